This design comes from an exercise in tuning for small area, a short achievable clock period and few clock cycles per item on the open sky130 flow, not from production work. RTL that was checked went through simulation tests only; none was proved equivalent to the original. Runs are listed by start time; runs that overlapped did not see each other's results, and the first one shown may already differ from the original design. Not every run is shown, and edits may drop behaviour that the tests do not exercise. The RTL of runs 15 to 17 was laid out without a check of its function. Power figures rest on the tool's default switching activity, not on a simulated workload.

==> flow/design.v <==
`default_nettype none
package dfas_pkg;
  localparam int DIGITS_DEF = 16;
  localparam int MANT_W     = 64;
  localparam int EXP_W      = 11;
  localparam int EXP_WIDE_W = 13;
  localparam logic signed [EXP_WIDE_W-1:0] EXP_MIN = -13'sd1024;
  localparam logic signed [EXP_WIDE_W-1:0] EXP_MAX = 13'sd1023;
  typedef struct packed {
    logic                         valid;
    logic                         sign;
    logic                         sub;
    logic signed [EXP_WIDE_W-1:0] exp;
  } dfas_ctl_t;
  function automatic logic [3:0] clamp_digit(input logic [3:0] d);
    clamp_digit = (d > 4'd9) ? 4'd9 : d;
  endfunction
  function automatic logic [4:0] digit_add(input logic [3:0] a, input logic [3:0] b,
                                           input logic cin);
    logic [4:0] s;
    s = 5'(a) + 5'(b) + 5'(cin);
    if (s > 5'd9) begin
      digit_add = {1'b1, 4'(s - 5'd10)};
    end else begin
      digit_add = {1'b0, s[3:0]};
    end
  endfunction
endpackage
`default_nettype wire
`default_nettype none
module dfas_align #(
  parameter int DIGITS = dfas_pkg::DIGITS_DEF
) (
  input  wire logic                   clk,
  input  wire logic                   rst,
  input  wire logic                   en,
  input  wire logic                   in_valid,
  output logic                        in_ready,
  input  wire logic                   command,
  input  wire logic                   a_sign,
  input  wire logic signed [10:0]     a_exponent,
  input  wire logic [63:0]            a_digits,
  input  wire logic                   b_sign,
  input  wire logic signed [10:0]     b_exponent,
  input  wire logic [63:0]            b_digits,
  output dfas_pkg::dfas_ctl_t         ctl,
  output logic [4*DIGITS-1:0]         x,
  output logic [4*DIGITS-1:0]         y
);
  localparam int W  = 4 * DIGITS;
  localparam int SW = $clog2(DIGITS + 1);
  localparam int EW = dfas_pkg::EXP_WIDE_W;
  logic [W-1:0]          da, db;
  logic                  za, zb, sb, a_ge;
  logic signed [EW-1:0]  ea, eb, ea_use, eb_use;
  logic [EW-1:0]         diff;
  logic [SW-1:0]         shift;
  logic                  v1;
  logic [W-1:0]          x1, y1;
  logic [SW-1:0]         sh1;
  logic signed [EW-1:0]  e1;
  logic                  sx1, sy1;
  assign in_ready = en;
  always_comb begin
    for (int i = 0; i < DIGITS; i++) begin
      da[4*i +: 4] = dfas_pkg::clamp_digit(a_digits[4*i +: 4]);
      db[4*i +: 4] = dfas_pkg::clamp_digit(b_digits[4*i +: 4]);
    end
    za     = (da == '0);
    zb     = (db == '0);
    sb     = b_sign ^ command;
    ea     = EW'(a_exponent);
    eb     = EW'(b_exponent);
    ea_use = za ? eb : ea;
    eb_use = zb ? ea : eb;
    a_ge   = (ea_use >= eb_use);
    diff   = a_ge ? EW'(ea_use - eb_use) : EW'(eb_use - ea_use);
    shift  = (diff >= EW'(DIGITS)) ? SW'(DIGITS) : diff[SW-1:0];
  end
  always_ff @(posedge clk) begin
    if (rst) begin
      v1        <= 1'b0;
      ctl.valid <= 1'b0;
    end else if (en) begin
      v1        <= in_valid;
      ctl.valid <= v1;
    end
  end
  always_ff @(posedge clk) begin
    if (en) begin
      x1       <= a_ge ? da : db;
      y1       <= a_ge ? db : da;
      sh1      <= shift;
      e1       <= a_ge ? ea_use : eb_use;
      sx1      <= a_ge ? a_sign : sb;
      sy1      <= a_ge ? sb : a_sign;
      x        <= x1;
      y        <= y1 >> {sh1, 2'b00};
      ctl.sign <= sx1;
      ctl.sub  <= sx1 ^ sy1;
      ctl.exp  <= e1;
    end
  end
endmodule
`default_nettype wire
`default_nettype none
module dfas_addsub #(
  parameter int DIGITS = dfas_pkg::DIGITS_DEF
) (
  input  wire logic                   clk,
  input  wire logic                   rst,
  input  wire logic                   en,
  input  wire dfas_pkg::dfas_ctl_t    ctl_in,
  input  wire logic [4*DIGITS-1:0]    x,
  input  wire logic [4*DIGITS-1:0]    y,
  output dfas_pkg::dfas_ctl_t         ctl,
  output logic [4*DIGITS-1:0]         sum,
  output logic                        cout
);
  localparam int W  = 4 * DIGITS;
  localparam int LO = DIGITS / 2;
  localparam int HI = DIGITS - LO;
  logic                 swap;
  dfas_pkg::dfas_ctl_t  ctl3, ctl4;
  logic [W-1:0]         big3, small3, small_eff;
  logic [4*LO-1:0]      lo_sum, lo4;
  logic                 lo_c, c4;
  logic [4*HI-1:0]      big_hi4, small_hi4, hi_sum;
  logic                 hi_c;
  logic [4:0]           r_lo, r_hi;
  assign swap = ctl_in.sub && (y > x);
  always_comb begin
    for (int i = 0; i < DIGITS; i++) begin
      small_eff[4*i +: 4] = ctl3.sub ? 4'(4'd9 - small3[4*i +: 4]) : small3[4*i +: 4];
    end
    lo_c   = ctl3.sub;
    lo_sum = '0;
    r_lo   = '0;
    for (int i = 0; i < LO; i++) begin
      r_lo            = dfas_pkg::digit_add(big3[4*i +: 4], small_eff[4*i +: 4], lo_c);
      lo_sum[4*i +: 4] = r_lo[3:0];
      lo_c            = r_lo[4];
    end
    hi_c   = c4;
    hi_sum = '0;
    r_hi   = '0;
    for (int i = 0; i < HI; i++) begin
      r_hi             = dfas_pkg::digit_add(big_hi4[4*i +: 4], small_hi4[4*i +: 4], hi_c);
      hi_sum[4*i +: 4] = r_hi[3:0];
      hi_c             = r_hi[4];
    end
  end
  always_ff @(posedge clk) begin
    if (rst) begin
      ctl3.valid <= 1'b0;
      ctl4.valid <= 1'b0;
      ctl.valid  <= 1'b0;
    end else if (en) begin
      ctl3.valid <= ctl_in.valid;
      ctl4.valid <= ctl3.valid;
      ctl.valid  <= ctl4.valid;
    end
  end
  always_ff @(posedge clk) begin
    if (en) begin
      big3      <= swap ? y : x;
      small3    <= swap ? x : y;
      ctl3.sign <= ctl_in.sign ^ swap;
      ctl3.sub  <= ctl_in.sub;
      ctl3.exp  <= ctl_in.exp;
      lo4       <= lo_sum;
      c4        <= lo_c;
      big_hi4   <= big3[W-1 -: 4*HI];
      small_hi4 <= small_eff[W-1 -: 4*HI];
      ctl4.sign <= ctl3.sign;
      ctl4.sub  <= ctl3.sub;
      ctl4.exp  <= ctl3.exp;
      sum       <= {hi_sum, lo4};
      cout      <= hi_c && !ctl4.sub;
      ctl.sign  <= ctl4.sign;
      ctl.sub   <= ctl4.sub;
      ctl.exp   <= ctl4.exp;
    end
  end
endmodule
`default_nettype wire
`default_nettype none
module dfas_norm #(
  parameter int DIGITS = dfas_pkg::DIGITS_DEF
) (
  input  wire logic                   clk,
  input  wire logic                   rst,
  input  wire logic                   en,
  input  wire dfas_pkg::dfas_ctl_t    ctl_in,
  input  wire logic [4*DIGITS-1:0]    sum,
  input  wire logic                   cout,
  output logic                        out_valid,
  output logic                        result_sign,
  output logic signed [10:0]          result_exponent,
  output logic [63:0]                 result_digits,
  output logic                        exponent_out_of_range
);
  localparam int W  = 4 * DIGITS;
  localparam int SW = $clog2(DIGITS + 1);
  localparam int EW = dfas_pkg::EXP_WIDE_W;
  logic [W-1:0]         m, mn;
  logic signed [EW-1:0] e, en_exp;
  logic [SW-1:0]        lz;
  logic                 zero;
  always_comb begin
    m  = cout ? {4'd1, sum[W-1:4]} : sum;
    e  = ctl_in.exp + EW'(cout);
    lz = SW'(DIGITS);
    for (int i = 0; i < DIGITS; i++) begin
      if (m[4*i +: 4] != 4'd0) begin
        lz = SW'(DIGITS - 1 - i);
      end
    end
    zero   = (m == '0);
    mn     = m << {lz, 2'b00};
    en_exp = e - $signed(EW'(lz));
  end
  always_ff @(posedge clk) begin
    if (rst) begin
      out_valid <= 1'b0;
    end else if (en) begin
      out_valid <= ctl_in.valid;
    end
  end
  always_ff @(posedge clk) begin
    if (en) begin
      result_sign           <= zero ? 1'b0 : ctl_in.sign;
      result_exponent       <= zero ? 11'sd0 : en_exp[10:0];
      result_digits         <= dfas_pkg::MANT_W'(mn);
      exponent_out_of_range <= !zero &&
        ((en_exp < dfas_pkg::EXP_MIN) || (en_exp > dfas_pkg::EXP_MAX));
    end
  end
endmodule
`default_nettype wire
`default_nettype none
module decimal_float_add_subtract #(
  parameter int DIGITS = dfas_pkg::DIGITS_DEF
) (
  input  wire logic               clk,
  input  wire logic               rst,
  input  wire logic               in_valid,
  output logic                    in_ready,
  input  wire logic               command,
  input  wire logic               a_sign,
  input  wire logic signed [10:0] a_exponent,
  input  wire logic [63:0]        a_digits,
  input  wire logic               b_sign,
  input  wire logic signed [10:0] b_exponent,
  input  wire logic [63:0]        b_digits,
  output logic                    out_valid,
  input  wire logic               out_ready,
  output logic                    result_sign,
  output logic signed [10:0]      result_exponent,
  output logic [63:0]             result_digits,
  output logic                    exponent_out_of_range
);
  localparam int W = 4 * DIGITS;
  logic                en;
  dfas_pkg::dfas_ctl_t ctl_al, ctl_as;
  logic [W-1:0]        x, y, sum;
  logic                cout;
  assign en = !out_valid || out_ready;
  dfas_align #(.DIGITS(DIGITS)) u_align (
    .clk(clk), .rst(rst), .en(en),
    .in_valid(in_valid), .in_ready(in_ready), .command(command),
    .a_sign(a_sign), .a_exponent(a_exponent), .a_digits(a_digits),
    .b_sign(b_sign), .b_exponent(b_exponent), .b_digits(b_digits),
    .ctl(ctl_al), .x(x), .y(y)
  );
  dfas_addsub #(.DIGITS(DIGITS)) u_addsub (
    .clk(clk), .rst(rst), .en(en), .ctl_in(ctl_al), .x(x), .y(y),
    .ctl(ctl_as), .sum(sum), .cout(cout)
  );
  dfas_norm #(.DIGITS(DIGITS)) u_norm (
    .clk(clk), .rst(rst), .en(en), .ctl_in(ctl_as), .sum(sum), .cout(cout),
    .out_valid(out_valid), .result_sign(result_sign), .result_exponent(result_exponent),
    .result_digits(result_digits), .exponent_out_of_range(exponent_out_of_range)
  );
endmodule
`default_nettype wire
==> flow/run.sh <==
#!/bin/bash
# synth_recipe.tcl (not shown) runs the flow's synth.tcl, then flattens the netlist and writes it again
# the make line also repeats each setting of config.mk as NAME=value (left out here)
make -C /OpenROAD-flow-scripts/flow DESIGN_CONFIG=/design/flow/config.mk WORK_HOME=/design/flow/orfs CLKGATE_MAP_FILE= SYNTH_SCRIPT=/design/flow/synth_recipe.tcl finish
==> flow/config.mk <==
export PLATFORM = sky130hd
export DESIGN_NAME = decimal_float_add_subtract
export DESIGN_NICKNAME = decimal_float_add_subtract
export VERILOG_FILES = /design/flow/design.v
export SDC_FILE = /design/flow/constraint.sdc
export NUM_CORES = 4
export LEC_CHECK = 0
export CAP_MARGIN = 20
export CORE_MARGIN = 2
export CORE_UTILIZATION = 40
export SLEW_MARGIN = 20
==> flow/constraint.sdc <==
create_clock -name core_clock -period 16.0 [get_ports {clk}]
set_input_delay 3.2000 -clock core_clock [delete_from_list [all_inputs] [get_ports {clk}]]
set_output_delay 3.2000 -clock core_clock [all_outputs]
set_load 0.01 [all_outputs]
==> results of run 1 <==
[critical path: cells and delay by family, from the launching register on]
kind / cells / cell delay, ns
fa+ha+maj: 24 / 8.25
compound gates: 17 / 3.51
xor+xnor: 9 / 1.77
simple gates: 7 / 0.55
flops: 1 / 0.43
buf+inv: 3 / 0.32
[cell families (layout without fill, tap and decap cells)]
group	Yosys count	in the layout
AOI/OAI and AO/OA	623	623
xor gates and xnor gates	111	111
adders and majority gates	230	230
buffers and inverters	345	632
DFF	698	698
muxes	412	412
and+or+nand+nor	824	824
[timing repair]
item / in CTS / in global routing
pin swaps: 2 / 19
resized for setup: 2 / 17
gates cloned: 0 / 0
setup buffers: 2 / 10
setup endpoints to repair: 5 / 8
[area by class of cell]
class	count	area (um^2)
Fill cell	8795	51100
Timing Repair Buffer	297	2820
Clock buffer	91	1960
Tap cell	1276	1600
Sequential cell	698	20900
Multi-Input combinational cell	2200	17000
Clock inverter	50	628
Inverter	194	728
[metal layers]
layer / vias up / part of all wire, % / GRT usage (%)
met5: - / 0 / 0
met4: 0 / 3.6 / 7.54
met3: 176 / 4.3 / 2.83
met2: 726 / 45 / 31.9
met1: 12345 / 47 / 28.4
li1: 12556 / - / -
[synth_stat cells, drive strengths merged, types with 11 or more instances]
cell,count,area (um^2)
and4,11,98.8
a221oi,31,369
mux2,161,1810
mux2i,251,2520
xnor2,80,701
nand2,263,987
nor3,26,141
nor2b,37,231
o21a,45,338
a21o,72,541
or4,11,90.1
edfxtp,692,20800
clkbuf,80,300
o21ai,107,536
a211oi,62,465
nand2b,79,494
xor2,31,272
buf,71,355
a31oi,23,144
fa,34,681
nor2,237,907
nand4,27,169
o22ai,11,68.8
nand3,34,170
a21oi,146,742
ha,196,2450
nor4,51,344
and2,20,125
o211ai,17,128
o221ai,13,126
inv,193,724
[per-stage QoR]
stage	std cells	setup TNS [ns]	setup slack (ns)	instance area (um^2)	hold slack, ns
2_1_floorplan	3243	0	0.150	39000	0.400
3_3_place_gp	4653	0	0.0798	42800	0.401
3_5_place_dp	4653	-1.83	-0.561	42800	0.405
4_1_cts	4796	0	0.00117	45400	0.395
5_1_grt	4806	-0.355	-0.127	45600	0.410
6_report	4806	0	0.882	45600	0.408
[where the power goes]
part	total, uW	internal [uW]	leakage (uW)	switching, uW
Clock	1790	1040	0.00123	752
Combinational	2450	1100	0.00957	1350
Sequential	2840	2560	0.00773	275
[sequential cells by signal (all words and copies together) (netlist names), 5 cells and up]
name / flops
u_addsub.small3: 64
u_align.e1: 11
u_addsub.small_hi4: 32
u_addsub.big_hi4: 32
u_addsub.lo4: 32
u_norm.result_exponent: 11
u_align.x1: 64
u_addsub.ctl: 13
u_addsub.big3: 64
u_addsub.sum: 64
u_align.ctl: 14
u_addsub.ctl4: 14
u_align.y: 64
u_addsub.ctl3: 14
u_align.y1: 64
u_align.x: 64
u_norm.result_digits: 64
u_align.sh1: 5
[worst paths after layout]
path	to	startpoint	slack (ns)
worst max-delay path	u_addsub.lo4[31]$_DFFE_PP_	u_addsub.small3[1]$_DFFE_PP_	0.88
worst min-delay path	u_addsub.ctl[4]$_DFFE_PP_	u_addsub.ctl4[4]$_DFFE_PP_	0.41
worst max register to register	u_addsub.lo4[31]$_DFFE_PP_	u_addsub.small3[1]$_DFFE_PP_	0.88
worst min register to register	u_addsub.ctl[4]$_DFFE_PP_	u_addsub.ctl4[4]$_DFFE_PP_	0.41
==> impl_metrics.env, run 1 <==
export IMPL_synth_comb_area_leader="multiplexers"
export IMPL_num_rows=114
export IMPL_core_area_mm2=0.0967
export IMPL_power_density_mw_per_mm2=155
export IMPL_vias=25803
export IMPL_synth_fa_ha_area_share_pct=8.03
export IMPL_area_growth_pct=16.8
export IMPL_reg2regPathDepth=60
export IMPL_max_freq_mhz=66.1
export IMPL_final_common_cell="edfxtp_1"
export IMPL_fin_worst_skew_ns=0.0370
export IMPL_dr_first_iter_drc_count=2085
export IMPL_dieArea_mm2=0.100
export IMPL_p_total_uw=7080
export IMPL_finalCriticalPeriod_ns=15.12
export IMPL_tightest_slew_ns=1.06
export IMPL_netlist_area_mm2=0.0390
export IMPL_wl_um=102000
export IMPL_synth_compound_area_share_pct=11.0
export IMPL_final_util_pct=47.1
export IMPL_avgRoutedWirePerCell_um=21.2
export IMPL_root_buffer="clkbuf_16"
export IMPL_worst_path_most_repeated_cell="fa_1"
export IMPL_grt_max_degree=87
export IMPL_viasPerCell=5.37
export IMPL_maxCapViolCount=0
export IMPL_antenna_found_initial=1
export IMPL_max_stage_delay_ns=0.45
export IMPL_dr_pass1_iters=6
export IMPL_n_antenna_cell=0
export IMPL_final_cell_mix="edfxtp_1, nand2_1, mux2i_1"
export IMPL_avgSynthCellArea_um2=12.0
export IMPL_drc=0
export IMPL_hold_class="flop to flop"
export IMPL_hold_violations=0
export IMPL_synth_edf_count=692
export IMPL_start_kind="flop"
export IMPL_crit_fanout=4
export IMPL_cts_tree="done"
export IMPL_initial_utilization_pct=40.3
export IMPL_grt_pass1_vias=24983
export IMPL_grt_overflow=0
export IMPL_yosys_area_share_simple_pct=10.2
export IMPL_nets=3854
export IMPL_hold_depth=0
export IMPL_layout_drive_gt1_share_pct=11.5
export IMPL_synth_yosys_warnings=3
export IMPL_syn_inst=3243
export IMPL_crit_type="flop to flop"
export IMPL_io_buffers=235
export IMPL_required_ns=16.38
export IMPL_ys_seq_area_share_pct=53.6
export IMPL_synth_ff_type="edfxtp_1"
export IMPL_clock_sinks=698
export IMPL_slew_viol_final=0
export IMPL_post_route_period_util_pct=94.5
export IMPL_max_slew_margin_rel_pct=29.5
export IMPL_hpwl_um=77300
export IMPL_die_height_um=316
export IMPL_clock_latency_ns=0.65
export IMPL_cts_max_level=3
export IMPL_die_width_um=316
export IMPL_synth_area_mux_share_pct=11.1
export IMPL_ant_nets=0
export IMPL_synth_xor_xnor_area_share_pct=2.49
export IMPL_cts_buffers=76
export IMPL_ir_drop_mv=0.0892
export IMPL_async_flop_share_pct=0
export IMPL_outcome="timing/DRC/antenna clean"
export IMPL_routabilityCongestion=0.997
export IMPL_io_pin_count=236
export IMPL_cp_arrival_ns=15.50
export IMPL_power_leakage_uw=0.0185
export IMPL_synth_seq_cells=698
export IMPL_hold_buffers=0
export IMPL_grt_pass1_wl_um=154000
export IMPL_endpoint_kind="flop"
export IMPL_synth_cell_types=91
export IMPL_clk_pin_slew_ns=0.06
export IMPL_setup_viol=0
export IMPL_cpMaxStageDelayCell="fa_1"
export IMPL_clock_path_buffers=3
export IMPL_gr_usage_all_layers_pct=20.2
export IMPL_synth_nets=3630
Testbench counts, summed over its fixed seeds: cycles 16,048, items 16,000.
==> run 2: changes to the inputs <==
==> flow/design.v (replaced) <==
`default_nettype none
package dfas_pkg;
  localparam int DIGITS_DEF = 16;
  localparam int MANT_W     = 64;
  localparam int EXP_W      = 11;
  function automatic logic [3:0] clamp_digit(input logic [3:0] d);
    clamp_digit = (d[3] && (d[2] || d[1])) ? 4'd9 : d;
  endfunction
  function automatic logic [3:0] nines(input logic [3:0] d);
    nines = {!(d[3] || d[2] || d[1]), d[2] ^ d[1], d[1], !d[0]};
  endfunction
endpackage
`default_nettype wire
`default_nettype none
module dfas_align (
  input  wire logic [63:0] a_digits,
  input  wire logic [63:0] b_digits,
  input  wire logic [10:0] a_exponent,
  input  wire logic [10:0] b_exponent,
  input  wire logic        a_sign,
  input  wire logic        b_sign,      
  output logic [63:0]      x,           
  output logic [63:0]      y,           
  output logic [10:0]      e,           
  output logic             sx,          
  output logic             sub          
);
  logic [63:0] da, db, yr;
  logic        za, zb, a_ge_raw, a_ge, sel_a;
  logic [11:0] dab, dba, ad;
  logic [4:0]  shift;
  always_comb begin
    for (int i = 0; i < 16; i++) begin
      da[4*i +: 4] = dfas_pkg::clamp_digit(a_digits[4*i +: 4]);
      db[4*i +: 4] = dfas_pkg::clamp_digit(b_digits[4*i +: 4]);
    end
    za       = (a_digits == '0);
    zb       = (b_digits == '0);
    dab      = {a_exponent[10], a_exponent} - {b_exponent[10], b_exponent};
    dba      = {b_exponent[10], b_exponent} - {a_exponent[10], a_exponent};
    a_ge_raw = !dab[11];
    a_ge     = za || zb || a_ge_raw;
    sel_a    = zb || (!za && a_ge_raw);
    ad       = a_ge_raw ? dab : dba;
    shift    = (za || zb) ? 5'd0 : (ad >= 12'd16) ? 5'd16 : ad[4:0];
    x        = a_ge ? da : db;
    yr       = a_ge ? db : da;
    y        = yr >> {shift, 2'b00};
    e        = sel_a ? a_exponent : b_exponent;
    sx       = a_ge ? a_sign : b_sign;
    sub      = a_sign ^ b_sign;
  end
endmodule
`default_nettype wire
`default_nettype none
module dfas_addsub (
  input  wire logic [63:0] x,
  input  wire logic [63:0] y,
  input  wire logic        sx,
  input  wire logic        sub,
  output logic [63:0]      r,       
  output logic             cdig,    
  output logic             sign
);
  logic [15:0] g, p;
  logic [3:0]  s0 [16];
  logic [3:0]  s1 [16];
  logic [15:0] gg [5];
  logic [15:0] pp [5];
  logic [16:0] c;
  logic        gall, cin, neg;
  always_comb begin
    for (int i = 0; i < 16; i++) begin
      logic [3:0] yd;
      logic [4:0] t;
      yd    = sub ? dfas_pkg::nines(y[4*i +: 4]) : y[4*i +: 4];
      t     = 5'(x[4*i +: 4]) + 5'(yd);
      g[i]  = (t >= 5'd10);
      p[i]  = (t == 5'd9);
      s0[i] = g[i] ? 4'(t - 5'd10) : t[3:0];
      s1[i] = (t >= 5'd9) ? 4'(t - 5'd9) : 4'(t + 5'd1);
    end
    gg[0] = g;
    pp[0] = p;
    for (int k = 1; k < 5; k++) begin
      for (int i = 0; i < 16; i++) begin
        if (i >= (1 << (k - 1))) begin
          gg[k][i] = gg[k-1][i] | (pp[k-1][i] & gg[k-1][i - (1 << (k - 1))]);
          pp[k][i] = pp[k-1][i] & pp[k-1][i - (1 << (k - 1))];
        end else begin
          gg[k][i] = gg[k-1][i];
          pp[k][i] = pp[k-1][i];
        end
      end
    end
    gall = gg[4][15];
    cin  = sub && gall;    
    neg  = sub && !gall;   
    c[0] = cin;
    for (int i = 1; i <= 16; i++) c[i] = gg[4][i-1] | (pp[4][i-1] & cin);
    for (int i = 0; i < 16; i++) begin
      logic [3:0] d;
      d = c[i] ? s1[i] : s0[i];
      r[4*i +: 4] = neg ? dfas_pkg::nines(d) : d;
    end
    cdig = !sub && gall;
    sign = sx ^ neg;
  end
endmodule
`default_nettype wire
`default_nettype none
module dfas_norm (
  input  wire logic [63:0] r,
  input  wire logic        cdig,
  input  wire logic [10:0] e,
  input  wire logic        sign,
  output logic             res_sign,
  output logic [10:0]      res_exp,
  output logic [63:0]      res_digits,
  output logic             res_oor
);
  logic [15:0] nz;
  logic [3:0]  lz;
  logic        zero;
  logic [63:0] mn;
  logic [12:0] en;
  always_comb begin
    for (int i = 0; i < 16; i++) nz[i] = (r[4*i +: 4] != 4'd0);
    lz = 4'd0;
    for (int i = 0; i < 16; i++) if (nz[i]) lz = 4'(15 - i);
    zero = !cdig && (nz == '0);
    mn   = r << {lz, 2'b00};
    en   = cdig ? 13'({e[10], e[10], e} + 13'd1) : 13'({e[10], e[10], e} - {9'd0, lz});
    res_digits = cdig ? {4'd1, r[63:4]} : mn;
    res_sign   = zero ? 1'b0 : sign;
    res_exp    = zero ? 11'd0 : en[10:0];
    res_oor    = !zero && ($signed(en) < -13'sd1024 || $signed(en) > 13'sd1023);
  end
endmodule
`default_nettype wire
`default_nettype none
module decimal_float_add_subtract (
  input  wire logic               clk,
  input  wire logic               rst,
  input  wire logic               in_valid,
  output logic                    in_ready,
  input  wire logic               command,
  input  wire logic               a_sign,
  input  wire logic signed [10:0] a_exponent,
  input  wire logic [63:0]        a_digits,
  input  wire logic               b_sign,
  input  wire logic signed [10:0] b_exponent,
  input  wire logic [63:0]        b_digits,
  output logic                    out_valid,
  input  wire logic               out_ready,
  output logic                    result_sign,
  output logic signed [10:0]      result_exponent,
  output logic [63:0]             result_digits,
  output logic                    exponent_out_of_range
);
  logic        adv;
  logic        v0, sa0, sb0;
  logic [63:0] a0, b0;
  logic [10:0] ea0, eb0;
  logic        v1, sx1, sub1;
  logic [63:0] x1, y1;
  logic [10:0] e1;
  logic        v2, cd2, s2;
  logic [63:0] r2;
  logic [10:0] e2;
  logic        kv, k_sign, k_oor;
  logic [10:0] k_exp;
  logic [63:0] k_digits;
  logic [63:0] xa, ya;
  logic [10:0] ea;
  logic        sxa, suba;
  logic [63:0] rb;
  logic        cdb, sgb;
  logic        zs, zo;
  logic [10:0] ze;
  logic [63:0] zd;
  logic        o_free;
  assign adv      = !kv;
  assign in_ready = adv;
  assign o_free   = !out_valid || out_ready;
  dfas_align u_align (
    .a_digits(a0), .b_digits(b0), .a_exponent(ea0), .b_exponent(eb0),
    .a_sign(sa0), .b_sign(sb0), .x(xa), .y(ya), .e(ea), .sx(sxa), .sub(suba)
  );
  dfas_addsub u_addsub (
    .x(x1), .y(y1), .sx(sx1), .sub(sub1), .r(rb), .cdig(cdb), .sign(sgb)
  );
  dfas_norm u_norm (
    .r(r2), .cdig(cd2), .e(e2), .sign(s2),
    .res_sign(zs), .res_exp(ze), .res_digits(zd), .res_oor(zo)
  );
  always_ff @(posedge clk) begin
    if (rst) begin
      v0        <= 1'b0;
      v1        <= 1'b0;
      v2        <= 1'b0;
      kv        <= 1'b0;
      out_valid <= 1'b0;
    end else begin
      if (adv) begin
        v0 <= in_valid;
        v1 <= v0;
        v2 <= v1;
      end
      if (kv) begin
        if (o_free) begin
          kv        <= 1'b0;
          out_valid <= 1'b1;
        end
      end else if (o_free) begin
        out_valid <= v2;
      end else begin
        kv <= v2;
      end
    end
  end
  always_ff @(posedge clk) begin
    if (adv) begin
      a0   <= a_digits;
      b0   <= b_digits;
      ea0  <= a_exponent;
      eb0  <= b_exponent;
      sa0  <= a_sign;
      sb0  <= b_sign ^ command;
      x1   <= xa;
      y1   <= ya;
      e1   <= ea;
      sx1  <= sxa;
      sub1 <= suba;
      r2   <= rb;
      cd2  <= cdb;
      s2   <= sgb;
      e2   <= e1;
      k_sign   <= zs;
      k_exp    <= ze;
      k_digits <= zd;
      k_oor    <= zo;
    end
    if (o_free) begin
      result_sign           <= kv ? k_sign   : zs;
      result_exponent       <= kv ? k_exp    : ze;
      result_digits         <= kv ? k_digits : zd;
      exponent_out_of_range <= kv ? k_oor    : zo;
    end
  end
endmodule
`default_nettype wire
==> impl_metrics.env, run 2 <==
export IMPL_outcome="timing/DRC/antenna clean"
export IMPL_maxCapViolCount=0
export IMPL_routabilityCongestion=0.980
export IMPL_fin_tns_setup_ns=0
export IMPL_grt_overflow=0
export IMPL_final_cell_mix="edfxtp_1, nand2_1, mux2i_1"
export IMPL_grt_pass1_vias=24635
export IMPL_ir_drop_mv=0.0950
export IMPL_gr_usage_met3_pct=2.37
export IMPL_worstReg2RegEnd="r2[59]$_DFFE_PN_"
export IMPL_hold_buffers=0
export IMPL_max_freq_mhz=149
export IMPL_grt_met2_usage_pct=36.3
export IMPL_clock_latency_ns=0.65
export IMPL_io_pin_count=236
export IMPL_post_route_period_util_pct=42.1
export IMPL_synth_top_cells_by_area="edfxtp_1, mux2i_1, ha_1"
export IMPL_dr_first_iter_drc_count=2098
export IMPL_reg2regPathDepth=17
export IMPL_synth_cell_types=83
export IMPL_cp_cell_sequence="buf_4, xor2_1, ha_1, fa_1, a21o_1, a21oi_1, nor4b_1, nand4_1, nor4_1, a22oi_2, nand2_2, a21o_1, a21o_1, a21o_1, mux2_1, mux2i_1, mux2_2"
export IMPL_cp_startpoint="sub1$_DFFE_PN_"
export IMPL_required_ns=16.37
export IMPL_netlist_area_mm2=0.0331
export IMPL_hold_violations=0
export IMPL_root_buffer="clkbuf_16"
export IMPL_cts_buffers=60
export IMPL_ant_nets=0
export IMPL_syn_inst=3255
export IMPL_power_leakage_uw=0.0157
export IMPL_num_rows=105
export IMPL_grt_max_degree=132
export IMPL_dp_slack_ns=9.34
export IMPL_synth_seq_cells=529
export IMPL_layout_drive_gt1_share_pct=6.25
export IMPL_final_util_pct=47.1
export IMPL_synth_yosys_warnings=8
export IMPL_ys_top_cells_by_count="edfxtp_1, nand2_1, mux2i_1, nor2_1, a21oi_1"
export IMPL_fin_worst_skew_ns=0.0397
export IMPL_synth_top_area_share_pct=40.6
export IMPL_ys_seq_area_share_pct=45.6
export IMPL_setup_viol=0
export IMPL_wl_um=99400
export IMPL_slew_viol_final=0
export IMPL_crit_type="flop to flop"
export IMPL_met1_usage_pct=31.2
export IMPL_max_slew_margin_rel_pct=28.7
export IMPL_viasPerCell=5.61
export IMPL_post_synth_top_area_cell="edfxtp_1"
export IMPL_die_height_um=291
export IMPL_hold_ws_ns=0.419
export IMPL_top_usage_layer="met2"
export IMPL_worst_path_most_repeated_cell="a21o_1"
export IMPL_start_kind="flop"
export IMPL_cts_tree="done"
export IMPL_synth_most_common_cell="edfxtp_1"
export IMPL_io_buffers=235
export IMPL_cts_max_level=2
export IMPL_n_antenna_cell=0
export IMPL_async_flop_share_pct=0
export IMPL_fill_cells=7685
export IMPL_die_width_um=291
export IMPL_hpwl_um=76100
export IMPL_synth_ff_type="edfxtp_1"
export IMPL_vias=25563
export IMPL_dr_pass1_iters=6
export IMPL_synth_edf_count=447
export IMPL_layout_setup_ws_ns=9.27
export IMPL_cts_resized=0
export IMPL_gr_usage_all_layers_pct=22.9
export IMPL_nets=3777
export IMPL_crit_path_end="r2[59]$_DFFE_PN_"
export IMPL_synth_nets=3594
export IMPL_r2r_start="sub1$_DFFE_PN_"
export IMPL_rsz0062_at_grt="false"
export IMPL_cp_arrival_ns=7.10
export IMPL_clock_sinks=529
export IMPL_cts_setup_buffers=0
export IMPL_finalCriticalPeriod_ns=6.73
export IMPL_final_common_cell="edfxtp_1"
export IMPL_antenna_found_initial=0
export IMPL_cpMaxStageDelayCell="nor4b_1"
export IMPL_drc=0
export IMPL_clock_path_buffers=3
export IMPL_tightest_slew_ns=1.06
export IMPL_grt_pass1_wl_um=151000
export IMPL_area_growth_pct=16.7
export IMPL_initial_utilization_pct=40.3
export IMPL_clk_pin_slew_ns=0.06
export IMPL_endpoint_kind="flop"
export IMPL_r2r_slack_ns=9.27
export IMPL_power_density_mw_per_mm2=160
export IMPL_core_area_mm2=0.0820
export IMPL_avgRoutedWirePerCell_um=21.8
export IMPL_dieArea_mm2=0.0849
export IMPL_avgSynthCellArea_um2=10.2
export IMPL_hold_class="flop to flop"
export IMPL_crit_fanout=43
export IMPL_max_stage_delay_ns=0.79
## run 2: cell types whose count changed in the layout (fill, tap and decap cells not counted), moves of 32 or more
cell / previous run / this run
dfxtp_1: 6 / 81
inv_1: 189 / 156
mux2_2: 160 / 38
o21ai_0: 99 / 210
a21oi_1: 144 / 216
ha_1: 196 / 147
edfxtp_1: 692 / 447
xnor2_1: 64 / 96
nand2_1: 262 / 317
## run 2: critical path: cells and delay by family, from the launching register on
kind | cells | cell delay [ns]
AND/OR/NAND/NOR | 4 | 1.76
adder cells (fa/ha/maj) | 2 | 0.63
buffers and inverters | 1 | 0.57
multiplexers | 3 | 0.85
XOR/XNOR | 1 | 0.13
flip-flops | 1 | 0.72
AO/OA/AOI/OAI | 6 | 1.78
## run 2: through the flow
stage | std cells | total power (uW) | cell area, um^2
floorplan | 3255 | 3800 | 33100
global placement | 4445 | 4700 | 36500
detailed placement | 4446 | 4720 | 36500
CTS | 4559 | 6190 | 38600
global route | 4559 | 6540 | 38600
finish | 4559 | 6170 | 38600
## run 2: how the worst min path moves through the flow
| stage | end | from | slack (ns) | cells after the start |
|---|---|---|---|---|
| 6_report | e2[1]$_DFFE_PN_ | e1[1]$_DFFE_PN_ | 0.42 | 0 |
| 5_1_grt | e2[8]$_DFFE_PN_ | e1[8]$_DFFE_PN_ | 0.43 | 0 |
| 4_1_cts | e2[4]$_DFFE_PN_ | e1[4]$_DFFE_PN_ | 0.42 | 0 |
| 3_5_place_dp | e2[4]$_DFFE_PN_ | e1[4]$_DFFE_PN_ | 0.41 | 0 |
| 3_3_place_gp | e2[4]$_DFFE_PN_ | e1[4]$_DFFE_PN_ | 0.41 | 0 |
| 2_1_floorplan | e2[0]$_DFFE_PN_ | e1[0]$_DFFE_PN_ | 0.40 | 0 |
## run 2: cell type report
class	count	area (um^2)	share of cell area [%]
clock buffer	72	1630	4.23
multi-input combinational	2417	16800	43.6
tap	1070	1340	3.47
clock inverter	41	479	1.24
inverter	158	601	1.56
timing repair buffer	272	2640	6.85
sequential	529	15100	39.1
## run 2: cell families (layout without fill, tap and decap cells)
| family | count (synthesis) | after routing | synth area share (%) |
|---|---|---|---|
| adder cells (fa/ha/maj) | 182 | 182 | 7.68 |
| XOR/XNOR | 137 | 137 | 3.63 |
| AO/OA/AOI/OAI | 862 | 862 | 16.5 |
| flip-flops | 529 | 529 | 45.6 |
| AND/OR/NAND/NOR | 918 | 918 | 13.1 |
| multiplexers | 318 | 318 | 9.78 |
| buffers and inverters | 309 | 543 | 3.72 |
## run 2: metal layers
| layer | wire, um | part of all wire [%] |
|---|---|---|
| met3 | 4720 | 4.7 |
| met1 | 44600 | 45 |
| met4 | 5280 | 5.3 |
| met2 | 44800 | 45 |
| met5 | 0 | 0 |
## run 2: report_power, final
| group | total (uW) | switching (uW) | internal [uW] |
|---|---|---|---|
| registers | 2230 | 276 | 1960 |
| logic | 2490 | 1430 | 1050 |
| clock network | 1450 | 582 | 863 |
| total | 6170 | 2290 | 3870 |
Testbench counts for the RTL of run 2, summed over its fixed seeds: cycles 16,032, items 16,000.
==> run 3: changes to the inputs <==
==> flow/design.v (replaced) <==
`default_nettype none
package dfas_pkg;
  function automatic logic [3:0] clamp_digit(input logic [3:0] d);
    clamp_digit = (d[3] && (d[2] || d[1])) ? 4'd9 : d;
  endfunction
  function automatic logic [3:0] nines(input logic [3:0] d);
    nines = {!(d[3] || d[2] || d[1]), d[2] ^ d[1], d[1], !d[0]};
  endfunction
  function automatic logic [9:0] digit_sum(input logic [3:0] x, input logic [3:0] y);
    logic [9:0] r;
    r[9] = (x[3] && y[2]) ||
        (x[1] && y[3]) ||
        (x[2] && x[1] && y[2]) ||
        (x[3] && y[1]) ||
        (x[3] && y[3]) ||
        (x[2] && y[3]) ||
        (x[2] && y[2] && y[1]) ||
        (x[0] && y[3] && y[0]) ||
        (x[3] && x[0] && y[0]) ||
        (x[2] && x[0] && y[2] && y[0]) ||
        (x[1] && x[0] && y[2] && y[1] && y[0]) ||
        (x[2] && x[1] && x[0] && y[1] && y[0]);
    r[8] = (x[2] && !x[1] && x[0] && y[2] && !y[1] && !y[0]) ||
        (x[2] && !x[1] && !x[0] && y[2] && !y[1] && y[0]) ||
        (x[2] && x[1] && x[0] && !y[2] && y[1] && !y[0]) ||
        (!x[3] && !x[2] && !x[1] && !x[0] && y[3] && y[0]) ||
        (!x[2] && x[1] && !x[0] && y[2] && y[1] && y[0]) ||
        (!x[3] && !x[2] && !x[1] && x[0] && y[3] && !y[0]) ||
        (x[3] && x[0] && !y[3] && !y[2] && !y[1] && !y[0]) ||
        (x[3] && !x[0] && !y[3] && !y[2] && !y[1] && y[0]) ||
        (x[2] && x[1] && !x[0] && !y[2] && y[1] && y[0]) ||
        (!x[2] && x[1] && x[0] && y[2] && y[1] && !y[0]);
    r[7] = (x[2] && !x[1] && y[2] && !y[1] && !y[0]) ||
        (!x[2] && x[1] && !x[0] && y[2] && y[1]) ||
        (x[2] && x[1] && !x[0] && !y[2] && y[1]) ||
        (!x[3] && !x[2] && !x[1] && !x[0] && y[3]) ||
        (x[3] && !x[0] && !y[3] && !y[2] && !y[1]) ||
        (x[3] && x[0] && y[3] && y[0]) ||
        (!x[2] && x[1] && y[2] && y[1] && !y[0]) ||
        (x[2] && x[1] && !y[2] && y[1] && !y[0]) ||
        (x[3] && !y[3] && !y[2] && !y[1] && !y[0]) ||
        (!x[3] && !x[2] && !x[1] && y[3] && !y[0]) ||
        (x[2] && !x[1] && !x[0] && y[2] && !y[1]) ||
        (!x[2] && x[1] && x[0] && y[2] && !y[1] && y[0]) ||
        (x[2] && !x[1] && x[0] && !y[2] && y[1] && y[0]) ||
        (x[2] && x[1] && x[0] && !y[3] && !y[2] && !y[1] && y[0]) ||
        (!x[3] && !x[2] && !x[1] && x[0] && y[2] && y[1] && y[0]);
    r[6] = (x[2] && x[1] && y[3]) ||
        (x[3] && y[2] && y[1]) ||
        (!x[2] && x[1] && !y[2] && y[1]) ||
        (!x[3] && !x[2] && !x[1] && y[2] && !y[0]) ||
        (x[2] && !x[1] && !y[3] && !y[2] && !y[1]) ||
        (!x[3] && !x[2] && !x[0] && y[2] && !y[1]) ||
        (x[3] && !x[0] && y[3]) ||
        (x[2] && !x[1] && !y[2] && y[1] && !y[0]) ||
        (x[2] && x[1] && !x[0] && !y[2] && !y[1]) ||
        (!x[2] && !x[1] && x[0] && y[2] && !y[1] && y[0]) ||
        (x[3] && y[3] && !y[0]) ||
        (x[2] && x[0] && y[3] && y[0]) ||
        (!x[2] && !x[1] && !x[0] && y[2] && y[1]) ||
        (!x[2] && x[1] && y[2] && !y[1] && !y[0]) ||
        (x[2] && !x[1] && !x[0] && !y[3] && !y[2]) ||
        (x[2] && x[1] && !y[2] && !y[1] && !y[0]) ||
        (x[2] && x[1] && x[0] && y[2] && y[1] && y[0]) ||
        (!x[2] && x[1] && x[0] && !y[3] && !y[2] && y[0]) ||
        (!x[3] && !x[2] && x[0] && !y[2] && y[1] && y[0]);
    r[5] = (!x[3] && !x[1] && !y[2] && y[1] && !y[0]) ||
        (!x[2] && x[1] && !x[0] && !y[3] && !y[1]) ||
        (!x[3] && !x[2] && !x[1] && !x[0] && y[1]) ||
        (x[1] && !y[3] && !y[2] && !y[1] && !y[0]) ||
        (x[3] && !x[0] && y[3]) ||
        (x[3] && x[0] && y[1] && y[0]) ||
        (x[2] && !x[1] && !x[0] && y[3]) ||
        (x[3] && !x[0] && y[2] && !y[1]) ||
        (x[1] && x[0] && y[3] && y[0]) ||
        (x[2] && x[1] && y[2] && y[1] && !y[0]) ||
        (!x[3] && !x[1] && x[0] && !y[3] && !y[2] && !y[1] && y[0]) ||
        (x[3] && y[3] && !y[0]) ||
        (x[2] && !x[1] && y[3] && !y[0]) ||
        (x[3] && y[2] && !y[1] && !y[0]) ||
        (!x[2] && x[1] && y[2] && !y[1] && !y[0]) ||
        (!x[3] && !x[2] && !x[1] && y[1] && !y[0]) ||
        (x[1] && !x[0] && !y[3] && !y[2] && !y[1]) ||
        (x[2] && !x[1] && !x[0] && !y[2] && y[1]) ||
        (x[2] && x[1] && !x[0] && y[2] && y[1]) ||
        (x[2] && x[1] && x[0] && y[2] && !y[1] && y[0]) ||
        (x[2] && !x[1] && x[0] && y[2] && y[1] && y[0]) ||
        (!x[2] && x[1] && x[0] && !y[2] && y[1] && y[0]) ||
        (!x[3] && !x[2] && !x[1] && x[0] && y[2] && !y[1] && y[0]);
    r[4] = (!x[0] && y[0]) ||
        (x[0] && !y[0]);
    r[3] = (x[3] && x[0] && y[3]) ||
        (x[2] && !x[1] && !y[2] && y[1] && y[0]) ||
        (!x[2] && x[1] && x[0] && y[2] && !y[1]) ||
        (x[2] && x[1] && x[0] && !y[3] && !y[2] && !y[1]) ||
        (!x[3] && !x[2] && !x[1] && x[0] && y[2] && y[1]) ||
        (x[3] && y[3] && y[0]) ||
        (x[2] && !x[1] && x[0] && !y[2] && y[1]) ||
        (!x[2] && x[1] && y[2] && !y[1] && y[0]) ||
        (!x[2] && x[1] && !x[0] && y[2] && y[1] && !y[0]) ||
        (x[2] && x[1] && !x[0] && !y[2] && y[1] && !y[0]) ||
        (x[3] && !x[0] && !y[3] && !y[2] && !y[1] && !y[0]) ||
        (!x[3] && !x[2] && !x[1] && !x[0] && y[3] && !y[0]) ||
        (!x[3] && !x[2] && !x[1] && y[2] && y[1] && y[0]) ||
        (x[2] && !x[1] && !x[0] && y[2] && !y[1] && !y[0]) ||
        (x[2] && x[1] && !y[3] && !y[2] && !y[1] && y[0]);
    r[2] = (x[2] && y[3] && y[0]) ||
        (x[3] && x[0] && y[2]) ||
        (!x[2] && x[1] && !y[2] && y[1]) ||
        (x[2] && !x[1] && !y[3] && !y[2] && !y[1]) ||
        (!x[3] && !x[2] && !x[1] && y[2] && !y[1]) ||
        (x[2] && x[0] && y[3]) ||
        (x[3] && y[2] && y[0]) ||
        (x[2] && x[1] && y[2] && y[1] && y[0]) ||
        (!x[3] && !x[2] && x[0] && !y[2] && y[1]) ||
        (!x[2] && x[1] && !y[3] && !y[2] && y[0]) ||
        (x[2] && x[1] && !x[0] && !y[2] && !y[1] && !y[0]) ||
        (!x[2] && !x[1] && !x[0] && y[2] && y[1] && !y[0]) ||
        (x[3] && !x[0] && y[3] && !y[0]) ||
        (x[2] && x[1] && x[0] && y[2] && y[1]) ||
        (!x[2] && x[1] && x[0] && !y[3] && !y[2]) ||
        (!x[3] && !x[2] && !y[2] && y[1] && y[0]) ||
        (x[2] && !x[1] && !x[0] && !y[3] && !y[2] && !y[0]) ||
        (!x[2] && x[1] && !x[0] && y[2] && !y[1] && !y[0]);
    r[1] = (x[3] && y[1] && y[0]) ||
        (x[1] && x[0] && y[3]) ||
        (!x[3] && !x[2] && !x[1] && !y[3] && !y[1] && y[0]) ||
        (!x[3] && !x[1] && x[0] && !y[3] && !y[2] && !y[1]) ||
        (x[3] && x[0] && y[1]) ||
        (x[1] && y[3] && y[0]) ||
        (!x[2] && x[1] && !y[2] && y[1] && y[0]) ||
        (x[2] && x[1] && y[2] && !y[1] && y[0]) ||
        (x[2] && !x[1] && x[0] && y[2] && y[1]) ||
        (x[1] && !x[0] && !y[3] && !y[2] && !y[1] && !y[0]) ||
        (!x[3] && !x[1] && !x[0] && !y[2] && y[1] && !y[0]) ||
        (x[3] && !x[0] && y[3] && !y[0]) ||
        (x[2] && !x[1] && !x[0] && y[3] && !y[0]) ||
        (!x[2] && x[1] && x[0] && !y[2] && y[1]) ||
        (x[2] && x[1] && x[0] && y[2] && !y[1]) ||
        (x[2] && !x[1] && y[2] && y[1] && y[0]) ||
        (x[3] && !x[0] && y[2] && !y[1] && !y[0]) ||
        (!x[3] && !x[2] && !x[1] && x[0] && y[2] && !y[1]) ||
        (x[2] && !x[1] && !y[3] && !y[2] && !y[1] && y[0]) ||
        (x[2] && x[1] && !x[0] && y[2] && y[1] && !y[0]) ||
        (!x[2] && x[1] && !x[0] && y[2] && !y[1] && !y[0]) ||
        (!x[3] && !x[2] && !x[1] && !x[0] && y[1] && !y[0]);
    r[0] = (!x[0] && !y[0]) ||
        (x[0] && y[0]);
    digit_sum = r;
  endfunction
endpackage
`default_nettype wire
`default_nettype none
module dfas_align (
  input  wire logic [63:0] a_digits,
  input  wire logic [63:0] b_digits,
  input  wire logic [10:0] a_exponent,
  input  wire logic [10:0] b_exponent,
  input  wire logic        a_sign,
  input  wire logic        b_sign,      
  output logic [63:0]      x,           
  output logic [63:0]      ye,          
  output logic [10:0]      e,           
  output logic             sx,          
  output logic             sub          
);
  logic [63:0] da, db, yr, ys;
  logic        za, zb, zany, a_ge_raw, a_ge, sel_a, sat;
  logic [11:0] dab, dba, ad;
  logic [3:0]  sh;
  always_comb begin
    for (int i = 0; i < 16; i++) begin
      da[4*i +: 4] = dfas_pkg::clamp_digit(a_digits[4*i +: 4]);
      db[4*i +: 4] = dfas_pkg::clamp_digit(b_digits[4*i +: 4]);
    end
    za       = (a_digits == '0);
    zb       = (b_digits == '0);
    zany     = za || zb;
    dab      = {a_exponent[10], a_exponent} - {b_exponent[10], b_exponent};
    dba      = {b_exponent[10], b_exponent} - {a_exponent[10], a_exponent};
    a_ge_raw = !dab[11];
    a_ge     = zany || a_ge_raw;
    sel_a    = zb || (!za && a_ge_raw);
    ad       = a_ge_raw ? dab : dba;
    sh       = zany ? 4'd0 : ad[3:0];
    sat      = !zany && (ad[11:4] != '0);
    x        = a_ge ? da : db;
    yr       = a_ge ? db : da;
    ys       = yr >> {sh, 2'b00};
    for (int i = 0; i < 16; i++) begin
      logic [3:0] d;
      d = sat ? 4'd0 : ys[4*i +: 4];
      ye[4*i +: 4] = sub ? dfas_pkg::nines(d) : d;
    end
    e        = sel_a ? a_exponent : b_exponent;
    sx       = a_ge ? a_sign : b_sign;
    sub      = a_sign ^ b_sign;
  end
endmodule
`default_nettype wire
`default_nettype none
module dfas_addsub (
  input  wire logic [63:0] x,
  input  wire logic [63:0] ye,
  input  wire logic [10:0] e,
  input  wire logic        sx,
  input  wire logic        sub,
  output logic [63:0]      m,       
  output logic [10:0]      em,      
  output logic             ovf,     
  output logic             sign
);
  logic [15:0] g, p;
  logic [15:0][3:0] s0, s1;
  logic [4:0][15:0] gg, pp;
  logic [15:0] c;
  logic [63:0] r, d;
  logic        gall, cin, neg, cdig;
  always_comb begin
    for (int i = 0; i < 16; i++) begin
      logic [4:0] t;
      t     = {1'b0, x[4*i +: 4]} + {1'b0, ye[4*i +: 4]};
      g[i]  = t[4] || (t[3] && (t[2] || t[1]));
      p[i]  = (t == 5'd9);
      s0[i] = g[i] ? 4'(t[3:0] + 4'd6) : t[3:0];
      s1[i] = p[i] ? 4'd0 : 4'(s0[i] + 4'd1);
    end
    gg[0] = g;
    pp[0] = p;
    for (int k = 1; k < 5; k++) begin
      for (int i = 0; i < 16; i++) begin
        if (i >= (1 << (k - 1))) begin
          gg[k][i] = gg[k-1][i] | (pp[k-1][i] & gg[k-1][i - (1 << (k - 1))]);
          pp[k][i] = pp[k-1][i] & pp[k-1][i - (1 << (k - 1))];
        end else begin
          gg[k][i] = gg[k-1][i];
          pp[k][i] = pp[k-1][i];
        end
      end
    end
    gall = gg[4][15];
    cin  = sub && gall;    
    neg  = sub && !gall;   
    cdig = !sub && gall;   
    c[0] = cin;
    for (int i = 1; i < 16; i++) c[i] = gg[4][i-1] | (pp[4][i-1] & cin);
    for (int i = 0; i < 16; i++) begin
      d[4*i +: 4] = c[i] ? s1[i] : s0[i];
      r[4*i +: 4] = neg ? dfas_pkg::nines(d[4*i +: 4]) : d[4*i +: 4];
    end
    m    = cdig ? {4'd1, d[63:4]} : r;
    em   = cdig ? 11'(e + 11'd1) : e;
    ovf  = cdig && (e == 11'h3FF);
    sign = sx ^ neg;
  end
endmodule
`default_nettype wire
`default_nettype none
module dfas_norm (
  input  wire logic [63:0] m,
  input  wire logic [10:0] em,
  input  wire logic        ovf,
  input  wire logic        sign,
  output logic             res_sign,
  output logic [10:0]      res_exp,
  output logic [63:0]      res_digits,
  output logic             res_oor
);
  logic [15:0] nz;
  logic [7:0]  v2;
  logic [3:0]  v4;
  logic [1:0]  v8;
  logic [7:0]  l2;
  logic [7:0]  l4;        
  logic [5:0]  l8;        
  logic [3:0]  lz;
  logic        zero, borrow, ulow;
  logic [63:0] m1, m2, m3;
  logic [4:0]  lo;
  logic [6:0]  hi, hi_m1;
  logic [10:0] ue;
  always_comb begin
    for (int i = 0; i < 16; i++) nz[i] = (m[4*i +: 4] != 4'd0);
    for (int j = 0; j < 8; j++) begin
      v2[j] = nz[2*j+1] | nz[2*j];
      l2[j] = !nz[2*j+1];
    end
    for (int j = 0; j < 4; j++) begin
      v4[j] = v2[2*j+1] | v2[2*j];
      l4[2*j +: 2] = v2[2*j+1] ? {1'b0, l2[2*j+1]} : {1'b1, l2[2*j]};
    end
    for (int j = 0; j < 2; j++) begin
      v8[j] = v4[2*j+1] | v4[2*j];
      l8[3*j +: 3] = v4[2*j+1] ? {1'b0, l4[4*j+2 +: 2]} : {1'b1, l4[4*j +: 2]};
    end
    zero = !(v8[1] | v8[0]);
    lz   = v8[1] ? {1'b0, l8[5:3]} : {1'b1, l8[2:0]};
    m1 = lz[3] ? {m[31:0], 32'd0} : m;
    m2 = lz[2] ? {m1[47:0], 16'd0} : m1;
    m3 = lz[1] ? {m2[55:0], 8'd0} : m2;
    res_digits = lz[0] ? {m3[59:0], 4'd0} : m3;
    lo     = {1'b0, em[3:0]} - {1'b0, lz};
    borrow = lo[4];
    hi_m1  = em[10:4] - 7'd1;
    hi     = borrow ? hi_m1 : em[10:4];
    ue     = {!em[10], em[9:0]};
    ulow  = (ue[10:4] == '0);
    res_sign = zero ? 1'b0 : sign;
    res_exp  = zero ? 11'd0 : {hi, lo[3:0]};
    res_oor  = !zero && (ovf || (ulow && borrow));
  end
endmodule
`default_nettype wire
`default_nettype none
module decimal_float_add_subtract (
  input  wire logic               clk,
  input  wire logic               rst,
  input  wire logic               in_valid,
  output logic                    in_ready,
  input  wire logic               command,
  input  wire logic               a_sign,
  input  wire logic signed [10:0] a_exponent,
  input  wire logic [63:0]        a_digits,
  input  wire logic               b_sign,
  input  wire logic signed [10:0] b_exponent,
  input  wire logic [63:0]        b_digits,
  output logic                    out_valid,
  input  wire logic               out_ready,
  output logic                    result_sign,
  output logic signed [10:0]      result_exponent,
  output logic [63:0]             result_digits,
  output logic                    exponent_out_of_range
);
  logic        adv, o_free;
  logic        v0, sa0, sb0;
  logic [63:0] a0, b0;
  logic [10:0] ea0, eb0;
  logic        v1, sx1, sub1;
  logic [63:0] x1, y1;
  logic [10:0] e1;
  logic        v2, ovf2, s2;
  logic [63:0] m2;
  logic [10:0] e2;
  logic        kv, k_ovf, k_s;
  logic [63:0] k_m;
  logic [10:0] k_e;
  logic [63:0] xa, ya, mb;
  logic [10:0] ea, eb;
  logic        sxa, suba, ovfb, sb;
  logic        zs, zo;
  logic [10:0] ze;
  logic [63:0] zd;
  logic        rdy;    
  assign adv      = !kv;
  assign in_ready = rdy;
  assign o_free   = !out_valid || out_ready;
  dfas_align u_align (
    .a_digits(a0), .b_digits(b0), .a_exponent(ea0), .b_exponent(eb0),
    .a_sign(sa0), .b_sign(sb0), .x(xa), .ye(ya), .e(ea), .sx(sxa), .sub(suba)
  );
  dfas_addsub u_addsub (
    .x(x1), .ye(y1), .e(e1), .sx(sx1), .sub(sub1),
    .m(mb), .em(eb), .ovf(ovfb), .sign(sb)
  );
  dfas_norm u_norm (
    .m(m2), .em(e2), .ovf(ovf2), .sign(s2),
    .res_sign(zs), .res_exp(ze), .res_digits(zd), .res_oor(zo)
  );
  always_ff @(posedge clk) begin
    if (rst) begin
      v0        <= 1'b0;
      v1        <= 1'b0;
      v2        <= 1'b0;
      kv        <= 1'b0;
      rdy       <= 1'b1;
      out_valid <= 1'b0;
    end else begin
      if (adv) begin
        v0 <= in_valid;
        v1 <= v0;
      end
      if (o_free) begin
        out_valid <= v2;
        v2        <= kv || v1;
        kv        <= 1'b0;
        rdy       <= 1'b1;
      end else if (!kv) begin
        kv  <= v1;
        rdy <= !v1;
      end
    end
  end
  always_ff @(posedge clk) begin
    if (adv) begin
      a0    <= a_digits;
      b0    <= b_digits;
      ea0   <= a_exponent;
      eb0   <= b_exponent;
      sa0   <= a_sign;
      sb0   <= b_sign ^ command;
      x1    <= xa;
      y1    <= ya;
      e1    <= ea;
      sx1   <= sxa;
      sub1  <= suba;
      k_m   <= mb;
      k_e   <= eb;
      k_ovf <= ovfb;
      k_s   <= sb;
    end
    if (o_free) begin
      m2    <= kv ? k_m   : mb;
      e2    <= kv ? k_e   : eb;
      ovf2  <= kv ? k_ovf : ovfb;
      s2    <= kv ? k_s   : sb;
      result_sign           <= zs;
      result_exponent       <= ze;
      result_digits         <= zd;
      exponent_out_of_range <= zo;
    end
  end
endmodule
`default_nettype wire
==> impl_metrics.env, run 3 <==
export IMPL_outcome="timing/DRC/antenna clean"
export IMPL_num_rows=107
export IMPL_antenna_found_initial=0
export IMPL_cts_max_level=2
export IMPL_cp_startpoint="m2[62]$_DFFE_PP_"
export IMPL_power_leakage_uw=0.0155
export IMPL_final_cell_mix="edfxtp_1, nand2_1, nor2_1"
export IMPL_post_route_period_util_pct=37.5
export IMPL_gr_usage_all_layers_pct=24.1
export IMPL_hold_buffers=0
export IMPL_synth_top_area_share_pct=39.4
export IMPL_final_common_cell="edfxtp_1"
export IMPL_pwr_share_clk_pct=21.9
export IMPL_nets=3959
export IMPL_fin_tns_setup_ns=0
export IMPL_synth_seq_cells=530
export IMPL_wl_um=106000
export IMPL_postLayoutCellArea_mm2=0.0397
export IMPL_fill_cells=8066
export IMPL_grt_pass1_vias=26751
export IMPL_hpwl_um=82200
export IMPL_ys_seq_area_share_pct=44.2
export IMPL_endpoint_kind="flop"
export IMPL_ys_top_cells_by_count="edfxtp_1, nand2_1, nor2_1, a21oi_1, o21ai_0"
export IMPL_grt_overflow=0
export IMPL_crit_type="flop to flop"
export IMPL_hold_ws_ns=0.447
export IMPL_combinationalPowerShare_pct=43.6
export IMPL_worstReg2RegEnd="result_exponent[10]$_SDFFCE_PN0P_"
export IMPL_vias=27505
export IMPL_slew_viol_final=0
export IMPL_cts_buffers=57
export IMPL_start_kind="flop"
export IMPL_reg2regPathDepth=16
export IMPL_fin_worst_skew_ns=0.0810
export IMPL_grt_max_degree=104
export IMPL_p_seq_share_pct=34.5
export IMPL_p_sw_share_pct=39.6
export IMPL_dieArea_mm2=0.0876
export IMPL_tightest_slew_ns=1.06
export IMPL_netlist_area_mm2=0.0341
export IMPL_power_density_mw_per_mm2=164
export IMPL_cp_arrival_ns=6.40
export IMPL_drc=0
export IMPL_layout_drive_gt1_share_pct=8.02
export IMPL_r2r_start="m2[62]$_DFFE_PP_"
export IMPL_avgSynthCellArea_um2=9.82
export IMPL_io_pin_count=236
export IMPL_post_synth_top_area_cell="edfxtp_1"
export IMPL_syn_inst=3474
export IMPL_cts_resized=0
export IMPL_synth_nets=3790
export IMPL_ir_drop_mv=0.0982
export IMPL_p_int_uw=3930
export IMPL_synth_most_common_cell="edfxtp_1"
export IMPL_rsz0062_at_grt="false"
export IMPL_max_slew_margin_rel_pct=29.4
export IMPL_crit_path_end="result_exponent[10]$_SDFFCE_PN0P_"
export IMPL_dr_first_iter_drc_count=2466
export IMPL_clock_latency_ns=0.66
export IMPL_ant_nets=0
export IMPL_synth_top_cells_by_area="edfxtp_1, mux2i_1, ha_1"
export IMPL_setup_viol=0
export IMPL_cts_setup_buffers=0
export IMPL_grt_pass1_wl_um=162000
export IMPL_clock_path_buffers=3
export IMPL_die_width_um=296
export IMPL_cts_tree="done"
export IMPL_synth_yosys_warnings=4
export IMPL_n_antenna_cell=0
export IMPL_finalCriticalPeriod_ns=6.00
export IMPL_synth_cell_types=114
export IMPL_clock_sinks=530
export IMPL_core_area_mm2=0.0849
export IMPL_final_util_pct=46.7
export IMPL_p_total_uw=6510
export IMPL_place_area_mm2=0.0376
export IMPL_hold_class="flop to flop"
export IMPL_initial_utilization_pct=40.2
export IMPL_viasPerCell=5.69
export IMPL_area_growth_pct=16.3
export IMPL_max_freq_mhz=167
export IMPL_power_switching_uw=2580
export IMPL_maxCapViolCount=0
export IMPL_clk_pin_slew_ns=0.07
export IMPL_required_ns=16.40
export IMPL_hold_violations=0
export IMPL_r2r_slack_ns=10.0
export IMPL_async_flop_share_pct=0
export IMPL_avgRoutedWirePerCell_um=22.0
export IMPL_root_buffer="clkbuf_16"
export IMPL_routabilityCongestion=0.993
export IMPL_synth_edf_count=447
export IMPL_io_buffers=235
export IMPL_crit_fanout=22
export IMPL_die_height_um=296
export IMPL_dr_pass1_iters=6
export IMPL_synth_ff_type="edfxtp_1"
-- run 3: changes by cell type after synthesis, sizes merged, moves of 29 or more --
cell and change:
nand2 +103, mux2i -88, nor2b +54, nor2 +47, and2 +31, mux2 +30
a21o -29
-- run 3: metrics by stage --
step | setup WS [ns] | std cells
after floorplan | 6.13 | 3474
after global placement | 10.01 | 4728
after detailed placement | 9.93 | 4728
after CTS | 9.99 | 4836
after global routing | 9.53 | 4836
final | 10.0 | 4836
-- run 3: metal layers --
| metal | GRT usage [%] | vias to the layer above | wire [um] |
|---|---|---|---|
| li1 | - | 13234 | - |
| met1 | 31.2 | 12943 | 45700 |
| met2 | 39.6 | 1034 | 49000 |
| met3 | 2.99 | 294 | 5410 |
| met4 | 12.6 | 0 | 6170 |
| met5 | 0 | - | 0 |
-- run 3: logic make-up (layout without fill, tap and decap cells) --
group	Yosys count	after routing	synth area share [%]
AOI/OAI and AO/OA	881	881	17.2
xor gates and xnor gates	126	126	3.28
adders and majority gates	159	159	6.25
buffers and inverters	303	521	3.58
DFF	530	530	44.2
muxes	267	267	8.40
and+or+nand+nor	1208	1208	17.1
-- run 3: power by group through the flow --
stage,Sequential [uW],Clock [uW],Combinational [uW]
after CTS,2240,1460,2810
after global placement,2270,0,2780
final,2250,1430,2840
after detailed placement,2270,0,2800
after floorplan,2170,0,1840
after global routing,2280,1510,3130
-- run 3: final cells by class --
| class | instances | area, um^2 | share of cell area, % |
|---|---|---|---|
| Sequential cell | 530 | 15100 | 38.0 |
| Tap cell | 1144 | 1430 | 3.61 |
| Multi-Input combinational cell | 2641 | 17900 | 45.1 |
| Inverter | 134 | 510 | 1.29 |
| Timing Repair Buffer | 279 | 2680 | 6.76 |
| Clock buffer | 68 | 1540 | 3.88 |
| Clock inverter | 40 | 533 | 1.34 |
-- run 3: worst min-delay path by stage --
stage | end | slack [ns] | startpoint | cells past startpoint
6_report | out_valid$_SDFFE_PP0P_ | 0.45 | v2$_SDFFE_PP0P_ | 2
3_5_place_dp | out_valid$_SDFFE_PP0P_ | 0.44 | v2$_SDFFE_PP0P_ | 2
3_3_place_gp | k_m[20]$_DFF_P_ | 0.43 | k_m[20]$_DFF_P_ | 1
5_1_grt | k_m[60]$_DFF_P_ | 0.49 | k_m[60]$_DFF_P_ | 1
4_1_cts | out_valid$_SDFFE_PP0P_ | 0.45 | v2$_SDFFE_PP0P_ | 2
2_1_floorplan | k_m[50]$_DFF_P_ | 0.42 | k_m[50]$_DFF_P_ | 2
-- run 3: critical path, cell delays in order, from the launching register on --
cell and delay [ns]:
edfxtp_1 0.40, nor4_2 0.60, and2_1 0.37, nand3_1 0.73
nor2_2 0.33, inv_1 0.18, or3_1 0.57, nand2_1 0.41
inv_1 0.30, ha_1 0.40, a21o_1 0.19, a21oi_1 0.38
nand2_1 0.14, or3_1 0.35, nor3_1 0.25, xnor2_1 0.16
nor2_1 0.06
Testbench counts for the RTL of run 3, summed over its fixed seeds: cycles 16,032, items 16,000.
==> run 4: changes to the inputs <==
==> flow/flow/run.sh (new file) <==
#!/bin/bash
# Own layout flow: the standard ORFS flow (standard.sh: unchanged synthesis and
# steps, the standard flow's constraint.sdc and clock period), with two changes to how the layout
# is made: the timing repair is asked to leave extra setup slack, so the layout is
# optimised for a shorter achieved period, and the port buffers are buf_4 cells
# instead of the default delay-buffer cell. Every port still gets its buffer.
# make's full output is in run_standard.log; each step's tool log is in orfs/logs/.
set -euo pipefail
bash standard.sh SETUP_SLACK_MARGIN=11 \
  "BUFFER_PORTS_ARGS=-buffer_cell sky130_fd_sc_hd__buf_4" finish > run_standard.log 2>&1
test -f out/final.def
==> flow/standard.sh (new file) <==
#!/bin/bash
# synth_recipe.tcl (not shown) runs the flow's synth.tcl, then flattens the netlist and writes it again
# the make line also repeats each setting of config.mk as NAME=value (left out here)
make -C /OpenROAD-flow-scripts/flow DESIGN_CONFIG=/design/flow/config.mk WORK_HOME=/design/flow/orfs CLKGATE_MAP_FILE= SYNTH_SCRIPT=/design/flow/synth_recipe.tcl "${@:-finish}"
removed: flow/run.sh
==> impl_metrics.env, run 4 <==
export IMPL_cts_buffers=57
export IMPL_synth_comb_area_leader="compound AO/OA/AOI/OAI gates"
export IMPL_async_flop_share_pct=0
export IMPL_dieArea_mm2=0.0876
export IMPL_synth_top_area_share_pct=39.4
export IMPL_synth_cell_types=114
export IMPL_gr_usage_all_layers_pct=24.2
export IMPL_num_rows=107
export IMPL_area_growth_pct=18.3
export IMPL_synth_fa_ha_area_share_pct=6.25
export IMPL_grt_overflow=0
export IMPL_ir_drop_mv=0.107
export IMPL_postLayoutCellArea_mm2=0.0403
export IMPL_ys_top_cells_by_count="edfxtp_1, nand2_1, nor2_1, a21oi_1, o21ai_0"
export IMPL_synth_nets=3790
export IMPL_cts_max_level=2
export IMPL_fin_tns_setup_ns=0
export IMPL_clock_latency_ns=0.65
export IMPL_netlist_area_mm2=0.0341
export IMPL_hold_violations=0
export IMPL_crit_fanout=48
export IMPL_n_antenna_cell=0
export IMPL_hpwl_um=82400
export IMPL_power_density_mw_per_mm2=165
export IMPL_synth_compound_area_share_pct=17.2
export IMPL_ant_nets=0
export IMPL_endpoint_kind="flop"
export IMPL_io_pin_count=236
export IMPL_routabilityCongestion=0.980
export IMPL_final_common_cell="edfxtp_1"
export IMPL_yosys_area_share_simple_pct=17.1
export IMPL_grt_pass1_wl_um=162000
export IMPL_final_cell_mix="edfxtp_1, nand2_1, buf_4"
export IMPL_outcome="timing/DRC/antenna clean"
export IMPL_start_kind="flop"
export IMPL_avgSynthCellArea_um2=9.82
export IMPL_synth_seq_cells=530
export IMPL_synth_yosys_warnings=4
export IMPL_post_synth_top_area_cell="edfxtp_1"
export IMPL_synth_edf_count=447
export IMPL_cts_tree="done"
export IMPL_syn_inst=3474
export IMPL_grt_pass1_vias=26520
export IMPL_clk_pin_slew_ns=0.07
export IMPL_maxCapViolCount=0
export IMPL_initial_utilization_pct=40.2
export IMPL_post_route_period_util_pct=31.4
export IMPL_hold_ws_ns=0.446
export IMPL_finalNonFillerCells=4893
export IMPL_layout_drive_gt1_share_pct=18.2
export IMPL_place_area_mm2=0.0370
export IMPL_die_height_um=296
export IMPL_crit_type="flop to flop"
export IMPL_fill_cells=8062
export IMPL_final_util_pct=47.5
export IMPL_avgRoutedWirePerCell_um=22.2
export IMPL_rsz0062_at_grt="true"
export IMPL_vias=27625
export IMPL_synth_most_common_cell="edfxtp_1"
export IMPL_setup_viol=0
export IMPL_nets=4017
export IMPL_hold_class="flop to flop"
export IMPL_fin_worst_skew_ns=0.0700
export IMPL_viasPerCell=5.65
export IMPL_antenna_found_initial=0
export IMPL_dpl_cell_count=4728
export IMPL_clock_sinks=530
export IMPL_required_ns=16.39
export IMPL_max_slew_margin_rel_pct=33.6
export IMPL_wl_um=108000
export IMPL_max_freq_mhz=199
export IMPL_ys_seq_area_share_pct=44.2
export IMPL_drc=0
export IMPL_synth_xor_xnor_area_share_pct=3.28
export IMPL_hold_buffers=0
export IMPL_synth_area_mux_share_pct=8.40
export IMPL_die_width_um=296
export IMPL_cp_arrival_ns=5.41
export IMPL_clock_path_buffers=3
export IMPL_slew_viol_final=0
export IMPL_power_leakage_uw=0.0161
export IMPL_finalCriticalPeriod_ns=5.02
export IMPL_synth_ff_type="edfxtp_1"
export IMPL_core_area_mm2=0.0849
export IMPL_dr_pass1_iters=6
export IMPL_dr_first_iter_drc_count=2342
export IMPL_io_buffers=235
export IMPL_root_buffer="clkbuf_16"
export IMPL_grt_max_degree=95
export IMPL_synth_top_cells_by_area="edfxtp_1, mux2i_1, ha_1"
export IMPL_tightest_slew_ns=0.997
run 4: changes by cell type in the layout (fill, tap and decap cells not counted), moves of 7 or more:
| cell | before | now |
|---|---|---|
| nor4_2 | 5 | 16 |
| xor2_1 | 38 | 27 |
| o21ai_0 | 196 | 188 |
| nor4_1 | 54 | 41 |
| mux2i_2 | 1 | 8 |
| buf_4 | 44 | 316 |
| xor2_2 | 2 | 13 |
| clkdlybuf4s50_1 | 235 | 0 |
| buf_6 | 0 | 8 |
| mux2i_1 | 189 | 179 |
run 4: report_power, final:
| group | total (uW) | internal [uW] | switching, uW |
|---|---|---|---|
| Clock | 1380 | 802 | 577 |
| Sequential | 2250 | 1960 | 286 |
| Combinational | 3020 | 1220 | 1800 |
| Total | 6640 | 3980 | 2660 |
run 4: area by class of cell:
class	instances	area (um^2)	share of cell area, %
clock buffer	72	1530	3.80
clock inverter	35	460	1.14
inverter	134	510	1.27
multi-input combinational	2643	18600	46.2
sequential	530	15100	37.4
tap	1144	1430	3.55
timing repair buffer	335	2660	6.60
run 4: through the flow:
stage                     setup slack, ns  power (uW)
after floorplan                     11.05        4010
after global placement               8.90        5000
after detailed placement             8.75        5030
after CTS                           10.95        6540
after global routing                10.95        7030
final                               10.98        6640
run 4: cells by family after synthesis:
group           Yosys count
buf+inv                 303
simple gates           1208
xor+xnor                126
mux                     267
fa+ha+maj               159
flops                   530
compound gates          881
run 4: path summary, 6_finish.rpt:
check	from	to	slack [ns]	cells after the start
worst min-delay path	v2$_SDFFE_PP0P_	out_valid$_SDFFE_PP0P_	0.45	2
worst max register to register	b0[63]$_DFFE_PN_	y1[7]$_DFFE_PN_	10.98	13
worst max-delay path	b0[63]$_DFFE_PN_	y1[7]$_DFFE_PN_	10.98	13
worst min register to register	v2$_SDFFE_PP0P_	out_valid$_SDFFE_PP0P_	0.45	2
run 4: per-layer routing:
metal | share of wire, % | track usage [%] | vias to the layer above
li1 | - | - | 13334
met1 | 43 | 31.2 | 13019
met2 | 46 | 40.0 | 985
met3 | 4.8 | 2.86 | 287
met4 | 5.7 | 12.5 | 0
met5 | 0 | 0 | -
run 4: critical path, stage by stage (launching register included):
cell,delay [ns]
edfxtp_1,0.63
nor4_2,0.43
nand4_1,0.29
or4_1,0.74
nand2_1,0.16
buf_6,0.36
nor2_4,0.04
clkbuf_8,0.27
a221oi_1,0.76
nand2_1,0.10
o311ai_0,0.15
o21ai_0,0.21
and2_1,0.20
a311o_1,0.35
run 4: timing repair:
item	4_1_cts	5_1_grt
resized for setup	90	88
pin swaps	20	33
setup buffers	24	31
setup endpoints to repair	234	196
gates cloned	2	1
==> run 5: changes to the inputs <==
==> flow/design.v (replaced) <==
`default_nettype none
package dfas_pkg;
  function automatic logic [3:0] clamp_digit(input logic [3:0] d);
    clamp_digit = (d[3] && (d[2] || d[1])) ? 4'd9 : d;
  endfunction
  function automatic logic [3:0] nines(input logic [3:0] d);
    nines = {!(d[3] || d[2] || d[1]), d[2] ^ d[1], d[1], !d[0]};
  endfunction
  function automatic logic [1:0] digit_gp(input logic [3:0] x, input logic [3:0] y);
    logic [1:0] r;
    r[1] = (x[3] && y[2]) ||
        (x[1] && y[3]) ||
        (x[2] && x[1] && y[2]) ||
        (x[3] && y[1]) ||
        (x[3] && y[3]) ||
        (x[2] && y[3]) ||
        (x[2] && y[2] && y[1]) ||
        (x[0] && y[3] && y[0]) ||
        (x[3] && x[0] && y[0]) ||
        (x[2] && x[0] && y[2] && y[0]) ||
        (x[1] && x[0] && y[2] && y[1] && y[0]) ||
        (x[2] && x[1] && x[0] && y[1] && y[0]);
    r[0] = (x[2] && !x[1] && x[0] && y[2] && !y[1] && !y[0]) ||
        (x[2] && !x[1] && !x[0] && y[2] && !y[1] && y[0]) ||
        (x[2] && x[1] && x[0] && !y[2] && y[1] && !y[0]) ||
        (!x[3] && !x[2] && !x[1] && !x[0] && y[3] && y[0]) ||
        (!x[2] && x[1] && !x[0] && y[2] && y[1] && y[0]) ||
        (!x[3] && !x[2] && !x[1] && x[0] && y[3] && !y[0]) ||
        (x[3] && x[0] && !y[3] && !y[2] && !y[1] && !y[0]) ||
        (x[3] && !x[0] && !y[3] && !y[2] && !y[1] && y[0]) ||
        (x[2] && x[1] && !x[0] && !y[2] && y[1] && y[0]) ||
        (!x[2] && x[1] && x[0] && y[2] && y[1] && !y[0]);
    digit_gp = r;
  endfunction
endpackage
`default_nettype wire
`default_nettype none
module dfas_align (
  input  wire logic [63:0] a_digits,
  input  wire logic [63:0] b_digits,
  input  wire logic [10:0] a_exponent,
  input  wire logic [10:0] b_exponent,
  input  wire logic        a_sign,
  input  wire logic        b_sign,      
  output logic [63:0]      x,           
  output logic [63:0]      ye,          
  output logic [10:0]      e,           
  output logic             sx,          
  output logic             sub          
);
  logic [63:0] da, db, yr, ys;
  logic        za, zb, zany, a_ge_raw, a_ge, sel_a, sat;
  logic [11:0] dab, dba, ad;
  logic [3:0]  sh;
  always_comb begin
    for (int i = 0; i < 16; i++) begin
      da[4*i +: 4] = dfas_pkg::clamp_digit(a_digits[4*i +: 4]);
      db[4*i +: 4] = dfas_pkg::clamp_digit(b_digits[4*i +: 4]);
    end
    za       = (a_digits == '0);
    zb       = (b_digits == '0);
    zany     = za || zb;
    dab      = {a_exponent[10], a_exponent} - {b_exponent[10], b_exponent};
    dba      = {b_exponent[10], b_exponent} - {a_exponent[10], a_exponent};
    a_ge_raw = !dab[11];
    a_ge     = zany || a_ge_raw;
    sel_a    = zb || (!za && a_ge_raw);
    ad       = a_ge_raw ? dab : dba;
    sh       = zany ? 4'd0 : ad[3:0];
    sat      = !zany && (ad[11:4] != '0);
    x        = a_ge ? da : db;
    yr       = a_ge ? db : da;
    ys       = yr >> {sh, 2'b00};
    for (int i = 0; i < 16; i++) begin
      logic [3:0] d;
      d = sat ? 4'd0 : ys[4*i +: 4];
      ye[4*i +: 4] = sub ? dfas_pkg::nines(d) : d;
    end
    e        = sel_a ? a_exponent : b_exponent;
    sx       = a_ge ? a_sign : b_sign;
    sub      = a_sign ^ b_sign;
  end
endmodule
`default_nettype wire
`default_nettype none
module dfas_addsub (
  input  wire logic [63:0] x,
  input  wire logic [63:0] ye,
  input  wire logic [10:0] e,
  input  wire logic        sx,
  input  wire logic        sub,
  output logic [63:0]      m,       
  output logic [10:0]      em,      
  output logic             ovf,     
  output logic             sign
);
  logic [15:0]      g, p;
  logic [15:0][3:0] s0, s1;
  logic [4:0][15:0] gg, pp;
  logic [16:0][3:0] da;        
  logic [15:0][3:0] db;        
  logic             gall;
  always_comb begin
    for (int i = 0; i < 16; i++) begin
      logic [1:0] gp;
      logic [4:0] t;
      gp    = dfas_pkg::digit_gp(x[4*i +: 4], ye[4*i +: 4]);
      g[i]  = gp[1];
      p[i]  = (ye[4*i +: 4] == dfas_pkg::nines(x[4*i +: 4]));
      t     = {1'b0, x[4*i +: 4]} + {1'b0, ye[4*i +: 4]};
      s0[i] = g[i] ? 4'(t[3:0] + 4'd6) : t[3:0];
      s1[i] = p[i] ? 4'd0 : 4'(s0[i] + 4'd1);
    end
    gg[0] = g;
    pp[0] = p;
    for (int k = 1; k < 5; k++) begin
      for (int i = 0; i < 16; i++) begin
        if (i >= (1 << (k - 1))) begin
          gg[k][i] = gg[k-1][i] | (pp[k-1][i] & gg[k-1][i - (1 << (k - 1))]);
          pp[k][i] = pp[k-1][i] & pp[k-1][i - (1 << (k - 1))];
        end else begin
          gg[k][i] = gg[k-1][i];
          pp[k][i] = pp[k-1][i];
        end
      end
    end
    gall = gg[4][15];
    da[0] = s0[0];
    db[0] = s1[0];
    for (int i = 1; i < 16; i++) begin
      da[i] = gg[4][i-1] ? s1[i] : s0[i];
      db[i] = (gg[4][i-1] || pp[4][i-1]) ? s1[i] : s0[i];
    end
    da[16] = 4'd1;
    for (int i = 0; i < 16; i++) begin
      logic [3:0] m1, m0;
      m1 = sub ? db[i] : da[i+1];
      m0 = sub ? dfas_pkg::nines(da[i]) : da[i];
      m[4*i +: 4] = gall ? m1 : m0;
    end
    em   = (gall && !sub) ? 11'(e + 11'd1) : e;
    ovf  = gall && !sub && (e == 11'h3FF);
    sign = sx ^ (sub && !gall);
  end
endmodule
`default_nettype wire
`default_nettype none
module dfas_norm (
  input  wire logic [63:0] m,
  input  wire logic [10:0] em,
  input  wire logic        ovf,
  input  wire logic        sign,
  output logic             res_sign,
  output logic [10:0]      res_exp,
  output logic [63:0]      res_digits,
  output logic             res_oor
);
  logic [15:0] nz;
  logic [7:0]  v2;
  logic [3:0]  v4;
  logic [1:0]  v8;
  logic [7:0]  l2;
  logic [7:0]  l4;        
  logic [5:0]  l8;        
  logic [3:0]  lz;
  logic        zero, borrow, ulow;
  logic [63:0] m1, m2, m3;
  logic [4:0]  lo;
  logic [15:0][4:0] lo_k;
  logic [6:0]  hi, hi_m1;
  logic [10:0] ue;
  always_comb begin
    for (int i = 0; i < 16; i++) nz[i] = (m[4*i +: 4] != 4'd0);
    for (int j = 0; j < 8; j++) begin
      v2[j] = nz[2*j+1] | nz[2*j];
      l2[j] = !nz[2*j+1];
    end
    for (int j = 0; j < 4; j++) begin
      v4[j] = v2[2*j+1] | v2[2*j];
      l4[2*j +: 2] = v2[2*j+1] ? {1'b0, l2[2*j+1]} : {1'b1, l2[2*j]};
    end
    for (int j = 0; j < 2; j++) begin
      v8[j] = v4[2*j+1] | v4[2*j];
      l8[3*j +: 3] = v4[2*j+1] ? {1'b0, l4[4*j+2 +: 2]} : {1'b1, l4[4*j +: 2]};
    end
    zero = !(v8[1] | v8[0]);
    lz   = v8[1] ? {1'b0, l8[5:3]} : {1'b1, l8[2:0]};
    m1 = lz[3] ? {m[31:0], 32'd0} : m;
    m2 = lz[2] ? {m1[47:0], 16'd0} : m1;
    m3 = lz[1] ? {m2[55:0], 8'd0} : m2;
    res_digits = lz[0] ? {m3[59:0], 4'd0} : m3;
    for (int k = 0; k < 16; k++) lo_k[k] = {1'b0, em[3:0]} - 5'(k);
    lo     = lo_k[lz];
    borrow = lo[4];
    hi_m1  = em[10:4] - 7'd1;
    hi     = borrow ? hi_m1 : em[10:4];
    ue     = {!em[10], em[9:0]};
    ulow  = (ue[10:4] == '0);
    res_sign = zero ? 1'b0 : sign;
    res_exp  = zero ? 11'd0 : {hi, lo[3:0]};
    res_oor  = !zero && (ovf || (ulow && borrow));
  end
endmodule
`default_nettype wire
`default_nettype none
module decimal_float_add_subtract (
  input  wire logic               clk,
  input  wire logic               rst,
  input  wire logic               in_valid,
  output logic                    in_ready,
  input  wire logic               command,
  input  wire logic               a_sign,
  input  wire logic signed [10:0] a_exponent,
  input  wire logic [63:0]        a_digits,
  input  wire logic               b_sign,
  input  wire logic signed [10:0] b_exponent,
  input  wire logic [63:0]        b_digits,
  output logic                    out_valid,
  input  wire logic               out_ready,
  output logic                    result_sign,
  output logic signed [10:0]      result_exponent,
  output logic [63:0]             result_digits,
  output logic                    exponent_out_of_range
);
  logic        adv, o_free;
  logic        rdy;    
  logic        v0, sa0, sb0;
  logic [63:0] a0, b0;
  logic [10:0] ea0, eb0;
  logic        v1, sx1, sub1;
  logic [63:0] x1, y1;
  logic [10:0] e1;
  logic        v2, ovf2, s2;
  logic [63:0] m2;
  logic [10:0] e2;
  logic        kv, k_sign, k_oor;
  logic [10:0] k_exp;
  logic [63:0] k_digits;
  logic [63:0] xa, ya, mb;
  logic [10:0] ea, eb;
  logic        sxa, suba, ovfb, sb;
  logic        zs, zo;
  logic [10:0] ze;
  logic [63:0] zd;
  assign adv      = !kv;
  assign in_ready = rdy;
  assign o_free   = !out_valid || out_ready;
  dfas_align u_align (
    .a_digits(a0), .b_digits(b0), .a_exponent(ea0), .b_exponent(eb0),
    .a_sign(sa0), .b_sign(sb0), .x(xa), .ye(ya), .e(ea), .sx(sxa), .sub(suba)
  );
  dfas_addsub u_addsub (
    .x(x1), .ye(y1), .e(e1), .sx(sx1), .sub(sub1),
    .m(mb), .em(eb), .ovf(ovfb), .sign(sb)
  );
  dfas_norm u_norm (
    .m(m2), .em(e2), .ovf(ovf2), .sign(s2),
    .res_sign(zs), .res_exp(ze), .res_digits(zd), .res_oor(zo)
  );
  always_ff @(posedge clk) begin
    if (rst) begin
      v0        <= 1'b0;
      v1        <= 1'b0;
      v2        <= 1'b0;
      kv        <= 1'b0;
      rdy       <= 1'b1;
      out_valid <= 1'b0;
    end else begin
      if (adv) begin
        v0 <= in_valid;
        v1 <= v0;
        v2 <= v1;
      end
      if (o_free) begin
        out_valid <= kv || v2;
        kv        <= 1'b0;
        rdy       <= 1'b1;
      end else if (!kv) begin
        kv  <= v2;
        rdy <= !v2;
      end
    end
  end
  always_ff @(posedge clk) begin
    if (adv) begin
      a0   <= a_digits;
      b0   <= b_digits;
      ea0  <= a_exponent;
      eb0  <= b_exponent;
      sa0  <= a_sign;
      sb0  <= b_sign ^ command;
      x1   <= xa;
      y1   <= ya;
      e1   <= ea;
      sx1  <= sxa;
      sub1 <= suba;
      m2   <= mb;
      e2   <= eb;
      ovf2 <= ovfb;
      s2   <= sb;
      k_sign   <= zs;
      k_exp    <= ze;
      k_digits <= zd;
      k_oor    <= zo;
    end
    if (o_free) begin
      result_sign           <= kv ? k_sign   : zs;
      result_exponent       <= kv ? k_exp    : ze;
      result_digits         <= kv ? k_digits : zd;
      exponent_out_of_range <= kv ? k_oor    : zo;
    end
  end
endmodule
`default_nettype wire
--- a/flow/flow/run.sh
+++ b/flow/flow/run.sh
@@ -6,6 +6,6 @@
 # instead of the default delay-buffer cell. Every port still gets its buffer.
 # make's full output is in run_standard.log; each step's tool log is in orfs/logs/.
 set -euo pipefail
-bash standard.sh SETUP_SLACK_MARGIN=11 \
+bash standard.sh SETUP_SLACK_MARGIN=11.5 \
   "BUFFER_PORTS_ARGS=-buffer_cell sky130_fd_sc_hd__buf_4" finish > run_standard.log 2>&1
 test -f out/final.def
==> impl_metrics.env, run 5 <==
export IMPL_max_freq_mhz=226
export IMPL_io_pin_count=236
export IMPL_fin_worst_skew_ns=0.0421
export IMPL_rsz0062_at_grt="true"
export IMPL_clk_pin_slew_ns=0.06
export IMPL_wl_um=120000
export IMPL_grt_met2_usage_pct=38.5
export IMPL_p_sw_share_pct=40.7
export IMPL_fin_tns_setup_ns=0
export IMPL_required_ns=12.80
export IMPL_synth_top_area_share_pct=37.0
export IMPL_clock_path_buffers=3
export IMPL_syn_inst=3899
export IMPL_outcome="timing/DRC/antenna clean"
export IMPL_max_slew_margin_rel_pct=24.3
export IMPL_grt_pass1_vias=29156
export IMPL_power_switching_uw=2680
export IMPL_p_int_uw=3900
export IMPL_synth_edf_count=447
export IMPL_netlist_area_mm2=0.0363
export IMPL_cp_arrival_ns=1.22
export IMPL_ir_drop_mv=0.0895
export IMPL_pwr_share_clk_pct=19.7
export IMPL_dieArea_mm2=0.0932
export IMPL_vias=31306
export IMPL_post_route_period_util_pct=27.6
export IMPL_synth_nets=4223
export IMPL_finalNonFillerCells=5273
export IMPL_io_buffers=235
export IMPL_slew_viol_final=0
export IMPL_setup_viol=0
export IMPL_met1_usage_pct=32.5
export IMPL_avgRoutedWirePerCell_um=22.7
export IMPL_final_cell_mix="nand2_1, edfxtp_1, o21ai_0"
export IMPL_clock_sinks=530
export IMPL_cp_top_family="flip-flops"
export IMPL_core_area_mm2=0.0900
export IMPL_nets=4382
export IMPL_ys_seq_area_share_pct=41.5
export IMPL_p_seq_share_pct=34.8
export IMPL_n_antenna_cell=0
export IMPL_cts_buffers=57
export IMPL_hpwl_um=90600
export IMPL_routabilityCongestion=1.00
export IMPL_area_growth_pct=15.3
export IMPL_ant_nets=0
export IMPL_post_synth_top_area_cell="edfxtp_1"
export IMPL_maxCapViolCount=0
export IMPL_power_leakage_uw=0.0161
export IMPL_hold_class="flop to flop"
export IMPL_synth_cell_types=110
export IMPL_hold_violations=0
export IMPL_endpoint_kind="output port"
export IMPL_synth_seq_cells=530
export IMPL_final_common_cell="nand2_1"
export IMPL_ys_top_cells_by_count="nand2_1, edfxtp_1, o21ai_0, a21oi_1, nor2_1"
export IMPL_dpl_cell_count=5145
export IMPL_grt_pass1_wl_um=179000
export IMPL_synth_yosys_warnings=4
export IMPL_synth_ff_type="edfxtp_1"
export IMPL_dr_pass1_iters=9
export IMPL_dr_first_iter_drc_count=2735
export IMPL_cts_max_level=2
export IMPL_crit_fanout=1
export IMPL_root_buffer="clkbuf_16"
export IMPL_cts_tree="done"
export IMPL_start_kind="flop"
export IMPL_max_stage_delay_ns=0.42
export IMPL_avgSynthCellArea_um2=9.31
export IMPL_combinationalPowerShare_pct=45.5
export IMPL_synth_top_cells_by_area="edfxtp_1, ha_1, nand2_1"
export IMPL_crit_type="flop to output port"
export IMPL_cpMaxStageDelayCell="edfxtp_1"
export IMPL_viasPerCell=5.94
export IMPL_gr_usage_all_layers_pct=24.6
export IMPL_tightest_slew_ns=1.13
export IMPL_cp_num_buf_inv=1
export IMPL_synth_most_common_cell="nand2_1"
export IMPL_die_height_um=305
export IMPL_num_rows=110
export IMPL_clock_latency_ns=0.65
export IMPL_gr_usage_met3_pct=3.00
export IMPL_layout_drive_gt1_share_pct=14.6
export IMPL_die_width_um=305
export IMPL_grt_max_degree=94
export IMPL_grt_overflow=0
export IMPL_cp_cell_sequence="buf_4"
export IMPL_async_flop_share_pct=0
export IMPL_power_density_mw_per_mm2=157
export IMPL_antenna_found_initial=2
export IMPL_top_usage_layer="met2"
export IMPL_drc=0
export IMPL_initial_utilization_pct=40.3
export IMPL_finalCriticalPeriod_ns=4.42
-- run 5: area by class of cell --
type | count | area (um^2)
fill | 8693 | 48100
clock buffer | 73 | 1570
sequential | 530 | 15100
timing repair buffer | 301 | 2460
clock inverter | 25 | 277
tap | 1176 | 1470
inverter | 131 | 499
multi-input combinational | 3037 | 20500
-- run 5: metal layers --
layer / vias up / part of all wire, % / wire, um
met5: - / 0.0092 / 11
met4: 2 / 7.0 / 8410
met3: 357 / 5.9 / 7080
met2: 1305 / 44 / 52900
met1: 14738 / 43 / 51100
li1: 14904 / - / -
-- run 5: what timing repair did --
action / 4_1_cts / 5_1_grt
setup endpoints to repair: 199 / 127
hold buffers: 0 / 0
cloned: 4 / 6
pin swaps: 5 / 9
hold endpoints to repair: 0 / 0
setup buffers: 3 / 17
gates resized for setup: 75 / 56
-- run 5: logic make-up after synthesis --
family	count (synthesis)	synth area share (%)
buf+inv	339	3.94
compound gates	1194	21.0
xor+xnor	177	4.27
flops	530	41.5
mux	211	6.15
simple gates	1281	17.0
fa+ha+maj	167	6.13
-- run 5: stage by stage --
stage	total power [uW]	hold WS (ns)	instance area, um^2	util [%]	setup slack, ns
after CTS	6510	0.455	41400	45.9	11.46
final	6580	0.450	41900	46.5	11.58
after detailed placement	5160	0.440	39100	43.4	10.48
after global routing	6990	0.471	41900	46.5	11.49
after floorplan	4190	0.422	36300	-	11.78
after global placement	5130	0.436	39100	43.4	10.0
-- run 5: final timing paths --
check                               from                    to  slack [ns]  cells after the start
max          result_digits[40]$_DFFE_PP_     result_digits[40]       11.58                      1
min                 k_digits[60]$_DFF_P_  k_digits[60]$_DFF_P_        0.45                      1
max reg2reg             ea0[6]$_DFFE_PN_       y1[2]$_DFFE_PN_       11.61                     15
min reg2reg         k_digits[60]$_DFF_P_  k_digits[60]$_DFF_P_        0.45                      1
-- run 5: power by group through the flow --
stage | Clock, uW | Combinational, uW | Sequential (uW)
3_3_place_gp | 0 | 2830 | 2290
5_1_grt | 1380 | 3300 | 2310
4_1_cts | 1330 | 2900 | 2280
3_5_place_dp | 0 | 2860 | 2300
2_1_floorplan | 0 | 2010 | 2180
6_report | 1300 | 2990 | 2290
Testbench counts for the RTL of run 5, summed over its fixed seeds: cycles 16,032, items 16,000.
==> run 6: changes to the inputs <==
--- a/flow/config.mk
+++ b/flow/config.mk
@@ -5,6 +5,7 @@
 export SDC_FILE = /design/flow/constraint.sdc
 export NUM_CORES = 4
 export LEC_CHECK = 0
+export ABC_AREA = 1
 export CAP_MARGIN = 20
 export CORE_MARGIN = 2
 export CORE_UTILIZATION = 40
==> impl_metrics.env, run 6 <==
export IMPL_outcome="timing/DRC/antenna clean"
export IMPL_ys_seq_area_share_pct=42.2
export IMPL_drc=0
export IMPL_crit_cells=1
export IMPL_ant_nets=0
export IMPL_synth_cell_types=58
export IMPL_ys_top_cells_by_count="nand2_1, nand3_1, inv_1, nor2_1, edfxtp_1"
export IMPL_reg2regPathDepth=15
export IMPL_p_sw_share_pct=42.7
export IMPL_dp_slack_ns=11.25
export IMPL_area_growth_pct=13.5
export IMPL_power_density_mw_per_mm2=162
export IMPL_cp_cell_sequence="buf_4"
export IMPL_dr_pass1_iters=8
export IMPL_num_rows=109
export IMPL_layout_drive_gt1_share_pct=8.99
export IMPL_final_cell_mix="nand2_1, nand3_1, inv_1"
export IMPL_routabilityCongestion=0.933
export IMPL_cp_arrival_ns=1.22
export IMPL_start_kind="flop"
export IMPL_rsz0062_at_grt="false"
export IMPL_vias=32065
export IMPL_cts_buffers=59
export IMPL_crit_fanout=1
export IMPL_hold_class="flop to flop"
export IMPL_cts_max_level=2
export IMPL_fin_tns_setup_ns=0
export IMPL_setup_viol=0
export IMPL_grt_pass1_wl_um=170000
export IMPL_crit_path_end="result_digits[58]"
export IMPL_clock_latency_ns=0.65
export IMPL_die_width_um=303
export IMPL_final_common_cell="nand2_1"
export IMPL_cpMaxStageDelayCell="edfxtp_1"
export IMPL_cp_num_buf_inv=1
export IMPL_core_area_mm2=0.0885
export IMPL_die_height_um=303
export IMPL_power_switching_uw=2810
export IMPL_slew_viol_final=0
export IMPL_max_stage_delay_ns=0.42
export IMPL_grt_overflow=0
export IMPL_wl_um=110000
export IMPL_synth_yosys_warnings=4
export IMPL_hold_buffers=0
export IMPL_r2r_slack_ns=11.74
export IMPL_grt_max_degree=147
export IMPL_cp_top_family="flip-flops"
export IMPL_r2r_start="x1[53]$_DFFE_PN_"
export IMPL_cts_setup_buffers=0
export IMPL_clk_pin_slew_ns=0.06
export IMPL_endpoint_kind="output port"
export IMPL_antenna_found_initial=1
export IMPL_avgRoutedWirePerCell_um=18.2
export IMPL_root_buffer="clkbuf_16"
export IMPL_combinationalPowerShare_pct=45.7
export IMPL_io_pin_count=236
export IMPL_hold_ws_ns=0.451
export IMPL_p_int_uw=3770
export IMPL_required_ns=12.80
export IMPL_synth_edf_count=447
export IMPL_post_synth_top_area_cell="edfxtp_1"
export IMPL_n_antenna_cell=0
export IMPL_crit_type="flop to output port"
export IMPL_maxCapViolCount=0
export IMPL_fin_worst_skew_ns=0.0440
export IMPL_worstReg2RegEnd="m2[60]$_DFFE_PN_"
export IMPL_max_freq_mhz=226
export IMPL_clock_sinks=530
export IMPL_synth_seq_cells=530
export IMPL_io_buffers=235
export IMPL_fill_cells=8783
export IMPL_finalCriticalPeriod_ns=4.42
export IMPL_async_flop_share_pct=0
export IMPL_post_route_period_util_pct=27.6
export IMPL_netlist_area_mm2=0.0358
export IMPL_max_slew_margin_rel_pct=28.6
export IMPL_synth_ff_type="edfxtp_1"
export IMPL_synth_top_cells_by_area="edfxtp_1, nand2_1, nand3_1"
export IMPL_nets=5179
export IMPL_cp_startpoint="result_digits[58]$_DFFE_PP_"
export IMPL_avgSynthCellArea_um2=7.62
export IMPL_dr_first_iter_drc_count=2721
export IMPL_ir_drop_mv=0.0924
export IMPL_clock_path_buffers=3
export IMPL_syn_inst=4694
export IMPL_dieArea_mm2=0.0919
export IMPL_gr_usage_all_layers_pct=23.7
export IMPL_pwr_share_clk_pct=21.0
export IMPL_layout_setup_ws_ns=11.58
export IMPL_synth_most_common_cell="nand2_1"
export IMPL_tightest_slew_ns=1.07
export IMPL_grt_pass1_vias=29589
export IMPL_synth_nets=5018
export IMPL_viasPerCell=5.28
export IMPL_p_seq_share_pct=33.4
export IMPL_power_leakage_uw=0.0185
export IMPL_hold_violations=0
export IMPL_synth_top_area_share_pct=37.5
export IMPL_initial_utilization_pct=40.4
export IMPL_final_util_pct=45.9
export IMPL_cts_tree="done"
export IMPL_hpwl_um=86700
run 6: layout make-up:
class / count / area, um^2 / area share, %
multi-input combinational: 3495 / 18100 / 44.6
sequential: 530 / 15100 / 37.2
timing repair buffer: 263 / 2030 / 4.99
inverter: 506 / 1930 / 4.75
clock buffer: 75 / 1620 / 3.99
tap: 1165 / 1460 / 3.59
clock inverter: 36 / 362 / 0.891
run 6: routing by layer:
metal	wire, um	GRT usage, %	share of wire [%]	up-vias
li1	-	-	-	16088
met1	48500	32.2	44	14608
met2	50500	38.4	46	1153
met3	6120	2.49	5.5	214
met4	5340	10.6	4.8	2
met5	11	0	0.010	-
run 6: through the flow:
step | total power [uW] | cells | instance area (um^2)
2_1_floorplan | 4170 | 4694 | 35800
3_3_place_gp | 5150 | 5958 | 38500
3_5_place_dp | 5180 | 5958 | 38500
4_1_cts | 6570 | 6069 | 40500
5_1_grt | 7070 | 6070 | 40600
6_report | 6580 | 6070 | 40600
run 6: logic make-up after synthesis:
kind of cell	after synthesis	share of synthesized area, %
compound gates	661	10.7
fa+ha+maj	167	6.22
xor+xnor	154	3.77
simple gates	2494	29.3
mux	18	0.504
buf+inv	670	7.37
flops	530	42.2
run 6: worst min-delay path by stage:
| stage | startpoint | to | depth (start not counted) |
|---|---|---|---|
| final | k_exp[5]$_DFF_P_ | k_exp[5]$_DFF_P_ | 2 |
| after global routing | k_exp[5]$_DFF_P_ | k_exp[5]$_DFF_P_ | 2 |
| after CTS | k_exp[9]$_DFF_P_ | k_exp[9]$_DFF_P_ | 2 |
| after detailed placement | k_exp[8]$_DFF_P_ | k_exp[8]$_DFF_P_ | 2 |
| after global placement | k_oor$_DFF_P_ | k_oor$_DFF_P_ | 2 |
| after floorplan | k_exp[9]$_DFF_P_ | k_exp[9]$_DFF_P_ | 2 |
run 6: worst reg2reg max path: cells and delay by family (launching register included):
kind | cells | cell delay [ns]
AOI/OAI and AO/OA | 3 | 0.94
xor gates and xnor gates | 1 | 0.13
adders and majority gates | 1 | 0.34
buffers and inverters | 4 | 1.00
DFF | 1 | 0.47
and+or+nand+nor | 6 | 1.09
run 6: power groups by stage:
stage	Sequential, uW	Combinational [uW]	Clock, uW
global placement	2220	2930	0
finish	2190	3000	1380
CTS	2200	2970	1410
detailed placement	2220	2950	0
floorplan	2150	2010	0
global route	2230	3370	1470
run 6: timing repair:
action                                  CTS  global route
endpoints found under the setup margin   33           171
pin swaps                                 0             1
cloned                                    0             1
hold endpoints to repair                  0             0
resized for setup                         5            24
==> run 7: changes to the inputs <==
--- a/flow/design.v
+++ b/flow/design.v
@@ -6,86 +6,108 @@
   function automatic logic [3:0] nines(input logic [3:0] d);
     nines = {!(d[3] || d[2] || d[1]), d[2] ^ d[1], d[1], !d[0]};
   endfunction
-  function automatic logic [1:0] digit_gp(input logic [3:0] x, input logic [3:0] y);
-    logic [1:0] r;
-    r[1] = (x[3] && y[2]) ||
-        (x[1] && y[3]) ||
-        (x[2] && x[1] && y[2]) ||
-        (x[3] && y[1]) ||
-        (x[3] && y[3]) ||
-        (x[2] && y[3]) ||
-        (x[2] && y[2] && y[1]) ||
-        (x[0] && y[3] && y[0]) ||
-        (x[3] && x[0] && y[0]) ||
-        (x[2] && x[0] && y[2] && y[0]) ||
-        (x[1] && x[0] && y[2] && y[1] && y[0]) ||
-        (x[2] && x[1] && x[0] && y[1] && y[0]);
-    r[0] = (x[2] && !x[1] && x[0] && y[2] && !y[1] && !y[0]) ||
-        (x[2] && !x[1] && !x[0] && y[2] && !y[1] && y[0]) ||
-        (x[2] && x[1] && x[0] && !y[2] && y[1] && !y[0]) ||
-        (!x[3] && !x[2] && !x[1] && !x[0] && y[3] && y[0]) ||
-        (!x[2] && x[1] && !x[0] && y[2] && y[1] && y[0]) ||
-        (!x[3] && !x[2] && !x[1] && x[0] && y[3] && !y[0]) ||
-        (x[3] && x[0] && !y[3] && !y[2] && !y[1] && !y[0]) ||
-        (x[3] && !x[0] && !y[3] && !y[2] && !y[1] && y[0]) ||
-        (x[2] && x[1] && !x[0] && !y[2] && y[1] && y[0]) ||
-        (!x[2] && x[1] && x[0] && y[2] && y[1] && !y[0]);
-    digit_gp = r;
+  function automatic logic [11:0] sub12(input logic [11:0] a, input logic [11:0] b);
+    logic [11:0] g, p, gn, pn, c;
+    g = a & ~b;
+    p = ~(a ^ b);
+    for (int k = 0; k < 4; k++) begin
+      for (int i = 0; i < 12; i++) begin
+        if (i >= (1 << k)) begin
+          gn[i] = g[i] | (p[i] & g[i - (1 << k)]);
+          pn[i] = p[i] & p[i - (1 << k)];
+        end else begin
+          gn[i] = g[i];
+          pn[i] = p[i];
+        end
+      end
+      g = gn;
+      p = pn;
+    end
+    c[0] = 1'b1;
+    for (int i = 1; i < 12; i++) c[i] = g[i-1] | p[i-1];
+    sub12 = ~(a ^ b) ^ c;
   endfunction
 endpackage
 `default_nettype wire
 `default_nettype none
-module dfas_align (
+module dfas_prep (
   input  wire logic [63:0] a_digits,
   input  wire logic [63:0] b_digits,
   input  wire logic [10:0] a_exponent,
   input  wire logic [10:0] b_exponent,
+  output logic [63:0]      da,          
+  output logic [63:0]      db,
+  output logic             za,          
+  output logic             zb,
+  output logic             a_ge,        
+  output logic [3:0]       sh_ab,       
+  output logic [3:0]       sh_ba,       
+  output logic             big_ab,      
+  output logic             big_ba       
+);
+  logic [11:0] dab, dba;
+  always_comb begin
+    for (int i = 0; i < 16; i++) begin
+      da[4*i +: 4] = dfas_pkg::clamp_digit(a_digits[4*i +: 4]);
+      db[4*i +: 4] = dfas_pkg::clamp_digit(b_digits[4*i +: 4]);
+    end
+    za     = (a_digits == '0);
+    zb     = (b_digits == '0);
+    dab    = dfas_pkg::sub12({a_exponent[10], a_exponent}, {b_exponent[10], b_exponent});
+    dba    = dfas_pkg::sub12({b_exponent[10], b_exponent}, {a_exponent[10], a_exponent});
+    a_ge   = !dab[11];
+    sh_ab  = dab[3:0];
+    sh_ba  = dba[3:0];
+    big_ab = (dab[11:4] != '0);
+    big_ba = (dba[11:4] != '0);
+  end
+endmodule
+module dfas_align (
+  input  wire logic [63:0] da,
+  input  wire logic [63:0] db,
+  input  wire logic        za,
+  input  wire logic        zb,
+  input  wire logic        a_ge_raw,
+  input  wire logic [3:0]  sh_ab,
+  input  wire logic [3:0]  sh_ba,
+  input  wire logic        big_ab,
+  input  wire logic        big_ba,
+  input  wire logic [10:0] a_exponent,
+  input  wire logic [10:0] b_exponent,
   input  wire logic        a_sign,
   input  wire logic        b_sign,      
-  output logic [63:0]      x,           
-  output logic [63:0]      ye,          
+  output logic [79:0]      t,           
   output logic [10:0]      e,           
   output logic             sx,          
   output logic             sub          
 );
-  logic [63:0] da, db, yr, ys;
-  logic        za, zb, zany, a_ge_raw, a_ge, sel_a, sat;
-  logic [11:0] dab, dba, ad;
+  logic [63:0] x, yr, ys;
+  logic        zany, a_ge, sel_a, sat;
   logic [3:0]  sh;
   always_comb begin
+    zany  = za || zb;
+    a_ge  = zany || a_ge_raw;
+    sel_a = zb || (!za && a_ge_raw);
+    sh    = zany ? 4'd0 : (a_ge_raw ? sh_ab : sh_ba);
+    sat   = !zany && (a_ge_raw ? big_ab : big_ba);
+    sub   = a_sign ^ b_sign;
+    x     = a_ge ? da : db;
+    yr    = a_ge ? db : da;
+    ys    = yr >> {sh, 2'b00};
     for (int i = 0; i < 16; i++) begin
-      da[4*i +: 4] = dfas_pkg::clamp_digit(a_digits[4*i +: 4]);
-      db[4*i +: 4] = dfas_pkg::clamp_digit(b_digits[4*i +: 4]);
+      logic [3:0] d, ye;
+      d  = sat ? 4'd0 : ys[4*i +: 4];
+      ye = sub ? dfas_pkg::nines(d) : d;
+      t[5*i +: 5] = {1'b0, x[4*i +: 4]} + {1'b0, ye};
     end
-    za       = (a_digits == '0);
-    zb       = (b_digits == '0);
-    zany     = za || zb;
-    dab      = {a_exponent[10], a_exponent} - {b_exponent[10], b_exponent};
-    dba      = {b_exponent[10], b_exponent} - {a_exponent[10], a_exponent};
-    a_ge_raw = !dab[11];
-    a_ge     = zany || a_ge_raw;
-    sel_a    = zb || (!za && a_ge_raw);
-    ad       = a_ge_raw ? dab : dba;
-    sh       = zany ? 4'd0 : ad[3:0];
-    sat      = !zany && (ad[11:4] != '0);
-    x        = a_ge ? da : db;
-    yr       = a_ge ? db : da;
-    ys       = yr >> {sh, 2'b00};
-    for (int i = 0; i < 16; i++) begin
-      logic [3:0] d;
-      d = sat ? 4'd0 : ys[4*i +: 4];
-      ye[4*i +: 4] = sub ? dfas_pkg::nines(d) : d;
-    end
-    e        = sel_a ? a_exponent : b_exponent;
-    sx       = a_ge ? a_sign : b_sign;
-    sub      = a_sign ^ b_sign;
+    e  = sel_a ? a_exponent : b_exponent;
+    sx = a_ge ? a_sign : b_sign;
   end
 endmodule
 `default_nettype wire
 `default_nettype none
 module dfas_addsub (
-  input  wire logic [63:0] x,
-  input  wire logic [63:0] ye,
+  input  wire logic [79:0] t,       
   input  wire logic [10:0] e,
   input  wire logic        sx,
   input  wire logic        sub,
@@ -102,13 +124,11 @@
   logic             gall;
   always_comb begin
     for (int i = 0; i < 16; i++) begin
-      logic [1:0] gp;
-      logic [4:0] t;
-      gp    = dfas_pkg::digit_gp(x[4*i +: 4], ye[4*i +: 4]);
-      g[i]  = gp[1];
-      p[i]  = (ye[4*i +: 4] == dfas_pkg::nines(x[4*i +: 4]));
-      t     = {1'b0, x[4*i +: 4]} + {1'b0, ye[4*i +: 4]};
-      s0[i] = g[i] ? 4'(t[3:0] + 4'd6) : t[3:0];
+      logic [4:0] u;
+      u     = t[5*i +: 5];
+      g[i]  = u[4] || (u[3] && (u[2] || u[1]));
+      p[i]  = (u == 5'd9);
+      s0[i] = g[i] ? 4'(u[3:0] + 4'd6) : u[3:0];
       s1[i] = p[i] ? 4'd0 : 4'(s0[i] + 4'd1);
     end
     gg[0] = g;
@@ -224,11 +244,12 @@
 );
   logic        adv, o_free;
   logic        rdy;    
-  logic        v0, sa0, sb0;
+  logic        v0, sa0, sb0, za0, zb0, ge0, bab0, bba0;
   logic [63:0] a0, b0;
   logic [10:0] ea0, eb0;
+  logic [3:0]  sab0, sba0;
   logic        v1, sx1, sub1;
-  logic [63:0] x1, y1;
+  logic [79:0] t1;
   logic [10:0] e1;
   logic        v2, ovf2, s2;
   logic [63:0] m2;
@@ -236,7 +257,10 @@
   logic        kv, k_sign, k_oor;
   logic [10:0] k_exp;
   logic [63:0] k_digits;
-  logic [63:0] xa, ya, mb;
+  logic [63:0] dap, dbp, mb;
+  logic        zap, zbp, gep, babp, bbap;
+  logic [3:0]  sabp, sbap;
+  logic [79:0] ta;
   logic [10:0] ea, eb;
   logic        sxa, suba, ovfb, sb;
   logic        zs, zo;
@@ -245,12 +269,18 @@
   assign adv      = !kv;
   assign in_ready = rdy;
   assign o_free   = !out_valid || out_ready;
+  dfas_prep u_prep (
+    .a_digits(a_digits), .b_digits(b_digits), .a_exponent(a_exponent),
+    .b_exponent(b_exponent), .da(dap), .db(dbp), .za(zap), .zb(zbp), .a_ge(gep),
+    .sh_ab(sabp), .sh_ba(sbap), .big_ab(babp), .big_ba(bbap)
+  );
   dfas_align u_align (
-    .a_digits(a0), .b_digits(b0), .a_exponent(ea0), .b_exponent(eb0),
-    .a_sign(sa0), .b_sign(sb0), .x(xa), .ye(ya), .e(ea), .sx(sxa), .sub(suba)
+    .da(a0), .db(b0), .za(za0), .zb(zb0), .a_ge_raw(ge0), .sh_ab(sab0), .sh_ba(sba0),
+    .big_ab(bab0), .big_ba(bba0), .a_exponent(ea0), .b_exponent(eb0),
+    .a_sign(sa0), .b_sign(sb0), .t(ta), .e(ea), .sx(sxa), .sub(suba)
   );
   dfas_addsub u_addsub (
-    .x(x1), .ye(y1), .e(e1), .sx(sx1), .sub(sub1),
+    .t(t1), .e(e1), .sx(sx1), .sub(sub1),
     .m(mb), .em(eb), .ovf(ovfb), .sign(sb)
   );
   dfas_norm u_norm (
@@ -283,14 +313,20 @@
   end
   always_ff @(posedge clk) begin
     if (adv) begin
-      a0   <= a_digits;
-      b0   <= b_digits;
+      a0   <= dap;
+      b0   <= dbp;
+      za0  <= zap;
+      zb0  <= zbp;
+      ge0  <= gep;
+      sab0 <= sabp;
+      sba0 <= sbap;
+      bab0 <= babp;
+      bba0 <= bbap;
       ea0  <= a_exponent;
       eb0  <= b_exponent;
       sa0  <= a_sign;
       sb0  <= b_sign ^ command;
-      x1   <= xa;
-      y1   <= ya;
+      t1   <= ta;
       e1   <= ea;
       sx1  <= sxa;
       sub1 <= suba;
==> impl_metrics.env, run 7 <==
export IMPL_outcome="timing/DRC/antenna clean"
export IMPL_num_rows=105
export IMPL_ir_drop_mv=0.0980
export IMPL_viasPerCell=5.12
export IMPL_endpoint_kind="flop"
export IMPL_final_cell_mix="nand2_1, inv_1, edfxtp_1"
export IMPL_netlist_area_mm2=0.0333
export IMPL_max_slew_margin_rel_pct=32.9
export IMPL_clock_path_buffers=3
export IMPL_power_switching_uw=2790
export IMPL_max_freq_mhz=223
export IMPL_post_route_period_util_pct=28.1
export IMPL_post_synth_top_area_cell="edfxtp_1"
export IMPL_dr_first_iter_drc_count=1777
export IMPL_p_int_uw=3640
export IMPL_initial_utilization_pct=40.5
export IMPL_synth_top_area_share_pct=37.0
export IMPL_clk_pin_slew_ns=0.06
export IMPL_fin_worst_skew_ns=0.0447
export IMPL_tightest_slew_ns=1.01
export IMPL_cts_tree="done"
export IMPL_finalCriticalPeriod_ns=4.49
export IMPL_ant_nets=0
export IMPL_p_total_uw=6420
export IMPL_root_buffer="clkbuf_16"
export IMPL_cp_arrival_ns=4.84
export IMPL_die_height_um=293
export IMPL_slew_viol_final=0
export IMPL_n_antenna_cell=0
export IMPL_core_area_mm2=0.0822
export IMPL_dieArea_mm2=0.0856
export IMPL_die_width_um=293
export IMPL_grt_pass1_wl_um=148000
export IMPL_area_growth_pct=13.2
export IMPL_combinationalPowerShare_pct=47.5
export IMPL_cts_max_level=2
export IMPL_final_common_cell="nand2_1"
export IMPL_place_area_mm2=0.0358
export IMPL_cts_buffers=53
export IMPL_dr_pass1_iters=7
export IMPL_synth_yosys_warnings=5
export IMPL_pwr_share_clk_pct=19.0
export IMPL_setup_viol=0
export IMPL_power_leakage_uw=0.0168
export IMPL_maxCapViolCount=0
export IMPL_ys_top_cells_by_count="nand2_1, inv_1, edfxtp_1, nor2_1, o21ai_0"
export IMPL_crit_fanout=3
export IMPL_fill_cells=8281
export IMPL_gr_usage_all_layers_pct=21.9
export IMPL_synth_cell_types=69
export IMPL_avgRoutedWirePerCell_um=17.7
export IMPL_grt_max_degree=85
export IMPL_postLayoutCellArea_mm2=0.0377
export IMPL_synth_top_cells_by_area="edfxtp_1, nand2_1, ha_1"
export IMPL_p_sw_share_pct=43.4
export IMPL_avgSynthCellArea_um2=8.03
export IMPL_nets=4598
export IMPL_hold_class="flop to flop"
export IMPL_synth_ff_type="edfxtp_1"
export IMPL_finalNonFillerCells=5388
export IMPL_largest_register="t1"
export IMPL_layout_drive_gt1_share_pct=13.9
export IMPL_wl_um=95200
export IMPL_synth_seq_cells=494
export IMPL_power_density_mw_per_mm2=170
export IMPL_dpl_cell_count=5279
export IMPL_start_kind="input pin"
export IMPL_synth_nets=4476
export IMPL_io_buffers=235
export IMPL_clock_sinks=494
export IMPL_crit_type="input pin to flop"
export IMPL_vias=27600
export IMPL_hold_violations=0
export IMPL_dp_slack_ns=10.82
export IMPL_antenna_found_initial=0
export IMPL_io_pin_count=236
export IMPL_async_flop_share_pct=0
export IMPL_drc=0
export IMPL_clock_latency_ns=0.64
export IMPL_synth_most_common_cell="nand2_1"
export IMPL_grt_pass1_vias=26032
export IMPL_routabilityCongestion=0.970
export IMPL_fin_tns_setup_ns=0
export IMPL_ys_seq_area_share_pct=42.0
export IMPL_grt_overflow=0
export IMPL_largest_reg_flops=80
export IMPL_rsz0062_at_grt="true"
export IMPL_hpwl_um=74600
export IMPL_synth_edf_count=411
export IMPL_syn_inst=4152
export IMPL_required_ns=16.35
export IMPL_p_seq_share_pct=33.4
export IMPL_layout_setup_ws_ns=11.51
-- run 7: changes by cell type after synthesis, sizes merged, moves of 43 or more --
cell   previous run  this run
inv             500       457
nand2          1320      1033
nand3           579       219
nor2            467       409
o21ai           290       454
-- run 7: worst max-delay path, cell delays in order --
cell and delay (ns):
buf_8 0.10, inv_6 0.03, ha_4 0.16, fa_2 0.36
nor2_4 0.14, o21ai_2 0.07, nand2_1 0.08, nand2_2 0.07
xor2_2 0.15, nor4_2 0.35, nand4_1 0.13
-- run 7: area by class of cell --
| class | count | area [um^2] | share of cell area [%] |
|---|---|---|---|
| clock inverters | 32 | 355 | 0.942 |
| well taps | 1070 | 1340 | 3.55 |
| repair buffers | 268 | 2050 | 5.43 |
| clock buffers | 67 | 1400 | 3.71 |
| inverters | 459 | 1760 | 4.65 |
| multi-input cells | 2998 | 16800 | 44.6 |
| flip-flops and latches | 494 | 14000 | 37.1 |
-- run 7: cells by family (layout without fill, tap and decap cells) --
logic type / count (synthesis) / count (layout) / share of synthesized area (%)
compound gates: 817 / 817 / 14.2
xor+xnor: 148 / 148 / 3.91
fa+ha+maj: 167 / 167 / 6.68
buf+inv: 662 / 826 / 8.29
flops: 494 / 494 / 42.0
mux: 40 / 40 / 1.27
simple gates: 1824 / 1826 / 23.7
-- run 7: final timing paths --
path | startpoint | end | slack (ns) | depth (start not counted)
worst max-delay path | b_exponent[0] | bab0$_DFFE_PN_ | 11.51 | 11
worst min-delay path | k_exp[4]$_DFF_P_ | k_exp[4]$_DFF_P_ | 0.45 | 2
worst max register to register | ge0$_DFFE_PN_ | t1[12]$_DFFE_PN_ | 11.78 | 15
worst min register to register | k_exp[4]$_DFF_P_ | k_exp[4]$_DFF_P_ | 0.45 | 2
-- run 7: power groups by stage --
stage | clock (uW) | sequential, uW | combinational [uW]
after floorplan | 0 | 2110 | 2120
after global placement | 0 | 2170 | 2980
after detailed placement | 0 | 2170 | 3000
after CTS | 1250 | 2150 | 3020
after global routing | 1300 | 2180 | 3450
final | 1220 | 2150 | 3050
-- run 7: timing repair --
item                                    in CTS  in global routing
pin swaps                                    2                 23
resized for setup                            3                 35
cloned                                       1                  1
setup buffers                                1                  7
endpoints found under the setup margin      24                 27
hold buffers                                 0                  0
-- run 7: through the flow --
step | hold WS, ns | util, %
final | 0.447 | 45.9
after floorplan | 0.418 | -
after CTS | 0.450 | 45.7
after global routing | 0.476 | 45.9
after detailed placement | 0.436 | 43.5
after global placement | 0.436 | 43.5
-- run 7: layer usage --
metal / wire (um) / track usage, % / vias to the layer above
li1: - / - / 14214
met1: 42600 / 28.8 / 12534
met2: 44100 / 36.7 / 694
met3: 4170 / 2.41 / 158
met4: 4280 / 8.92 / 0
met5: 0 / 0 / -
Testbench counts for the RTL of run 7, summed over its fixed seeds: cycles 16,032, items 16,000.
==> run 8: changes to the inputs <==
--- a/flow/design.v
+++ b/flow/design.v
@@ -41,11 +41,9 @@
   output logic             zb,
   output logic             a_ge,        
   output logic [3:0]       sh_ab,       
-  output logic [3:0]       sh_ba,       
-  output logic             big_ab,      
-  output logic             big_ba       
+  output logic [3:0]       sh_ba        
 );
-  logic [11:0] dab, dba;
+  logic [11:0] dab;
   always_comb begin
     for (int i = 0; i < 16; i++) begin
       da[4*i +: 4] = dfas_pkg::clamp_digit(a_digits[4*i +: 4]);
@@ -54,12 +52,9 @@
     za     = (a_digits == '0);
     zb     = (b_digits == '0);
     dab    = dfas_pkg::sub12({a_exponent[10], a_exponent}, {b_exponent[10], b_exponent});
-    dba    = dfas_pkg::sub12({b_exponent[10], b_exponent}, {a_exponent[10], a_exponent});
     a_ge   = !dab[11];
-    sh_ab  = dab[3:0];
-    sh_ba  = dba[3:0];
-    big_ab = (dab[11:4] != '0);
-    big_ba = (dba[11:4] != '0);
+    sh_ab  = 4'(a_exponent[3:0] - b_exponent[3:0]);
+    sh_ba  = 4'(b_exponent[3:0] - a_exponent[3:0]);
   end
 endmodule
 module dfas_align (
@@ -70,8 +65,6 @@
   input  wire logic        a_ge_raw,
   input  wire logic [3:0]  sh_ab,
   input  wire logic [3:0]  sh_ba,
-  input  wire logic        big_ab,
-  input  wire logic        big_ba,
   input  wire logic [10:0] a_exponent,
   input  wire logic [10:0] b_exponent,
   input  wire logic        a_sign,
@@ -84,12 +77,15 @@
   logic [63:0] x, yr, ys;
   logic        zany, a_ge, sel_a, sat;
   logic [3:0]  sh;
+  logic [11:0] dab, dba;
   always_comb begin
     zany  = za || zb;
     a_ge  = zany || a_ge_raw;
     sel_a = zb || (!za && a_ge_raw);
     sh    = zany ? 4'd0 : (a_ge_raw ? sh_ab : sh_ba);
-    sat   = !zany && (a_ge_raw ? big_ab : big_ba);
+    dab   = dfas_pkg::sub12({a_exponent[10], a_exponent}, {b_exponent[10], b_exponent});
+    dba   = dfas_pkg::sub12({b_exponent[10], b_exponent}, {a_exponent[10], a_exponent});
+    sat   = !zany && (a_ge_raw ? (dab[11:4] != '0) : (dba[11:4] != '0));
     sub   = a_sign ^ b_sign;
     x     = a_ge ? da : db;
     yr    = a_ge ? db : da;
@@ -119,9 +115,8 @@
   logic [15:0]      g, p;
   logic [15:0][3:0] s0, s1;
   logic [4:0][15:0] gg, pp;
-  logic [16:0][3:0] da;        
-  logic [15:0][3:0] db;        
-  logic             gall;
+  logic [16:0][3:0] d;         
+  logic             gall, cin, neg, cdig;
   always_comb begin
     for (int i = 0; i < 16; i++) begin
       logic [4:0] u;
@@ -145,22 +140,20 @@
       end
     end
     gall = gg[4][15];
-    da[0] = s0[0];
-    db[0] = s1[0];
-    for (int i = 1; i < 16; i++) begin
-      da[i] = gg[4][i-1] ? s1[i] : s0[i];
-      db[i] = (gg[4][i-1] || pp[4][i-1]) ? s1[i] : s0[i];
-    end
-    da[16] = 4'd1;
+    cin  = sub && gall;     
+    neg  = sub && !gall;    
+    cdig = !sub && gall;    
     for (int i = 0; i < 16; i++) begin
-      logic [3:0] m1, m0;
-      m1 = sub ? db[i] : da[i+1];
-      m0 = sub ? dfas_pkg::nines(da[i]) : da[i];
-      m[4*i +: 4] = gall ? m1 : m0;
+      logic c;
+      c = (i == 0) ? cin : (gg[4][i-1] || (pp[4][i-1] && cin));
+      d[i] = c ? s1[i] : s0[i];
     end
-    em   = (gall && !sub) ? 11'(e + 11'd1) : e;
-    ovf  = gall && !sub && (e == 11'h3FF);
-    sign = sx ^ (sub && !gall);
+    d[16] = 4'd1;
+    for (int i = 0; i < 16; i++)
+      m[4*i +: 4] = cdig ? d[i+1] : neg ? dfas_pkg::nines(d[i]) : d[i];
+    em   = cdig ? 11'(e + 11'd1) : e;
+    ovf  = cdig && (e == 11'h3FF);
+    sign = sx ^ neg;
   end
 endmodule
 `default_nettype wire
@@ -244,7 +237,7 @@
 );
   logic        adv, o_free;
   logic        rdy;    
-  logic        v0, sa0, sb0, za0, zb0, ge0, bab0, bba0;
+  logic        v0, sa0, sb0, za0, zb0, ge0;
   logic [63:0] a0, b0;
   logic [10:0] ea0, eb0;
   logic [3:0]  sab0, sba0;
@@ -258,7 +251,7 @@
   logic [10:0] k_exp;
   logic [63:0] k_digits;
   logic [63:0] dap, dbp, mb;
-  logic        zap, zbp, gep, babp, bbap;
+  logic        zap, zbp, gep;
   logic [3:0]  sabp, sbap;
   logic [79:0] ta;
   logic [10:0] ea, eb;
@@ -272,11 +265,11 @@
   dfas_prep u_prep (
     .a_digits(a_digits), .b_digits(b_digits), .a_exponent(a_exponent),
     .b_exponent(b_exponent), .da(dap), .db(dbp), .za(zap), .zb(zbp), .a_ge(gep),
-    .sh_ab(sabp), .sh_ba(sbap), .big_ab(babp), .big_ba(bbap)
+    .sh_ab(sabp), .sh_ba(sbap)
   );
   dfas_align u_align (
     .da(a0), .db(b0), .za(za0), .zb(zb0), .a_ge_raw(ge0), .sh_ab(sab0), .sh_ba(sba0),
-    .big_ab(bab0), .big_ba(bba0), .a_exponent(ea0), .b_exponent(eb0),
+    .a_exponent(ea0), .b_exponent(eb0),
     .a_sign(sa0), .b_sign(sb0), .t(ta), .e(ea), .sx(sxa), .sub(suba)
   );
   dfas_addsub u_addsub (
@@ -320,8 +313,6 @@
       ge0  <= gep;
       sab0 <= sabp;
       sba0 <= sbap;
-      bab0 <= babp;
-      bba0 <= bbap;
       ea0  <= a_exponent;
       eb0  <= b_exponent;
       sa0  <= a_sign;
==> flow/flow/run.sh (replaced) <==
#!/bin/bash
# Own layout flow: the standard ORFS flow (standard.sh: unchanged synthesis and
# steps, the standard flow's constraint.sdc and clock period), with two changes to how the layout
# is made: the timing repair is asked to leave extra setup slack, so the layout is
# optimised for a shorter achieved period, and the port buffers are buf_1 cells (sized up by the repair where timing needs it)
# instead of the default delay-buffer cell. Every port still gets its buffer.
# make's full output is in run_standard.log; each step's tool log is in orfs/logs/.
set -euo pipefail
bash standard.sh SETUP_SLACK_MARGIN=11.6 \
  "BUFFER_PORTS_ARGS=-buffer_cell sky130_fd_sc_hd__buf_1" finish > run_standard.log 2>&1
test -f out/final.def
--- a/flow/config.mk
+++ b/flow/config.mk
@@ -9,4 +9,6 @@
 export CAP_MARGIN = 20
 export CORE_MARGIN = 2
 export CORE_UTILIZATION = 40
+export CTS_CLUSTER_DIAMETER = 100
+export CTS_CLUSTER_SIZE = 20
 export SLEW_MARGIN = 20
==> impl_metrics.env, run 8 <==
export IMPL_synth_edf_count=409
export IMPL_post_synth_top_area_cell="edfxtp_1"
export IMPL_fin_tns_setup_ns=0
export IMPL_cpMaxStageDelayCell="edfxtp_1"
export IMPL_postLayoutCellArea_mm2=0.0361
export IMPL_pwr_share_clk_pct=14.5
export IMPL_ant_nets=0
export IMPL_nets=4647
export IMPL_synth_top_area_share_pct=37.1
export IMPL_netlist_area_mm2=0.0331
export IMPL_max_stage_delay_ns=0.42
export IMPL_num_rows=105
export IMPL_rsz0062_at_grt="true"
export IMPL_n_antenna_cell=0
export IMPL_p_int_uw=3110
export IMPL_initial_utilization_pct=40.4
export IMPL_async_flop_share_pct=0
export IMPL_power_leakage_uw=0.0164
export IMPL_reg2regPathDepth=17
export IMPL_wl_um=91700
export IMPL_max_slew_margin_rel_pct=31.2
export IMPL_hold_violations=0
export IMPL_final_cell_mix="nand2_1, inv_1, edfxtp_1"
export IMPL_grt_max_degree=179
export IMPL_die_width_um=292
export IMPL_core_area_mm2=0.0821
export IMPL_post_route_period_util_pct=27.5
export IMPL_synth_ff_type="edfxtp_1"
export IMPL_dr_pass1_iters=6
export IMPL_synth_top_cells_by_area="edfxtp_1, nand2_1, ha_1"
export IMPL_root_buffer="clkbuf_16"
export IMPL_syn_inst=4192
export IMPL_required_ns=12.80
export IMPL_hold_buffers=0
export IMPL_crit_cells=1
export IMPL_die_height_um=292
export IMPL_largest_register="t1"
export IMPL_synth_seq_cells=492
export IMPL_clock_latency_ns=0.62
export IMPL_maxCapViolCount=0
export IMPL_crit_type="flop to output port"
export IMPL_slew_viol_final=0
export IMPL_cp_arrival_ns=1.20
export IMPL_largest_reg_flops=80
export IMPL_hpwl_um=72700
export IMPL_power_switching_uw=2370
export IMPL_hold_class="flop to flop"
export IMPL_power_density_mw_per_mm2=152
export IMPL_synth_yosys_warnings=5
export IMPL_avgSynthCellArea_um2=7.91
export IMPL_layout_drive_gt1_share_pct=7.07
export IMPL_setup_viol=0
export IMPL_clk_pin_slew_ns=0.08
export IMPL_dp_slack_ns=10.74
export IMPL_grt_overflow=0
export IMPL_vias=27617
export IMPL_ir_drop_mv=0.0888
export IMPL_crit_fanout=1
export IMPL_fin_worst_skew_ns=0.0177
export IMPL_dpl_cell_count=5339
export IMPL_combinationalPowerShare_pct=47.4
export IMPL_avgRoutedWirePerCell_um=17.0
export IMPL_endpoint_kind="output port"
export IMPL_synth_cell_types=58
export IMPL_synth_nets=4528
export IMPL_cts_max_level=1
export IMPL_cp_cell_sequence="clkbuf_2"
export IMPL_routabilityCongestion=0.945
export IMPL_hold_ws_ns=0.453
export IMPL_antenna_found_initial=0
export IMPL_finalCriticalPeriod_ns=4.40
export IMPL_ys_top_cells_by_count="nand2_1, inv_1, edfxtp_1, o21ai_0, nor2_1"
export IMPL_max_freq_mhz=228
export IMPL_cts_tree="done"
export IMPL_cp_top_family="flip-flops"
export IMPL_io_pin_count=236
export IMPL_finalNonFillerCells=5400
export IMPL_ys_seq_area_share_pct=42.1
export IMPL_hold_depth=2
export IMPL_drc=0
export IMPL_io_buffers=235
export IMPL_outcome="timing/DRC/antenna clean"
export IMPL_clock_path_buffers=3
export IMPL_grt_pass1_wl_um=143000
export IMPL_cts_buffers=31
export IMPL_synth_most_common_cell="nand2_1"
export IMPL_layout_setup_ws_ns=11.60
export IMPL_tightest_slew_ns=1.03
export IMPL_start_kind="flop"
export IMPL_area_growth_pct=8.97
export IMPL_p_seq_share_pct=38.2
export IMPL_place_area_mm2=0.0349
export IMPL_final_common_cell="nand2_1"
export IMPL_dr_first_iter_drc_count=1990
export IMPL_fill_cells=8304
export IMPL_grt_pass1_vias=25539
export IMPL_clock_sinks=492
export IMPL_dieArea_mm2=0.0852
export IMPL_gr_usage_all_layers_pct=21.0
export IMPL_cp_num_buf_inv=1
export IMPL_viasPerCell=5.11
export IMPL_p_sw_share_pct=43.2
==> run 8: cell types whose count changed after synthesis, sizes merged, moves of 12 or more <==
| cell | change |
|---|---|
| nor2 | -49 |
| clkbuf | +22 |
| o21ai | -38 |
| nand2 | +37 |
| or2 | +14 |
| nand4 | +12 |
| buf | -35 |
| inv | +83 |
| a21oi | -33 |
| nand3 | +51 |
| ha | +13 |
| xor2 | -20 |
==> run 8: worst paths after layout <==
| path | end | slack, ns | start |
|---|---|---|---|
| hold reg to reg | v1$_SDFFE_PP0N_ | 0.45 | v0$_SDFFE_PP0N_ |
| hold / removal | v1$_SDFFE_PP0N_ | 0.45 | v0$_SDFFE_PP0N_ |
| setup / recovery | result_digits[52] | 11.60 | result_digits[52]$_DFFE_PP_ |
| setup reg to reg | t1[7]$_DFFE_PN_ | 11.89 | za0$_DFFE_PN_ |
==> run 8: repair_timing <==
item	in CTS	in global routing
pin swaps	5	13
setup buffers	0	7
resized for setup	26	62
cloned	0	2
endpoints found under the setup margin	95	84
endpoints found under the hold margin	0	0
==> run 8: per-layer routing <==
metal	up-vias	GRT usage (%)	share of wire, %
li1	14169	-	-
met1	12600	28.4	45
met2	670	35.2	47
met3	178	1.64	3.5
met4	0	8.00	4.3
met5	-	0	0
==> run 8: cell type report <==
| cell class | instances | area, um^2 | share of cell area [%] |
|---|---|---|---|
| Multi-Input combinational cell | 2963 | 16500 | 45.6 |
| Sequential cell | 492 | 13900 | 38.6 |
| Inverter | 547 | 2080 | 5.75 |
| Timing Repair Buffer | 276 | 1390 | 3.84 |
| Tap cell | 1070 | 1340 | 3.71 |
| Clock buffer | 42 | 817 | 2.26 |
| Clock inverter | 10 | 95.1 | 0.263 |
==> run 8: cell families (layout without fill, tap and decap cells) <==
group | Yosys count | after routing | share of synthesized area, %
multiplexers | 41 | 41 | 1.29
buffers and inverters | 737 | 875 | 8.70
flip-flops | 492 | 492 | 42.1
AND/OR/NAND/NOR | 1889 | 1889 | 24.8
AO/OA/AOI/OAI | 723 | 723 | 12.4
XOR/XNOR | 131 | 131 | 3.60
adder cells (fa/ha/maj) | 179 | 179 | 7.14
==> run 8: stage by stage <==
step | util (%) | power [uW]
after floorplan | - | 3890
after global placement | 42.4 | 4640
after detailed placement | 42.4 | 4680
after CTS | 43.7 | 5490
after global routing | 44.0 | 5940
final | 44.0 | 5480
==> run 8: power groups by stage <==
stage | clock, uW | combinational, uW | sequential, uW
3_5_place_dp | 0 | 2550 | 2130
2_1_floorplan | 0 | 1810 | 2090
5_1_grt | 863 | 2950 | 2130
6_report | 791 | 2600 | 2090
4_1_cts | 825 | 2570 | 2100
3_3_place_gp | 0 | 2520 | 2120
Testbench counts for the RTL of run 8, summed over its fixed seeds: cycles 16,032, items 16,000.
==> run 9: changes to the inputs <==
--- a/flow/config.mk
+++ b/flow/config.mk
@@ -9,6 +9,7 @@
 export CAP_MARGIN = 20
 export CORE_MARGIN = 2
 export CORE_UTILIZATION = 40
+export CTS_BUF_LIST = sky130_fd_sc_hd__clkbuf_8
 export CTS_CLUSTER_DIAMETER = 100
 export CTS_CLUSTER_SIZE = 20
 export SLEW_MARGIN = 20
==> impl_metrics.env, run 9 <==
export IMPL_maxCapViolCount=0
export IMPL_largest_register="t1"
export IMPL_post_route_period_util_pct=28.0
export IMPL_p_int_uw=2950
export IMPL_slew_viol_final=0
export IMPL_hold_buffers=0
export IMPL_r2r_slack_ns=11.87
export IMPL_fin_worst_skew_ns=0.0279
export IMPL_synth_most_common_cell="nand2_1"
export IMPL_hold_ws_ns=0.459
export IMPL_outcome="timing/DRC/antenna clean"
export IMPL_area_growth_pct=8.00
export IMPL_die_height_um=292
export IMPL_power_switching_uw=2340
export IMPL_clock_latency_ns=0.70
export IMPL_finalCriticalPeriod_ns=4.48
export IMPL_dieArea_mm2=0.0852
export IMPL_nets=4647
export IMPL_hold_violations=0
export IMPL_grt_overflow=0
export IMPL_setup_viol=0
export IMPL_io_pin_count=236
export IMPL_crit_fanout=1
export IMPL_cp_arrival_ns=1.28
export IMPL_grt_pass1_wl_um=143000
export IMPL_required_ns=12.80
export IMPL_dr_first_iter_drc_count=2081
export IMPL_avgRoutedWirePerCell_um=16.9
export IMPL_num_rows=105
export IMPL_power_density_mw_per_mm2=148
export IMPL_async_flop_share_pct=0
export IMPL_root_buffer="clkbuf_8"
export IMPL_synth_top_area_share_pct=37.1
export IMPL_clock_path_buffers=3
export IMPL_synth_seq_cells=492
export IMPL_max_freq_mhz=223
export IMPL_drc=0
export IMPL_core_area_mm2=0.0821
export IMPL_final_common_cell="nand2_1"
export IMPL_ys_seq_area_share_pct=42.1
export IMPL_gr_usage_all_layers_pct=20.9
export IMPL_post_synth_top_area_cell="edfxtp_1"
export IMPL_max_stage_delay_ns=0.44
export IMPL_synth_top_cells_by_area="edfxtp_1, nand2_1, ha_1"
export IMPL_ir_drop_mv=0.0626
export IMPL_syn_inst=4192
export IMPL_crit_type="flop to output port"
export IMPL_dr_pass1_iters=6
export IMPL_max_slew_margin_rel_pct=31.5
export IMPL_cp_cell_sequence="clkbuf_2"
export IMPL_cts_buffers=31
export IMPL_hold_class="flop to flop"
export IMPL_clock_sinks=492
export IMPL_grt_pass1_vias=25541
export IMPL_cts_max_level=1
export IMPL_endpoint_kind="output port"
export IMPL_synth_yosys_warnings=5
export IMPL_p_seq_share_pct=39.5
export IMPL_viasPerCell=5.11
export IMPL_pwr_share_clk_pct=11.1
export IMPL_synth_edf_count=409
export IMPL_routabilityCongestion=0.945
export IMPL_final_util_pct=43.6
export IMPL_hpwl_um=72700
export IMPL_p_sw_share_pct=44.2
export IMPL_ant_nets=0
export IMPL_wl_um=91400
export IMPL_cp_top_family="flip-flops"
export IMPL_p_total_uw=5280
export IMPL_antenna_found_initial=1
export IMPL_synth_ff_type="edfxtp_1"
export IMPL_power_leakage_uw=0.0164
export IMPL_final_cell_mix="nand2_1, inv_1, edfxtp_1"
export IMPL_avgSynthCellArea_um2=7.91
export IMPL_rsz0062_at_grt="true"
export IMPL_clk_pin_slew_ns=0.12
export IMPL_io_buffers=235
export IMPL_layout_drive_gt1_share_pct=7.99
export IMPL_synth_cell_types=58
export IMPL_die_width_um=292
export IMPL_cpMaxStageDelayCell="edfxtp_1"
export IMPL_tightest_slew_ns=1.03
export IMPL_synth_nets=4528
export IMPL_largest_reg_flops=80
export IMPL_fin_tns_setup_ns=0
export IMPL_combinationalPowerShare_pct=49.3
export IMPL_vias=27576
export IMPL_cp_num_buf_inv=1
export IMPL_netlist_area_mm2=0.0331
export IMPL_grt_max_degree=179
export IMPL_start_kind="flop"
export IMPL_initial_utilization_pct=40.4
export IMPL_ys_top_cells_by_count="nand2_1, inv_1, edfxtp_1, o21ai_0, nor2_1"
export IMPL_cts_tree="done"
[run 9: power groups by stage]
stage	sequential [uW]	clock, uW	combinational [uW]
4_1_cts	2100	620	2570
3_3_place_gp	2120	0	2520
5_1_grt	2130	659	2960
3_5_place_dp	2130	0	2550
2_1_floorplan	2090	0	1810
6_report	2090	589	2610
[run 9: area by class of cell]
class                   instances  area, um^2
fillers                      8374       46300
repair buffers                276        1450
inverters                     547        2070
clock inverters                21         135
multi-input cells            2963       16400
clock buffers                  31         427
flip-flops and latches        492       13900
well taps                    1070        1340
diodes                          1        2.50
[run 9: stage by stage]
step	cells	setup WS (ns)	cell area (um^2)
finish	5401	11.52	35800
CTS	5392	11.44	35500
detailed placement	5339	10.74	34900
floorplan	4192	9.99	33200
global placement	5339	10.74	34900
global route	5401	11.45	35800
[run 9: what timing repair did]
item                                    in CTS  in global routing
pin swaps                                    0                 11
gates cloned                                 0                  2
endpoints found under the hold margin        0                  0
endpoints found under the setup margin     152                143
setup buffers                                1                  6
resized for setup                           27                100
[run 9: worst paths after layout]
check,cells after the start,startpoint,end
worst max-delay path,1,result_digits[52]$_DFFE_PP_,result_digits[52]
worst min-delay path,2,v0$_SDFFE_PP0N_,v1$_SDFFE_PP0N_
worst max register to register,17,za0$_DFFE_PN_,t1[7]$_DFFE_PN_
worst min register to register,2,v0$_SDFFE_PP0N_,v1$_SDFFE_PP0N_
[run 9: cells by family (layout without fill, tap and decap cells)]
family / after synthesis / count (layout) / share of synthesized area [%]
and+or+nand+nor: 1889 / 1889 / 24.8
buffers and inverters: 737 / 875 / 8.70
AOI/OAI and AO/OA: 723 / 723 / 12.4
DFF: 492 / 492 / 42.1
adders and majority gates: 179 / 179 / 7.14
xor gates and xnor gates: 131 / 131 / 3.60
muxes: 41 / 41 / 1.29
other: 0 / 1 / 0
[run 9: layer usage]
layer	vias to the layer above	GRT usage [%]	wire length, um
met5	-	0	0
met4	0	7.86	3750
met3	163	1.61	3440
met2	684	35.2	42800
met1	12563	28.3	41400
li1	14166	-	-
==> run 10: changes to the inputs <==
--- a/flow/flow/run.sh
+++ b/flow/flow/run.sh
@@ -6,6 +6,6 @@
 # instead of the default delay-buffer cell. Every port still gets its buffer.
 # make's full output is in run_standard.log; each step's tool log is in orfs/logs/.
 set -euo pipefail
-bash standard.sh SETUP_SLACK_MARGIN=11.6 \
+bash standard.sh SETUP_SLACK_MARGIN=11.75 \
   "BUFFER_PORTS_ARGS=-buffer_cell sky130_fd_sc_hd__buf_1" finish > run_standard.log 2>&1
 test -f out/final.def
--- a/flow/config.mk
+++ b/flow/config.mk
@@ -9,7 +9,6 @@
 export CAP_MARGIN = 20
 export CORE_MARGIN = 2
 export CORE_UTILIZATION = 40
-export CTS_BUF_LIST = sky130_fd_sc_hd__clkbuf_8
 export CTS_CLUSTER_DIAMETER = 100
 export CTS_CLUSTER_SIZE = 20
 export SLEW_MARGIN = 20
==> impl_metrics.env, run 10 <==
export IMPL_outcome="timing/DRC/antenna clean"
export IMPL_async_flop_share_pct=0
export IMPL_grt_pass1_wl_um=143000
export IMPL_clock_sinks=492
export IMPL_layout_drive_gt1_share_pct=8.37
export IMPL_synth_top_cells_by_area="edfxtp_1, nand2_1, ha_1"
export IMPL_fin_worst_skew_ns=0.0185
export IMPL_ant_nets=0
export IMPL_clock_path_buffers=3
export IMPL_crit_fanout=1
export IMPL_vias=27680
export IMPL_netlist_area_mm2=0.0331
export IMPL_dr_first_iter_drc_count=2045
export IMPL_io_buffers=235
export IMPL_grt_pass1_vias=25585
export IMPL_num_rows=105
export IMPL_largest_register="t1"
export IMPL_cp_cell_sequence="clkbuf_2"
export IMPL_area_growth_pct=9.57
export IMPL_required_ns=12.80
export IMPL_cts_max_level=1
export IMPL_ir_drop_mv=0.0890
export IMPL_drc=0
export IMPL_cpMaxStageDelayCell="edfxtp_1"
export IMPL_setup_viol=0
export IMPL_avgSynthCellArea_um2=7.91
export IMPL_viasPerCell=5.12
export IMPL_io_pin_count=236
export IMPL_largest_reg_flops=80
export IMPL_start_kind="flop"
export IMPL_final_common_cell="nand2_1"
export IMPL_dieArea_mm2=0.0852
export IMPL_clk_pin_slew_ns=0.08
export IMPL_root_buffer="clkbuf_16"
export IMPL_power_density_mw_per_mm2=151
export IMPL_crit_type="flop to output port"
export IMPL_synth_ff_type="edfxtp_1"
export IMPL_cts_buffers=31
export IMPL_gr_usage_all_layers_pct=21.0
export IMPL_cts_tree="done"
export IMPL_nets=4653
export IMPL_antenna_found_initial=0
export IMPL_hpwl_um=72700
export IMPL_maxCapViolCount=0
export IMPL_endpoint_kind="output port"
export IMPL_hold_violations=0
export IMPL_max_stage_delay_ns=0.42
export IMPL_post_synth_top_area_cell="edfxtp_1"
export IMPL_synth_edf_count=409
export IMPL_final_util_pct=44.2
export IMPL_cp_top_family="flip-flops"
export IMPL_initial_utilization_pct=40.4
export IMPL_cp_num_buf_inv=1
export IMPL_n_antenna_cell=0
export IMPL_hold_class="flop to flop"
export IMPL_syn_inst=4192
export IMPL_fin_tns_setup_ns=0
export IMPL_rsz0062_at_grt="true"
export IMPL_synth_top_area_share_pct=37.1
export IMPL_routabilityCongestion=0.945
export IMPL_dr_pass1_iters=7
export IMPL_finalCriticalPeriod_ns=4.40
export IMPL_clock_latency_ns=0.62
export IMPL_synth_cell_types=58
export IMPL_tightest_slew_ns=1.04
export IMPL_synth_yosys_warnings=5
export IMPL_avgRoutedWirePerCell_um=17.1
export IMPL_slew_viol_final=0
export IMPL_max_slew_margin_rel_pct=30.7
export IMPL_grt_max_degree=179
export IMPL_grt_overflow=0
export IMPL_r2r_slack_ns=11.94
export IMPL_synth_most_common_cell="nand2_1"
export IMPL_cp_arrival_ns=1.20
export IMPL_final_cell_mix="nand2_1, inv_1, edfxtp_1"
export IMPL_wl_um=92200
export IMPL_synth_nets=4528
export IMPL_post_route_period_util_pct=27.5
export IMPL_core_area_mm2=0.0821
export IMPL_max_freq_mhz=227
export IMPL_ys_seq_area_share_pct=42.1
export IMPL_power_leakage_uw=0.0166
export IMPL_synth_seq_cells=492
export IMPL_die_height_um=292
export IMPL_die_width_um=292
export IMPL_ys_top_cells_by_count="nand2_1, inv_1, edfxtp_1, o21ai_0, nor2_1"
-- run 10: cell count changes in the layout (fill, tap and decap cells not counted), moves of 4 or more --
cell	before	now
buf_6	8	12
ha_1	158	154
clkbuf_1	0	11
clkbuf_8	32	0
inv_1	531	519
ha_2	1	5
clkbuf_16	2	34
-- run 10: area by class of cell --
class,count,area [um^2]
multi-input cells,2964,16500
repair buffers,280,1530
inverters,547,2080
clock inverters,10,95.1
flip-flops and latches,492,13900
repair inverters,1,8.76
fillers,8286,45800
well taps,1070,1340
clock buffers,42,817
-- run 10: kinds of logic (layout without fill, tap and decap cells) --
| group | Yosys count | in the layout | share of synthesized area [%] |
|---|---|---|---|
| adder cells (fa/ha/maj) | 179 | 179 | 7.14 |
| flip-flops | 492 | 492 | 42.1 |
| multiplexers | 41 | 41 | 1.29 |
| buffers and inverters | 737 | 880 | 8.70 |
| XOR/XNOR | 131 | 131 | 3.60 |
| AO/OA/AOI/OAI | 723 | 723 | 12.4 |
| AND/OR/NAND/NOR | 1889 | 1890 | 24.8 |
-- run 10: worst paths after layout --
path / from / endpoint / cells after the start
worst max-delay path: result_digits[52]$_DFFE_PP_ / result_digits[52] / 1
worst min-delay path: v0$_SDFFE_PP0N_ / v1$_SDFFE_PP0N_ / 2
worst max register to register: zb0$_DFFE_PN_ / t1[23]$_DFFE_PN_ / 19
worst min register to register: v0$_SDFFE_PP0N_ / v1$_SDFFE_PP0N_ / 2
-- run 10: worst register-to-register path: stages (launching register included) --
cell and delay [ns]:
edfxtp_1 0.49, inv_1 0.11, nand2_1 0.22, nor3_2 0.32, buf_12 0.25, inv_2 0.06, buf_6 0.24, nand3_1 0.22
o21ai_0 0.13, nand2_1 0.09, o21ai_0 0.14, o21ai_0 0.36, nand2_1 0.16, nor2_1 0.14, xor2_1 0.15, inv_1 0.06
ha_1 0.35, a21oi_1 0.14, nand2_1 0.08, xor2_1 0.14
-- run 10: timing repair --
action,in CTS,in global routing
cloned,0,5
setup buffers,4,6
resized for setup,57,96
hold buffers,0,0
setup endpoints to repair,159,147
pin swaps,14,6
-- run 10: stage by stage --
stage | area (um^2) | instances | power, uW | hold slack, ns | setup slack [ns]
after global placement | 34900 | 5339 | 4640 | 0.433 | 10.74
after floorplan | 33200 | 4192 | 3890 | 0.418 | 9.99
after CTS | 36000 | 5395 | 5490 | 0.458 | 11.53
after global routing | 36300 | 5406 | 5960 | 0.474 | 11.55
after detailed placement | 34900 | 5339 | 4680 | 0.439 | 10.74
final | 36300 | 5406 | 5500 | 0.452 | 11.60
-- run 10: report_power, final --
part           leakage, uW  switching, uW  internal (uW)
sequential         0.00512            207           1880
clock             0.000434            427            364
combinational       0.0110           1730            881
total               0.0166           2370           3130
-- run 10: routing by layer --
metal  wire length [um]  up-vias  track usage, %
met4               3890        0            8.05
met2              43300      707            35.2
met5                  0        -               0
met1              41800    12626            28.4
met3               3230      166            1.63
li1                   -    14181               -
==> run 11: changes to the inputs <==
--- a/flow/flow/run.sh
+++ b/flow/flow/run.sh
@@ -6,6 +6,6 @@
 # instead of the default delay-buffer cell. Every port still gets its buffer.
 # make's full output is in run_standard.log; each step's tool log is in orfs/logs/.
 set -euo pipefail
-bash standard.sh SETUP_SLACK_MARGIN=11.75 \
+bash standard.sh SETUP_SLACK_MARGIN=11.6 \
   "BUFFER_PORTS_ARGS=-buffer_cell sky130_fd_sc_hd__buf_1" finish > run_standard.log 2>&1
 test -f out/final.def
--- a/flow/config.mk
+++ b/flow/config.mk
@@ -8,7 +8,7 @@
 export ABC_AREA = 1
 export CAP_MARGIN = 20
 export CORE_MARGIN = 2
-export CORE_UTILIZATION = 40
+export CORE_UTILIZATION = 50
 export CTS_CLUSTER_DIAMETER = 100
 export CTS_CLUSTER_SIZE = 20
 export SLEW_MARGIN = 20
==> impl_metrics.env, run 11 <==
export IMPL_ant_nets=0
export IMPL_post_synth_top_area_cell="edfxtp_1"
export IMPL_setup_viol=0
export IMPL_outcome="timing/DRC/antenna clean"
export IMPL_io_pin_count=236
export IMPL_hold_ws_ns=0.455
export IMPL_hpwl_um=70800
export IMPL_clk_pin_slew_ns=0.09
export IMPL_place_area_mm2=0.0346
export IMPL_fin_worst_skew_ns=0.0284
export IMPL_cts_max_level=1
export IMPL_fill_cells=6432
export IMPL_p_total_uw=5440
export IMPL_synth_most_common_cell="nand2_1"
export IMPL_cpMaxStageDelayCell="ha_4"
export IMPL_crit_fanout=4
export IMPL_hold_violations=0
export IMPL_start_kind="input pin"
export IMPL_required_ns=16.34
export IMPL_cp_arrival_ns=4.78
export IMPL_initial_utilization_pct=50.4
export IMPL_gr_usage_all_layers_pct=25.4
export IMPL_synth_edf_count=409
export IMPL_synth_cell_types=58
export IMPL_gr_usage_met3_pct=1.59
export IMPL_crit_type="input pin to flop"
export IMPL_fin_tns_setup_ns=0
export IMPL_synth_seq_cells=492
export IMPL_synth_top_area_share_pct=37.1
export IMPL_area_growth_pct=8.25
export IMPL_synth_nets=4528
export IMPL_syn_inst=4192
export IMPL_num_rows=94
export IMPL_power_density_mw_per_mm2=152
export IMPL_synth_yosys_warnings=5
export IMPL_post_route_period_util_pct=27.8
export IMPL_slew_viol_final=0
export IMPL_largest_reg_flops=80
export IMPL_grt_pass1_vias=24962
export IMPL_tightest_slew_ns=0.931
export IMPL_grt_max_degree=113
export IMPL_postLayoutCellArea_mm2=0.0359
export IMPL_rsz0062_at_grt="true"
export IMPL_synth_compound_area_share_pct=12.4
export IMPL_power_leakage_uw=0.0164
export IMPL_max_freq_mhz=225
export IMPL_synth_comb_area_leader="simple AND/OR/NAND/NOR gates"
export IMPL_clock_latency_ns=0.62
export IMPL_nets=4652
export IMPL_layout_drive_gt1_share_pct=6.66
export IMPL_largest_register="t1"
export IMPL_met1_usage_pct=33.9
export IMPL_dieArea_mm2=0.0684
export IMPL_avgRoutedWirePerCell_um=17.0
export IMPL_antenna_found_initial=0
export IMPL_core_area_mm2=0.0657
export IMPL_max_stage_delay_ns=0.20
export IMPL_netlist_area_mm2=0.0331
export IMPL_max_slew_margin_rel_pct=37.4
export IMPL_dr_first_iter_drc_count=1862
export IMPL_synth_xor_xnor_area_share_pct=3.60
export IMPL_async_flop_share_pct=0
export IMPL_viasPerCell=5.24
export IMPL_io_buffers=235
export IMPL_synth_ff_type="edfxtp_1"
export IMPL_finalCriticalPeriod_ns=4.44
export IMPL_grt_met2_usage_pct=43.4
export IMPL_dr_pass1_iters=6
export IMPL_synth_area_mux_share_pct=1.29
export IMPL_yosys_area_share_simple_pct=24.8
export IMPL_grt_pass1_wl_um=137000
export IMPL_clock_path_buffers=3
export IMPL_routabilityCongestion=0.985
export IMPL_final_cell_mix="nand2_1, inv_1, edfxtp_1"
export IMPL_cp_cell_sequence="buf_8, inv_4, ha_4, a21oi_4, o21ai_2, a21oi_2, nor2_1, o21ai_1, nand2_1, a21oi_2, nor2_1, o21ai_1, a31oi_2"
export IMPL_avgSynthCellArea_um2=7.91
export IMPL_cp_num_buf_inv=2
export IMPL_die_width_um=261
export IMPL_endpoint_kind="flop"
export IMPL_cts_tree="done"
export IMPL_final_util_pct=54.6
export IMPL_n_antenna_cell=0
export IMPL_top_usage_layer="met2"
export IMPL_grt_overflow=0
export IMPL_ys_top_cells_by_count="nand2_1, inv_1, edfxtp_1, o21ai_0, nor2_1"
export IMPL_synth_fa_ha_area_share_pct=7.14
export IMPL_final_common_cell="nand2_1"
export IMPL_wl_um=88400
export IMPL_die_height_um=261
export IMPL_drc=0
export IMPL_maxCapViolCount=0
export IMPL_synth_top_cells_by_area="edfxtp_1, nand2_1, ha_1"
export IMPL_root_buffer="clkbuf_16"
export IMPL_cts_buffers=30
export IMPL_ys_seq_area_share_pct=42.1
export IMPL_clock_sinks=492
export IMPL_ir_drop_mv=0.0966
export IMPL_vias=27265
export IMPL_hold_class="flop to flop"
export IMPL_cp_top_family="compound AO/OA/AOI/OAI gates"
[run 11: timing repair]
item | 4_1_cts | 5_1_grt
setup endpoints to repair | 78 | 65
pin swaps | 12 | 14
hold buffers | 0 | 0
setup buffers | 3 | 5
cloned | 0 | 4
gates resized for setup | 27 | 34
[run 11: power breakdown]
group          internal (uW)  switching [uW]
Combinational            855            1700
Sequential              1880             201
Clock                    374             425
Total                   3110            2330
[run 11: routing by layer]
metal  vias to the layer above  wire length, um
met1                     12308            39400
met5                         -                0
met4                         0             3850
met2                       613            42100
li1                      14182                -
met3                       162             3140
[run 11: area by class of cell]
cell class	count	area [um^2]	area share, %
timing repair inverter	1	6.26	0.0174
sequential	492	13900	38.9
timing repair buffer	280	1370	3.82
inverter	547	2070	5.77
clock inverter	5	67.6	0.188
multi-input combinational	2964	16500	45.9
tap	864	1080	3.01
clock buffer	51	862	2.40
[run 11: cell families after synthesis]
group / after synthesis
AOI/OAI and AO/OA: 723
muxes: 41
buffers and inverters: 737
and+or+nand+nor: 1889
adders and majority gates: 179
DFF: 492
xor gates and xnor gates: 131
[run 11: worst paths after layout]
| kind | slack [ns] | from | to | depth (start not counted) |
|---|---|---|---|---|
| max | 11.56 | a_exponent[2] | ge0$_DFFE_PN_ | 13 |
| min | 0.46 | v0$_SDFFE_PP0N_ | v1$_SDFFE_PP0N_ | 2 |
| max reg2reg | 11.77 | ge0$_DFFE_PN_ | t1[3]$_DFFE_PN_ | 20 |
| min reg2reg | 0.46 | v0$_SDFFE_PP0N_ | v1$_SDFFE_PP0N_ | 2 |
[run 11: stage by stage]
step | std cells | worst slack (ns)
detailed placement | 5136 | 10.59
CTS | 5195 | 11.56
floorplan | 4192 | 9.99
global route | 5204 | 11.47
global placement | 5136 | 10.72
finish | 5204 | 11.56
[run 11: tightest hold or removal path: cells and delay by family (launching register included)]
kind	cells	cell delay, ns
DFF	1	0.31
AOI/OAI and AO/OA	1	0.05
and+or+nand+nor	1	0.05
==> run 12: changes to the inputs <==
--- a/flow/config.mk
+++ b/flow/config.mk
@@ -6,9 +6,9 @@
 export NUM_CORES = 4
 export LEC_CHECK = 0
 export ABC_AREA = 1
-export CAP_MARGIN = 20
+export CAP_MARGIN = 0
 export CORE_MARGIN = 2
-export CORE_UTILIZATION = 50
+export CORE_UTILIZATION = 40
 export CTS_CLUSTER_DIAMETER = 100
 export CTS_CLUSTER_SIZE = 20
-export SLEW_MARGIN = 20
+export SLEW_MARGIN = 0
==> impl_metrics.env, run 12 <==
export IMPL_cts_buffers=31
export IMPL_cts_max_level=1
export IMPL_crit_type="flop to output port"
export IMPL_avgRoutedWirePerCell_um=17.0
export IMPL_maxCapViolCount=0
export IMPL_core_area_mm2=0.0821
export IMPL_vias=27617
export IMPL_seqCellArea_mm2=0.0139
export IMPL_grt_met2_usage_pct=35.2
export IMPL_drc=0
export IMPL_clock_sinks=492
export IMPL_synth_seq_cells=492
export IMPL_fin_tns_setup_ns=0
export IMPL_outcome="timing/DRC/antenna clean"
export IMPL_synth_most_common_cell="nand2_1"
export IMPL_initial_utilization_pct=40.4
export IMPL_final_util_pct=44.0
export IMPL_grt_overflow=0
export IMPL_top_usage_layer="met2"
export IMPL_largest_register="t1"
export IMPL_multi_input_area_mm2=0.0165
export IMPL_endpoint_kind="output port"
export IMPL_cp_cell_sequence="clkbuf_2"
export IMPL_layout_drive_gt1_share_pct=7.07
export IMPL_fill_cells=8304
export IMPL_reg2regPathDepth=17
export IMPL_crit_cells=1
export IMPL_synth_ff_type="edfxtp_1"
export IMPL_p_seq_share_pct=38.2
export IMPL_tightest_slew_ns=1.03
export IMPL_async_flop_share_pct=0
export IMPL_hold_class="flop to flop"
export IMPL_ant_nets=0
export IMPL_setup_viol=0
export IMPL_required_ns=12.80
export IMPL_hold_violations=0
export IMPL_power_switching_uw=2370
export IMPL_die_width_um=292
export IMPL_avgSynthCellArea_um2=7.91
export IMPL_hold_depth=2
export IMPL_gr_usage_met3_pct=1.64
export IMPL_dieArea_mm2=0.0852
export IMPL_met1_usage_pct=28.4
export IMPL_dr_first_iter_drc_count=1990
export IMPL_io_buffers=235
export IMPL_dr_pass1_iters=6
export IMPL_viasPerCell=5.11
export IMPL_area_growth_pct=8.97
export IMPL_cts_tree="done"
export IMPL_gr_usage_all_layers_pct=21.0
export IMPL_cp_arrival_ns=1.20
export IMPL_routabilityCongestion=0.945
export IMPL_ys_seq_area_share_pct=42.1
export IMPL_hold_buffers=0
export IMPL_pwr_share_clk_pct=14.5
export IMPL_rsz0062_at_grt="true"
export IMPL_combinationalPowerShare_pct=47.4
export IMPL_syn_inst=4192
export IMPL_fin_worst_skew_ns=0.0177
export IMPL_clk_pin_slew_ns=0.08
export IMPL_grt_pass1_wl_um=143000
export IMPL_root_buffer="clkbuf_16"
export IMPL_antenna_found_initial=0
export IMPL_synth_cell_types=58
export IMPL_hpwl_um=72700
export IMPL_finalCriticalPeriod_ns=4.40
export IMPL_clock_latency_ns=0.62
export IMPL_synth_top_cells_by_area="edfxtp_1, nand2_1, ha_1"
export IMPL_ys_top_cells_by_count="nand2_1, inv_1, edfxtp_1, o21ai_0, nor2_1"
export IMPL_final_cell_mix="nand2_1, inv_1, edfxtp_1"
export IMPL_power_leakage_uw=0.0164
export IMPL_cp_top_family="flip-flops"
export IMPL_die_height_um=292
export IMPL_num_rows=105
export IMPL_synth_top_area_share_pct=37.1
export IMPL_ir_drop_mv=0.0888
export IMPL_clock_path_buffers=3
export IMPL_netlist_area_mm2=0.0331
export IMPL_synth_nets=4528
export IMPL_start_kind="flop"
export IMPL_n_antenna_cell=0
export IMPL_p_sw_share_pct=43.2
export IMPL_grt_pass1_vias=25539
export IMPL_wl_um=91700
export IMPL_slew_viol_final=0
export IMPL_max_slew_margin_rel_pct=31.2
export IMPL_max_freq_mhz=228
export IMPL_grt_max_degree=179
export IMPL_synth_yosys_warnings=5
export IMPL_final_common_cell="nand2_1"
export IMPL_nets=4647
export IMPL_post_synth_top_area_cell="edfxtp_1"
export IMPL_largest_reg_flops=80
export IMPL_io_pin_count=236
export IMPL_max_stage_delay_ns=0.42
export IMPL_cp_num_buf_inv=1
export IMPL_synth_edf_count=409
export IMPL_post_route_period_util_pct=27.5
export IMPL_p_int_uw=3110
export IMPL_crit_fanout=1
export IMPL_power_density_mw_per_mm2=152
export IMPL_cpMaxStageDelayCell="edfxtp_1"
[run 12: cell counts after synthesis]
No cell type changed its count.
[run 12: logic make-up after synthesis]
kind of cell | share of synthesized area (%)
AND/OR/NAND/NOR | 24.8
buffers and inverters | 8.70
AO/OA/AOI/OAI | 12.4
flip-flops | 42.1
adder cells (fa/ha/maj) | 7.14
XOR/XNOR | 3.60
multiplexers | 1.29
[run 12: routing by layer]
metal / wire [um] / vias up / part of all wire [%]
met1: 41600 / 12600 / 45
li1: - / 14169 / -
met4: 3960 / 0 / 4.3
met3: 3190 / 178 / 3.5
met5: 0 / - / 0
met2: 42900 / 670 / 47
[run 12: timing repair]
item                                    CTS  global route
setup buffers                             0             7
endpoints found under the setup margin   95            84
gates cloned                              0             2
pin swaps                                 5            13
resized for setup                        26            62
[run 12: area by class of cell]
type	instances	share of cell area [%]
Clock buffer	42	2.26
Clock inverter	10	0.263
Inverter	547	5.75
Multi-Input combinational cell	2963	45.6
Sequential cell	492	38.6
Tap cell	1070	3.71
Timing Repair Buffer	276	3.84
[run 12: worst paths after layout]
path,startpoint,end,slack (ns)
hold / removal,v0$_SDFFE_PP0N_,v1$_SDFFE_PP0N_,0.45
setup reg to reg,za0$_DFFE_PN_,t1[7]$_DFFE_PN_,11.89
setup / recovery,result_digits[52]$_DFFE_PP_,result_digits[52],11.60
hold reg to reg,v0$_SDFFE_PP0N_,v1$_SDFFE_PP0N_,0.45
[run 12: through the flow]
step	hold slack, ns	total power (uW)	worst slack, ns	area, um^2	instances
2_1_floorplan	0.418	3890	9.99	33200	4192
3_3_place_gp	0.433	4640	10.74	34900	5339
3_5_place_dp	0.439	4680	10.74	34900	5339
4_1_cts	0.458	5490	11.53	35800	5391
5_1_grt	0.474	5940	11.52	36100	5400
6_report	0.453	5480	11.60	36100	5400
[run 12: power groups by stage]
stage | clock network, uW | logic [uW] | registers (uW)
global placement | 0 | 2520 | 2120
global route | 863 | 2950 | 2130
CTS | 825 | 2570 | 2100
finish | 791 | 2600 | 2090
floorplan | 0 | 1810 | 2090
detailed placement | 0 | 2550 | 2130
==> run 13: changes to the inputs <==
--- a/flow/config.mk
+++ b/flow/config.mk
@@ -6,9 +6,10 @@
 export NUM_CORES = 4
 export LEC_CHECK = 0
 export ABC_AREA = 1
-export CAP_MARGIN = 0
+export CAP_MARGIN = 20
 export CORE_MARGIN = 2
 export CORE_UTILIZATION = 40
 export CTS_CLUSTER_DIAMETER = 100
 export CTS_CLUSTER_SIZE = 20
-export SLEW_MARGIN = 0
+export GPL_TIMING_DRIVEN = 0
+export SLEW_MARGIN = 20
==> impl_metrics.env, run 13 <==
export IMPL_outcome="timing/DRC/antenna clean"
export IMPL_post_route_period_util_pct=27.6
export IMPL_dr_pass1_iters=5
export IMPL_post_synth_top_area_cell="edfxtp_1"
export IMPL_max_slew_margin_rel_pct=30.2
export IMPL_p_total_uw=5620
export IMPL_clock_path_buffers=3
export IMPL_largest_reg_flops=80
export IMPL_slew_viol_final=0
export IMPL_power_density_mw_per_mm2=153
export IMPL_avgRoutedWirePerCell_um=19.2
export IMPL_final_cell_mix="nand2_1, inv_1, edfxtp_1"
export IMPL_synth_comb_area_leader="simple AND/OR/NAND/NOR gates"
export IMPL_hold_buffers=0
export IMPL_layout_drive_gt1_share_pct=7.11
export IMPL_worst_path_most_repeated_cell="o21ai_0"
export IMPL_synth_fa_ha_area_share_pct=7.14
export IMPL_final_common_cell="nand2_1"
export IMPL_synth_seq_cells=492
export IMPL_finalCriticalPeriod_ns=4.41
export IMPL_setup_viol=0
export IMPL_clk_pin_slew_ns=0.09
export IMPL_place_area_mm2=0.0356
export IMPL_postLayoutCellArea_mm2=0.0367
export IMPL_synth_compound_area_share_pct=12.4
export IMPL_synth_top_cells_by_area="edfxtp_1, nand2_1, ha_1"
export IMPL_dieArea_mm2=0.0852
export IMPL_synth_most_common_cell="nand2_1"
export IMPL_cp_cell_sequence="nor2_4, nand2_2, clkinv_1, clkbuf_1, o21ai_0, o21ai_0, o21ai_0, a21oi_1, nand2_1, nand4_1, o21ai_0, ha_1, a21oi_1, o21ai_0"
export IMPL_avgSynthCellArea_um2=7.91
export IMPL_grt_pass1_vias=27165
export IMPL_yosys_area_share_simple_pct=24.8
export IMPL_synth_ff_type="edfxtp_1"
export IMPL_wl_um=107000
export IMPL_maxCapViolCount=0
export IMPL_dp_slack_ns=10.57
export IMPL_io_pin_count=236
export IMPL_vias=28635
export IMPL_ant_nets=0
export IMPL_synth_area_mux_share_pct=1.29
export IMPL_clock_sinks=492
export IMPL_cts_tree="done"
export IMPL_routabilityCongestion=1.00
export IMPL_syn_inst=4192
export IMPL_cpMaxStageDelayCell="o21ai_0"
export IMPL_ys_seq_area_share_pct=42.1
export IMPL_die_width_um=292
export IMPL_synth_top_area_share_pct=37.1
export IMPL_grt_overflow=0
export IMPL_async_flop_share_pct=0
export IMPL_cts_buffers=30
export IMPL_synth_edf_count=409
export IMPL_synth_cell_types=58
export IMPL_grt_max_degree=80
export IMPL_nets=4807
export IMPL_crit_type="flop to flop"
export IMPL_dr_first_iter_drc_count=2062
export IMPL_drc=0
export IMPL_ys_top_cells_by_count="nand2_1, inv_1, edfxtp_1, o21ai_0, nor2_1"
export IMPL_viasPerCell=5.15
export IMPL_fill_cells=8334
export IMPL_cp_arrival_ns=4.79
export IMPL_hold_class="flop to flop"
export IMPL_io_buffers=235
export IMPL_synth_yosys_warnings=5
export IMPL_n_antenna_cell=0
export IMPL_layout_setup_ws_ns=11.59
export IMPL_core_area_mm2=0.0821
export IMPL_largest_register="t1"
export IMPL_ir_drop_mv=0.0877
export IMPL_synth_xor_xnor_area_share_pct=3.60
export IMPL_hold_ws_ns=0.453
export IMPL_antenna_found_initial=0
export IMPL_max_freq_mhz=227
export IMPL_tightest_slew_ns=1.05
export IMPL_die_height_um=292
export IMPL_area_growth_pct=10.7
export IMPL_clock_latency_ns=0.63
export IMPL_hold_violations=0
export IMPL_root_buffer="clkbuf_16"
export IMPL_grt_pass1_wl_um=161000
export IMPL_gr_usage_all_layers_pct=24.6
export IMPL_start_kind="flop"
export IMPL_max_stage_delay_ns=0.54
export IMPL_num_rows=105
export IMPL_netlist_area_mm2=0.0331
export IMPL_cts_max_level=1
export IMPL_fin_tns_setup_ns=0
export IMPL_r2r_slack_ns=11.59
export IMPL_endpoint_kind="flop"
export IMPL_required_ns=16.38
export IMPL_initial_utilization_pct=40.4
export IMPL_synth_nets=4528
export IMPL_rsz0062_at_grt="true"
export IMPL_hpwl_um=89600
export IMPL_power_leakage_uw=0.0166
export IMPL_crit_fanout=10
export IMPL_fin_worst_skew_ns=0.0254
[run 13: changes by cell type in the layout (fill, tap and decap cells not counted), sizes merged]
cell	change
buf	+52
bufinv	+1
clkbuf	+108
clkinv	+3
clkinvlp	-3
inv	-4
[run 13: worst paths after layout]
kind,start,end,depth (start not counted)
max,za0$_DFFE_PN_,t1[9]$_DFFE_PN_,14
min,v0$_SDFFE_PP0N_,v1$_SDFFE_PP0N_,2
max reg2reg,za0$_DFFE_PN_,t1[9]$_DFFE_PN_,14
min reg2reg,v0$_SDFFE_PP0N_,v1$_SDFFE_PP0N_,2
[run 13: final cells by class]
class	count	area, um^2	area share (%)
multi-input cells	2963	16500	44.8
clock buffers	41	833	2.27
inverters	547	2060	5.62
flip-flops and latches	492	13900	38.0
well taps	1070	1340	3.65
repair buffers	247	1130	3.09
plain buffers	190	840	2.29
clock inverters	7	83.8	0.229
[run 13: stage by stage]
| stage | cells | util, % |
|---|---|---|
| final | 5557 | 44.7 |
| after floorplan | 4192 | - |
| after global placement | 5497 | 43.1 |
| after CTS | 5555 | 44.5 |
| after detailed placement | 5507 | 43.4 |
| after global routing | 5557 | 44.7 |
[run 13: power breakdown]
part	total, uW	switching, uW	internal [uW]
clock	801	419	382
combinational	2730	1860	875
sequential	2090	204	1880
[run 13: repair_timing]
item                       CTS  global route
pin swaps                    0            11
resized for setup           14            52
setup buffers                0             2
setup endpoints to repair   45            29
[run 13: critical path: cells and delay by family, from the launching register on]
kind                     cells  cell delay, ns
AO/OA/AOI/OAI                7            1.87
adder cells (fa/ha/maj)      1            0.38
buffers and inverters        2            0.71
flip-flops                   1            0.46
AND/OR/NAND/NOR              4            0.75
[run 13: kinds of logic (layout without fill, tap and decap cells)]
kind of cell,after synthesis,in the layout
AOI/OAI and AO/OA,723,723
xor gates and xnor gates,131,131
adders and majority gates,179,179
and+or+nand+nor,1889,1889
buffers and inverters,737,1032
muxes,41,41
DFF,492,492
[run 13: per-layer routing]
metal / GRT usage, % / vias to the layer above / part of all wire (%)
met2: 44.0 / 870 / 49
li1: - / 14491 / -
met3: 2.01 / 264 / 3.5
met1: 29.0 / 13010 / 41
met5: 0 / - / 0
met4: 14.0 / 0 / 6.5
==> run 14: changes to the inputs <==
--- a/flow/config.mk
+++ b/flow/config.mk
@@ -9,7 +9,6 @@
 export CAP_MARGIN = 20
 export CORE_MARGIN = 2
 export CORE_UTILIZATION = 40
-export CTS_CLUSTER_DIAMETER = 100
-export CTS_CLUSTER_SIZE = 20
-export GPL_TIMING_DRIVEN = 0
+export CTS_CLUSTER_DIAMETER = 120
+export CTS_CLUSTER_SIZE = 30
 export SLEW_MARGIN = 20
==> impl_metrics.env, run 14 <==
export IMPL_hold_class="flop to flop"
export IMPL_outcome="timing/DRC/antenna clean"
export IMPL_die_width_um=292
export IMPL_required_ns=12.80
export IMPL_max_stage_delay_ns=0.43
export IMPL_fill_cells=8334
export IMPL_multi_input_area_mm2=0.0165
export IMPL_cts_tree="done"
export IMPL_grt_overflow=0
export IMPL_combinationalPowerShare_pct=48.5
export IMPL_cp_arrival_ns=1.16
export IMPL_num_rows=105
export IMPL_tightest_slew_ns=1.03
export IMPL_die_height_um=292
export IMPL_avgSynthCellArea_um2=7.91
export IMPL_ys_seq_area_share_pct=42.1
export IMPL_layout_drive_gt1_share_pct=6.56
export IMPL_cp_top_family="flip-flops"
export IMPL_power_leakage_uw=0.0162
export IMPL_p_sw_share_pct=43.6
export IMPL_synth_edf_count=409
export IMPL_power_switching_uw=2320
export IMPL_clock_sinks=492
export IMPL_crit_type="flop to output port"
export IMPL_yosys_area_share_simple_pct=24.8
export IMPL_grt_pass1_vias=25402
export IMPL_largest_reg_flops=80
export IMPL_root_buffer="clkbuf_16"
export IMPL_post_synth_top_area_cell="edfxtp_1"
export IMPL_slew_viol_final=0
export IMPL_gr_usage_all_layers_pct=20.9
export IMPL_final_cell_mix="nand2_1, inv_1, edfxtp_1"
export IMPL_synth_seq_cells=492
export IMPL_netlist_area_mm2=0.0331
export IMPL_routed_top_layer="met4"
export IMPL_fin_worst_skew_ns=0.0324
export IMPL_wl_um=91100
export IMPL_synth_compound_area_share_pct=12.4
export IMPL_clock_latency_ns=0.59
export IMPL_synth_cell_types=58
export IMPL_largest_register="t1"
export IMPL_vias=27445
export IMPL_grt_max_degree=179
export IMPL_p_seq_share_pct=39.2
export IMPL_synth_most_common_cell="nand2_1"
export IMPL_cts_max_level=1
export IMPL_post_route_period_util_pct=27.3
export IMPL_synth_ff_type="edfxtp_1"
export IMPL_p_int_uw=3010
export IMPL_synth_top_area_share_pct=37.1
export IMPL_grt_pass1_wl_um=142000
export IMPL_wl_met2_um=42500
export IMPL_synth_nets=4528
export IMPL_dr_first_iter_drc_count=2002
export IMPL_cpMaxStageDelayCell="edfxtp_1"
export IMPL_synth_xor_xnor_area_share_pct=3.60
export IMPL_clock_path_buffers=3
export IMPL_cts_buffers=21
export IMPL_hold_ws_ns=0.456
export IMPL_avgRoutedWirePerCell_um=16.9
export IMPL_max_slew_margin_rel_pct=31.1
export IMPL_synth_top_cells_by_area="edfxtp_1, nand2_1, ha_1"
export IMPL_seqCellArea_mm2=0.0139
export IMPL_nets=4637
export IMPL_power_density_mw_per_mm2=149
export IMPL_maxCapViolCount=0
export IMPL_dr_pass1_iters=6
export IMPL_routabilityCongestion=0.945
export IMPL_io_pin_count=236
export IMPL_core_area_mm2=0.0821
export IMPL_fin_tns_setup_ns=0
export IMPL_hpwl_um=72700
export IMPL_final_common_cell="nand2_1"
export IMPL_crit_fanout=1
export IMPL_finalCriticalPeriod_ns=4.36
export IMPL_ant_nets=0
export IMPL_synth_area_mux_share_pct=1.29
export IMPL_met1Wirelength_um=41400
export IMPL_synth_comb_area_leader="simple AND/OR/NAND/NOR gates"
export IMPL_hold_buffers=0
export IMPL_cp_num_buf_inv=1
export IMPL_dieArea_mm2=0.0852
export IMPL_rsz0062_at_grt="true"
export IMPL_setup_viol=0
export IMPL_cp_cell_sequence="clkbuf_2"
export IMPL_clk_pin_slew_ns=0.11
export IMPL_max_freq_mhz=229
export IMPL_pwr_share_clk_pct=12.3
export IMPL_antenna_found_initial=0
export IMPL_drc=0
export IMPL_synth_fa_ha_area_share_pct=7.14
export IMPL_area_growth_pct=8.05
export IMPL_async_flop_share_pct=0
export IMPL_endpoint_kind="output port"
export IMPL_ir_drop_mv=0.0744
export IMPL_n_antenna_cell=0
export IMPL_start_kind="flop"
export IMPL_io_buffers=235
export IMPL_wl_met3_um=3440
export IMPL_synth_yosys_warnings=5
export IMPL_viasPerCell=5.10
export IMPL_ys_top_cells_by_count="nand2_1, inv_1, edfxtp_1, o21ai_0, nor2_1"
export IMPL_hold_violations=0
export IMPL_initial_utilization_pct=40.4
export IMPL_syn_inst=4192
==> run 14: kinds of logic (layout without fill, tap and decap cells) <==
group,Yosys count,count (layout)
AND/OR/NAND/NOR,1889,1889
XOR/XNOR,131,131
multiplexers,41,41
flip-flops,492,492
adder cells (fa/ha/maj),179,179
AO/OA/AOI/OAI,723,723
buffers and inverters,737,856
==> run 14: power groups by stage <==
| stage | Clock (uW) | Combinational, uW | Sequential, uW |
|---|---|---|---|
| global placement | 0 | 2520 | 2120 |
| CTS | 683 | 2570 | 2100 |
| detailed placement | 0 | 2550 | 2130 |
| floorplan | 0 | 1810 | 2090 |
| finish | 655 | 2590 | 2090 |
| global route | 722 | 2940 | 2130 |
==> run 14: worst paths after layout <==
| check | start | to | slack, ns | cells past startpoint |
|---|---|---|---|---|
| setup / recovery | result_digits[52]$_DFFE_PP_ | result_digits[52] | 11.64 | 1 |
| hold / removal | v0$_SDFFE_PP0N_ | v1$_SDFFE_PP0N_ | 0.46 | 2 |
| setup reg to reg | za0$_DFFE_PN_ | t1[23]$_DFFE_PN_ | 11.83 | 19 |
| hold reg to reg | v0$_SDFFE_PP0N_ | v1$_SDFFE_PP0N_ | 0.46 | 2 |
==> run 14: metal layers <==
metal,up-vias,GRT usage [%]
li1,14136,-
met5,-,0
met1,12447,28.2
met2,707,35.0
met4,0,7.86
met3,155,1.67
==> run 14: area by class of cell <==
type	instances	area share, %
tap	1070	3.74
sequential	492	38.9
inverter	547	5.80
clock inverter	7	0.234
timing repair buffer	276	3.81
clock buffer	26	1.52
multi-input combinational	2963	46.0
==> run 14: what timing repair did <==
action / CTS / global route
resized for setup: 25 / 48
gates cloned: 0 / 2
setup buffers: 0 / 7
pin swaps: 5 / 12
setup endpoints to repair: 81 / 74
==> run 14: through the flow <==
stage | power [uW] | area (um^2) | util [%] | setup WS [ns] | std cells
5_1_grt | 5790 | 35800 | 43.6 | 11.50 | 5381
4_1_cts | 5350 | 35600 | 43.3 | 11.58 | 5372
3_5_place_dp | 4680 | 34900 | 42.4 | 10.74 | 5339
3_3_place_gp | 4640 | 34900 | 42.4 | 10.74 | 5339
6_report | 5330 | 35800 | 43.6 | 11.64 | 5381
2_1_floorplan | 3890 | 33200 | - | 9.99 | 4192
==> run 15: changes to the inputs <==
--- a/flow/design.v
+++ b/flow/design.v
@@ -39,11 +39,12 @@
   output logic [63:0]      db,
   output logic             za,          
   output logic             zb,
-  output logic             a_ge,        
+  output logic             gt_hi,       
+  output logic             eq_hi,       
+  output logic             ge_lo,       
   output logic [3:0]       sh_ab,       
   output logic [3:0]       sh_ba        
 );
-  logic [11:0] dab;
   always_comb begin
     for (int i = 0; i < 16; i++) begin
       da[4*i +: 4] = dfas_pkg::clamp_digit(a_digits[4*i +: 4]);
@@ -51,8 +52,9 @@
     end
     za     = (a_digits == '0);
     zb     = (b_digits == '0);
-    dab    = dfas_pkg::sub12({a_exponent[10], a_exponent}, {b_exponent[10], b_exponent});
-    a_ge   = !dab[11];
+    gt_hi  = $signed(a_exponent[10:4]) > $signed(b_exponent[10:4]);
+    eq_hi  = (a_exponent[10:4] == b_exponent[10:4]);
+    ge_lo  = (a_exponent[3:0] >= b_exponent[3:0]);
     sh_ab  = 4'(a_exponent[3:0] - b_exponent[3:0]);
     sh_ba  = 4'(b_exponent[3:0] - a_exponent[3:0]);
   end
@@ -62,7 +64,9 @@
   input  wire logic [63:0] db,
   input  wire logic        za,
   input  wire logic        zb,
-  input  wire logic        a_ge_raw,
+  input  wire logic        gt_hi,
+  input  wire logic        eq_hi,
+  input  wire logic        ge_lo,
   input  wire logic [3:0]  sh_ab,
   input  wire logic [3:0]  sh_ba,
   input  wire logic [10:0] a_exponent,
@@ -75,11 +79,12 @@
   output logic             sub          
 );
   logic [63:0] x, yr, ys;
-  logic        zany, a_ge, sel_a, sat;
+  logic        zany, a_ge_raw, a_ge, sel_a, sat;
   logic [3:0]  sh;
   logic [11:0] dab, dba;
   always_comb begin
     zany  = za || zb;
+    a_ge_raw = gt_hi || (eq_hi && ge_lo);
     a_ge  = zany || a_ge_raw;
     sel_a = zb || (!za && a_ge_raw);
     sh    = zany ? 4'd0 : (a_ge_raw ? sh_ab : sh_ba);
@@ -237,7 +242,7 @@
 );
   logic        adv, o_free;
   logic        rdy;    
-  logic        v0, sa0, sb0, za0, zb0, ge0;
+  logic        v0, sa0, sb0, za0, zb0, gth0, eqh0, gel0;
   logic [63:0] a0, b0;
   logic [10:0] ea0, eb0;
   logic [3:0]  sab0, sba0;
@@ -251,7 +256,7 @@
   logic [10:0] k_exp;
   logic [63:0] k_digits;
   logic [63:0] dap, dbp, mb;
-  logic        zap, zbp, gep;
+  logic        zap, zbp, gthp, eqhp, gelp;
   logic [3:0]  sabp, sbap;
   logic [79:0] ta;
   logic [10:0] ea, eb;
@@ -264,11 +269,11 @@
   assign o_free   = !out_valid || out_ready;
   dfas_prep u_prep (
     .a_digits(a_digits), .b_digits(b_digits), .a_exponent(a_exponent),
-    .b_exponent(b_exponent), .da(dap), .db(dbp), .za(zap), .zb(zbp), .a_ge(gep),
+    .b_exponent(b_exponent), .da(dap), .db(dbp), .za(zap), .zb(zbp), .gt_hi(gthp), .eq_hi(eqhp), .ge_lo(gelp),
     .sh_ab(sabp), .sh_ba(sbap)
   );
   dfas_align u_align (
-    .da(a0), .db(b0), .za(za0), .zb(zb0), .a_ge_raw(ge0), .sh_ab(sab0), .sh_ba(sba0),
+    .da(a0), .db(b0), .za(za0), .zb(zb0), .gt_hi(gth0), .eq_hi(eqh0), .ge_lo(gel0), .sh_ab(sab0), .sh_ba(sba0),
     .a_exponent(ea0), .b_exponent(eb0),
     .a_sign(sa0), .b_sign(sb0), .t(ta), .e(ea), .sx(sxa), .sub(suba)
   );
@@ -310,7 +315,9 @@
       b0   <= dbp;
       za0  <= zap;
       zb0  <= zbp;
-      ge0  <= gep;
+      gth0 <= gthp;
+      eqh0 <= eqhp;
+      gel0 <= gelp;
       sab0 <= sabp;
       sba0 <= sbap;
       ea0  <= a_exponent;
--- a/flow/config.mk
+++ b/flow/config.mk
@@ -9,6 +9,6 @@
 export CAP_MARGIN = 20
 export CORE_MARGIN = 2
 export CORE_UTILIZATION = 40
-export CTS_CLUSTER_DIAMETER = 120
-export CTS_CLUSTER_SIZE = 30
+export CTS_CLUSTER_DIAMETER = 100
+export CTS_CLUSTER_SIZE = 20
 export SLEW_MARGIN = 20
==> impl_metrics.env, run 15 <==
export IMPL_setup_viol=0
export IMPL_final_cell_mix="nand2_1, inv_1, edfxtp_1"
export IMPL_synth_nets=4746
export IMPL_io_buffers=235
export IMPL_root_buffer="clkbuf_16"
export IMPL_clk_pin_slew_ns=0.08
export IMPL_dp_slack_ns=11.16
export IMPL_start_kind="flop"
export IMPL_synth_top_cells_by_area="edfxtp_1, nand2_1, inv_1"
export IMPL_postLayoutCellArea_mm2=0.0369
export IMPL_cp_top_family="flip-flops"
export IMPL_multi_input_area_mm2=0.0170
export IMPL_clock_sinks=494
export IMPL_num_rows=106
export IMPL_final_common_cell="nand2_1"
export IMPL_core_area_mm2=0.0838
export IMPL_hold_violations=0
export IMPL_largest_reg_flops=80
export IMPL_cp_num_buf_inv=1
export IMPL_synth_top_area_share_pct=36.4
export IMPL_avgRoutedWirePerCell_um=16.2
export IMPL_cp_arrival_ns=1.13
export IMPL_ys_seq_area_share_pct=41.2
export IMPL_viasPerCell=5.02
export IMPL_r2r_slack_ns=11.82
export IMPL_ir_drop_mv=0.0772
export IMPL_max_freq_mhz=231
export IMPL_avgSynthCellArea_um2=7.70
export IMPL_seqCellArea_mm2=0.0140
export IMPL_die_height_um=295
export IMPL_crit_type="flop to output port"
export IMPL_r2r_start="za0$_DFFE_PN_"
export IMPL_hold_class="flop to flop"
export IMPL_outcome="timing/DRC/antenna clean"
export IMPL_async_flop_share_pct=0
export IMPL_cts_buffers=35
export IMPL_grt_overflow=0
export IMPL_synth_most_common_cell="nand2_1"
export IMPL_hold_depth=2
export IMPL_dieArea_mm2=0.0872
export IMPL_final_util_pct=44.0
export IMPL_largest_register="t1"
export IMPL_max_stage_delay_ns=0.41
export IMPL_hp_start="k_exp[4]$_DFF_P_"
export IMPL_worstReg2RegEnd="t1[8]$_DFFE_PN_"
export IMPL_maxCapViolCount=0
export IMPL_place_area_mm2=0.0356
export IMPL_grt_max_degree=128
export IMPL_fin_tns_setup_ns=0
export IMPL_antenna_found_initial=0
export IMPL_io_pin_count=236
export IMPL_hpwl_um=72500
export IMPL_synth_yosys_warnings=5
export IMPL_max_slew_margin_rel_pct=30.4
export IMPL_power_density_mw_per_mm2=156
export IMPL_grt_pass1_wl_um=144000
export IMPL_die_width_um=295
export IMPL_syn_inst=4409
export IMPL_routabilityCongestion=0.951
export IMPL_finalCriticalPeriod_ns=4.33
export IMPL_rsz0062_at_grt="false"
export IMPL_dr_pass1_iters=6
export IMPL_cpMaxStageDelayCell="edfxtp_1"
export IMPL_area_growth_pct=8.54
export IMPL_slew_viol_final=0
export IMPL_gr_usage_all_layers_pct=20.8
export IMPL_cts_tree="done"
export IMPL_wl_um=91700
export IMPL_reg2regPathDepth=17
export IMPL_nets=4846
export IMPL_synth_ff_type="edfxtp_1"
export IMPL_n_antenna_cell=0
export IMPL_synth_seq_cells=494
export IMPL_required_ns=12.80
export IMPL_clock_latency_ns=0.57
export IMPL_power_leakage_uw=0.0171
export IMPL_crit_fanout=1
export IMPL_fin_worst_skew_ns=0.0284
export IMPL_cp_cell_sequence="buf_1"
export IMPL_grt_pass1_vias=26316
export IMPL_drc=0
export IMPL_endpoint_kind="output port"
export IMPL_dr_first_iter_drc_count=1968
export IMPL_layout_setup_ws_ns=11.67
export IMPL_initial_utilization_pct=40.5
export IMPL_vias=28435
export IMPL_layout_drive_gt1_share_pct=5.30
export IMPL_synth_cell_types=66
export IMPL_ys_top_cells_by_count="nand2_1, inv_1, edfxtp_1, nand3_1, o21ai_0"
export IMPL_cts_max_level=2
export IMPL_post_synth_top_area_cell="edfxtp_1"
export IMPL_post_route_period_util_pct=27.1
export IMPL_netlist_area_mm2=0.0340
export IMPL_hold_buffers=0
export IMPL_ant_nets=0
export IMPL_min_to="k_exp[4]$_DFF_P_"
export IMPL_clock_path_buffers=3
export IMPL_fill_cells=8679
export IMPL_synth_edf_count=411
export IMPL_tightest_slew_ns=1.04
[run 15: report_power, final]
group	leakage [uW]	switching, uW	internal (uW)
logic	0.0114	1840	876
clock network	0.000547	460	464
registers	0.00514	223	1900
[run 15: cell type report]
cell class,instances,area share [%]
Clock buffer,46,2.67
Clock inverter,9,0.404
Inverter,567,5.85
Multi-Input combinational cell,3149,46.1
Sequential cell,494,38.0
Tap cell,1134,3.85
Timing Repair Buffer,262,3.08
[run 15: through the flow]
stage | hold slack, ns | power, uW | std cells
after floorplan | 0.418 | 4020 | 4409
after global placement | 0.436 | 4800 | 5602
after detailed placement | 0.438 | 4840 | 5602
after CTS | 0.457 | 5780 | 5660
after global routing | 0.480 | 6260 | 5661
final | 0.454 | 5760 | 5661
[run 15: cell families after synthesis]
logic type	synth area share, %
buffers and inverters	8.87
muxes	1.02
DFF	41.2
adders and majority gates	7.03
AOI/OAI and AO/OA	10.9
and+or+nand+nor	27.7
xor gates and xnor gates	3.19
[run 15: metal layers]
metal	global-route usage (%)	part of all wire, %	vias up
li1	-	-	14758
met1	28.5	47	12835
met2	34.2	45	694
met3	2.06	4.1	148
met4	7.30	3.6	0
met5	0	0	-
[run 15: worst max path at each step]
stage	startpoint	endpoint	slack (ns)	cells after the start
final	result_digits[60]$_DFFE_PP_	result_digits[60]	11.67	1
after global routing	m2[63]$_SDFFCE_PP0N_	result_digits[18]$_DFFE_PP_	11.61	12
after CTS	result_digits[61]$_DFFE_PP_	result_digits[61]	11.61	1
after detailed placement	a_digits[3]	za0$_DFFE_PN_	11.16	4
after global placement	a_digits[3]	za0$_DFFE_PN_	11.14	4
after floorplan	b_exponent[6]	gth0$_DFFE_PN_	11.68	8
[run 15: timing repair]
action | in CTS | in global routing
setup buffers | 3 | 0
resized for setup | 2 | 18
gates cloned | 0 | 1
pin swaps | 1 | 1
endpoints found under the setup margin | 54 | 76
==> run 16: changes to the inputs <==
--- a/flow/config.mk
+++ b/flow/config.mk
@@ -9,6 +9,6 @@
 export CAP_MARGIN = 20
 export CORE_MARGIN = 2
 export CORE_UTILIZATION = 40
-export CTS_CLUSTER_DIAMETER = 100
-export CTS_CLUSTER_SIZE = 20
+export CTS_CLUSTER_DIAMETER = 120
+export CTS_CLUSTER_SIZE = 30
 export SLEW_MARGIN = 20
==> impl_metrics.env, run 16 <==
export IMPL_tightest_slew_ns=1.03
export IMPL_final_cell_mix="nand2_1, inv_1, edfxtp_1"
export IMPL_io_buffers=235
export IMPL_routabilityCongestion=0.951
export IMPL_layout_setup_ws_ns=11.63
export IMPL_largest_register="t1"
export IMPL_cp_top_family="flip-flops"
export IMPL_n_antenna_cell=0
export IMPL_ir_drop_mv=0.0783
export IMPL_max_stage_delay_ns=0.43
export IMPL_final_common_cell="nand2_1"
export IMPL_synth_nets=4746
export IMPL_initial_utilization_pct=40.5
export IMPL_post_synth_top_area_cell="edfxtp_1"
export IMPL_power_leakage_uw=0.0169
export IMPL_pwr_share_clk_pct=12.8
export IMPL_synth_top_area_share_pct=36.4
export IMPL_core_area_mm2=0.0838
export IMPL_dr_pass1_iters=7
export IMPL_nets=4835
export IMPL_clock_latency_ns=0.61
export IMPL_max_slew_margin_rel_pct=31.0
export IMPL_synth_edf_count=411
export IMPL_io_pin_count=236
export IMPL_fin_worst_skew_ns=0.0328
export IMPL_setup_viol=0
export IMPL_combinationalPowerShare_pct=49.0
export IMPL_gr_usage_all_layers_pct=20.7
export IMPL_dp_slack_ns=11.16
export IMPL_die_width_um=295
export IMPL_p_sw_share_pct=44.9
export IMPL_synth_ff_type="edfxtp_1"
export IMPL_cp_cell_sequence="clkbuf_2"
export IMPL_endpoint_kind="output port"
export IMPL_vias=28436
export IMPL_synth_yosys_warnings=5
export IMPL_syn_inst=4409
export IMPL_ys_seq_area_share_pct=41.2
export IMPL_place_area_mm2=0.0356
export IMPL_cpMaxStageDelayCell="edfxtp_1"
export IMPL_antenna_found_initial=0
export IMPL_crit_type="flop to output port"
export IMPL_viasPerCell=5.04
export IMPL_grt_overflow=0
export IMPL_synth_top_cells_by_area="edfxtp_1, nand2_1, inv_1"
export IMPL_p_int_uw=3060
export IMPL_maxCapViolCount=0
export IMPL_dr_first_iter_drc_count=1964
export IMPL_avgRoutedWirePerCell_um=16.3
export IMPL_crit_fanout=1
export IMPL_grt_pass1_wl_um=144000
export IMPL_max_freq_mhz=229
export IMPL_cts_buffers=23
export IMPL_synth_cell_types=66
export IMPL_slew_viol_final=0
export IMPL_synth_most_common_cell="nand2_1"
export IMPL_cp_arrival_ns=1.17
export IMPL_required_ns=12.80
export IMPL_grt_max_degree=128
export IMPL_hold_violations=0
export IMPL_power_density_mw_per_mm2=152
export IMPL_area_growth_pct=7.45
export IMPL_netlist_area_mm2=0.0340
export IMPL_async_flop_share_pct=0
export IMPL_post_route_period_util_pct=27.3
export IMPL_clock_path_buffers=3
export IMPL_start_kind="flop"
export IMPL_largest_reg_flops=80
export IMPL_clk_pin_slew_ns=0.11
export IMPL_ys_top_cells_by_count="nand2_1, inv_1, edfxtp_1, nand3_1, o21ai_0"
export IMPL_rsz0062_at_grt="true"
export IMPL_dieArea_mm2=0.0872
export IMPL_clock_sinks=494
export IMPL_fin_tns_setup_ns=0
export IMPL_cts_max_level=1
export IMPL_outcome="timing/DRC/antenna clean"
export IMPL_root_buffer="clkbuf_16"
export IMPL_p_seq_share_pct=38.2
export IMPL_grt_pass1_vias=26234
export IMPL_hold_ws_ns=0.460
export IMPL_avgSynthCellArea_um2=7.70
export IMPL_hpwl_um=72500
export IMPL_layout_drive_gt1_share_pct=5.19
export IMPL_hold_class="flop to flop"
export IMPL_p_total_uw=5540
export IMPL_fill_cells=8710
export IMPL_postLayoutCellArea_mm2=0.0365
export IMPL_power_switching_uw=2490
export IMPL_finalCriticalPeriod_ns=4.37
export IMPL_cts_tree="done"
export IMPL_die_height_um=295
export IMPL_ant_nets=0
export IMPL_wl_um=91900
export IMPL_num_rows=106
export IMPL_synth_seq_cells=494
export IMPL_drc=0
export IMPL_cp_num_buf_inv=1
[run 16: cells by family (layout without fill, tap and decap cells)]
family          count (synthesis)  after routing  share of synthesized area [%]
fa+ha+maj                     180            180                           7.03
mux                            33             33                           1.02
xor+xnor                      122            122                           3.19
flops                         494            494                           41.2
buf+inv                       767            868                           8.87
simple gates                 2153           2154                           27.7
compound gates                660            660                           10.9
[run 16: path summary, 6_finish.rpt]
kind / start / end / slack, ns / cells after the start
max: result_digits[60]$_DFFE_PP_ / result_digits[60] / 11.63 / 1
min: v1$_SDFFE_PP0N_ / v1$_SDFFE_PP0N_ / 0.46 / 2
max reg2reg: za0$_DFFE_PN_ / t1[13]$_DFFE_PN_ / 11.84 / 18
min reg2reg: v1$_SDFFE_PP0N_ / v1$_SDFFE_PP0N_ / 0.46 / 2
[run 16: what timing repair did]
item	CTS	global route
gates resized for setup	4	26
pin swaps	1	1
endpoints found under the setup margin	57	80
hold endpoints to repair	0	0
hold buffers	0	0
setup buffers	3	0
gates cloned	0	2
[run 16: routing by layer]
metal	GRT usage [%]	part of all wire [%]
met5	0	0
met3	1.50	4.0
met2	34.2	46
met4	7.13	3.8
met1	28.5	47
[run 16: cell type report]
| class | instances | area (um^2) | share of cell area [%] |
|---|---|---|---|
| Timing Repair Buffer | 263 | 1170 | 3.21 |
| Inverter | 567 | 2160 | 5.91 |
| Clock inverter | 10 | 129 | 0.353 |
| Multi-Input combinational cell | 3149 | 17000 | 46.6 |
| Sequential cell | 494 | 14000 | 38.4 |
| Tap cell | 1134 | 1420 | 3.89 |
| Clock buffer | 28 | 594 | 1.63 |
[run 16: power by group through the flow]
| stage | clock [uW] | sequential (uW) | combinational (uW) |
|---|---|---|---|
| after detailed placement | 0 | 2150 | 2690 |
| after CTS | 736 | 2120 | 2700 |
| after global placement | 0 | 2140 | 2660 |
| final | 708 | 2120 | 2720 |
| after global routing | 774 | 2160 | 3100 |
| after floorplan | 0 | 2110 | 1920 |
[run 16: metrics by stage]
step	utilization, %	std cells
floorplan	-	4409
global placement	42.5	5602
detailed placement	42.5	5602
CTS	43.4	5643
global route	43.5	5645
finish	43.5	5645
==> run 17: changes to the inputs <==
--- a/flow/config.mk
+++ b/flow/config.mk
@@ -9,6 +9,6 @@
 export CAP_MARGIN = 20
 export CORE_MARGIN = 2
 export CORE_UTILIZATION = 40
-export CTS_CLUSTER_DIAMETER = 120
-export CTS_CLUSTER_SIZE = 30
+export CTS_CLUSTER_DIAMETER = 110
+export CTS_CLUSTER_SIZE = 25
 export SLEW_MARGIN = 20
==> impl_metrics.env, run 17 <==
export IMPL_largest_register="t1"
export IMPL_required_ns=12.80
export IMPL_multi_input_area_mm2=0.0170
export IMPL_avgRoutedWirePerCell_um=16.3
export IMPL_ir_drop_mv=0.104
export IMPL_synth_most_common_cell="nand2_1"
export IMPL_hold_class="flop to flop"
export IMPL_clock_path_buffers=3
export IMPL_p_seq_share_pct=38.0
export IMPL_hp_start="k_exp[4]$_DFF_P_"
export IMPL_ant_nets=0
export IMPL_met1_usage_pct=28.5
export IMPL_max_stage_delay_ns=0.43
export IMPL_io_pin_count=236
export IMPL_p_int_uw=3100
export IMPL_yosys_area_share_simple_pct=27.7
export IMPL_io_buffers=235
export IMPL_tightest_slew_ns=1.03
export IMPL_avgSynthCellArea_um2=7.70
export IMPL_p_total_uw=5580
export IMPL_antenna_found_initial=0
export IMPL_cp_top_family="flip-flops"
export IMPL_dr_first_iter_drc_count=2012
export IMPL_crit_fanout=1
export IMPL_hold_violations=0
export IMPL_power_density_mw_per_mm2=153
export IMPL_power_switching_uw=2480
export IMPL_core_area_mm2=0.0838
export IMPL_maxCapViolCount=0
export IMPL_root_buffer="clkbuf_16"
export IMPL_layout_drive_gt1_share_pct=5.38
export IMPL_grt_overflow=0
export IMPL_hold_buffers=0
export IMPL_final_cell_mix="nand2_1, inv_1, edfxtp_1"
export IMPL_synth_edf_count=411
export IMPL_cts_tree="done"
export IMPL_gr_usage_all_layers_pct=20.7
export IMPL_synth_comb_area_leader="simple AND/OR/NAND/NOR gates"
export IMPL_ys_seq_area_share_pct=41.2
export IMPL_seqCellArea_mm2=0.0140
export IMPL_endpoint_kind="output port"
export IMPL_cp_num_buf_inv=1
export IMPL_synth_area_mux_share_pct=1.02
export IMPL_die_height_um=295
export IMPL_async_flop_share_pct=0
export IMPL_synth_nets=4746
export IMPL_p_sw_share_pct=44.5
export IMPL_synth_top_cells_by_area="edfxtp_1, nand2_1, inv_1"
export IMPL_clock_latency_ns=0.61
export IMPL_synth_cell_types=66
export IMPL_synth_ff_type="edfxtp_1"
export IMPL_vias=28468
export IMPL_post_route_period_util_pct=27.4
export IMPL_area_growth_pct=7.69
export IMPL_cts_max_level=1
export IMPL_gr_usage_met3_pct=1.56
export IMPL_outcome="timing/DRC/antenna clean"
export IMPL_fin_worst_skew_ns=0.0294
export IMPL_slew_viol_final=0
export IMPL_clk_pin_slew_ns=0.10
export IMPL_power_leakage_uw=0.0170
export IMPL_top_usage_layer="met2"
export IMPL_fin_tns_setup_ns=0
export IMPL_layout_setup_ws_ns=11.62
export IMPL_grt_max_degree=128
export IMPL_cpMaxStageDelayCell="edfxtp_1"
export IMPL_die_width_um=295
export IMPL_ys_top_cells_by_count="nand2_1, inv_1, edfxtp_1, nand3_1, o21ai_0"
export IMPL_synth_compound_area_share_pct=10.9
export IMPL_synth_seq_cells=494
export IMPL_start_kind="flop"
export IMPL_n_antenna_cell=0
export IMPL_wl_um=91800
export IMPL_drc=0
export IMPL_final_common_cell="nand2_1"
export IMPL_viasPerCell=5.04
export IMPL_max_slew_margin_rel_pct=31.4
export IMPL_fill_cells=8698
export IMPL_synth_top_area_share_pct=36.4
export IMPL_crit_type="flop to output port"
export IMPL_largest_reg_flops=80
export IMPL_routabilityCongestion=0.951
export IMPL_cp_cell_sequence="clkbuf_2"
export IMPL_post_synth_top_area_cell="edfxtp_1"
export IMPL_grt_pass1_wl_um=144000
export IMPL_hpwl_um=72500
export IMPL_grt_met2_usage_pct=34.2
export IMPL_dr_pass1_iters=6
export IMPL_dp_slack_ns=11.16
export IMPL_dieArea_mm2=0.0872
export IMPL_synth_fa_ha_area_share_pct=7.03
export IMPL_netlist_area_mm2=0.0340
export IMPL_pwr_share_clk_pct=13.4
export IMPL_nets=4838
export IMPL_r2r_start="za0$_DFFE_PN_"
export IMPL_setup_viol=0
export IMPL_grt_pass1_vias=26215
export IMPL_finalCriticalPeriod_ns=4.38
export IMPL_cp_arrival_ns=1.18
export IMPL_combinationalPowerShare_pct=48.7
export IMPL_num_rows=106
export IMPL_max_freq_mhz=228
export IMPL_synth_yosys_warnings=5
export IMPL_rsz0062_at_grt="true"
export IMPL_syn_inst=4409
export IMPL_cp_startpoint="result_digits[60]$_DFFE_PP_"
export IMPL_synth_xor_xnor_area_share_pct=3.19
export IMPL_cts_buffers=26
export IMPL_initial_utilization_pct=40.5
export IMPL_clock_sinks=494
run 17: cell counts after synthesis:
Identical to the previous run, type by type.
run 17: what timing repair did:
action	in CTS	in global routing
resized for setup	8	25
setup buffers	3	0
pin swaps	1	1
setup endpoints to repair	62	88
cloned	0	2
run 17: worst paths after layout:
kind	to	slack [ns]	depth (start not counted)
setup / recovery	result_digits[60]	11.62	1
setup reg to reg	t1[13]$_DFFE_PN_	11.81	21
hold / removal	k_exp[4]$_DFF_P_	0.46	2
hold reg to reg	k_exp[4]$_DFF_P_	0.46	2
run 17: per-layer routing:
metal	part of all wire [%]	routed length, um	up-vias
met4	3.8	3500	0
met3	4.0	3640	150
met5	0	0	-
met1	47	42800	12874
met2	46	41900	702
li1	-	-	14742
run 17: kinds of logic after synthesis:
group | count (synthesis)
muxes | 33
adders and majority gates | 180
buffers and inverters | 767
and+or+nand+nor | 2153
xor gates and xnor gates | 122
DFF | 494
AOI/OAI and AO/OA | 660
run 17: final cells by class:
type / count / area share (%)
clock buffer: 34 / 1.92
sequential: 494 / 38.3
timing repair buffer: 263 / 3.21
tap: 1134 / 3.88
multi-input combinational: 3149 / 46.5
inverter: 567 / 5.88
clock inverter: 10 / 0.287
run 17: power by group through the flow:
stage | Sequential (uW) | Combinational, uW | Clock (uW)
after floorplan | 2110 | 1920 | 0
after global placement | 2140 | 2660 | 0
after detailed placement | 2150 | 2690 | 0
after CTS | 2120 | 2700 | 775
after global routing | 2160 | 3100 | 819
final | 2120 | 2720 | 746
run 17: per-stage QoR:
step / utilization (%) / cells / area, um^2 / hold WS [ns]
after floorplan: - / 4409 / 34000 / 0.418
after global placement: 42.5 / 5602 / 35600 / 0.436
after detailed placement: 42.5 / 5602 / 35600 / 0.438
after CTS: 43.5 / 5649 / 36500 / 0.461
after global routing: 43.6 / 5651 / 36600 / 0.483
final: 43.6 / 5651 / 36600 / 0.457

-- re-timing with driven ports --
The results above use ideal ports. As a check the final layouts listed here were re-extracted and re-timed, cells and wires unchanged. Step 1, drivers: a clkbuf_16 drives clk and a buf_2 each remaining input, both assumed. Step 2 times the ports against the registers' clock, not the clock port: input delays grow and output delays shrink by t, the midpoint of the rising clock arrivals with the driver on. Slacks: ideal ports / drivers / drivers and shift; pairs: ideal ports / drivers.
run | shift t [ns] | setup slack, ns | worst setup path at the end | worst slew at a driven data input, ns | pins driven straight from the clock port
run 1 | 0.698 | 0.882 / 0.882 / 0.882 | register to register | 0.05 | 1
run 2 | 0.695 | 9.268 / 9.268 / 9.268 | register to register | 0.06 | 1
run 3 | 0.687 | 9.996 / 9.996 / 9.996 | register to register | 0.07 | 1
run 4 | 0.682 | 10.983 / 10.983 / 10.653 | input to register | 0.05 | 1
run 5 | 0.694 | 11.579 / 11.512 / 11.412 | input to register | 0.06 | 1
run 6 | 0.701 | 11.581 / 11.510 / 11.404 | input to register | 0.06 | 1
run 7 | 0.678 | 11.510 / 11.523 / 10.845 | input to register | 0.07 | 1
run 8 | 0.679 | 11.605 / 11.539 / 10.989 | input to register | 0.06 | 1
run 9 | 0.744 | 11.521 / 11.461 / 11.015 | input to register | 0.06 | 1
run 10 | 0.679 | 11.604 / 11.539 / 11.036 | input to register | 0.06 | 1
run 11 | 0.673 | 11.559 / 11.553 / 10.908 | input to register | 0.06 | 1
run 12 | 0.679 | 11.605 / 11.539 / 10.989 | input to register | 0.06 | 1
run 13 | 0.674 | 11.590 / 11.547 / 11.081 | input to register | 0.05 | 1
run 14 | 0.643 | 11.638 / 11.571 / 11.011 | input to register | 0.06 | 1
run 15 | 0.625 | 11.667 / 11.602 / 11.249 | input to register | 0.06 | 1
run 16 | 0.657 | 11.628 / 11.564 / 11.234 | input to register | 0.06 | 1
run 17 | 0.659 | 11.620 / 11.556 / 11.248 | input to register | 0.06 | 1
After both steps every run listed still meets setup and hold. The setup slack of run 7, which loses most, moves by +0.013 ns with the drivers and by -0.665 ns with both steps.
